Background: an optimization exercise with open tools, aiming at small area. Do not read the settings as production practice.
RTL that was checked went through simulation tests only; none was proved equivalent to the original.
Order is by start time. A run may have started before the one above it ended, and the first run may already hold edits.
The series may have gaps, and a smaller design here may also do less where the tests do not look.
The RTL of runs 11, 12, 17 and 20 was laid out without a check of its function.
The clock port is modelled as an ideal driver; clocking choices that lean on that would not hold on a real chip.
No activity file was given, so power comes from the tool's default toggle rates.

==> design.v <==
package branch_target_buffer_pkg;
   localparam int DATA_WIDTH = 32;
   localparam logic [1:0] CTR_SNT = 2'b00;
   localparam logic [1:0] CTR_WNT = 2'b01;
   localparam logic [1:0] CTR_WT  = 2'b10;
   localparam logic [1:0] CTR_ST  = 2'b11;
   typedef struct packed {
      logic                  valid;
      logic [DATA_WIDTH-1:0] tag;
      logic [DATA_WIDTH-1:0] target;
      logic [1:0]            ctr;
   } btb_entry_t;
endpackage
module bpred_sat_counter
(
   input  logic [1:0] ctr,
   input  logic       taken,
   input  logic       force_st,
   output logic [1:0] ctr_next
);
   always_comb begin
      ctr_next = ctr;
      if (force_st) begin
         ctr_next = branch_target_buffer_pkg::CTR_ST;
      end else if (taken) begin
         if (ctr != branch_target_buffer_pkg::CTR_ST) ctr_next = ctr + 2'd1;
      end else begin
         if (ctr != branch_target_buffer_pkg::CTR_SNT) ctr_next = ctr - 2'd1;
      end
   end
endmodule
module branch_target_buffer
#(
   parameter int ENTRIES = 16
) (
   input  logic                  clk,
   input  logic                  rst_n,
   input  logic [branch_target_buffer_pkg::DATA_WIDTH-1:0] pc_i,
   output logic                  hit_o,
   output logic                  pred_taken_o,
   output logic [branch_target_buffer_pkg::DATA_WIDTH-1:0] pred_target_o,
   input  logic                  upd_valid_i,
   input  logic [branch_target_buffer_pkg::DATA_WIDTH-1:0] upd_pc_i,
   input  logic [branch_target_buffer_pkg::DATA_WIDTH-1:0] upd_imm_i,
   input  logic                  upd_taken_i,
   input  logic                  upd_jump_i,
   input  logic                  flush_i
);
   localparam int IDX_W = $clog2(ENTRIES);
   localparam int TAG_W = branch_target_buffer_pkg::DATA_WIDTH - IDX_W - 2;
   logic [ENTRIES-1:0]                                            tbl_valid;
   logic [ENTRIES-1:0][branch_target_buffer_pkg::DATA_WIDTH-1:0] tbl_tag;
   logic [ENTRIES-1:0][branch_target_buffer_pkg::DATA_WIDTH-1:0] tbl_target;
   logic [ENTRIES-1:0][1:0]                                       tbl_ctr;
   logic [IDX_W-1:0]      lk_idx;
   logic [TAG_W-1:0]      lk_tag;
   branch_target_buffer_pkg::btb_entry_t            lk_e;
   logic [IDX_W-1:0]      up_idx;
   logic [TAG_W-1:0]      up_tag;
   branch_target_buffer_pkg::btb_entry_t            up_e;
   logic                  up_hit;
   logic                  up_tk;
   logic [1:0]            ctr_base;
   logic [1:0]            ctr_next;
   logic [branch_target_buffer_pkg::DATA_WIDTH-1:0] up_target;
   assign lk_idx = pc_i[IDX_W+1:2];
   assign lk_tag = pc_i[branch_target_buffer_pkg::DATA_WIDTH-1:IDX_W+2];
   assign lk_e   = {tbl_valid[lk_idx], tbl_tag[lk_idx], tbl_target[lk_idx], tbl_ctr[lk_idx]};
   assign hit_o         = lk_e.valid && (lk_e.tag == {{(IDX_W+2){1'b0}}, lk_tag});
   assign pred_taken_o  = hit_o && lk_e.ctr[1];
   assign pred_target_o = pred_taken_o ? lk_e.target : pc_i + {{(branch_target_buffer_pkg::DATA_WIDTH-3){1'b0}}, 3'd4};
   assign up_idx    = upd_pc_i[IDX_W+1:2];
   assign up_tag    = upd_pc_i[branch_target_buffer_pkg::DATA_WIDTH-1:IDX_W+2];
   assign up_e      = {tbl_valid[up_idx], tbl_tag[up_idx], tbl_target[up_idx], tbl_ctr[up_idx]};
   assign up_hit    = up_e.valid && (up_e.tag == {{(IDX_W+2){1'b0}}, up_tag});
   assign up_tk     = upd_taken_i || upd_jump_i;
   assign up_target = upd_pc_i + upd_imm_i;
   assign ctr_base = up_hit ? up_e.ctr : branch_target_buffer_pkg::CTR_WNT;
   bpred_sat_counter u_ctr (
      .ctr      (ctr_base),
      .taken    (up_tk),
      .force_st (upd_jump_i),
      .ctr_next (ctr_next)
   );
   always_ff @(posedge clk) begin
      if (!rst_n) begin
         for (int i = 0; i < ENTRIES; i++) begin
            tbl_valid[i] <= 1'b0;
            tbl_ctr[i]   <= branch_target_buffer_pkg::CTR_WNT;
         end
      end else if (flush_i) begin
         for (int i = 0; i < ENTRIES; i++) begin
            tbl_valid[i] <= 1'b0;
         end
      end else if (upd_valid_i && (up_hit || up_tk)) begin
         tbl_valid[up_idx] <= 1'b1;
         tbl_tag[up_idx]   <= {{(IDX_W+2){1'b0}}, up_tag};
         tbl_ctr[up_idx]   <= ctr_next;
         if (up_tk) tbl_target[up_idx] <= up_target;
      end
   end
endmodule
==> run.sh <==
#!/bin/bash
# synth_recipe.tcl (not shown) runs the flow's synth.tcl, then flattens the netlist and writes it again
# the make line also repeats each setting of config.mk as NAME=value (left out here)
make -C /OpenROAD-flow-scripts/flow DESIGN_CONFIG=/design/flow/config.mk WORK_HOME=/design/flow/orfs CLKGATE_MAP_FILE= SYNTH_SCRIPT=/design/flow/synth_recipe.tcl finish
==> config.mk <==
export PLATFORM = sky130hd
export DESIGN_NAME = branch_target_buffer
export DESIGN_NICKNAME = branch_target_buffer
export VERILOG_FILES = /design/flow/design.v
export SDC_FILE = /design/flow/constraint.sdc
export NUM_CORES = 4
export LEC_CHECK = 0
export CAP_MARGIN = 20
export CORE_MARGIN = 2
export CORE_UTILIZATION = 40
export SLEW_MARGIN = 20
==> constraint.sdc <==
create_clock -name core_clock -period 7.0 [get_ports {clk}]
set_input_delay 1.4000 -clock core_clock [delete_from_list [all_inputs] [get_ports {clk}]]
set_output_delay 1.4000 -clock core_clock [all_outputs]
set_load 0.01 [all_outputs]
==> qor.log, run 1 <==
[outcome] outcome complete, no violations
[yosys] net count after synthesis 5109
[job] number of max-cap violations 0
[clock_tree] clock transition at the registers of the reported paths 0.06 ns
[layout] Post-layout nets 5159
[yosys] ys async rst share 0%
[grt] via count of the first global-routing pass 40340
[yosys] multiplexer share of the synthesized area 19.70%
[min_path] type of the worst min-delay path reg2reg
[yosys] adder-cell area share of the yosys netlist 0.8531%
[sta] final worst hold slack 0.4893 ns
[detailed_routing] Final Routed Wirelength 201000 µm
[floorplan] # rows 140
[clock_tree] number of clock buffers inserted by TritonCTS 117
[layout] Area growth, synth to finish 13.83%
[layout] # fillers 13120
[yosys] Cell variety after synth 80
[sta] Tcrit/Tclk final 97.08%
[sta] slew at the pin with the worst max-slew slack 1.079 ns
[detailed_routing] first-pass iteration count of the detailed router 5
[grt] largest net degree at the start of global routing 117
[placement] Port Buffers 135
[sta] timing-limited maximum frequency 147.2 MHz
[clock_tree] TritonCTS Sinks 1072
[clock_tree] Max Buffers Root-to-Sink 3
[floorplan] starting utilization of the core area 40.41%
[worst_setup_path] ordered cell list for the critical path buf_8 -> buf_12 -> buf_12 -> nor2b_1 -> a211oi_1 -> a31oi_1 -> xnor2_1 -> nand4_1 -> a2111oi_4 -> nand4_4 -> buf_4 -> mux2_1 -> clkdlybuf4s50_1
[detailed_routing] routed via count 42950
[grt] Tot GR Track Use 26.17%
[yosys] post-synthesis xor/xnor area fraction 1.916%
[sta] Total Neg Setup Slack 0 ns
[power] highest ir drop seen on vdd 212.3 µV
[clock_tree] CTS tree built
[yosys] Yosys warning total 2
[detailed_routing] DRC errors left 0
[clock_tree] Clk Latency, worst-skew pair 0.77 ns
[placement] setup slack after placement 0.1584 ns
[yosys] post-synthesis simple-gate area fraction 13.26%
[worst_setup_path] RR Startpoint tbl_tag[476]$_DFFE_PP_
[sta] RSZ-0062 raised after global routing no
[sta] min setup slack post-route 0.2047 ns
[layout] highest-count cells in the layout ignoring fill and taps nand2_1, edfxtp_1, o21ai_0
[yosys] dominant combinational cell family by area after synthesis multiplexers
[detailed_routing] final antenna-violating net count 0
[worst_setup_path] critical path type in2out
[detailed_routing] Via-to-Cell Ratio 6.100
[grt] first-pass GRT wire length 290300 µm
[sta] post-route clock skew 0.05699 ns
[yosys] synthesized instance count 4969
[detailed_routing] detailed router's first-iteration violation count 6069
[floorplan] die height 387.9 µm
[worst_setup_path] Slowest cell on crit path a2111oi_4
[min_path] hold_sp tbl_valid[9]$_SDFFE_PP0P_
[clock_tree] Clock Tree Root clkbuf_16
[worst_setup_path] startpoint type of the worst setup path primary input
[sta] clock period minus worst slack 6.795 ns
[worst_setup_path] crit path capture type output port
[min_path] end of the worst hold path tbl_valid[9]$_SDFFE_PP0P_
[worst_setup_path] end of the worst register-to-register path tbl_ctr[3]$_SDFFE_PN0P_
[yosys] compound-cell area share of the yosys netlist 7.393%
[layout] most frequent standard cell in the layout excluding fill and tap cells nand2_1
[sta] endpoints failing hold 0
[placement] global placement routability congestion 0.9062
[worst_setup_path] dominant cell type by count on the critical path buf_12
[min_path] number of instances on the worst hold path 1
[worst_setup_path] worst-path fanout max 62
[yosys] flip-flop and latch count after synthesis 1072
[placement] placed cells 6817
[floorplan] io pins 136
[sta] Setup Viol. Count Final 0
[yosys] top flip-flop cell by instance count after synthesis edfxtp_1
[floorplan] floorplan die area 150500 µm²
[yosys] Mapped Avg Cell Area 11.87 µm²
[floorplan] Die Wd 387.9 µm
[grt] grt ovf 0
[worst_setup_path] R2R depth 10
[sta] Max-Slew Margin vs Limit 28.05%
[layout] non-filler cells, final 7040
[clock_tree] CTS HTree Levels 3
[floorplan] Placeable Area 145900 µm²
[grt] number of antenna violations at the first check in global routing 16
[placement] Detailed Place HPWL 128400 µm
[power] leakage power 24.46 nW
[worst_setup_path] arrival time at the worst endpoint 5.40 ns
[power] total power density per cell area 232.5 nW/µm²
[worst_setup_path] data required time of the worst path 5.60 ns
[worst_setup_path] worst reg2reg setup slack 2.63 ns
[yosys] cell area after technology mapping 58960 µm²
[layout] fraction of final layout cells with drive strength greater than 1 19.81%
[detailed_routing] average wire length per cell after detail routing 28.55 µm
[yosys] EDFF count, synth 1024
[clock_tree] total of hold buffers inserted after clock tree synthesis 0
[yosys] proportion of synthesized chip area in sequential cells 53.78%
[sta] final number of max-transition violations 0
[layout] utilization after layout 46.00%
[worst_setup_path] delay of the slowest cell on the worst path 0.52 ns
cell families (layout without fill, tap and decap cells):
group                      count (synthesis)  after routing
and+or+nand+nor                         1883           1883
DFF                                     1072           1072
AOI/OAI and AO/OA                        732            732
muxes                                    673            673
buffers and inverters                    440            590
xor gates and xnor gates                 129            129
adders and majority gates                 40             40
other                                      0              4
state kept, by name, indices dropped and copies added, names as in the netlist:
name and count:
tbl_tag 512, tbl_target 512, tbl_ctr 32, tbl_valid 16
metal layers:
metal	GRT usage (%)	wire, µm
met1	37.52	82050
met2	40.59	91940
met3	4.334	20470
met4	8.447	6445
met5	0	89
worst max-delay path: cells and delay by family:
family	cells	cell delay, ns
mux	1	0.37
compound gates	3	1.03
simple gates	3	0.48
buf+inv	5	1.69
xor+xnor	1	0.27
cell usage after synthesis, types with 10 or more instances:
cell type	number	area, µm²
clkbuf_1	315	1182
o31ai_1	21	157.7
buf_1	34	127.6
nand2_1	1505	5649
and2_1	108	675.7
nor4_1	22	137.6
nand2b_1	30	187.7
ha_1	37	462.9
a21o_1	21	157.7
mux2_2	193	2173
buf_4	15	112.6
edfxtp_1	1024	30750
nand3_1	38	190.2
o221a_1	10	112.6
nand4_1	12	75.07
a221oi_1	14	122.6
mux2_1	28	315.3
a31oi_1	22	137.6
a211oi_1	37	277.8
and3_1	18	112.6
inv_1	17	63.81
o21ai_0	454	2272
mux2i_1	84	840.8
a32o_1	10	100.1
nor2_1	67	251.5
buf_2	48	240.2
dfxtp_1	48	960.9
a21oi_1	60	300.3
xnor2_1	84	735.7
nor3_1	22	110.1
xor2_1	45	394.1
o22ai_1	10	62.56
mux4_2	368	8288
nor2b_1	32	200.2
timing repair:
item	CTS	global route
setup endpoints to repair	0	1
gates resized for setup	0	2
setup buffers	0	0
stage by stage:
| stage | total power, W | cell area (µm²) |
|---|---|---|
| floorplan | 0.008673 | 59080 |
| global placement | 0.009419 | 63220 |
| detailed placement | 0.009453 | 63250 |
| CTS | 0.01562 | 67050 |
| global route | 0.01602 | 67100 |
| finish | 0.01560 | 67110 |
final cells by class:
cell class	instances	area [µm²]	area share (%)
inverter	22	85.08	0.1268
antenna	4	10.01	0.01491
timing repair buffer	349	3351	4.993
multi-input combinational	3457	25770	38.39
clock buffer	136	3009	4.484
sequential	1072	31710	47.25
clock inverter	83	783.3	1.167
tap	1917	2399	3.574
how the worst max path moves through the flow:
| stage | from | endpoint | slack, ns | depth (start not counted) |
|---|---|---|---|---|
| floorplan | upd_pc_i[2] | tbl_valid[5]$_SDFFE_PP0P_ | -5.65 | 13 |
| global placement | pc_i[2] | pred_target_o[29] | 0.30 | 13 |
| detailed placement | pc_i[2] | pred_target_o[18] | 0.16 | 13 |
| CTS | pc_i[2] | pred_target_o[18] | 0.17 | 13 |
| global route | pc_i[2] | pred_target_o[18] | 0.09 | 14 |
| finish | pc_i[3] | pred_target_o[20] | 0.20 | 13 |
power breakdown:
part           switching (W)  internal (W)  total (W)  leakage (nW)
combinational        0.00131      0.000753    0.00206          12.9
clock                0.00276       0.00349    0.00625          1.85
sequential         0.0000926       0.00721    0.00730          9.75
==> run 2, diff against run 1 <==
==> design.v (replaced) <==
package branch_target_buffer_pkg;
   localparam int DATA_WIDTH = 32;
   localparam logic [1:0] CTR_SNT = 2'b00;
   localparam logic [1:0] CTR_WNT = 2'b01;
   localparam logic [1:0] CTR_WT  = 2'b10;
   localparam logic [1:0] CTR_ST  = 2'b11;
endpackage
module bpred_sat_counter
(
   input  logic [1:0] ctr,
   input  logic       taken,
   input  logic       force_st,
   output logic [1:0] ctr_next
);
   always_comb begin
      ctr_next = ctr;
      if (force_st) begin
         ctr_next = branch_target_buffer_pkg::CTR_ST;
      end else if (taken) begin
         if (ctr != branch_target_buffer_pkg::CTR_ST) ctr_next = ctr + 2'd1;
      end else begin
         if (ctr != branch_target_buffer_pkg::CTR_SNT) ctr_next = ctr - 2'd1;
      end
   end
endmodule
module btb_aoi222
(
   input  logic a1, a2, b1, b2, c1, c2,
   output logic y
);
   assign y = ~((a1 & a2) | (b1 & b2) | (c1 & c2));
endmodule
module btb_nand2
(
   input  logic a, b,
   output logic y
);
   assign y = ~(a & b);
endmodule
module btb_nand3
(
   input  logic a, b, c,
   output logic y
);
   assign y = ~(a & b & c);
endmodule
module btb_nor2
(
   input  logic a, b,
   output logic y
);
   assign y = ~(a | b);
endmodule
module btb_mux16n
(
   input  logic [15:0] s,
   input  logic [15:0] d,
   output logic        yn
);
   logic [5:0] n;
   logic       p0, p1;
   btb_aoi222 u0 (.a1(s[0]),  .a2(d[0]),  .b1(s[1]),  .b2(d[1]),  .c1(s[2]),  .c2(d[2]),  .y(n[0]));
   btb_aoi222 u1 (.a1(s[3]),  .a2(d[3]),  .b1(s[4]),  .b2(d[4]),  .c1(s[5]),  .c2(d[5]),  .y(n[1]));
   btb_aoi222 u2 (.a1(s[6]),  .a2(d[6]),  .b1(s[7]),  .b2(d[7]),  .c1(s[8]),  .c2(d[8]),  .y(n[2]));
   btb_aoi222 u3 (.a1(s[9]),  .a2(d[9]),  .b1(s[10]), .b2(d[10]), .c1(s[11]), .c2(d[11]), .y(n[3]));
   btb_aoi222 u4 (.a1(s[12]), .a2(d[12]), .b1(s[13]), .b2(d[13]), .c1(s[14]), .c2(d[14]), .y(n[4]));
   btb_nand2  u5 (.a(s[15]), .b(d[15]), .y(n[5]));
   btb_nand3  u6 (.a(n[0]), .b(n[1]), .c(n[2]), .y(p0));
   btb_nand3  u7 (.a(n[3]), .b(n[4]), .c(n[5]), .y(p1));
   btb_nor2   u8 (.a(p0), .b(p1), .y(yn));
endmodule
module btb_vnext
(
   input  logic clr_n,
   input  logic v,
   input  logic we,
   output logic y
);
   assign y = clr_n & (v | we);
endmodule
module branch_target_buffer
(
   input  logic        clk,
   input  logic        rst_n,
   input  logic [31:0] pc_i,
   output logic        hit_o,
   output logic        pred_taken_o,
   output logic [31:0] pred_target_o,
   input  logic        upd_valid_i,
   input  logic [31:0] upd_pc_i,
   input  logic [31:0] upd_imm_i,
   input  logic        upd_taken_i,
   input  logic        upd_jump_i,
   input  logic        flush_i
);
   logic [15:0] tbl_valid;
   logic [25:0] tbl_tag    [16];
   logic [31:0] tbl_target [16];
   logic [1:0]  tbl_ctr    [16];
   logic [15:0] lk_sel, up_sel;
   logic [15:0] valid_d;
   logic [15:0] we_ctr, we_tgt;
   logic        lk_valid_n, up_valid_n;
   logic [25:0] lk_tag_n, up_tag_n;
   logic [31:0] lk_target_n;
   logic        lk_ctr1_n;
   logic [1:0]  up_ctr_n;
   logic        lk_match;
   logic        up_hit;
   logic        up_tk;
   logic        up_wr;
   logic        clr_n;
   logic [1:0]  up_ctr;
   logic [1:0]  ctr_base;
   logic [1:0]  ctr_next;
   logic [31:0] up_target;
   always_comb begin
      for (int i = 0; i < 16; i++) begin
         lk_sel[i] = (pc_i[5:2] == i[3:0]);
         up_sel[i] = (upd_pc_i[5:2] == i[3:0]);
      end
   end
   for (genvar b = 0; b < 26; b++) begin : g_tag
      logic [15:0] col;
      for (genvar i = 0; i < 16; i++) begin : g_col
         assign col[i] = tbl_tag[i][b];
      end
      btb_mux16n u_lk (.s(lk_sel), .d(col), .yn(lk_tag_n[b]));
      btb_mux16n u_up (.s(up_sel), .d(col), .yn(up_tag_n[b]));
   end
   for (genvar b = 0; b < 32; b++) begin : g_tgt
      logic [15:0] col;
      for (genvar i = 0; i < 16; i++) begin : g_col
         assign col[i] = tbl_target[i][b];
      end
      btb_mux16n u_lk (.s(lk_sel), .d(col), .yn(lk_target_n[b]));
   end
   for (genvar b = 0; b < 2; b++) begin : g_ctr
      logic [15:0] col;
      for (genvar i = 0; i < 16; i++) begin : g_col
         assign col[i] = tbl_ctr[i][b];
      end
      btb_mux16n u_up (.s(up_sel), .d(col), .yn(up_ctr_n[b]));
      if (b == 1) begin : g_lk
         btb_mux16n u_lk (.s(lk_sel), .d(col), .yn(lk_ctr1_n));
      end
   end
   btb_mux16n u_lk_valid (.s(lk_sel), .d(tbl_valid), .yn(lk_valid_n));
   btb_mux16n u_up_valid (.s(up_sel), .d(tbl_valid), .yn(up_valid_n));
   assign lk_match = !lk_valid_n && ((~lk_tag_n) == pc_i[31:6]);
   assign hit_o         = lk_match;
   assign pred_taken_o  = lk_match && !lk_ctr1_n;
   assign pred_target_o = pred_taken_o ? ~lk_target_n : {pc_i[31:2] + 30'd1, pc_i[1:0]};
   assign up_hit    = !up_valid_n && ((~up_tag_n) == upd_pc_i[31:6]);
   assign up_tk     = upd_taken_i || upd_jump_i;
   assign up_wr     = upd_valid_i && (up_hit || up_tk);
   assign up_target = upd_pc_i + upd_imm_i;
   assign up_ctr    = ~up_ctr_n;
   assign clr_n     = rst_n && !flush_i;
   assign ctr_base = up_hit ? up_ctr : branch_target_buffer_pkg::CTR_WNT;
   bpred_sat_counter u_ctr (
      .ctr      (ctr_base),
      .taken    (up_tk),
      .force_st (upd_jump_i),
      .ctr_next (ctr_next)
   );
   for (genvar i = 0; i < 16; i++) begin : g_ent
      assign we_ctr[i] = up_wr && up_sel[i];
      assign we_tgt[i] = upd_valid_i && up_tk && up_sel[i];
      btb_vnext u_vnext (.clr_n(clr_n), .v(tbl_valid[i]), .we(we_ctr[i]), .y(valid_d[i]));
      always_ff @(posedge clk) begin
         tbl_valid[i] <= valid_d[i];
         if (we_ctr[i]) tbl_ctr[i] <= ctr_next;
         if (we_tgt[i]) begin
            tbl_tag[i]    <= upd_pc_i[31:6];
            tbl_target[i] <= up_target;
         end
      end
   end
endmodule
--- a/config.mk
+++ b/config.mk
@@ -10,2 +10,3 @@
 export CORE_UTILIZATION = 40
 export SLEW_MARGIN = 20
+export SYNTH_HIERARCHICAL = 1
==> run 2 against run 1 <==
Still clean on timing, DRC and antenna. Clock skew down 0.029 ns. Global-route usage up 1.4 points. Register-to-register slack better by 0.46 ns. Critical endpoint is now pred_target_o[23]. Highest routed layer unchanged.
==> qor.log, run 2 <==
[layout] Area growth, synth to finish 24.23%
[worst_setup_path] delay of the slowest cell on the worst path 0.44 ns [-0.08 ns]
[floorplan] Placeable Area 96570 µm² [-34%]
[detailed_routing] DRC errors left 0 [unchanged]
[clock_tree] number of clock buffers inserted by TritonCTS 100 [-15%]
[clock_tree] Clock Tree Root clkbuf_16
[layout] highest-count cells in the layout ignoring fill and taps edfxtp_1, a222oi_1, buf_4
[sta] timing-limited maximum frequency 144.8 MHz [-1.6%]
[layout] post-route standard cell area excluding fillers 48420 µm² [-28%]
[layout] biggest regs tbl_target (512), tbl_tag (416), tbl_ctr (32)
[placement] setup slack after placement -0.4295 ns [-0.5879 ns]
[sta] final number of max-transition violations 0 [unchanged]
[clock_tree] CTS tree built
[min_path] number of instances on the worst hold path 1 [unchanged]
[detailed_routing] Final Routed Wirelength 141200 µm [-30%]
[detailed_routing] Via-to-Cell Ratio 6.692 [+9.7%]
[power] register share of total power 49.8% [+3.0 points]
[yosys] Cell variety after synth 57 [-29%]
[placement] global placement routability congestion 0.9229 [+1.8%]
[worst_setup_path] worst-path fanout max 13 [-79%]
[clock_tree] Clk Latency, worst-skew pair 0.70 ns [-0.07 ns]
[worst_setup_path] startpoint type of the worst setup path primary input
[yosys] flip-flop and latch count after synthesis 976 [-9.0%]
[layout] most frequent standard cell in the layout excluding fill and tap cells edfxtp_1
[layout] max reg flops 512
[clock_tree] CTS HTree Levels 3 [unchanged]
[floorplan] io pins 136 [unchanged]
[layout] largest register by flop count tbl_target
[detailed_routing] routed via count 28050 [-35%]
[worst_setup_path] worst reg2reg setup slack 3.09 ns [+0.46 ns]
[grt] grt ovf 0 [unchanged]
[yosys] Mapped Avg Cell Area 16.63 µm² [+40%]
[sta] slew at the pin with the worst max-slew slack 1.154 ns [+0.07515 ns]
[worst_setup_path] data required time of the worst path 5.60 ns [about the same]
[power] net switching power 0.003158 W [-24%]
[detailed_routing] detailed router's first-iteration violation count 6203 [+2.2%]
[detailed_routing] average wire length per cell after detail routing 33.69 µm [+18%]
[layout] Post-layout nets 2973 [-42%]
[worst_setup_path] arrival time at the worst endpoint 5.51 ns [+0.11 ns]
[sta] post-route clock skew 0.02843 ns [-0.02856 ns]
[sta] Max-Slew Margin vs Limit 23.04% [-5.0 points]
[grt] first-pass GRT wire length 196000 µm [-32%]
[clock_tree] TritonCTS Sinks 976 [-9.0%]
[worst_setup_path] Slowest cell on crit path a222oi_1
[grt] via count of the first global-routing pass 26960 [-33%]
[grt] largest net degree at the start of global routing 52 [-56%]
[clock_tree] Max Buffers Root-to-Sink 3 [unchanged]
[floorplan] starting utilization of the core area 40.36% [-0.049 points]
[grt] number of antenna violations at the first check in global routing 5 [-11]
[yosys] net count after synthesis 2482 [-51%]
[power] Pint 0.01037 W [-9.4%]
[sta] endpoints failing hold 0 [unchanged]
[power] power share of the clock group 41.3% [+1.3 points]
[worst_setup_path] critical path type in2out
[floorplan] # rows 114 [-19%]
[yosys] library cell occupying the most area in the post-synthesis netlist edfxtp_1
[worst_setup_path] ordered cell list for the critical path clkdlybuf4s15_2 -> inv_1 -> ha_2 -> and2_4 -> buf_12 -> buf_4 -> a222oi_1 -> nand3_1 -> nor2_1 -> xnor2_1 -> nor4_1 -> nand4_1 -> nor4_2 -> and2b_4 -> buf_12 -> buf_4 -> buf_6 -> buf_4 -> mux2i_1 -> clkdlybuf4s15_1
[worst_setup_path] end of the worst register-to-register path tbl_ctr[9][1]$_DFFE_PP_
[power] highest ir drop seen on vdd 206.9 µV [-2.5%]
[detailed_routing] final antenna-violating net count 0 [unchanged]
[worst_setup_path] crit path capture type output port
[sta] min setup slack post-route 0.09203 ns [-0.1127 ns]
[yosys] ys async rst share 0% [unchanged]
[yosys] synthesized instance count 2344 [-53%]
[min_path] type of the worst min-delay path reg2reg
[detailed_routing] first-pass iteration count of the detailed router 10 [+5]
[job] number of max-cap violations 0 [unchanged]
[yosys] cell types with the largest area share after synthesis edfxtp_1, a222oi_1, nand3_1
[min_path] end of the worst hold path tbl_valid[0]$_DFF_P_
[power] leakage power 16.26 nW [-34%]
[yosys] Yosys warning total 11 [+9]
[layout] fraction of final layout cells with drive strength greater than 1 17.98% [-1.8 points]
[sta] clock period minus worst slack 6.908 ns [+0.1127 ns]
[placement] cell area after placement 44480 µm² [-30%]
[power] total power density per cell area 279.5 nW/µm² [+20%]
[yosys] top flip-flop cell by instance count after synthesis edfxtp_1
[floorplan] Die Wd 316.1 µm [-19%]
[yosys] cell types with the highest counts after synthesis edfxtp_1, a222oi_1, nand3_1
[placement] Detailed Place HPWL 88320 µm [-31%]
[power] fraction of power consumed by combinational cells 8.9% [-4.3 points]
[worst_setup_path] dominant cell type by count on the critical path buf_4
[yosys] proportion of synthesized chip area in sequential cells 74.79% [+21 points]
[sta] Tcrit/Tclk final 98.69% [+1.6 points]
[layout] final antenna diode count 0 [-4]
[worst_setup_path] RR Startpoint tbl_tag[9][0]$_DFFE_PP_
[yosys] cell area after technology mapping 38970 µm² [-34%]
[grt] Tot GR Track Use 27.56% [+1.4 points]
[power] fraction of power spent switching nets 23.34% [-3.3 points]
[yosys] fraction of synthesized cell area taken by the top area cell type 73.97% [+22 points]
[yosys] EDFF count, synth 960 [-6.3%]
[outcome] outcome complete, no violations
[min_path] hold_sp tbl_valid[0]$_DFF_P_
[clock_tree] clock transition at the registers of the reported paths 0.06 ns [about the same]
[floorplan] die height 316.1 µm [-19%]
[sta] Setup Viol. Count Final 0 [unchanged]
[placement] Port Buffers 135 [unchanged]
[yosys] dominant cell by count in the synthesized netlist edfxtp_1
[worst_setup_path] R2R depth 13 [+3]
[floorplan] floorplan die area 99940 µm² [-34%]
-- run 2: cell count changes after synthesis, sizes merged, moves of 35 or more --
cell,change
nand2,-1373
buf,-95
nor2,+101
and2,-97
mux2i,-70
a211oi,-35
edfxtp,-64
a222oi,+445
clkbuf,-305
o21ai,-438
mux2,-221
nand3,+166
mux4,-368
-- run 2: worst max-delay path, delay by kind of cell --
family          cells  cell delay (ns)
xor+xnor            1             0.09
buf+inv             9             1.43
fa+ha+maj           1             0.27
compound gates      1             0.44
simple gates        7             1.63
mux                 1             0.20
-- run 2: worst max-delay path by stage --
stage,start,end,slack [ns],cells past startpoint
floorplan,pc_i[4],pred_target_o[10],0.54,14
global route,pc_i[3],pred_target_o[23],-0.01,19
finish,pc_i[2],pred_target_o[23],0.09,20
global placement,pc_i[2],pred_target_o[23],-0.35,16
detailed placement,pc_i[2],pred_target_o[25],-0.43,16
CTS,pc_i[2],pred_target_o[21],0.005,16
-- run 2: routing by layer --
| metal | vias up | track usage [%] | wire length (µm) |
|---|---|---|---|
| li1 | 11360 | - | - |
| met1 | 13960 | 38.27 | 52530 |
| met2 | 2316 | 41.88 | 62450 |
| met3 | 408 | 6.239 | 19390 |
| met4 | 6 | 11.73 | 6795 |
| met5 | - | 0 | 43 |
-- run 2: Yosys stat by module (local to each module, per instance), excerpt --
module,flops+latches,times used,cells inside
bpred_sat_counter,0,1,7
branch_target_buffer,976,1,1520
btb_aoi222,0,445,1
btb_nand2,0,89,1
btb_nand3,0,178,1
btb_nor2,0,89,1
btb_vnext,0,16,1
-- run 2: power groups by stage --
stage          sequential (W)  clock, W  combinational, W
3_3_place_gp          0.00685         0           0.00112
4_1_cts               0.00673   0.00562           0.00116
5_1_grt               0.00674   0.00585           0.00127
3_5_place_dp          0.00686         0           0.00115
2_1_floorplan         0.00685         0          0.000529
6_report              0.00673   0.00559           0.00121
-- run 2: through the flow --
stage	power (W)	TNS, ns	std cells	hold slack, ns	util (%)
3_3_place_gp	0.007974	-10.09	3984	0.4590	45.98
3_5_place_dp	0.008007	-11.69	3988	0.4706	46.06
4_1_cts	0.01351	0	4172	0.4896	49.67
5_1_grt	0.01386	-0.009729	4191	0.5021	50.14
6_report	0.01353	0	4191	0.4948	50.14
2_1_floorplan	0.007377	0	2344	0.4470	-
-- run 2: cells by family (layout without fill, tap and decap cells) --
family	Yosys count	count (layout)	share of synthesized area [%]
AOI/OAI and AO/OA	566	566	13.58
xor gates and xnor gates	107	107	2.405
adders and majority gates	36	36	1.175
buffers and inverters	44	612	0.5747
DFF	976	976	74.79
muxes	14	14	0.3596
and+or+nand+nor	601	604	7.118
-- run 2: final cells by class --
type                            count  area, µm²
Inverter                           26      97.59
Multi-Input combinational cell   1327       9995
Fill cell                        7901      48150
Tap cell                         1276       1597
Timing Repair Buffer              404       4116
Clock inverter                     66      889.6
Clock buffer                      116       2572
Sequential cell                   976      29150
-- run 2: repair_timing --
action	4_1_cts	5_1_grt
endpoints found under the setup margin	33	29
resized for setup	18	45
hold buffers	0	0
setup buffers	0	13
cloned	2	4
pin swaps	7	10
==> run 3, diff against run 2 <==
--- a/config.mk
+++ b/config.mk
@@ -8,5 +8,7 @@
 export CAP_MARGIN = 20
 export CORE_MARGIN = 2
-export CORE_UTILIZATION = 40
+export CORE_UTILIZATION = 60
+export CTS_BUF_LIST = sky130_fd_sc_hd__clkbuf_4 sky130_fd_sc_hd__clkbuf_8
+export CTS_CLUSTER_SIZE = 30
 export SLEW_MARGIN = 20
 export SYNTH_HIERARCHICAL = 1
==> run 3 against run 2 <==
Still clean. Via count rose by 2.0%. Global-route usage grew 12 points. Critical path depth is 1 lower. Fmax is essentially flat. Register-to-register slack is essentially flat. First-iteration DRC count rose by 9.2%. Sequential share of layout area up 1.9 points. Design area fell by 3.0%. Clock skew grew 0.012 ns. Cell count shrank 7.9%. Utilization grew 23 points. Critical path type unchanged. Largest cell class unchanged. Highest routed layer unchanged.
==> qor.log, run 3 <==
[power] total power density per cell area 268.8 nW/µm² [-3.8%]
[yosys] Cell variety after synth 57 [unchanged]
[yosys] cell types with the highest counts after synthesis edfxtp_1, a222oi_1, nand3_1
[grt] via count of the first global-routing pass 27790 [+3.1%]
[yosys] top flip-flop cell by instance count after synthesis edfxtp_1
[yosys] proportion of synthesized chip area in sequential cells 74.79% [unchanged]
[floorplan] Placeable Area 64350 µm² [-33%]
[worst_setup_path] worst reg2reg setup slack 3.08 ns [about the same]
[detailed_routing] Via-to-Cell Ratio 7.406 [+11%]
[sta] slew at the pin with the worst max-slew slack 1.176 ns [+0.02128 ns]
[grt] Global Route met2 Usage 61.56% [+20 points]
[yosys] cell types with the largest area share after synthesis edfxtp_1, a222oi_1, nand3_1
[layout] highest-count cells in the layout ignoring fill and taps edfxtp_1, a222oi_1, buf_4
[clock_tree] CTS tree built
[min_path] type of the worst min-delay path reg2reg
[placement] cell area after placement 43510 µm² [-2.2%]
[grt] grt ovf 0 [unchanged]
[worst_setup_path] crit path capture type output port
[sta] timing-limited maximum frequency 144.9 MHz [about the same]
[worst_setup_path] RR Startpoint tbl_tag[0][0]$_DFFE_PP_
[yosys] fraction of synthesized cell area taken by the top area cell type 73.97% [unchanged]
[floorplan] die height 258.9 µm [-18%]
[floorplan] io pins 136 [unchanged]
[sta] final worst hold slack 0.4843 ns [-0.01054 ns]
[layout] largest register by flop count tbl_target
[yosys] library cell occupying the most area in the post-synthesis netlist edfxtp_1
[yosys] dominant cell by count in the synthesized netlist edfxtp_1
[worst_setup_path] R2R depth 12 [-1]
[sta] Setup Viol. Count Final 0 [unchanged]
[sta] post-route clock skew 0.04019 ns [+0.01177 ns]
[clock_tree] number of clock buffers inserted by TritonCTS 155 [+55%]
[power] highest ir drop seen on vdd 218.2 µV [+5.4%]
[placement] Detailed Place HPWL 81530 µm [-7.7%]
[layout] Area growth, synth to finish 20.49%
[detailed_routing] detailed router's first-iteration violation count 6772 [+9.2%]
[grt] most heavily used metal layer in global routing met2
[worst_setup_path] data required time of the worst path 5.60 ns [about the same]
[grt] Tot GR Track Use 39.50% [+12 points]
[detailed_routing] routed via count 28600 [+2.0%]
[detailed_routing] average wire length per cell after detail routing 34.85 µm [+3.4%]
[clock_tree] CTS HTree Levels 4 [+1]
[placement] global placement routability congestion 0.9415 [+2.0%]
[floorplan] # rows 93 [-18%]
[outcome] outcome complete, no violations
[layout] fraction of final layout cells with drive strength greater than 1 19.97% [+2.0 points]
[sta] RSZ-0062 raised after global routing yes
[layout] post-route standard cell area excluding fillers 46960 µm² [-3.0%]
[sta] endpoints failing hold 0 [unchanged]
[worst_setup_path] startpoint type of the worst setup path primary input
[sta] final number of max-transition violations 0 [unchanged]
[clock_tree] clock transition at the registers of the reported paths 0.06 ns [about the same]
[grt] global-route met3 utilization 10.16% [+3.9 points]
[grt] largest net degree at the start of global routing 59 [+13%]
[floorplan] starting utilization of the core area 60.57% [+20 points]
[sta] Tcrit/Tclk final 98.60% [about the same]
[worst_setup_path] end of the worst register-to-register path tbl_ctr[14][1]$_DFFE_PP_
[detailed_routing] Final Routed Wirelength 134600 µm [-4.7%]
[min_path] hold_sp tbl_valid[13]$_DFF_P_
[clock_tree] TritonCTS Sinks 976 [unchanged]
[grt] first-pass GRT wire length 187200 µm [-4.5%]
[detailed_routing] DRC errors left 0 [unchanged]
[layout] most frequent standard cell in the layout excluding fill and tap cells edfxtp_1
[grt] Global Route met1 Usage 51.26% [+13 points]
[yosys] EDFF count, synth 960 [unchanged]
[grt] number of antenna violations at the first check in global routing 7 [+2]
[clock_tree] Clock Tree Root clkbuf_8
[yosys] synthesized instance count 2344 [unchanged]
[layout] max reg flops 512 [unchanged]
[power] leakage power 15.99 nW [-1.7%]
[detailed_routing] final antenna-violating net count 0 [unchanged]
[yosys] net count after synthesis 2482 [unchanged]
[clock_tree] Max Buffers Root-to-Sink 3 [unchanged]
[worst_setup_path] arrival time at the worst endpoint 5.50 ns [about the same]
[min_path] end of the worst hold path tbl_valid[13]$_DFF_P_
[yosys] flip-flop and latch count after synthesis 976 [unchanged]
[layout] biggest regs tbl_target (512), tbl_tag (416), tbl_ctr (32)
[min_path] number of instances on the worst hold path 1 [unchanged]
[worst_setup_path] worst-path fanout max 13 [unchanged]
[clock_tree] Clk Latency, worst-skew pair 0.83 ns [+0.13 ns]
[worst_setup_path] critical path type in2out
[floorplan] Die Wd 258.9 µm [-18%]
[floorplan] floorplan die area 67010 µm² [-33%]
[yosys] Yosys warning total 11 [unchanged]
[yosys] ys async rst share 0% [unchanged]
[sta] Max-Slew Margin vs Limit 21.44% [-1.6 points]
[sta] clock period minus worst slack 6.902 ns [-0.005869 ns]
[job] number of max-cap violations 0 [unchanged]
[placement] Port Buffers 135 [unchanged]
[yosys] cell area after technology mapping 38970 µm² [unchanged]
[yosys] Mapped Avg Cell Area 16.63 µm² [unchanged]
[layout] Post-layout nets 3021 [+1.6%]
[detailed_routing] first-pass iteration count of the detailed router 13 [+3]
-- run 3: cell types whose count changed in the layout (fill, tap and decap cells not counted), sizes merged --
cell,before,now
dlygate4sd2,4,0
and3,13,14
clkbuf,120,212
inv,29,36
dlymetal6s2s,28,23
clkdlybuf4s15,3,1
diode,0,7
clkinv,41,55
and2,14,15
clkdlybuf4s50,99,108
bufinv,17,1
clkinvlp,5,0
buf,266,258
-- run 3: cell families after synthesis --
group	share of synthesized area, %
XOR/XNOR	2.405
adder cells (fa/ha/maj)	1.175
multiplexers	0.3596
AO/OA/AOI/OAI	13.58
flip-flops	74.79
buffers and inverters	0.5747
AND/OR/NAND/NOR	7.118
-- run 3: routing by layer --
metal / wire length (µm) / up-vias
met5: 57 / -
met4: 7769 / 8
met3: 19870 / 529
met2: 62210 / 2642
met1: 44640 / 13920
li1: - / 11490
-- run 3: worst max path at each step --
| stage | from | cells after the start | end |
|---|---|---|---|
| final | pc_i[2] | 19 | pred_target_o[11] |
| after global routing | pc_i[2] | 19 | pred_target_o[11] |
| after CTS | pc_i[2] | 17 | pred_target_o[27] |
| after detailed placement | pc_i[2] | 18 | pred_target_o[27] |
| after global placement | pc_i[2] | 17 | pred_target_o[27] |
| after floorplan | pc_i[4] | 14 | pred_target_o[10] |
-- run 3: worst max-delay path, cell delays in order --
cell             delay (ns)
clkdlybuf4s15_2        0.25
buf_4                  0.16
ha_2                   0.22
and2_4                 0.21
buf_4                  0.17
a222oi_1               0.34
nand3_1                0.17
nor2_1                 0.16
xnor2_1                0.15
nor4_2                 0.30
buf_4                  0.18
nand4_1                0.10
nor4_2                 0.29
buf_4                  0.19
and2b_4                0.24
buf_8                  0.18
nor2_1                 0.08
a21oi_2                0.14
clkdlybuf4s50_1        0.55
-- run 3: per-module statistics from Yosys (local to each module, per instance), a selection --
module                area (µm²)  flops+latches  cells inside  times used
btb_nor2                   3.754              0             1          89
branch_target_buffer       32800            976          1520           1
btb_aoi222                 10.01              0             1         445
btb_nand3                  5.005              0             1         178
btb_nand2                  3.754              0             1          89
bpred_sat_counter          36.28              0             7           1
btb_vnext                  7.507              0             1          16
-- run 3: layout make-up --
type	instances	area, µm²
clock inverter	66	441.7
tap	855	1070
fill	4162	17390
timing repair buffer	395	3637
multi-input combinational	1329	9997
antenna	7	17.52
inverter	26	97.59
sequential	976	29150
clock buffer	207	2549
-- run 3: repair_timing --
| action | in CTS | in global routing |
|---|---|---|
| setup buffers | 0 | 16 |
| cloned | 0 | 6 |
| endpoints found under the setup margin | 33 | 33 |
| gates resized for setup | 8 | 46 |
| hold buffers | 0 | 0 |
| pin swaps | 2 | 20 |
-- run 3: per-stage QoR --
step / instances / util, % / setup TNS [ns] / total power (W) / setup WS (ns)
floorplan: 2344 / - / 0 / 0.007377 / 0.5438
global placement: 3555 / 67.53 / -8.003 / 0.007914 / -0.2930
global route: 3855 / 72.95 / -0.03845 / 0.01294 / -0.01814
finish: 3861 / 72.97 / 0 / 0.01262 / 0.09790
CTS: 3830 / 72.26 / 0 / 0.01257 / 0.02694
detailed placement: 3557 / 67.62 / -7.925 / 0.007947 / -0.3286
-- run 3: report_power, final --
| group | switching (W) | internal (W) | total [W] |
|---|---|---|---|
| clock network | 0.00228 | 0.00244 | 0.00472 |
| registers | 0.0000381 | 0.00670 | 0.00674 |
| logic | 0.000783 | 0.000377 | 0.00116 |
==> run 4, diff against run 3 <==
--- a/design.v
+++ b/design.v
@@ -51,4 +51,60 @@
 );
    assign y = ~(a | b);
+endmodule
+module btb_nor3
+(
+   input  logic a, b, c,
+   output logic y
+);
+   assign y = ~(a | b | c);
+endmodule
+module btb_nor4
+(
+   input  logic a, b, c, d,
+   output logic y
+);
+   assign y = ~(a | b | c | d);
+endmodule
+module btb_xor2
+(
+   input  logic a, b,
+   output logic y
+);
+   assign y = a ^ b;
+endmodule
+module btb_xnor2
+(
+   input  logic a, b,
+   output logic y
+);
+   assign y = ~(a ^ b);
+endmodule
+module btb_a21oi
+(
+   input  logic a1, a2, b1,
+   output logic y
+);
+   assign y = ~((a1 & a2) | b1);
+endmodule
+module btb_o21ai
+(
+   input  logic a1, a2, b1,
+   output logic y
+);
+   assign y = ~((a1 | a2) & b1);
+endmodule
+module btb_ha
+(
+   input  logic a, b,
+   output logic s, co
+);
+   assign {co, s} = {1'b0, a} + {1'b0, b};
+endmodule
+module btb_mux2i
+(
+   input  logic a0, a1, s,
+   output logic y
+);
+   assign y = ~(s ? a1 : a0);
 endmodule
 module btb_mux16n
@@ -69,4 +125,49 @@
    btb_nand3  u7 (.a(n[3]), .b(n[4]), .c(n[5]), .y(p1));
    btb_nor2   u8 (.a(p0), .b(p1), .y(yn));
+endmodule
+module btb_tagcmp
+(
+   input  logic [25:0] tag_n,
+   input  logic [25:0] tag,
+   input  logic        valid_n,
+   output logic [2:0]  grp_miss
+);
+   logic [26:0] mis;
+   logic [8:0]  z;
+   for (genvar b = 0; b < 26; b++) begin : g_b
+      btb_xnor2 u_x (.a(tag_n[b]), .b(tag[b]), .y(mis[b]));
+   end
+   assign mis[26] = valid_n;
+   for (genvar k = 0; k < 9; k++) begin : g_z
+      btb_nor3 u_z (.a(mis[3*k]), .b(mis[3*k+1]), .c(mis[3*k+2]), .y(z[k]));
+   end
+   for (genvar k = 0; k < 3; k++) begin : g_g
+      btb_nand3 u_g (.a(z[3*k]), .b(z[3*k+1]), .c(z[3*k+2]), .y(grp_miss[k]));
+   end
+endmodule
+module btb_add32
+(
+   input  logic [31:0] a,
+   input  logic [31:0] b,
+   output logic [31:0] s
+);
+   logic [32:0] c;
+   logic        g0;
+   btb_ha u_b0 (.a(a[0]), .b(b[0]), .s(s[0]), .co(g0));
+   btb_nand2 u_c1 (.a(a[0]), .b(b[0]), .y(c[1]));
+   for (genvar i = 1; i < 32; i++) begin : g_b
+      if (i % 2 == 1) begin : g_odd
+         logic np, ng;
+         btb_xnor2 u_p (.a(a[i]), .b(b[i]), .y(np));
+         btb_nand2 u_g (.a(a[i]), .b(b[i]), .y(ng));
+         btb_o21ai u_c (.a1(np), .a2(c[i]), .b1(ng), .y(c[i+1]));
+         btb_xor2  u_s (.a(np), .b(c[i]), .y(s[i]));
+      end else begin : g_even
+         logic p, g;
+         btb_ha    u_h (.a(a[i]), .b(b[i]), .s(p), .co(g));
+         btb_a21oi u_c (.a1(p), .a2(c[i]), .b1(g), .y(c[i+1]));
+         btb_xor2  u_s (.a(p), .b(c[i]), .y(s[i]));
+      end
+   end
 endmodule
 module btb_vnext
@@ -98,5 +199,5 @@
    logic [31:0] tbl_target [16];
    logic [1:0]  tbl_ctr    [16];
-   logic [15:0] lk_sel, up_sel;
+   logic [15:0] lk_sel, lt_sel, up_sel;
    logic [15:0] valid_d;
    logic [15:0] we_ctr, we_tgt;
@@ -106,5 +207,7 @@
    logic        lk_ctr1_n;
    logic [1:0]  up_ctr_n;
-   logic        lk_match;
+   logic [2:0]  lk_miss, up_miss;
+   logic [31:0] lk_inc_n;
+   logic [3:0]  lk_taken;
    logic        up_hit;
    logic        up_tk;
@@ -118,4 +221,5 @@
       for (int i = 0; i < 16; i++) begin
          lk_sel[i] = (pc_i[5:2] == i[3:0]);
+         lt_sel[i] = (pc_i[5:2] == i[3:0]);
          up_sel[i] = (upd_pc_i[5:2] == i[3:0]);
       end
@@ -134,5 +238,5 @@
          assign col[i] = tbl_target[i][b];
       end
-      btb_mux16n u_lk (.s(lk_sel), .d(col), .yn(lk_target_n[b]));
+      btb_mux16n u_lk (.s(lt_sel), .d(col), .yn(lk_target_n[b]));
    end
    for (genvar b = 0; b < 2; b++) begin : g_ctr
@@ -148,14 +252,21 @@
    btb_mux16n u_lk_valid (.s(lk_sel), .d(tbl_valid), .yn(lk_valid_n));
    btb_mux16n u_up_valid (.s(up_sel), .d(tbl_valid), .yn(up_valid_n));
-   assign lk_match = !lk_valid_n && ((~lk_tag_n) == pc_i[31:6]);
-   assign hit_o         = lk_match;
-   assign pred_taken_o  = lk_match && !lk_ctr1_n;
-   assign pred_target_o = pred_taken_o ? ~lk_target_n : {pc_i[31:2] + 30'd1, pc_i[1:0]};
-   assign up_hit    = !up_valid_n && ((~up_tag_n) == upd_pc_i[31:6]);
-   assign up_tk     = upd_taken_i || upd_jump_i;
-   assign up_wr     = upd_valid_i && (up_hit || up_tk);
-   assign up_target = upd_pc_i + upd_imm_i;
-   assign up_ctr    = ~up_ctr_n;
-   assign clr_n     = rst_n && !flush_i;
+   btb_tagcmp u_lk_cmp (.tag_n(lk_tag_n), .tag(pc_i[31:6]), .valid_n(lk_valid_n), .grp_miss(lk_miss));
+   btb_nor3   u_hit    (.a(lk_miss[0]), .b(lk_miss[1]), .c(lk_miss[2]), .y(hit_o));
+   for (genvar k = 0; k < 4; k++) begin : g_tk
+      btb_nor4 u_tk (.a(lk_miss[0]), .b(lk_miss[1]), .c(lk_miss[2]), .d(lk_ctr1_n), .y(lk_taken[k]));
+   end
+   assign pred_taken_o = lk_taken[0];
+   assign lk_inc_n = ~{pc_i[31:2] + 30'd1, pc_i[1:0]};
+   for (genvar b = 0; b < 32; b++) begin : g_out
+      btb_mux2i u_o (.a0(lk_inc_n[b]), .a1(lk_target_n[b]), .s(lk_taken[b / 8]), .y(pred_target_o[b]));
+   end
+   btb_tagcmp u_up_cmp (.tag_n(up_tag_n), .tag(upd_pc_i[31:6]), .valid_n(up_valid_n), .grp_miss(up_miss));
+   assign up_hit = ~|up_miss;
+   assign up_tk  = upd_taken_i || upd_jump_i;
+   assign up_wr  = upd_valid_i && (up_hit || up_tk);
+   assign up_ctr = ~up_ctr_n;
+   assign clr_n  = rst_n && !flush_i;
+   btb_add32 u_add (.a(upd_pc_i), .b(upd_imm_i), .s(up_target));
    assign ctr_base = up_hit ? up_ctr : branch_target_buffer_pkg::CTR_WNT;
    bpred_sat_counter u_ctr (
--- a/config.mk
+++ b/config.mk
@@ -8,7 +8,8 @@
 export CAP_MARGIN = 20
 export CORE_MARGIN = 2
-export CORE_UTILIZATION = 60
-export CTS_BUF_LIST = sky130_fd_sc_hd__clkbuf_4 sky130_fd_sc_hd__clkbuf_8
-export CTS_CLUSTER_SIZE = 30
+export CORE_UTILIZATION = 50
+export CTS_BUF_LIST = sky130_fd_sc_hd__clkbuf_16
+export CTS_CLUSTER_DIAMETER = 100
+export CTS_CLUSTER_SIZE = 20
 export SLEW_MARGIN = 20
 export SYNTH_HIERARCHICAL = 1
==> run 4 against run 3 <==
Global-route usage fell by 6.8 points. Sequential cell count did not move. Via count fell by 7.0%. Clock skew fell by 0.010 ns. Largest cell class unchanged. Largest power group unchanged. Highest routed layer unchanged.
==> qor.log, run 4 <==
[outcome] outcome complete, no violations
[layout] biggest regs tbl_target (512), tbl_tag (416), tbl_ctr (32)
[detailed_routing] Via-to-Cell Ratio 7.128 [-3.8%]
[worst_setup_path] crit path capture type output port
[layout] largest register by flop count tbl_target
[yosys] dominant cell by count in the synthesized netlist edfxtp_1
[grt] via count of the first global-routing pass 25730 [-7.4%]
[floorplan] # rows 101 [+8.6%]
[floorplan] starting utilization of the core area 50.52% [-10 points]
[yosys] cell types with the largest area share after synthesis edfxtp_1, a222oi_1, nand3_1
[layout] highest-count cells in the layout ignoring fill and taps edfxtp_1, a222oi_1, buf_4
[layout] max reg flops 512 [unchanged]
[grt] number of antenna violations at the first check in global routing 4 [-3]
[yosys] cell area after technology mapping 38370 µm² [-1.6%]
[detailed_routing] DRC errors left 0 [unchanged]
[detailed_routing] detailed router's first-iteration violation count 5434 [-20%]
[floorplan] Placeable Area 75950 µm² [+18%]
[layout] most frequent standard cell in the layout excluding fill and tap cells edfxtp_1
[detailed_routing] routed via count 26590 [-7.0%]
[placement] cell area after placement 43160 µm² [-0.80%]
[layout] Area growth, synth to finish 19.07%
[power] highest ir drop seen on vdd 209.4 µV [-4.0%]
[clock_tree] CTS tree built
[sta] timing-limited maximum frequency 144.3 MHz [-0.42%]
[clock_tree] clock transition at the registers of the reported paths 0.08 ns [+0.02 ns]
[detailed_routing] final antenna-violating net count 0 [unchanged]
[floorplan] floorplan die area 78970 µm² [+18%]
[grt] grt ovf 0 [unchanged]
[sta] slew at the pin with the worst max-slew slack 1.126 ns [-0.04952 ns]
[power] leakage power 15.03 nW [-6.0%]
[yosys] flip-flop and latch count after synthesis 976 [unchanged]
[sta] final worst hold slack 0.4836 ns [-0.0006440 ns]
[worst_setup_path] worst-path fanout max 9 [-4]
[yosys] synthesized instance count 2208 [-5.8%]
[sta] endpoints failing hold 0 [unchanged]
[yosys] ys async rst share 0% [unchanged]
[yosys] Cell variety after synth 35 [-39%]
[detailed_routing] average wire length per cell after detail routing 35.28 µm [+1.3%]
[sta] Max-Slew Margin vs Limit 24.67% [+3.2 points]
[placement] setup slack after placement -1.541 ns [-1.212 ns]
[worst_setup_path] data required time of the worst path 5.60 ns [about the same]
[yosys] Yosys warning total 11 [unchanged]
[min_path] hold_sp tbl_valid[13]$_DFF_P_
[yosys] fraction of synthesized cell area taken by the top area cell type 75.13% [+1.2 points]
[layout] Post-layout nets 2800 [-7.3%]
[placement] Port Buffers 135 [unchanged]
[job] number of max-cap violations 0 [unchanged]
[worst_setup_path] startpoint type of the worst setup path primary input
[yosys] cell types with the highest counts after synthesis edfxtp_1, a222oi_1, nand3_1
[yosys] net count after synthesis 2330 [-6.1%]
[yosys] EDFF count, synth 960 [unchanged]
[worst_setup_path] arrival time at the worst endpoint 5.53 ns [+0.03 ns]
[sta] clock period minus worst slack 6.931 ns [+0.02898 ns]
[yosys] top flip-flop cell by instance count after synthesis edfxtp_1
[worst_setup_path] RR Startpoint tbl_tag[9][17]$_DFFE_PP_
[grt] largest net degree at the start of global routing 50 [-15%]
[layout] post-route standard cell area excluding fillers 45690 µm² [-2.7%]
[clock_tree] number of clock buffers inserted by TritonCTS 54 [-65%]
[sta] Total Neg Setup Slack 0 ns [unchanged]
[placement] Detailed Place HPWL 74050 µm [-9.2%]
[clock_tree] TritonCTS Sinks 976 [unchanged]
[power] total power density per cell area 243.3 nW/µm² [-9.5%]
[sta] Setup Viol. Count Final 0 [unchanged]
[grt] first-pass GRT wire length 182900 µm [-2.3%]
[sta] Tcrit/Tclk final 99.02% [+0.41 points]
[worst_setup_path] CP startpoint pc_i[5]
[layout] # fillers 5678 [+36%]
[sta] min setup slack post-route 0.06892 ns [-0.02898 ns]
[floorplan] io pins 136 [unchanged]
[clock_tree] Clk Latency, worst-skew pair 0.66 ns [-0.17 ns]
[detailed_routing] Final Routed Wirelength 131600 µm [-2.2%]
[yosys] library cell occupying the most area in the post-synthesis netlist edfxtp_1
[floorplan] die height 281.0 µm [+8.6%]
[floorplan] Die Wd 281.0 µm [+8.6%]
[clock_tree] Max Buffers Root-to-Sink 3 [unchanged]
[sta] post-route clock skew 0.02992 ns [-0.01027 ns]
[clock_tree] CTS HTree Levels 2 [-2]
[min_path] type of the worst min-delay path reg2reg
[placement] global placement routability congestion 0.8679 [-7.8%]
[clock_tree] Clock Tree Root clkbuf_16
[yosys] Mapped Avg Cell Area 17.38 µm² [+4.5%]
[yosys] proportion of synthesized chip area in sequential cells 75.97% [+1.2 points]
[grt] Tot GR Track Use 32.74% [-6.8 points]
[layout] fraction of final layout cells with drive strength greater than 1 17.78% [-2.2 points]
[detailed_routing] first-pass iteration count of the detailed router 12 [-1]
[layout] utilization after layout 60.15% [-13 points]
[clock_tree] total of hold buffers inserted after clock tree synthesis 0 [unchanged]
[sta] final number of max-transition violations 0 [unchanged]
[worst_setup_path] critical path type in2out
[run 4: cell count changes in the layout (fill, tap and decap cells not counted), moves of 12 or more]
cell,delta
clkbuf_8,-159
clkbuf_16,+54
clkbuf_4,-50
nor2_1,-42
clkinv_1,-35
a21oi_1,-29
xnor2_1,+23
nor3_2,+19
ha_1,-17
clkinv_2,-16
o21ai_0,-16
inv_1,+14
mux2i_2,+12
xnor2_2,-12
[run 4: layout make-up]
| cell class | count | area [µm²] | share of cell area [%] |
|---|---|---|---|
| antenna | 1 | 2.502 | 0.005477 |
| multi-input combinational | 1219 | 9824 | 21.50 |
| tap | 1030 | 1289 | 2.821 |
| clock inverter | 23 | 137.6 | 0.3013 |
| sequential | 976 | 29150 | 63.80 |
| timing repair buffer | 405 | 3825 | 8.372 |
| inverter | 22 | 82.58 | 0.1808 |
| clock buffer | 55 | 1376 | 3.013 |
[run 4: through the flow]
step | instances | total power, W
floorplan | 2208 | 0.007327
global placement | 3591 | 0.007837
detailed placement | 3591 | 0.007872
CTS | 3703 | 0.01107
global route | 3731 | 0.01141
finish | 3731 | 0.01111
[run 4: worst paths after layout]
check                              to  cells past startpoint  slack (ns)
max                  pred_target_o[2]                     15        0.07
max reg2reg  tbl_ctr[11][0]$_DFFE_PP_                      9        3.56
min             tbl_valid[13]$_DFF_P_                      1        0.48
min reg2reg     tbl_valid[13]$_DFF_P_                      1        0.48
[run 4: critical path, stage by stage]
cell and delay [ns]:
dlygate4sd2_1 0.56, nor2b_2 0.55, and2_4 0.39, buf_4 0.18, a222oi_1 0.09, nand3_1 0.14
nor2_2 0.05, xnor2_1 0.13, nor3_2 0.31, nand3_1 0.16, buf_4 0.21, nor4_4 0.33
buf_12 0.19, mux2i_1 0.22, clkdlybuf4s50_1 0.58
[run 4: report_power, final]
part	switching (W)	leakage (nW)	internal, W	total [W]
Sequential	0.0000362	8.82	0.00668	0.00672
Combinational	0.000742	5.40	0.000401	0.00114
Clock	0.00180	0.812	0.00145	0.00325
[run 4: cell families after synthesis]
group / share of synthesized area (%)
adders and majority gates: 0.6522
DFF: 75.97
muxes: 0.8348
AOI/OAI and AO/OA: 12.51
buffers and inverters: 0.2772
and+or+nand+nor: 6.858
xor gates and xnor gates: 2.899
[run 4: per-module statistics from Yosys, one instance, submodules excluded, a selection]
| module | flops+latches | copies in the design | cells | area, µm² |
|---|---|---|---|---|
| bpred_sat_counter | 0 | 1 | 7 | 36.28 |
| btb_nor2 | 0 | 89 | 1 | 3.754 |
| btb_nor4 | 0 | 4 | 1 | 12.51 |
| btb_nand3 | 0 | 184 | 1 | 5.005 |
| btb_vnext | 0 | 16 | 1 | 7.507 |
| btb_a21oi | 0 | 15 | 1 | 8.758 |
| btb_aoi222 | 0 | 445 | 1 | 10.01 |
| btb_xor2 | 0 | 31 | 1 | 8.758 |
| branch_target_buffer | 976 | 1 | 1162 | 30270 |
[run 4: what timing repair did]
action	CTS	global route
endpoints found under the setup margin	106	112
setup buffers	22	24
cloned	12	3
resized for setup	44	59
pin swaps	29	39
[run 4: routing by layer]
layer	track usage, %	part of all wire, %	wire length (µm)	vias to the layer above
li1	-	-	-	10740
met1	44.73	36	47340	13440
met2	52.21	46	60690	2055
met3	6.168	13	17420	361
met4	12.92	4.7	6141	6
met5	0	0.045	59	-
==> run 5, diff against run 4 <==
--- a/config.mk
+++ b/config.mk
@@ -12,4 +12,5 @@
 export CTS_CLUSTER_DIAMETER = 100
 export CTS_CLUSTER_SIZE = 20
+export GPL_TIMING_DRIVEN = 0
 export SLEW_MARGIN = 20
 export SYNTH_HIERARCHICAL = 1
==> run 5 against run 4 <==
Cell count is 3.0% lower. Design area grew 1.2%. Register-to-register slack got worse by 0.11 ns. Still clean. Critical path depth unchanged. Clock-buffer cell count is the same. Utilization up 0.72 points. Die area is the same. Largest cell class unchanged. Sequential cell count is the same. Fmax up 0.33%. Setup slack improved by 0.023 ns.
==> qor.log, run 5 <==
[min_path] hold_sp tbl_valid[7]$_DFF_P_
[power] fraction of power consumed by combinational cells 9.8% [-0.5 points]
[yosys] synthesized instance count 2208 [unchanged]
[placement] Port Buffers 135 [unchanged]
[sta] timing-limited maximum frequency 144.8 MHz [+0.33%]
[grt] most heavily used metal layer in global routing met2
[sta] clock period minus worst slack 6.908 ns [-0.02275 ns]
[placement] global placement routability congestion 0.7877 [-9.2%]
[layout] largest register by flop count tbl_target
[power] highest ir drop seen on vdd 181.0 µV [-14%]
[sta] Tcrit/Tclk final 98.69% [-0.32 points]
[power] total power density per cell area 238.8 nW/µm² [-1.8%]
[worst_setup_path] critical path type in2out
[floorplan] floorplan die area 78970 µm² [unchanged]
[floorplan] starting utilization of the core area 50.52% [unchanged]
[yosys] net count after synthesis 2330 [unchanged]
[layout] most frequent standard cell in the layout excluding fill and tap cells edfxtp_1
[sta] final number of max-transition violations 0 [unchanged]
[power] net switching power 0.002536 W [-1.8%]
[worst_setup_path] crit path capture type output port
[yosys] proportion of synthesized chip area in sequential cells 75.97% [unchanged]
[yosys] Mapped Avg Cell Area 17.38 µm² [unchanged]
[grt] largest net degree at the start of global routing 40 [-20%]
[worst_setup_path] ordered cell list for the critical path dlygate4sd2_1 -> clkbuf_8 -> nor2_4 -> and2_4 -> buf_16 -> a222oi_1 -> nand3_1 -> nor2_1 -> xnor2_1 -> nor3_2 -> nand3_4 -> nor4_4 -> buf_8 -> mux2i_1 -> clkdlybuf4s50_1
[layout] fraction of final layout cells with drive strength greater than 1 14.56% [-3.2 points]
[power] register share of total power 60.9% [+0.5 points]
[detailed_routing] average wire length per cell after detail routing 35.70 µm [+1.2%]
[worst_setup_path] end of the worst register-to-register path tbl_ctr[2][0]$_DFFE_PP_
[clock_tree] Clk Latency, worst-skew pair 0.65 ns [about the same]
[power] power share of the clock group 29.4% [about the same]
[placement] Detailed Place HPWL 77320 µm [+4.4%]
[sta] post-route clock skew 0.02119 ns [-0.008730 ns]
[min_path] type of the worst min-delay path reg2reg
[yosys] Yosys warning total 11 [unchanged]
[layout] utilization after layout 60.87% [+0.72 points]
[detailed_routing] routed via count 25900 [-2.6%]
[grt] global-route met3 utilization 5.819% [-0.35 points]
[worst_setup_path] worst-path fanout max 35 [+26]
[layout] highest-count cells in the layout ignoring fill and taps edfxtp_1, a222oi_1, nand3_1
[clock_tree] total of hold buffers inserted after clock tree synthesis 0 [unchanged]
[clock_tree] CTS HTree Levels 2 [unchanged]
[worst_setup_path] delay of the slowest cell on the worst path 0.60 ns [+0.02 ns]
[worst_setup_path] startpoint type of the worst setup path primary input
[yosys] EDFF count, synth 960 [unchanged]
[grt] first-pass GRT wire length 178600 µm [-2.3%]
[floorplan] Die Wd 281.0 µm [unchanged]
[yosys] library cell occupying the most area in the post-synthesis netlist edfxtp_1
[yosys] cell types with the highest counts after synthesis edfxtp_1, a222oi_1, nand3_1
[yosys] top flip-flop cell by instance count after synthesis edfxtp_1
[detailed_routing] final antenna-violating net count 0 [unchanged]
[power] leakage power 14.66 nW [-2.4%]
[outcome] outcome complete, no violations
[worst_setup_path] R2R depth 10 [+1]
[grt] grt ovf 0 [unchanged]
[layout] max reg flops 512 [unchanged]
[power] Pint 0.008503 W [-0.34%]
[sta] final worst hold slack 0.4898 ns [+0.006179 ns]
[worst_setup_path] arrival time at the worst endpoint 5.51 ns [-0.02 ns]
[job] number of max-cap violations 0 [unchanged]
[floorplan] # rows 101 [unchanged]
[clock_tree] Max Buffers Root-to-Sink 3 [unchanged]
[clock_tree] TritonCTS Sinks 976 [unchanged]
[yosys] dominant cell by count in the synthesized netlist edfxtp_1
[yosys] cell types with the largest area share after synthesis edfxtp_1, a222oi_1, nand3_1
[detailed_routing] Final Routed Wirelength 129200 µm [-1.8%]
[detailed_routing] Via-to-Cell Ratio 7.154 [+0.37%]
[detailed_routing] first-pass iteration count of the detailed router 13 [+1]
[floorplan] die height 281.0 µm [unchanged]
[worst_setup_path] worst reg2reg setup slack 3.45 ns [-0.11 ns]
[sta] Max-Slew Margin vs Limit 22.51% [-2.2 points]
[clock_tree] Clock Tree Root clkbuf_16
[floorplan] Placeable Area 75950 µm² [unchanged]
[clock_tree] number of clock buffers inserted by TritonCTS 54 [unchanged]
[grt] Tot GR Track Use 32.25% [-0.48 points]
[yosys] Cell variety after synth 35 [unchanged]
[sta] Setup Viol. Count Final 0 [unchanged]
[min_path] number of instances on the worst hold path 1 [unchanged]
[grt] via count of the first global-routing pass 24960 [-3.0%]
[worst_setup_path] RR Startpoint tbl_tag[9][15]$_DFFE_PP_
[yosys] fraction of synthesized cell area taken by the top area cell type 75.13% [unchanged]
[yosys] flip-flop and latch count after synthesis 976 [unchanged]
[clock_tree] CTS tree built
[min_path] end of the worst hold path tbl_valid[7]$_DFF_P_
[detailed_routing] DRC errors left 0 [unchanged]
[layout] area of all sequential standard cells 29150 µm² [unchanged]
[layout] Post-layout nets 2689 [-4.0%]
[grt] number of antenna violations at the first check in global routing 2 [-2]
[sta] endpoints failing hold 0 [unchanged]
[worst_setup_path] data required time of the worst path 5.60 ns [about the same]
[grt] Global Route met2 Usage 51.27% [-0.94 points]
[power] fraction of power spent switching nets 22.98% [-0.25 points]
[floorplan] io pins 136 [unchanged]
[yosys] cell area after technology mapping 38370 µm² [unchanged]
[worst_setup_path] Slowest cell on crit path clkdlybuf4s50_1
[layout] # fillers 5499 [-3.2%]
[grt] Global Route met1 Usage 43.48% [-1.2 points]
[layout] Multi-input gate area 9931 µm² [+1.1%]
[yosys] ys async rst share 0% [unchanged]
[clock_tree] clock transition at the registers of the reported paths 0.08 ns [about the same]
[sta] slew at the pin with the worst max-slew slack 1.158 ns [+0.03195 ns]
[layout] Area growth, synth to finish 20.49%
[detailed_routing] detailed router's first-iteration violation count 4984 [-8.3%]
[layout] biggest regs tbl_target (512), tbl_tag (416), tbl_ctr (32)
[run 5: power groups by stage]
stage | combinational [W] | clock, W | sequential (W)
final | 0.00108 | 0.00324 | 0.00672
after floorplan | 0.000484 | 0 | 0.00684
after global placement | 0.000851 | 0 | 0.00686
after global routing | 0.00114 | 0.00347 | 0.00673
after detailed placement | 0.000941 | 0 | 0.00685
after CTS | 0.00101 | 0.00327 | 0.00672
[run 5: worst max-delay path by stage]
stage	startpoint	end	slack (ns)
floorplan	upd_pc_i[1]	tbl_target[0][31]$_DFFE_PP_	0.1
global placement	pc_i[2]	pred_target_o[11]	-4.20
detailed placement	upd_pc_i[2]	tbl_target[7][31]$_DFFE_PP_	-2.69
CTS	pc_i[5]	pred_target_o[31]	0.006
global route	upd_pc_i[0]	tbl_target[8][31]$_DFFE_PP_	-0.07
finish	pc_i[4]	pred_target_o[14]	0.09
[run 5: final cells by class]
cell class	count	share of cell area [%]
clock inverter	23	0.2544
sequential	976	63.05
multi-input combinational	1218	21.48
antenna	1	0.005413
timing repair buffer	290	9.121
tap	1030	2.788
buffer	5	0.08661
clock buffer	55	2.977
inverter	22	0.2355
[run 5: cell families (layout without fill, tap and decap cells)]
kind of cell	count (synthesis)	in the layout	share of synthesized area, %
buffers and inverters	27	395	0.2772
AO/OA/AOI/OAI	494	494	12.51
multiplexers	32	32	0.8348
XOR/XNOR	127	127	2.899
adder cells (fa/ha/maj)	20	20	0.6522
other	0	1	0
AND/OR/NAND/NOR	532	545	6.858
flip-flops	976	976	75.97
[run 5: metal layers]
metal / up-vias / part of all wire, %
met3: 387 / 12
met4: 2 / 5.1
met1: 13110 / 37
met5: - / 0.0077
li1: 10530 / -
met2: 1873 / 47
[run 5: worst max-delay path: cells and delay by family]
kind            cells  cell delay (ns)
compound gates      1             0.38
xor+xnor            1             0.12
buf+inv             5             1.63
mux                 1             0.31
simple gates        7             1.62
[run 5: per-stage QoR]
| step | TNS [ns] | cells | total power [W] | area [µm²] | worst slack (ns) |
|---|---|---|---|---|---|
| 2_1_floorplan | 0 | 2208 | 0.007327 | 38380 | 0.09876 |
| 3_3_place_gp | -2219.28 | 3373 | 0.007709 | 41020 | -4.203 |
| 4_1_cts | 0 | 3598 | 0.01100 | 45790 | 0.006374 |
| 3_5_place_dp | -339.92 | 3474 | 0.007794 | 43580 | -2.691 |
| 6_report | 0 | 3620 | 0.01104 | 46230 | 0.09167 |
| 5_1_grt | -1.465 | 3619 | 0.01133 | 46230 | -0.07255 |
[run 5: what timing repair did]
item | 4_1_cts | 5_1_grt
gates resized for setup | 66 | 37
endpoints found under the setup margin | 210 | 174
pin swaps | 24 | 35
hold endpoints to repair | 0 | 0
gates cloned | 13 | 0
setup buffers | 33 | 21
[run 5: per-module statistics from Yosys (local to each module, per instance), a selection]
module | cells | flip-flops and latches | copies in the design
btb_a21oi | 1 | 0 | 15
btb_xor2 | 1 | 0 | 31
btb_vnext | 1 | 0 | 16
btb_aoi222 | 1 | 0 | 445
btb_nor2 | 1 | 0 | 89
btb_nor4 | 1 | 0 | 4
btb_nand3 | 1 | 0 | 184
btb_mux2i | 1 | 0 | 32
btb_nor3 | 1 | 0 | 19
bpred_sat_counter | 7 | 0 | 1
==> run 6, diff against run 5 <==
==> flow/run.sh (new file) <==
#!/bin/bash
# Own layout flow: the standard flow, with three changes after synthesis.
#  - ports are buffered with buf_2 instead of the flow's default buffer;
#  - the clock tree uses clkbuf_16 only, larger sink clusters and no dummy loads;
#  - after global routing, gates on paths with positive slack are downsized
#    (RECOVER_POWER).
# Synthesis is the standard one, run unchanged. Each step's output goes to its
# own log file here.
set -euo pipefail
bash standard.sh synth > synth.log 2>&1
bash standard.sh \
   "BUFFER_PORTS_ARGS=-buffer_cell sky130_fd_sc_hd__buf_2" \
   "CTS_ARGS=-sink_clustering_enable -repair_clock_nets -dont_use_dummy_load -buf_list sky130_fd_sc_hd__clkbuf_16 -sink_clustering_size 20 -sink_clustering_max_diameter 100" \
   "RECOVER_POWER=100" \
   finish > finish.log 2>&1
==> standard.sh (new file) <==
#!/bin/bash
# synth_recipe.tcl (not shown) runs the flow's synth.tcl, then flattens the netlist and writes it again
# the make line also repeats each setting of config.mk as NAME=value (left out here)
make -C /OpenROAD-flow-scripts/flow DESIGN_CONFIG=/design/flow/config.mk WORK_HOME=/design/flow/orfs CLKGATE_MAP_FILE= SYNTH_SCRIPT=/design/flow/synth_recipe.tcl "${@:-finish}"
--- a/config.mk
+++ b/config.mk
@@ -9,7 +9,4 @@
 export CORE_MARGIN = 2
 export CORE_UTILIZATION = 50
-export CTS_BUF_LIST = sky130_fd_sc_hd__clkbuf_16
-export CTS_CLUSTER_DIAMETER = 100
-export CTS_CLUSTER_SIZE = 20
 export GPL_TIMING_DRIVEN = 0
 export SLEW_MARGIN = 20
removed: run.sh
==> run 6 against run 5 <==
Utilization decreased by 2.7 points. Sequential power is essentially flat. Die area stayed put. Largest power group unchanged.
==> qor.log, run 6 <==
[layout] max reg flops 512 [unchanged]
[detailed_routing] DRC errors left 0 [unchanged]
[floorplan] Placeable Area 75950 µm² [unchanged]
[grt] Global Route met2 Usage 47.69% [-3.6 points]
[yosys] cell types with the largest area share after synthesis edfxtp_1, a222oi_1, nand3_1
[min_path] number of instances on the worst hold path 1 [unchanged]
[yosys] synthesized instance count 2208 [unchanged]
[worst_setup_path] R2R depth 9 [-1]
[placement] placed cells 3463 [-0.32%]
[layout] area of all sequential standard cells 29150 µm² [unchanged]
[sta] Setup Viol. Count Final 0 [unchanged]
[floorplan] starting utilization of the core area 50.52% [unchanged]
[yosys] fraction of synthesized cell area taken by the top area cell type 75.13% [unchanged]
[placement] Port Buffers 135 [unchanged]
[job] number of max-cap violations 0 [unchanged]
[clock_tree] Clock Tree Root clkbuf_16
[power] total power density per cell area 243.2 nW/µm² [+1.8%]
[sta] Tcrit/Tclk final 97.95% [-0.74 points]
[detailed_routing] final antenna-violating net count 0 [unchanged]
[detailed_routing] detailed router's first-iteration violation count 4937 [-0.94%]
[layout] Post-layout nets 2620 [-2.6%]
[floorplan] # rows 101 [unchanged]
[detailed_routing] Via-to-Cell Ratio 7.181 [+0.38%]
[yosys] cell area after technology mapping 38370 µm² [unchanged]
[worst_setup_path] critical path type in2out
[layout] # fillers 5722 [+4.1%]
[clock_tree] CTS tree built
[clock_tree] Max Buffers Root-to-Sink 3 [unchanged]
[detailed_routing] Final Routed Wirelength 122000 µm [-5.6%]
[min_path] type of the worst min-delay path reg2reg
[placement] Detailed Place HPWL 77190 µm [-0.17%]
[power] highest ir drop seen on vdd 181.7 µV [+0.37%]
[floorplan] die height 281.0 µm [unchanged]
[layout] largest register by flop count tbl_target
[sta] final number of max-transition violations 0 [unchanged]
[layout] Area growth, synth to finish 15.16%
[layout] utilization after layout 58.18% [-2.7 points]
[floorplan] io pins 136 [unchanged]
[yosys] Cell variety after synth 35 [unchanged]
[outcome] outcome complete, no violations
[clock_tree] TritonCTS Sinks 976 [unchanged]
[layout] non-filler cells, final 3528 [-2.5%]
[grt] grt ovf 0 [unchanged]
[layout] fraction of final layout cells with drive strength greater than 1 15.71% [+1.1 points]
[sta] post-route clock skew 0.04704 ns [+0.02585 ns]
[grt] Global Route met1 Usage 42.18% [-1.3 points]
[layout] highest-count cells in the layout ignoring fill and taps edfxtp_1, a222oi_1, nand3_1
[placement] global placement routability congestion 0.7727 [-1.9%]
[clock_tree] clock transition at the registers of the reported paths 0.08 ns [about the same]
[clock_tree] number of clock buffers inserted by TritonCTS 54 [unchanged]
[grt] Tot GR Track Use 30.49% [-1.8 points]
[layout] Multi-input gate area 9547 µm² [-3.9%]
[floorplan] floorplan die area 78970 µm² [unchanged]
[sta] final worst hold slack 0.4875 ns [-0.002310 ns]
[grt] via count of the first global-routing pass 24730 [-0.92%]
[yosys] Yosys warning total 11 [unchanged]
[grt] number of antenna violations at the first check in global routing 3 [+1]
[detailed_routing] first-pass iteration count of the detailed router 12 [-1]
[floorplan] Die Wd 281.0 µm [unchanged]
[layout] biggest regs tbl_target (512), tbl_tag (416), tbl_ctr (32)
[sta] clock period minus worst slack 6.857 ns [-0.05171 ns]
[yosys] proportion of synthesized chip area in sequential cells 75.97% [unchanged]
[worst_setup_path] crit path capture type output port
[clock_tree] CTS HTree Levels 2 [unchanged]
[sta] slew at the pin with the worst max-slew slack 1.174 ns [+0.01548 ns]
[worst_setup_path] worst-path fanout max 35 [unchanged]
[yosys] net count after synthesis 2330 [unchanged]
[grt] largest net degree at the start of global routing 41 [+2.5%]
[power] leakage power 13.88 nW [-5.3%]
[grt] first-pass GRT wire length 170400 µm [-4.6%]
[yosys] top flip-flop cell by instance count after synthesis edfxtp_1
[worst_setup_path] arrival time at the worst endpoint 5.46 ns [-0.05 ns]
[yosys] ys async rst share 0% [unchanged]
[yosys] flip-flop and latch count after synthesis 976 [unchanged]
[sta] endpoints failing hold 0 [unchanged]
[yosys] library cell occupying the most area in the post-synthesis netlist edfxtp_1
[yosys] EDFF count, synth 960 [unchanged]
[worst_setup_path] startpoint type of the worst setup path primary input
[sta] timing-limited maximum frequency 145.8 MHz [+0.75%]
[sta] Max-Slew Margin vs Limit 21.50% [-1.0 points]
[yosys] cell types with the highest counts after synthesis edfxtp_1, a222oi_1, nand3_1
[yosys] Mapped Avg Cell Area 17.38 µm² [unchanged]
[clock_tree] total of hold buffers inserted after clock tree synthesis 0 [unchanged]
[worst_setup_path] data required time of the worst path 5.60 ns [about the same]
[clock_tree] Clk Latency, worst-skew pair 0.64 ns [about the same]
[detailed_routing] routed via count 25340 [-2.2%]
[yosys] dominant cell by count in the synthesized netlist edfxtp_1
[grt] global-route met3 utilization 6.110% [+0.29 points]
[layout] most frequent standard cell in the layout excluding fill and tap cells edfxtp_1
[detailed_routing] average wire length per cell after detail routing 34.59 µm [-3.1%]
[grt] most heavily used metal layer in global routing met2
-- run 6: cell types whose count changed in the layout (fill, tap and decap cells not counted), moves of 10 or more --
cell	change
buf_2	+112
and2_2	-10
clkbuf_1	+23
buf_16	-18
inv_1	-20
buf_4	-37
clkdlybuf4s50_1	-123
-- run 6: layout make-up --
class | instances | area share [%]
plain buffers | 5 | 0.05663
clock buffers | 54 | 3.058
inverters | 22 | 0.1926
diodes | 2 | 0.01133
multi-input cells | 1205 | 21.61
repair buffers | 234 | 6.190
flip-flops and latches | 976 | 65.97
well taps | 1030 | 2.917
-- run 6: worst paths after layout --
check / from / to / slack (ns)
hold / removal: tbl_valid[10]$_DFF_P_ / tbl_valid[10]$_DFF_P_ / 0.49
setup reg to reg: tbl_tag[0][16]$_DFFE_PP_ / tbl_ctr[4][1]$_DFFE_PP_ / 3.26
setup / recovery: pc_i[5] / pred_target_o[12] / 0.14
hold reg to reg: tbl_valid[10]$_DFF_P_ / tbl_valid[10]$_DFF_P_ / 0.49
-- run 6: Yosys stat by module (local to each module, per instance), excerpt --
module / cells / flops+latches
bpred_sat_counter: 7 / 0
btb_o21ai: 1 / 0
btb_vnext: 1 / 0
btb_nor2: 1 / 0
btb_ha: 1 / 0
btb_nor3: 1 / 0
btb_nand2: 1 / 0
btb_mux2i: 1 / 0
btb_a21oi: 1 / 0
btb_nor4: 1 / 0
btb_aoi222: 1 / 0
branch_target_buffer: 1162 / 976
btb_nand3: 1 / 0
btb_xnor2: 1 / 0
-- run 6: critical path, stage by stage --
cell and delay, ns:
buf_2 0.13, buf_2 0.25, nor2b_1 0.31, and2_4 0.56, buf_16 0.31, a222oi_1 0.17, nand3_1 0.10, nor2_1 0.08
xnor2_1 0.14, nor3_2 0.30, nand3_1 0.39, nor4_4 0.37, buf_4 0.19, buf_6 0.16, mux2i_1 0.30, buf_2 0.18
-- run 6: power by group --
part / internal (W) / switching [W] / leakage [nW] / total [W]
registers: 0.00668 / 0.0000354 / 8.82 / 0.00672
clock network: 0.00137 / 0.00172 / 0.665 / 0.00309
logic: 0.000287 / 0.000654 / 4.40 / 0.000941
-- run 6: what timing repair did --
| item | in CTS | in global routing |
|---|---|---|
| resized for setup | 23 | 15 |
| endpoints found under the setup margin | 141 | 123 |
| setup buffers | 1 | 8 |
| cloned | 0 | 0 |
| pin swaps | 5 | 11 |
-- run 6: logic make-up after synthesis --
kind of cell    Yosys count  synth area share [%]
fa+ha+maj                20                0.6522
compound gates          494                 12.51
simple gates            532                 6.858
mux                      32                0.8348
flops                   976                 75.97
xor+xnor                127                 2.899
buf+inv                  27                0.2772
-- run 6: through the flow --
stage	worst slack [ns]	area [µm²]	TNS (ns)	power, W
2_1_floorplan	0.09876	38380	0	0.007327
3_3_place_gp	-3.179	40340	-1579.63	0.007667
3_5_place_dp	-2.222	42560	-221.37	0.007744
4_1_cts	0.01343	44060	0	0.01075
5_1_grt	-0.01797	44180	-0.2287	0.01104
6_report	0.1434	44180	0	0.01074
-- run 6: per-layer routing --
layer / wire length, µm / vias to the layer above
met1: 46040 / 12810
met4: 5010 / 4
met3: 14870 / 320
met5: 84 / -
li1: - / 10360
met2: 56010 / 1849
==> run 7, diff against run 6 <==
==> flow/run.sh (replaced) <==
#!/bin/bash
# Own layout flow: the standard flow, with these changes after synthesis.
#  - ports are buffered with buf_2 instead of the flow's default buffer;
#  - placement, repair and routing may not use buffers larger than buf_6
#    (flow/dont_use.tcl, sourced before each of those steps);
#  - the clock tree uses clkbuf_8, sink clusters of up to 16 and no dummy loads.
# Synthesis is the standard one, run unchanged. Each step's output goes to its
# own log file here.
set -euo pipefail
DU=$PWD/flow/dont_use.tcl
bash standard.sh synth > synth.log 2>&1
bash standard.sh \
   "BUFFER_PORTS_ARGS=-buffer_cell sky130_fd_sc_hd__buf_2" \
   "CTS_ARGS=-sink_clustering_enable -repair_clock_nets -dont_use_dummy_load -buf_list sky130_fd_sc_hd__clkbuf_8 -sink_clustering_size 16 -sink_clustering_max_diameter 100" \
   "PRE_GLOBAL_PLACE_TCL=$DU" "PRE_RESIZE_TCL=$DU" "PRE_DETAIL_PLACE_TCL=$DU" \
   "PRE_CTS_TCL=$DU" "PRE_GLOBAL_ROUTE_TCL=$DU" "PRE_REPAIR_TIMING_POST_PLACE_TCL=$DU" \
   finish > finish.log 2>&1
==> flow/dont_use.tcl (new file) <==
set_dont_use {sky130_fd_sc_hd__buf_8 sky130_fd_sc_hd__buf_12 sky130_fd_sc_hd__buf_16 sky130_fd_sc_hd__bufbuf_8 sky130_fd_sc_hd__bufbuf_16 sky130_fd_sc_hd__clkdlybuf4s50_1 sky130_fd_sc_hd__clkdlybuf4s50_2}
--- a/config.mk
+++ b/config.mk
@@ -9,5 +9,4 @@
 export CORE_MARGIN = 2
 export CORE_UTILIZATION = 50
-export GPL_TIMING_DRIVEN = 0
 export SLEW_MARGIN = 20
 export SYNTH_HIERARCHICAL = 1
==> run 7 against run 6 <==
Synthesized cell count stayed put. Global-route usage up 1.3 points. Power down 4.0%. Cell count grew 2.7%. Design area is 3.5% lower. Critical path depth is 3 lower. Register-to-register slack better by 0.35 ns. Critical path type unchanged. Critical endpoint is now pred_target_o[14].
==> qor.log, run 7 <==
[power] register share of total power 65.1% [+2.6 points]
[layout] highest-count cells in the layout ignoring fill and taps edfxtp_1, a222oi_1, nand3_1
[placement] Port Buffers 135 [unchanged]
[grt] largest net degree at the start of global routing 47 [+15%]
[sta] Tcrit/Tclk final 97.47% [-0.48 points]
[sta] timing-limited maximum frequency 146.6 MHz [+0.49%]
[placement] setup slack after placement -1.036 ns [+1.186 ns]
[grt] first-pass GRT wire length 178500 µm [+4.7%]
[placement] cell area after placement 41400 µm² [-2.7%]
[detailed_routing] routed via count 25960 [+2.5%]
[yosys] Mapped Avg Cell Area 17.38 µm² [unchanged]
[power] total power density per cell area 242.0 nW/µm² [-0.48%]
[yosys] post-synthesis xor/xnor area fraction 2.899% [unchanged]
[yosys] multiplexer share of the synthesized area 0.8348% [unchanged]
[detailed_routing] final antenna-violating net count 0 [unchanged]
[floorplan] # rows 101 [unchanged]
[power] Pint 0.007856 W [-5.8%]
[yosys] compound-cell area share of the yosys netlist 12.51% [unchanged]
[yosys] dominant cell by count in the synthesized netlist edfxtp_1
[floorplan] Placeable Area 75950 µm² [unchanged]
[clock_tree] clock transition at the registers of the reported paths 0.10 ns [+0.02 ns]
[grt] number of antenna violations at the first check in global routing 4 [+1]
[power] net switching power 0.002462 W [+2.2%]
[sta] Setup Viol. Count Final 0 [unchanged]
[detailed_routing] Final Routed Wirelength 126900 µm [+4.0%]
[yosys] post-synthesis simple-gate area fraction 6.858% [unchanged]
[detailed_routing] DRC errors left 0 [unchanged]
[placement] global placement routability congestion 0.8688 [+12%]
[clock_tree] total of hold buffers inserted after clock tree synthesis 0 [unchanged]
[power] highest ir drop seen on vdd 158.7 µV [-13%]
[layout] Post-layout nets 2714 [+3.6%]
[sta] final worst hold slack 0.4920 ns [+0.004472 ns]
[layout] Area growth, synth to finish 11.12%
[yosys] adder-cell area share of the yosys netlist 0.6522% [unchanged]
[layout] biggest regs tbl_target (512), tbl_tag (416), tbl_ctr (32)
[power] power share of the clock group 25.6% [-3.1 points]
[placement] Detailed Place HPWL 73640 µm [-4.6%]
[clock_tree] CTS tree built
[worst_setup_path] crit path capture type output port
[yosys] cell types with the highest counts after synthesis edfxtp_1, a222oi_1, nand3_1
[yosys] Yosys warning total 11 [unchanged]
[floorplan] io pins 136 [unchanged]
[sta] final number of max-transition violations 0 [unchanged]
[worst_setup_path] startpoint type of the worst setup path primary input
[yosys] library cell occupying the most area in the post-synthesis netlist edfxtp_1
[sta] post-route clock skew 0.04576 ns [-0.001285 ns]
[layout] post-route standard cell area excluding fillers 42630 µm² [-3.5%]
[floorplan] starting utilization of the core area 50.52% [unchanged]
[grt] via count of the first global-routing pass 25420 [+2.8%]
[power] fraction of power consumed by combinational cells 9.2% [+0.4 points]
[floorplan] floorplan die area 78970 µm² [unchanged]
[power] fraction of power spent switching nets 23.86% [+1.5 points]
[yosys] Cell variety after synth 35 [unchanged]
[clock_tree] TritonCTS Sinks 976 [unchanged]
[clock_tree] number of clock buffers inserted by TritonCTS 70 [+30%]
[yosys] synthesized instance count 2208 [unchanged]
[sta] slew at the pin with the worst max-slew slack 1.241 ns [+0.06779 ns]
[sta] endpoints failing hold 0 [unchanged]
[sta] clock period minus worst slack 6.823 ns [-0.03369 ns]
[power] leakage power 13.52 nW [-2.6%]
[sta] min setup slack post-route 0.1771 ns [+0.03369 ns]
[grt] grt ovf 0 [unchanged]
[yosys] cell types with the largest area share after synthesis edfxtp_1, a222oi_1, nand3_1
[yosys] flip-flop and latch count after synthesis 976 [unchanged]
[worst_setup_path] worst-path fanout max 44 [+26%]
[layout] max reg flops 512 [unchanged]
[detailed_routing] average wire length per cell after detail routing 35.02 µm [+1.3%]
[yosys] proportion of synthesized chip area in sequential cells 75.97% [unchanged]
[layout] most frequent standard cell in the layout excluding fill and tap cells edfxtp_1
[worst_setup_path] critical path type in2out
[job] number of max-cap violations 0 [unchanged]
[yosys] cell area after technology mapping 38370 µm² [unchanged]
[detailed_routing] Via-to-Cell Ratio 7.166 [-0.22%]
[layout] fraction of final layout cells with drive strength greater than 1 16.18% [+0.47 points]
[layout] largest register by flop count tbl_target
[sta] Total Neg Setup Slack 0 ns [unchanged]
[worst_setup_path] arrival time at the worst endpoint 5.42 ns [-0.04 ns]
[yosys] EDFF count, synth 960 [unchanged]
[detailed_routing] first-pass iteration count of the detailed router 14 [+2]
[yosys] top flip-flop cell by instance count after synthesis edfxtp_1
[clock_tree] Clk Latency, worst-skew pair 0.72 ns [+0.08 ns]
[floorplan] die height 281.0 µm [unchanged]
[outcome] outcome complete, no violations
[yosys] fraction of synthesized cell area taken by the top area cell type 75.13% [unchanged]
[layout] # fillers 6019 [+5.2%]
[min_path] type of the worst min-delay path reg2reg
[yosys] ys async rst share 0% [unchanged]
[grt] Tot GR Track Use 31.79% [+1.3 points]
[detailed_routing] detailed router's first-iteration violation count 5331 [+8.0%]
[yosys] net count after synthesis 2330 [unchanged]
[yosys] dominant combinational cell family by area after synthesis compound AO/OA/AOI/OAI gates
[sta] Max-Slew Margin vs Limit 17.15% [-4.3 points]
[worst_setup_path] data required time of the worst path 5.60 ns [about the same]
[sta] RSZ-0062 raised after global routing no
[floorplan] Die Wd 281.0 µm [unchanged]
-- run 7: Yosys stat by module (local to each module, per instance), a selection --
| module | flops+latches | cell area (µm²) |
|---|---|---|
| btb_aoi222 | 0 | 10.01 |
| bpred_sat_counter | 0 | 36.28 |
| btb_o21ai | 0 | 5.005 |
| btb_a21oi | 0 | 8.758 |
| btb_mux2i | 0 | 10.01 |
| btb_nor4 | 0 | 12.51 |
| branch_target_buffer | 976 | 30270 |
| btb_nor2 | 0 | 3.754 |
| btb_nand2 | 0 | 3.754 |
| btb_xnor2 | 0 | 8.758 |
| btb_nor3 | 0 | 10.01 |
| btb_nand3 | 0 | 5.005 |
-- run 7: per-stage QoR --
step | instances | total power (W) | utilization, %
after floorplan | 2208 | 0.007327 | -
after global placement | 3539 | 0.007728 | 54.46
final | 3623 | 0.01032 | 56.13
after detailed placement | 3543 | 0.007757 | 54.52
after CTS | 3613 | 0.01030 | 55.83
after global routing | 3622 | 0.01058 | 56.13
-- run 7: cells by family after synthesis --
logic type,count (synthesis)
DFF,976
xor gates and xnor gates,127
adders and majority gates,20
and+or+nand+nor,532
AOI/OAI and AO/OA,494
muxes,32
buffers and inverters,27
-- run 7: power by group through the flow --
stage | combinational, W | sequential, W | clock, W
after detailed placement | 0.000904 | 0.00685 | 0
after global routing | 0.00102 | 0.00673 | 0.00284
after CTS | 0.000911 | 0.00672 | 0.00267
final | 0.000954 | 0.00672 | 0.00265
after global placement | 0.000882 | 0.00685 | 0
after floorplan | 0.000484 | 0.00684 | 0
-- run 7: layout make-up --
| type | instances | area, µm² | share of cell area (%) |
|---|---|---|---|
| diodes | 3 | 7.507 | 0.01761 |
| flip-flops and latches | 976 | 29150 | 68.37 |
| inverters | 22 | 83.83 | 0.1966 |
| well taps | 1030 | 1289 | 3.023 |
| repair buffers | 317 | 1605 | 3.765 |
| clock buffers | 70 | 963.4 | 2.260 |
| multi-input cells | 1205 | 9537 | 22.37 |
-- run 7: worst paths after layout --
path	from	endpoint	slack, ns	depth (start not counted)
min	tbl_valid[10]$_DFF_P_	tbl_valid[10]$_DFF_P_	0.49	1
max reg2reg	tbl_tag[0][15]$_DFFE_PP_	tbl_ctr[10][1]$_DFFE_PP_	3.61	9
max	pc_i[5]	pred_target_o[14]	0.18	13
min reg2reg	tbl_valid[10]$_DFF_P_	tbl_valid[10]$_DFF_P_	0.49	1
-- run 7: critical path, stage by stage --
cell and delay, ns:
buf_2 0.26, nor2b_1 0.33, and2_4 0.82, a222oi_1 0.21, nand3_1 0.14, nor2_1 0.08
xnor2_1 0.14, nor3_2 0.35, nand3_1 0.42, nor4_4 0.38, buf_4 0.31, mux2i_1 0.32
buf_2 0.18
-- run 7: what timing repair did --
item | in CTS | in global routing
setup buffers | 0 | 6
pin swaps | 1 | 6
endpoints found under the setup margin | 48 | 112
resized for setup | 4 | 16
-- run 7: metal layers --
layer,global-route usage (%),wire [µm],vias up
li1,-,-,10510
met5,0,34,-
met2,50.68,59480,1981
met1,43.05,46910,13180
met4,12.20,4709,2
met3,6.767,15750,295
==> run 8, diff against run 7 <==
--- a/config.mk
+++ b/config.mk
@@ -8,5 +8,5 @@
 export CAP_MARGIN = 20
 export CORE_MARGIN = 2
-export CORE_UTILIZATION = 50
+export CORE_UTILIZATION = 60
 export SLEW_MARGIN = 20
 export SYNTH_HIERARCHICAL = 1
==> run 8 against run 7 <==
Cell count shrank 4.2%. Fmax down 1.0%. Largest cell class unchanged. Routed wire length is 0.71% lower. Non-clock buffer count grew 32. Still clean. Setup slack worse by 0.072 ns. Highest routed layer is now met4. Largest power group unchanged.
==> qor.log, run 8 <==
[layout] biggest regs tbl_target (512), tbl_tag (416), tbl_ctr (32)
[sta] timing-limited maximum frequency 145.0 MHz [-1.0%]
[detailed_routing] first-pass iteration count of the detailed router 11 [-3]
[grt] largest net degree at the start of global routing 46 [-2.1%]
[layout] max reg flops 512 [unchanged]
[sta] clock period minus worst slack 6.895 ns [+0.07236 ns]
[floorplan] Placeable Area 63200 µm² [-17%]
[placement] global placement routability congestion 0.8849 [+1.9%]
[sta] slew at the pin with the worst max-slew slack 1.206 ns [-0.03574 ns]
[clock_tree] clock transition at the registers of the reported paths 0.10 ns [about the same]
[worst_setup_path] stages on the worst setup path 16 [+3]
[worst_setup_path] startpoint type of the worst setup path primary input
[layout] fraction of final layout cells with drive strength greater than 1 16.62% [+0.44 points]
[grt] grt ovf 0 [unchanged]
[yosys] dominant cell by count in the synthesized netlist edfxtp_1
[power] fraction of power consumed by combinational cells 9.4% [+0.2 points]
[sta] Setup Viol. Count Final 0 [unchanged]
[power] register share of total power 65.2% [about the same]
[worst_setup_path] crit path capture type output port
[worst_setup_path] worst-path fanout max 20 [-55%]
[detailed_routing] average wire length per cell after detail routing 36.28 µm [+3.6%]
[yosys] fraction of synthesized cell area taken by the top area cell type 75.13% [unchanged]
[worst_setup_path] end of the worst register-to-register path tbl_ctr[15][0]$_DFFE_PP_
[worst_setup_path] arrival time at the worst endpoint 5.50 ns [+0.08 ns]
[grt] first-pass GRT wire length 177700 µm [-0.43%]
[worst_setup_path] delay of the slowest cell on the worst path 0.46 ns [-0.36 ns]
[yosys] library cell occupying the most area in the post-synthesis netlist edfxtp_1
[detailed_routing] Final Routed Wirelength 126000 µm [-0.71%]
[placement] setup slack after placement -1.000 ns [+0.03620 ns]
[yosys] synthesized instance count 2208 [unchanged]
[worst_setup_path] RR Startpoint tbl_tag[0][16]$_DFFE_PP_
[sta] Max-Slew Margin vs Limit 19.05% [+1.9 points]
[sta] Tcrit/Tclk final 98.50% [+1.0 points]
[worst_setup_path] data required time of the worst path 5.60 ns [about the same]
[placement] Port Buffers 135 [unchanged]
[worst_setup_path] worst reg2reg setup slack 3.44 ns [-0.17 ns]
[power] power share of the clock group 25.4% [-0.2 points]
[yosys] Yosys warning total 11 [unchanged]
[floorplan] floorplan die area 65980 µm² [-16%]
[sta] post-route clock skew 0.03253 ns [-0.01323 ns]
[clock_tree] Clk Latency, worst-skew pair 0.71 ns [about the same]
[detailed_routing] routed via count 26500 [+2.1%]
[clock_tree] TritonCTS Sinks 976 [unchanged]
[yosys] ys async rst share 0% [unchanged]
[grt] number of antenna violations at the first check in global routing 4 [unchanged]
[floorplan] die height 256.9 µm [-8.6%]
[sta] min setup slack post-route 0.1047 ns [-0.07236 ns]
[worst_setup_path] Critical Path End pred_target_o[31]
[clock_tree] total of hold buffers inserted after clock tree synthesis 0 [unchanged]
[min_path] type of the worst min-delay path reg2reg
[layout] highest-count cells in the layout ignoring fill and taps edfxtp_1, a222oi_1, buf_2
[layout] most frequent standard cell in the layout excluding fill and tap cells edfxtp_1
[yosys] Cell variety after synth 35 [unchanged]
[sta] endpoints failing hold 0 [unchanged]
[detailed_routing] detailed router's first-iteration violation count 6490 [+22%]
[sta] final number of max-transition violations 0 [unchanged]
[outcome] outcome complete, no violations
[power] leakage power 13.64 nW [+0.88%]
[yosys] cell types with the largest area share after synthesis edfxtp_1, a222oi_1, nand3_1
[power] net switching power 0.002448 W [-0.57%]
[layout] Area growth, synth to finish 11.11% [about the same]
[clock_tree] number of clock buffers inserted by TritonCTS 70 [unchanged]
[power] total power density per cell area 241.9 nW/µm² [about the same]
[grt] Tot GR Track Use 37.72% [+5.9 points]
[layout] Post-layout nets 2747 [+1.2%]
[detailed_routing] Via-to-Cell Ratio 7.631 [+6.5%]
[yosys] cell area after technology mapping 38370 µm² [unchanged]
[floorplan] starting utilization of the core area 60.71% [+10 points]
[yosys] net count after synthesis 2330 [unchanged]
[floorplan] io pins 136 [unchanged]
[layout] # fillers 4337 [-28%]
[grt] via count of the first global-routing pass 26040 [+2.4%]
[yosys] proportion of synthesized chip area in sequential cells 75.97% [unchanged]
[power] highest ir drop seen on vdd 192.1 µV [+21%]
[yosys] EDFF count, synth 960 [unchanged]
[yosys] flip-flop and latch count after synthesis 976 [unchanged]
[yosys] top flip-flop cell by instance count after synthesis edfxtp_1
[clock_tree] CTS tree built
[yosys] Mapped Avg Cell Area 17.38 µm² [unchanged]
[worst_setup_path] crit path buf inv count 6 [+3]
[power] Pint 0.007864 W [+0.10%]
[yosys] cell types with the highest counts after synthesis edfxtp_1, a222oi_1, nand3_1
[worst_setup_path] Slowest cell on crit path buf_2
[detailed_routing] final antenna-violating net count 0 [unchanged]
[layout] largest register by flop count tbl_target
[worst_setup_path] R2R depth 11 [+2]
[floorplan] # rows 92 [-8.9%]
[worst_setup_path] ordered cell list for the critical path buf_2 -> ha_1 -> nor3b_4 -> buf_2 -> buf_4 -> a222oi_1 -> nand3_1 -> nor2_1 -> xnor2_1 -> nor3_2 -> nand3_1 -> buf_1 -> nor4_4 -> buf_2 -> mux2i_1 -> buf_2
[floorplan] Die Wd 256.9 µm [-8.6%]
[worst_setup_path] CP top delay family buffers and inverters
[power] fraction of power spent switching nets 23.74% [-0.12 points]
[detailed_routing] DRC errors left 0 [unchanged]
[job] number of max-cap violations 0 [unchanged]
[placement] Detailed Place HPWL 75530 µm [+2.6%]
[worst_setup_path] dominant cell type by count on the critical path buf_2
[sta] Total Neg Setup Slack 0 ns [unchanged]
[worst_setup_path] CP startpoint pc_i[2]
[worst_setup_path] critical path type in2out
run 8: worst reg2reg max path: stages (launching register included):
cell and delay (ns):
edfxtp_1 0.41, a222oi_1 0.35, nand3_1 0.13, nor2_1 0.15
xnor2_1 0.10, nor3_2 0.27, nand3_1 0.36, nor3_1 0.44
nand2_1 0.17, nand2b_1 0.18, a21oi_1 0.12, buf_1 0.58
run 8: logic make-up (layout without fill, tap and decap cells):
family	after synthesis	in the layout	synth area share (%)
compound gates	494	494	12.51
mux	32	32	0.8348
simple gates	532	532	6.858
xor+xnor	127	128	2.899
fa+ha+maj	20	20	0.6522
flops	976	976	75.97
other cells	0	3	0
buf+inv	27	441	0.2772
run 8: worst min path at each step:
stage,to,start,depth (start not counted)
after global placement,tbl_valid[0]$_DFF_P_,tbl_valid[0]$_DFF_P_,1
after floorplan,tbl_valid[0]$_DFF_P_,tbl_valid[0]$_DFF_P_,1
after detailed placement,tbl_valid[8]$_DFF_P_,tbl_valid[8]$_DFF_P_,1
final,tbl_valid[10]$_DFF_P_,tbl_valid[10]$_DFF_P_,1
after global routing,tbl_valid[8]$_DFF_P_,tbl_valid[8]$_DFF_P_,1
after CTS,tbl_valid[8]$_DFF_P_,tbl_valid[8]$_DFF_P_,1
run 8: routing by layer:
metal,vias to the layer above,global-route usage [%],part of all wire (%)
met4,0,16.81,4.8
met1,13190,52.22,35
li1,10590,-,-
met2,2306,58.57,46
met5,-,0,0
met3,404,7.861,14
run 8: area by class of cell:
| type | instances | area, µm² | area share (%) |
|---|---|---|---|
| flip-flops and latches | 976 | 29150 | 68.38 |
| multi-input cells | 1206 | 9618 | 22.56 |
| repair buffers | 349 | 1750 | 4.106 |
| well taps | 846 | 1059 | 2.483 |
| clock buffers | 70 | 963.4 | 2.260 |
| inverters | 22 | 83.83 | 0.1966 |
| diodes | 3 | 7.507 | 0.01761 |
run 8: what timing repair did:
| item | CTS | global route |
|---|---|---|
| resized for setup | 4 | 26 |
| setup buffers | 0 | 8 |
| pin swaps | 0 | 16 |
| hold endpoints to repair | 0 | 0 |
| endpoints found under the setup margin | 48 | 96 |
| cloned | 0 | 1 |
run 8: power by group through the flow:
stage,Sequential (W),Combinational (W),Clock [W]
CTS,0.00672,0.000909,0.00264
finish,0.00672,0.000973,0.00262
floorplan,0.00684,0.000484,0
global route,0.00673,0.00102,0.00283
detailed placement,0.00685,0.000902,0
global placement,0.00685,0.000878,0
run 8: through the flow:
| stage | instance area (µm²) | hold WS (ns) | cells | power [W] | util [%] |
|---|---|---|---|---|---|
| 2_1_floorplan | 38380 | 0.4470 | 2208 | 0.007327 | - |
| 5_1_grt | 42620 | 0.4968 | 3470 | 0.01058 | 67.45 |
| 4_1_cts | 42310 | 0.4897 | 3459 | 0.01026 | 66.96 |
| 3_5_place_dp | 41320 | 0.4671 | 3389 | 0.007756 | 65.38 |
| 3_3_place_gp | 41290 | 0.4592 | 3387 | 0.007724 | 65.34 |
| 6_report | 42630 | 0.4922 | 3472 | 0.01031 | 67.46 |
run 8: per-module statistics from Yosys, one instance, submodules excluded, excerpt:
module | times used | cells inside | flops+latches | area [µm²]
btb_nor3 | 19 | 1 | 0 | 10.01
btb_xor2 | 31 | 1 | 0 | 8.758
bpred_sat_counter | 1 | 7 | 0 | 36.28
btb_xnor2 | 68 | 1 | 0 | 8.758
btb_a21oi | 15 | 1 | 0 | 8.758
btb_nor2 | 89 | 1 | 0 | 3.754
btb_nand2 | 105 | 1 | 0 | 3.754
btb_aoi222 | 445 | 1 | 0 | 10.01
btb_nor4 | 4 | 1 | 0 | 12.51
==> run 9, diff against run 8 <==
==> flow/run.sh (replaced) <==
#!/bin/bash
# Own layout flow: the standard flow, with these changes after synthesis.
#  - ports are buffered with buf_2 instead of the flow's default buffer;
#  - placement, repair and routing may not use buffers larger than buf_6
#    (flow/dont_use.tcl, sourced before each of those steps);
#  - the clock tree uses clkbuf_8, sink clusters of up to 14 within 60 um and no dummy loads.
# Synthesis is the standard one, run unchanged. Each step's output goes to its
# own log file here.
set -euo pipefail
DU=$PWD/flow/dont_use.tcl
bash standard.sh synth > synth.log 2>&1
bash standard.sh \
   "BUFFER_PORTS_ARGS=-buffer_cell sky130_fd_sc_hd__buf_2" \
   "CTS_ARGS=-sink_clustering_enable -repair_clock_nets -dont_use_dummy_load -buf_list sky130_fd_sc_hd__clkbuf_8 -sink_clustering_size 14 -sink_clustering_max_diameter 60" \
   "PRE_GLOBAL_PLACE_TCL=$DU" "PRE_RESIZE_TCL=$DU" "PRE_DETAIL_PLACE_TCL=$DU" \
   "PRE_CTS_TCL=$DU" "PRE_GLOBAL_ROUTE_TCL=$DU" "PRE_REPAIR_TIMING_POST_PLACE_TCL=$DU" \
   finish > finish.log 2>&1
--- a/config.mk
+++ b/config.mk
@@ -8,5 +8,5 @@
 export CAP_MARGIN = 20
 export CORE_MARGIN = 2
-export CORE_UTILIZATION = 60
+export CORE_UTILIZATION = 50
 export SLEW_MARGIN = 20
 export SYNTH_HIERARCHICAL = 1
==> run 9 against run 8 <==
Global-route usage fell by 5.8 points. Design area up 0.53%. Critical endpoint is now pred_target_o[6]. Highest routed layer is now met5. Clock-buffer cell count is 13 higher. Largest power group unchanged. Setup slack better by 0.052 ns. Via count decreased by 1.6%.
==> qor.log, run 9 <==
[outcome] outcome complete, no violations
[worst_setup_path] startpoint type of the worst setup path primary input
[yosys] proportion of synthesized chip area in sequential cells 75.97% [unchanged]
[layout] non-filler cells, final 3637 [+4.8%]
[sta] endpoints failing hold 0 [unchanged]
[worst_setup_path] arrival time at the worst endpoint 5.44 ns [-0.06 ns]
[floorplan] Die Wd 281.0 µm [+9.4%]
[detailed_routing] routed via count 26060 [-1.6%]
[yosys] flip-flop and latch count after synthesis 976 [unchanged]
[sta] Max-Slew Margin vs Limit 19.88% [+0.83 points]
[yosys] library cell occupying the most area in the post-synthesis netlist edfxtp_1
[floorplan] die height 281.0 µm [+9.4%]
[layout] # fillers 6006 [+38%]
[yosys] cell types with the largest area share after synthesis edfxtp_1, a222oi_1, nand3_1
[layout] Post-layout nets 2728 [-0.69%]
[clock_tree] TritonCTS Sinks 976 [unchanged]
[floorplan] starting utilization of the core area 50.52% [-10 points]
[detailed_routing] final antenna-violating net count 0 [unchanged]
[grt] grt ovf 0 [unchanged]
[worst_setup_path] CP startpoint pc_i[5]
[sta] slew at the pin with the worst max-slew slack 1.193 ns [-0.01239 ns]
[power] Pint 0.008015 W [+1.9%]
[placement] placed cells 3543 [+4.5%]
[worst_setup_path] worst-path fanout max 44 [+120%]
[placement] global placement routability congestion 0.8688 [-1.8%]
[power] net switching power 0.002508 W [+2.5%]
[min_path] hold_sp tbl_valid[10]$_DFF_P_
[layout] area of all sequential standard cells 29150 µm² [unchanged]
[grt] first-pass GRT wire length 179100 µm [+0.76%]
[sta] final worst hold slack 0.4907 ns [-0.001431 ns]
[power] power share of the clock group 27.0% [+1.6 points]
[power] total chip power 0.01052 W [+2.1%]
[yosys] dominant cell by count in the synthesized netlist edfxtp_1
[layout] highest-count cells in the layout ignoring fill and taps edfxtp_1, a222oi_1, nand3_1, buf_2, nand2_1
[layout] post-route standard cell area excluding fillers 42850 µm² [+0.53%]
[worst_setup_path] RR Startpoint tbl_tag[3][16]$_DFFE_PP_
[clock_tree] number of clock buffers inserted by TritonCTS 83 [+19%]
[detailed_routing] Final Routed Wirelength 127500 µm [+1.2%]
[detailed_routing] average wire length per cell after detail routing 35.05 µm [-3.4%]
[layout] fraction of final layout cells with drive strength greater than 1 16.74% [+0.12 points]
[layout] most frequent standard cell in the layout excluding fill and tap cells edfxtp_1
[clock_tree] total of hold buffers inserted after clock tree synthesis 0 [unchanged]
[detailed_routing] first-pass iteration count of the detailed router 11 [unchanged]
[sta] final number of max-transition violations 0 [unchanged]
[worst_setup_path] critical path type in2out
[worst_setup_path] crit path capture type output port
[sta] Tcrit/Tclk final 97.76% [-0.74 points]
[yosys] top flip-flop cell by instance count after synthesis edfxtp_1
[grt] Tot GR Track Use 31.90% [-5.8 points]
[power] highest ir drop seen on vdd 192.1 µV [about the same]
[clock_tree] clock transition at the registers of the reported paths 0.09 ns [about the same]
[floorplan] Placeable Area 75950 µm² [+20%]
[floorplan] # rows 101 [+9.8%]
[yosys] ys async rst share 0% [unchanged]
[detailed_routing] detailed router's first-iteration violation count 5514 [-15%]
[yosys] Cell variety after synth 35 [unchanged]
[grt] via count of the first global-routing pass 25530 [-2.0%]
[placement] Port Buffers 135 [unchanged]
[grt] largest net degree at the start of global routing 47 [+2.2%]
[job] number of max-cap violations 0 [unchanged]
[layout] biggest regs tbl_target (512), tbl_tag (416), tbl_ctr (32)
[power] fraction of power spent switching nets 23.83% [+0.093 points]
[yosys] fraction of synthesized cell area taken by the top area cell type 75.13% [unchanged]
[floorplan] floorplan die area 78970 µm² [+20%]
[sta] clock period minus worst slack 6.843 ns [-0.05187 ns]
[grt] number of antenna violations at the first check in global routing 4 [unchanged]
[detailed_routing] DRC errors left 0 [unchanged]
[power] fraction of power consumed by combinational cells 9.1% [-0.3 points]
[worst_setup_path] data required time of the worst path 5.60 ns [about the same]
[yosys] cell types with the highest counts after synthesis edfxtp_1, a222oi_1, nand3_1
[sta] Total Neg Setup Slack 0 ns [unchanged]
[clock_tree] CTS tree built
[floorplan] io pins 136 [unchanged]
[layout] max reg flops 512 [unchanged]
[clock_tree] Clk Latency, worst-skew pair 0.73 ns [+0.02 ns]
[power] total power density per cell area 245.6 nW/µm² [+1.5%]
[yosys] EDFF count, synth 960 [unchanged]
[layout] largest register by flop count tbl_target
[layout] Area growth, synth to finish 11.69%
[detailed_routing] Via-to-Cell Ratio 7.166 [-6.1%]
[layout] Multi-input gate area 9579 µm² [-0.40%]
[yosys] cell area after technology mapping 38370 µm² [unchanged]
[power] leakage power 13.62 nW [about the same]
[placement] cell area after placement 41400 µm² [+0.21%]
[yosys] net count after synthesis 2330 [unchanged]
[yosys] Yosys warning total 11 [unchanged]
[sta] timing-limited maximum frequency 146.1 MHz [+0.76%]
[sta] post-route clock skew 0.04537 ns [+0.01284 ns]
[placement] Detailed Place HPWL 73640 µm [-2.5%]
[yosys] Mapped Avg Cell Area 17.38 µm² [unchanged]
[yosys] synthesized instance count 2208 [unchanged]
[power] register share of total power 63.8% [-1.4 points]
[sta] Setup Viol. Count Final 0 [unchanged]
[min_path] type of the worst min-delay path reg2reg
[run 9: cell counts after synthesis]
Identical to the previous run, type by type.
[run 9: cell type report]
| type | instances | share of cell area (%) |
|---|---|---|
| Sequential cell | 976 | 68.02 |
| Multi-Input combinational cell | 1206 | 22.35 |
| Timing Repair Buffer | 317 | 3.743 |
| Tap cell | 1030 | 3.007 |
| Clock buffer | 83 | 2.666 |
| Inverter | 22 | 0.1956 |
| Antenna cell | 3 | 0.01752 |
[run 9: metal layers]
layer  vias to the layer above  part of all wire, %  GRT usage (%)
met4                         2                  3.9          12.57
li1                      10550                    -              -
met3                       320                   13          6.501
met5                         -                0.010              0
met2                      1987                   47          50.95
met1                     13200                   37          43.18
[run 9: power by group through the flow]
stage / logic, W / clock network [W] / registers, W
floorplan: 0.000484 / 0 / 0.00684
global placement: 0.000882 / 0 / 0.00685
detailed placement: 0.000904 / 0 / 0.00685
CTS: 0.000912 / 0.00288 / 0.00672
global route: 0.00102 / 0.00306 / 0.00673
finish: 0.000959 / 0.00285 / 0.00672
[run 9: final timing paths]
| check | end | slack [ns] | depth (start not counted) |
|---|---|---|---|
| setup reg to reg | tbl_ctr[6][0]$_DFFE_PP_ | 3.66 | 11 |
| setup / recovery | pred_target_o[6] | 0.16 | 13 |
| hold / removal | tbl_valid[10]$_DFF_P_ | 0.49 | 1 |
| hold reg to reg | tbl_valid[10]$_DFF_P_ | 0.49 | 1 |
[run 9: stage by stage]
step                setup WS [ns]  utilization (%)
detailed placement         -1.036            54.52
global placement          -0.8360            54.46
finish                     0.1566            56.42
floorplan                 0.09876                -
global route             -0.02501            56.42
CTS                    -0.0009242            56.07
[run 9: what timing repair did]
item,in CTS,in global routing
setup buffers,0,6
endpoints found under the setup margin,48,112
pin swaps,1,14
gates resized for setup,4,20
cloned,0,1
hold endpoints to repair,0,0
[run 9: logic make-up (layout without fill, tap and decap cells)]
logic type,Yosys count,count (layout),synth area share [%]
adder cells (fa/ha/maj),20,20,0.6522
AND/OR/NAND/NOR,532,532,6.858
other,0,3,0
AO/OA/AOI/OAI,494,494,12.51
multiplexers,32,32,0.8348
flip-flops,976,976,75.97
XOR/XNOR,127,128,2.899
buffers and inverters,27,422,0.2772
[run 9: worst max-delay path, cell delays in order]
cell and delay (ns):
buf_2 0.26, nor2b_1 0.33, and2_4 0.79, a222oi_1 0.21, nand3_1 0.17, nor2_1 0.09
xnor2_1 0.14, nor3_2 0.38, nand3_1 0.42, nor4_4 0.36, buf_2 0.37, mux2i_1 0.30
buf_2 0.17
[run 9: Yosys stat by module, one instance, submodules excluded, excerpt]
module | flops+latches | cells inside | times used | cell area [µm²]
bpred_sat_counter | 0 | 7 | 1 | 36.28
branch_target_buffer | 976 | 1162 | 1 | 30270
btb_a21oi | 0 | 1 | 15 | 8.758
btb_aoi222 | 0 | 1 | 445 | 10.01
btb_ha | 0 | 1 | 16 | 12.51
btb_mux2i | 0 | 1 | 32 | 10.01
btb_nand2 | 0 | 1 | 105 | 3.754
btb_nand3 | 0 | 1 | 184 | 5.005
btb_nor2 | 0 | 1 | 89 | 3.754
btb_nor4 | 0 | 1 | 4 | 12.51
btb_xnor2 | 0 | 1 | 68 | 8.758
btb_xor2 | 0 | 1 | 31 | 8.758
==> run 10, diff against run 9 <==
--- a/flow/run.sh
+++ b/flow/run.sh
@@ -1,5 +1,5 @@
 #!/bin/bash
 # Own layout flow: the standard flow, with these changes after synthesis.
-#  - ports are buffered with buf_2 instead of the flow's default buffer;
+#  - ports are buffered with buf_1 instead of the flow's default buffer;
 #  - placement, repair and routing may not use buffers larger than buf_6
 #    (flow/dont_use.tcl, sourced before each of those steps);
@@ -11,5 +11,5 @@
 bash standard.sh synth > synth.log 2>&1
 bash standard.sh \
-   "BUFFER_PORTS_ARGS=-buffer_cell sky130_fd_sc_hd__buf_2" \
+   "BUFFER_PORTS_ARGS=-buffer_cell sky130_fd_sc_hd__buf_1" \
    "CTS_ARGS=-sink_clustering_enable -repair_clock_nets -dont_use_dummy_load -buf_list sky130_fd_sc_hd__clkbuf_8 -sink_clustering_size 14 -sink_clustering_max_diameter 60" \
    "PRE_GLOBAL_PLACE_TCL=$DU" "PRE_RESIZE_TCL=$DU" "PRE_DETAIL_PLACE_TCL=$DU" \
==> run 10 against run 9 <==
Still clean on timing, DRC and antenna. Setup slack improved by 0.013 ns. Clock skew increased by 0.017 ns. Via count decreased by 0.24%. Clock-buffer cell count fell by 1. Critical endpoint is now pred_target_o[3]. Largest power group unchanged.
==> qor.log, run 10 <==
[yosys] proportion of synthesized chip area in sequential cells 75.97% [unchanged]
[min_path] type of the worst min-delay path reg2reg
[sta] Max-Slew Margin vs Limit 14.37% [-5.5 points]
[power] fraction of power consumed by combinational cells 9.1% [about the same]
[yosys] library cell occupying the most area in the post-synthesis netlist edfxtp_1
[grt] number of antenna violations at the first check in global routing 3 [-1]
[job] number of max-cap violations 0 [unchanged]
[worst_setup_path] worst reg2reg setup slack 3.32 ns [-0.34 ns]
[worst_setup_path] arrival time at the worst endpoint 5.43 ns [about the same]
[power] leakage power 13.39 nW [-1.8%]
[worst_setup_path] startpoint type of the worst setup path primary input
[yosys] fraction of synthesized cell area taken by the top area cell type 75.13% [unchanged]
[power] Pint 0.007998 W [-0.22%]
[power] register share of total power 64.1% [+0.3 points]
[detailed_routing] Via-to-Cell Ratio 7.073 [-1.3%]
[yosys] flip-flop and latch count after synthesis 976 [unchanged]
[outcome] outcome complete, no violations
[layout] largest register by flop count tbl_target
[detailed_routing] top metal layer carrying routed signals met5
[yosys] post-synthesis xor/xnor area fraction 2.899% [unchanged]
[yosys] top flip-flop cell by instance count after synthesis edfxtp_1
[sta] timing-limited maximum frequency 146.4 MHz [+0.19%]
[floorplan] floorplan die area 78970 µm² [unchanged]
[sta] Setup Viol. Count Final 0 [unchanged]
[placement] Port Buffers 135 [unchanged]
[detailed_routing] average wire length per cell after detail routing 34.21 µm [-2.4%]
[detailed_routing] first-pass iteration count of the detailed router 13 [+2]
[layout] # fillers 6033 [+0.45%]
[floorplan] starting utilization of the core area 50.52% [unchanged]
[grt] first-pass GRT wire length 176800 µm [-1.3%]
[clock_tree] number of clock buffers inserted by TritonCTS 82 [-1.2%]
[floorplan] Placeable Area 75950 µm² [unchanged]
[placement] global placement routability congestion 0.8808 [+1.4%]
[detailed_routing] detailed-route wire length on metal 1 46530 µm [-0.78%]
[clock_tree] clock transition at the registers of the reported paths 0.09 ns [about the same]
[yosys] multiplexer share of the synthesized area 0.8348% [unchanged]
[clock_tree] TritonCTS Sinks 976 [unchanged]
[layout] Post-layout nets 2766 [+1.4%]
[sta] slew at the pin with the worst max-slew slack 1.275 ns [+0.08204 ns]
[worst_setup_path] worst-path fanout max 38 [-14%]
[power] total power density per cell area 244.8 nW/µm² [-0.30%]
[grt] via count of the first global-routing pass 25590 [+0.27%]
[detailed_routing] wire length on met3 14700 µm [-8.7%]
[detailed_routing] DRC errors left 0 [unchanged]
[placement] Detailed Place HPWL 77020 µm [+4.6%]
[yosys] cell types with the largest area share after synthesis edfxtp_1, a222oi_1, nand3_1
[yosys] ys async rst share 0% [unchanged]
[yosys] synthesized instance count 2208 [unchanged]
[yosys] Cell variety after synth 35 [unchanged]
[layout] biggest regs tbl_target (512), tbl_tag (416), tbl_ctr (32)
[yosys] adder-cell area share of the yosys netlist 0.6522% [unchanged]
[yosys] dominant cell by count in the synthesized netlist edfxtp_1
[yosys] Yosys warning total 11 [unchanged]
[floorplan] die height 281.0 µm [unchanged]
[floorplan] Die Wd 281.0 µm [unchanged]
[worst_setup_path] critical path type in2out
[detailed_routing] routed via count 26000 [-0.24%]
[yosys] net count after synthesis 2330 [unchanged]
[sta] final number of max-transition violations 0 [unchanged]
[clock_tree] CTS tree built
[sta] post-route clock skew 0.06260 ns [+0.01723 ns]
[detailed_routing] detailed router's first-iteration violation count 5314 [-3.6%]
[layout] most frequent standard cell in the layout excluding fill and tap cells edfxtp_1
[yosys] compound-cell area share of the yosys netlist 12.51% [unchanged]
[yosys] post-synthesis simple-gate area fraction 6.858% [unchanged]
[detailed_routing] WL met2 60240 µm [+1.1%]
[worst_setup_path] crit path capture type output port
[yosys] cell types with the highest counts after synthesis edfxtp_1, a222oi_1, nand3_1
[sta] RSZ-0062 raised after global routing no
[sta] Tcrit/Tclk final 97.58% [-0.18 points]
[grt] largest net degree at the start of global routing 43 [-8.5%]
[power] power share of the clock group 26.9% [about the same]
[power] highest ir drop seen on vdd 201.7 µV [+5.0%]
[detailed_routing] Final Routed Wirelength 125800 µm [-1.3%]
[placement] placed cells 3578 [+0.99%]
[layout] max reg flops 512 [unchanged]
[sta] endpoints failing hold 0 [unchanged]
[power] fraction of power spent switching nets 23.72% [-0.11 points]
[yosys] cell area after technology mapping 38370 µm² [unchanged]
[floorplan] io pins 136 [unchanged]
[yosys] Mapped Avg Cell Area 17.38 µm² [unchanged]
[floorplan] # rows 101 [unchanged]
[layout] fraction of final layout cells with drive strength greater than 1 12.26% [-4.5 points]
[clock_tree] total of hold buffers inserted after clock tree synthesis 0 [unchanged]
[power] net switching power 0.002487 W [-0.84%]
[yosys] dominant combinational cell family by area after synthesis compound AO/OA/AOI/OAI gates
[clock_tree] Clk Latency, worst-skew pair 0.73 ns [about the same]
[sta] clock period minus worst slack 6.831 ns [-0.01271 ns]
[yosys] EDFF count, synth 960 [unchanged]
[grt] grt ovf 0 [unchanged]
[worst_setup_path] data required time of the worst path 5.60 ns [about the same]
[layout] highest-count cells in the layout ignoring fill and taps edfxtp_1, a222oi_1, buf_1
[layout] utilization after layout 56.39% [about the same]
[grt] Tot GR Track Use 31.50% [-0.40 points]
[detailed_routing] final antenna-violating net count 0 [unchanged]
[layout] Area growth, synth to finish 11.62% [about the same]
[layout] non-filler cells, final 3676 [+1.1%]
[run 10: power by group through the flow]
| stage | clock network [W] | registers, W | logic, W |
|---|---|---|---|
| finish | 0.00282 | 0.00672 | 0.000949 |
| global route | 0.00305 | 0.00673 | 0.00101 |
| CTS | 0.00284 | 0.00672 | 0.000908 |
| detailed placement | 0 | 0.00685 | 0.000901 |
| global placement | 0 | 0.00685 | 0.000876 |
| floorplan | 0 | 0.00684 | 0.000484 |
[run 10: worst paths after layout]
check	from	to	depth (start not counted)
max reg2reg	tbl_tag[0][16]$_DFFE_PP_	tbl_ctr[5][0]$_DFFE_PP_	11
max	pc_i[2]	pred_target_o[3]	14
min	tbl_valid[13]$_DFF_P_	tbl_valid[13]$_DFF_P_	1
min reg2reg	tbl_valid[13]$_DFF_P_	tbl_valid[13]$_DFF_P_	1
[run 10: layout make-up]
class	instances	area (µm²)	share of cell area, %
Inverter	22	83.83	0.1958
Sequential cell	976	29150	68.06
Clock buffer	82	1129	2.635
Timing Repair Buffer	356	1614	3.769
Multi-Input combinational cell	1206	9552	22.30
Tap cell	1030	1289	3.009
Antenna cell	4	10.01	0.02337
[run 10: metal layers]
metal  global-route usage, %  vias to the layer above
met2                   51.69                     1905
met3                   6.069                      275
met5                  0.8130                        -
met1                   42.08                    13200
li1                        -                    10620
met4                   11.24                        2
[run 10: kinds of logic after synthesis]
kind of cell               after synthesis
DFF                                    976
AOI/OAI and AO/OA                      494
muxes                                   32
buffers and inverters                   27
xor gates and xnor gates               127
adders and majority gates               20
and+or+nand+nor                        532
[run 10: what timing repair did]
| item | 4_1_cts | 5_1_grt |
|---|---|---|
| cloned | 0 | 1 |
| pin swaps | 0 | 15 |
| resized for setup | 5 | 18 |
| setup endpoints to repair | 48 | 136 |
| setup buffers | 0 | 10 |
[run 10: modules after synthesis (local to each module, per instance), excerpt]
module,cells,flip-flops and latches,copies in the design,area [µm²]
btb_a21oi,1,0,15,8.758
btb_mux2i,1,0,32,10.01
bpred_sat_counter,7,0,1,36.28
branch_target_buffer,1162,976,1,30270
btb_ha,1,0,16,12.51
btb_xor2,1,0,31,8.758
btb_nor2,1,0,89,3.754
btb_nor4,1,0,4,12.51
btb_nand2,1,0,105,3.754
[run 10: metrics by stage]
step           hold WS, ns  setup TNS (ns)  power [W]  setup WS [ns]  area (µm²)
6_report            0.4912               0    0.01048         0.1693       42820
5_1_grt             0.5160               0    0.01079       0.007566       42820
4_1_cts             0.4901               0    0.01047       0.001567       42570
3_5_place_dp        0.4695          -96.64   0.007755         -1.156       41400
3_3_place_gp        0.4593          -75.52   0.007722        -0.9458       41390
2_1_floorplan       0.4470               0   0.007327        0.09876       38380
[run 10: critical path, stage by stage]
cell	delay, ns
buf_1	0.32
inv_1	0.15
ha_1	0.28
and2_4	0.40
a222oi_1	0.51
nand3_1	0.19
nor2_1	0.14
xnor2_1	0.09
nor3_2	0.30
nand3_1	0.38
nor4_4	0.37
buf_4	0.29
mux2i_1	0.34
buf_1	0.20
==> run 11, diff against run 10 <==
--- a/design.v
+++ b/design.v
@@ -146,4 +146,34 @@
    end
 endmodule
+module btb_or3
+(
+   input  logic a, b, c,
+   output logic y
+);
+   assign y = a | b | c;
+endmodule
+module btb_tagcmp_s
+(
+   input  logic [25:0] tag_n,
+   input  logic [25:0] tag,
+   input  logic        valid_n,
+   output logic [2:0]  grp_miss
+);
+   logic [23:0] eq;
+   logic [1:0]  mis;
+   logic [8:0]  m;
+   for (genvar b = 0; b < 24; b++) begin : g_b
+      btb_xor2 u_x (.a(tag_n[b]), .b(tag[b]), .y(eq[b]));
+   end
+   btb_xnor2 u_x24 (.a(tag_n[24]), .b(tag[24]), .y(mis[0]));
+   btb_xnor2 u_x25 (.a(tag_n[25]), .b(tag[25]), .y(mis[1]));
+   for (genvar k = 0; k < 8; k++) begin : g_m
+      btb_nand3 u_m (.a(eq[3*k]), .b(eq[3*k+1]), .c(eq[3*k+2]), .y(m[k]));
+   end
+   btb_or3 u_m8 (.a(mis[0]), .b(mis[1]), .c(valid_n), .y(m[8]));
+   for (genvar k = 0; k < 3; k++) begin : g_g
+      btb_or3 u_g (.a(m[3*k]), .b(m[3*k+1]), .c(m[3*k+2]), .y(grp_miss[k]));
+   end
+endmodule
 module btb_add32
 (
@@ -262,5 +292,5 @@
       btb_mux2i u_o (.a0(lk_inc_n[b]), .a1(lk_target_n[b]), .s(lk_taken[b / 8]), .y(pred_target_o[b]));
    end
-   btb_tagcmp u_up_cmp (.tag_n(up_tag_n), .tag(upd_pc_i[31:6]), .valid_n(up_valid_n), .grp_miss(up_miss));
+   btb_tagcmp_s u_up_cmp (.tag_n(up_tag_n), .tag(upd_pc_i[31:6]), .valid_n(up_valid_n), .grp_miss(up_miss));
    assign up_hit = ~|up_miss;
    assign up_tk  = upd_taken_i || upd_jump_i;
--- a/flow/run.sh
+++ b/flow/run.sh
@@ -1,5 +1,5 @@
 #!/bin/bash
 # Own layout flow: the standard flow, with these changes after synthesis.
-#  - ports are buffered with buf_1 instead of the flow's default buffer;
+#  - ports are buffered with buf_2 instead of the flow's default buffer;
 #  - placement, repair and routing may not use buffers larger than buf_6
 #    (flow/dont_use.tcl, sourced before each of those steps);
@@ -11,5 +11,5 @@
 bash standard.sh synth > synth.log 2>&1
 bash standard.sh \
-   "BUFFER_PORTS_ARGS=-buffer_cell sky130_fd_sc_hd__buf_1" \
+   "BUFFER_PORTS_ARGS=-buffer_cell sky130_fd_sc_hd__buf_2" \
    "CTS_ARGS=-sink_clustering_enable -repair_clock_nets -dont_use_dummy_load -buf_list sky130_fd_sc_hd__clkbuf_8 -sink_clustering_size 14 -sink_clustering_max_diameter 60" \
    "PRE_GLOBAL_PLACE_TCL=$DU" "PRE_RESIZE_TCL=$DU" "PRE_DETAIL_PLACE_TCL=$DU" \
==> run 11 against run 10 <==
Still clean. Sequential power hardly changed. Utilization is 0.15 points higher. Design area is 0.26% higher. Clock skew is 0.013 ns lower. Non-clock buffer count is 2 higher. Sequential share of layout area is 0.18 points lower. Combinational power is 2.2% lower. First-iteration DRC count is 2.7% higher. Setup slack worse by 0.049 ns.
==> qor.log, run 11 <==
[detailed_routing] detailed router's first-iteration violation count 5459 [+2.7%]
[worst_setup_path] CP top delay family simple AND/OR/NAND/NOR gates
[worst_setup_path] Slowest cell on crit path and2_4
[sta] endpoints failing hold 0 [unchanged]
[worst_setup_path] delay of the slowest cell on the worst path 0.72 ns [+0.21 ns]
[sta] Total Neg Setup Slack 0 ns [unchanged]
[detailed_routing] routed via count 25890 [-0.43%]
[layout] Post-layout nets 2766 [unchanged]
[clock_tree] CTS tree built
[layout] largest register by flop count tbl_target
[detailed_routing] Via-to-Cell Ratio 7.046 [-0.38%]
[clock_tree] number of clock buffers inserted by TritonCTS 81 [-1.2%]
[sta] RSZ-0062 raised after global routing yes
[sta] Setup Viol. Count Final 0 [unchanged]
[grt] number of antenna violations at the first check in global routing 5 [+2]
[layout] highest-count cells in the layout ignoring fill and taps edfxtp_1, a222oi_1, buf_2
[detailed_routing] first-pass iteration count of the detailed router 10 [-3]
[yosys] cell types with the largest area share after synthesis edfxtp_1, a222oi_1, nand3_1
[clock_tree] Clk Latency, worst-skew pair 0.72 ns [about the same]
[yosys] dominant cell by count in the synthesized netlist edfxtp_1
[floorplan] die height 280.9 µm [about the same]
[yosys] net count after synthesis 2330 [unchanged]
[yosys] Cell variety after synth 36 [+2.9%]
[grt] Tot GR Track Use 31.94% [+0.44 points]
[yosys] EDFF count, synth 960 [unchanged]
[power] leakage power 13.80 nW [+3.1%]
[worst_setup_path] crit path capture type output port
[sta] min setup slack post-route 0.1202 ns [-0.04911 ns]
[sta] clock period minus worst slack 6.880 ns [+0.04911 ns]
[yosys] library cell occupying the most area in the post-synthesis netlist edfxtp_1
[layout] # fillers 5990 [-0.71%]
[detailed_routing] Final Routed Wirelength 126500 µm [+0.60%]
[yosys] flip-flop and latch count after synthesis 976 [unchanged]
[sta] final number of max-transition violations 0 [unchanged]
[worst_setup_path] crit path buf inv count 4 [unchanged]
[yosys] Yosys warning total 11 [unchanged]
[clock_tree] TritonCTS Sinks 976 [unchanged]
[grt] largest net degree at the start of global routing 46 [+7.0%]
[floorplan] io pins 136 [unchanged]
[job] number of max-cap violations 0 [unchanged]
[power] highest ir drop seen on vdd 145.3 µV [-28%]
[worst_setup_path] worst-path fanout max 42 [+11%]
[grt] via count of the first global-routing pass 25560 [-0.13%]
[floorplan] floorplan die area 78890 µm² [about the same]
[floorplan] Placeable Area 75950 µm² [unchanged]
[worst_setup_path] data required time of the worst path 5.60 ns [about the same]
[worst_setup_path] critical path type in2out
[floorplan] # rows 101 [unchanged]
[yosys] fraction of synthesized cell area taken by the top area cell type 75.21% [+0.078 points]
[yosys] cell types with the highest counts after synthesis edfxtp_1, a222oi_1, nand3_1
[yosys] top flip-flop cell by instance count after synthesis edfxtp_1
[outcome] outcome complete, no violations
[clock_tree] clock transition at the registers of the reported paths 0.08 ns [about the same]
[clock_tree] total of hold buffers inserted after clock tree synthesis 0 [unchanged]
[detailed_routing] final antenna-violating net count 0 [unchanged]
[min_path] type of the worst min-delay path reg2reg
[worst_setup_path] ordered cell list for the critical path buf_2 -> inv_1 -> ha_1 -> and2_4 -> a222oi_1 -> nand3_1 -> nor2_1 -> xnor2_1 -> nor3_2 -> nand3_1 -> nor4_4 -> buf_4 -> mux2i_1 -> buf_2
[yosys] proportion of synthesized chip area in sequential cells 76.05% [+0.079 points]
[placement] setup slack after placement -1.413 ns [-0.2563 ns]
[detailed_routing] average wire length per cell after detail routing 34.44 µm [+0.66%]
[yosys] synthesized instance count 2208 [unchanged]
[floorplan] starting utilization of the core area 50.47% [-0.053 points]
[yosys] ys async rst share 0% [unchanged]
[sta] slew at the pin with the worst max-slew slack 1.190 ns [-0.08511 ns]
[grt] grt ovf 0 [unchanged]
[sta] Max-Slew Margin vs Limit 20.47% [+6.1 points]
[worst_setup_path] startpoint type of the worst setup path primary input
[placement] global placement routability congestion 0.8454 [-4.0%]
[sta] Tcrit/Tclk final 98.28% [+0.70 points]
[sta] post-route clock skew 0.05009 ns [-0.01251 ns]
[yosys] cell area after technology mapping 38330 µm² [-0.10%]
[layout] Area growth, synth to finish 12.03%
[floorplan] Die Wd 280.9 µm [about the same]
[layout] fraction of final layout cells with drive strength greater than 1 16.99% [+4.7 points]
[sta] timing-limited maximum frequency 145.4 MHz [-0.71%]
[yosys] Mapped Avg Cell Area 17.36 µm² [-0.10%]
[detailed_routing] DRC errors left 0 [unchanged]
[power] total power density per cell area 243.2 nW/µm² [-0.65%]
[placement] Detailed Place HPWL 77580 µm [+0.74%]
[grt] first-pass GRT wire length 178800 µm [+1.1%]
[layout] most frequent standard cell in the layout excluding fill and tap cells edfxtp_1
[worst_setup_path] arrival time at the worst endpoint 5.48 ns [+0.05 ns]
[sta] final worst hold slack 0.4903 ns [-0.0008490 ns]
[placement] Port Buffers 135 [unchanged]
[layout] biggest regs tbl_target (512), tbl_tag (416), tbl_ctr (32)
[layout] max reg flops 512 [unchanged]
-- run 11: power breakdown --
group	internal (W)	switching (W)	leakage [nW]
clock	0.00104	0.00176	0.582
sequential	0.00668	0.0000361	8.82
combinational	0.000267	0.000661	4.40
total	0.00798	0.00246	13.8
-- run 11: layout make-up --
class | count | area (µm²) | area share, %
tap | 1030 | 1289 | 3.001
antenna | 2 | 5.005 | 0.01166
multi-input combinational | 1205 | 9457 | 22.02
inverter | 22 | 83.83 | 0.1952
clock buffer | 81 | 1115 | 2.596
sequential | 976 | 29150 | 67.88
timing repair buffer | 358 | 1841 | 4.287
-- run 11: per-stage QoR --
step           total power [W]  instances  cell area [µm²]  utilization [%]
2_1_floorplan         0.007313       2208            38340                -
3_3_place_gp          0.007705       3577            41520            54.67
3_5_place_dp          0.007733       3581            41570            54.73
4_1_cts                0.01045       3667            42780            56.33
5_1_grt                0.01074       3673            42930            56.53
6_report               0.01044       3674            42940            56.53
-- run 11: logic make-up after synthesis --
group | Yosys count | share of synthesized area (%)
adder cells (fa/ha/maj) | 20 | 0.6529
buffers and inverters | 27 | 0.2775
XOR/XNOR | 127 | 2.902
AO/OA/AOI/OAI | 494 | 12.52
flip-flops | 976 | 76.05
multiplexers | 32 | 0.8357
AND/OR/NAND/NOR | 532 | 6.761
-- run 11: timing repair --
item / in CTS / in global routing
setup endpoints to repair: 64 / 96
setup buffers: 5 / 3
pin swaps: 2 / 4
hold endpoints to repair: 0 / 0
resized for setup: 9 / 9
-- run 11: per-module statistics from Yosys (local to each module, per instance), a selection --
| module | flip-flops and latches | area [µm²] | cells inside |
|---|---|---|---|
| btb_xor2 | 0 | 8.758 | 1 |
| btb_nor4 | 0 | 12.51 | 1 |
| btb_nand3 | 0 | 5.005 | 1 |
| btb_xnor2 | 0 | 8.758 | 1 |
| btb_aoi222 | 0 | 10.01 | 1 |
| btb_vnext | 0 | 7.507 | 1 |
| btb_nor3 | 0 | 10.01 | 1 |
| branch_target_buffer | 976 | 30270 | 1162 |
-- run 11: layer usage --
metal / vias up / part of all wire (%) / track usage (%)
met1: 13040 / 37 / 43.75
met2: 1869 / 46 / 50.22
met5: - / 0.037 / 0
li1: 10620 / - / -
met4: 6 / 4.3 / 13.55
met3: 345 / 13 / 6.326
-- run 11: worst paths after layout --
path	start	to	slack [ns]	cells after the start
setup reg to reg	tbl_tag[0][12]$_DFFE_PP_	tbl_ctr[4][1]$_DFFE_PP_	3.46	10
hold / removal	tbl_valid[5]$_DFF_P_	tbl_valid[5]$_DFF_P_	0.49	1
setup / recovery	pc_i[2]	pred_target_o[13]	0.12	14
hold reg to reg	tbl_valid[5]$_DFF_P_	tbl_valid[5]$_DFF_P_	0.49	1
==> run 12, diff against run 11 <==
--- a/design.v
+++ b/design.v
@@ -229,5 +229,5 @@
    logic [31:0] tbl_target [16];
    logic [1:0]  tbl_ctr    [16];
-   logic [15:0] lk_sel, lt_sel, up_sel;
+   logic [15:0] lk_sel, up_sel;
    logic [15:0] valid_d;
    logic [15:0] we_ctr, we_tgt;
@@ -251,5 +251,4 @@
       for (int i = 0; i < 16; i++) begin
          lk_sel[i] = (pc_i[5:2] == i[3:0]);
-         lt_sel[i] = (pc_i[5:2] == i[3:0]);
          up_sel[i] = (upd_pc_i[5:2] == i[3:0]);
       end
@@ -268,5 +267,5 @@
          assign col[i] = tbl_target[i][b];
       end
-      btb_mux16n u_lk (.s(lt_sel), .d(col), .yn(lk_target_n[b]));
+      btb_mux16n u_lk (.s(lk_sel), .d(col), .yn(lk_target_n[b]));
    end
    for (genvar b = 0; b < 2; b++) begin : g_ctr
==> run 12 against run 11 <==
Still clean. Routed wire length did not move. Critical path depth did not move. Utilization did not move. Die area did not move. Clock power barely moved. Design area did not move. Combinational power barely moved. Register-to-register slack barely moved. Setup slack did not move. Clock skew did not move. Sequential power barely moved. Via count did not move.
==> qor.log, run 12 <==
[sta] RSZ-0062 raised after global routing yes
[worst_setup_path] CP top delay family simple AND/OR/NAND/NOR gates
[floorplan] # rows 101 [unchanged]
[worst_setup_path] delay of the slowest cell on the worst path 0.72 ns [about the same]
[detailed_routing] detailed router's first-iteration violation count 5459 [unchanged]
[worst_setup_path] arrival time at the worst endpoint 5.48 ns [about the same]
[job] number of max-cap violations 0 [unchanged]
[yosys] Cell variety after synth 36 [unchanged]
[grt] via count of the first global-routing pass 25560 [unchanged]
[clock_tree] clock transition at the registers of the reported paths 0.08 ns [about the same]
[grt] first-pass GRT wire length 178800 µm [unchanged]
[sta] Max-Slew Margin vs Limit 20.47% [unchanged]
[placement] Detailed Place HPWL 77580 µm [unchanged]
[detailed_routing] final antenna-violating net count 0 [unchanged]
[clock_tree] number of clock buffers inserted by TritonCTS 81 [unchanged]
[power] net switching power 0.002459 W [unchanged]
[power] power share of the clock group 26.8% [about the same]
[yosys] ys async rst share 0% [unchanged]
[power] register share of total power 64.3% [about the same]
[yosys] Mapped Avg Cell Area 17.36 µm² [unchanged]
[grt] largest net degree at the start of global routing 46 [unchanged]
[power] fraction of power consumed by combinational cells 8.9% [about the same]
[worst_setup_path] Slowest cell on crit path and2_4
[sta] Setup Viol. Count Final 0 [unchanged]
[floorplan] Placeable Area 75950 µm² [unchanged]
[worst_setup_path] crit path buf inv count 4 [unchanged]
[yosys] flip-flop and latch count after synthesis 976 [unchanged]
[clock_tree] TritonCTS Sinks 976 [unchanged]
[sta] post-route clock skew 0.05009 ns [unchanged]
[detailed_routing] Final Routed Wirelength 126500 µm [unchanged]
[layout] # fillers 5990 [unchanged]
[yosys] library cell occupying the most area in the post-synthesis netlist edfxtp_1
[yosys] cell types with the largest area share after synthesis edfxtp_1, a222oi_1, nand3_1
[floorplan] die height 280.9 µm [unchanged]
[layout] highest-count cells in the layout ignoring fill and taps edfxtp_1, a222oi_1, buf_2
[worst_setup_path] worst reg2reg setup slack 3.46 ns [about the same]
[yosys] synthesized instance count 2208 [unchanged]
[sta] final worst hold slack 0.4903 ns [unchanged]
[placement] setup slack after placement -1.413 ns [unchanged]
[worst_setup_path] crit path capture type output port
[floorplan] starting utilization of the core area 50.47% [unchanged]
[yosys] cell types with the highest counts after synthesis edfxtp_1, a222oi_1, nand3_1
[sta] timing-limited maximum frequency 145.4 MHz [unchanged]
[power] fraction of power spent switching nets 23.55% [unchanged]
[power] total chip power 0.01044 W [unchanged]
[clock_tree] Clk Latency, worst-skew pair 0.72 ns [about the same]
[layout] biggest regs tbl_target (512), tbl_tag (416), tbl_ctr (32)
[floorplan] io pins 136 [unchanged]
[placement] Port Buffers 135 [unchanged]
[power] leakage power 13.80 nW [unchanged]
[worst_setup_path] data required time of the worst path 5.60 ns [about the same]
[grt] number of antenna violations at the first check in global routing 5 [unchanged]
[detailed_routing] average wire length per cell after detail routing 34.44 µm [unchanged]
[floorplan] floorplan die area 78890 µm² [unchanged]
[yosys] cell area after technology mapping 38330 µm² [unchanged]
[sta] Total Neg Setup Slack 0 ns [unchanged]
[power] total power density per cell area 243.2 nW/µm² [unchanged]
[power] highest ir drop seen on vdd 145.3 µV [unchanged]
[worst_setup_path] startpoint type of the worst setup path primary input
[layout] max reg flops 512 [unchanged]
[sta] Tcrit/Tclk final 98.28% [unchanged]
[placement] global placement routability congestion 0.8454 [unchanged]
[worst_setup_path] worst-path fanout max 42 [unchanged]
[layout] fraction of final layout cells with drive strength greater than 1 16.99% [unchanged]
[yosys] EDFF count, synth 960 [unchanged]
[yosys] fraction of synthesized cell area taken by the top area cell type 75.21% [unchanged]
[yosys] top flip-flop cell by instance count after synthesis edfxtp_1
[power] Pint 0.007985 W [unchanged]
[layout] largest register by flop count tbl_target
[sta] clock period minus worst slack 6.880 ns [unchanged]
[layout] most frequent standard cell in the layout excluding fill and tap cells edfxtp_1
[clock_tree] CTS tree built
[detailed_routing] DRC errors left 0 [unchanged]
[grt] grt ovf 0 [unchanged]
[detailed_routing] routed via count 25890 [unchanged]
[yosys] dominant cell by count in the synthesized netlist edfxtp_1
[detailed_routing] Via-to-Cell Ratio 7.046 [unchanged]
[yosys] net count after synthesis 2330 [unchanged]
[sta] endpoints failing hold 0 [unchanged]
[sta] slew at the pin with the worst max-slew slack 1.190 ns [unchanged]
[yosys] proportion of synthesized chip area in sequential cells 76.05% [unchanged]
[worst_setup_path] ordered cell list for the critical path buf_2 -> inv_1 -> ha_1 -> and2_4 -> a222oi_1 -> nand3_1 -> nor2_1 -> xnor2_1 -> nor3_2 -> nand3_1 -> nor4_4 -> buf_4 -> mux2i_1 -> buf_2
[outcome] outcome complete, no violations
[layout] Area growth, synth to finish 12.03% [unchanged]
[floorplan] Die Wd 280.9 µm [unchanged]
[detailed_routing] first-pass iteration count of the detailed router 10 [unchanged]
[grt] Tot GR Track Use 31.94% [unchanged]
[min_path] type of the worst min-delay path reg2reg
[sta] min setup slack post-route 0.1202 ns [unchanged]
[yosys] Yosys warning total 11 [unchanged]
[clock_tree] total of hold buffers inserted after clock tree synthesis 0 [unchanged]
[worst_setup_path] critical path type in2out
[sta] final number of max-transition violations 0 [unchanged]
[layout] Post-layout nets 2766 [unchanged]
==> run 12: cell counts after synthesis <==
Identical to the previous run, type by type.
==> run 12: layout make-up <==
class	count	area (µm²)	area share [%]
inverter	22	83.83	0.1952
tap	1030	1289	3.001
timing repair buffer	358	1841	4.287
sequential	976	29150	67.88
clock buffer	81	1115	2.596
antenna	2	5.005	0.01166
multi-input combinational	1205	9457	22.02
==> run 12: per-module statistics from Yosys, one instance, submodules excluded, a selection <==
module	copies in the design	cells inside	flops+latches
btb_o21ai	15	1	0
btb_mux2i	32	1	0
btb_xor2	55	1	0
btb_nor3	10	1	0
bpred_sat_counter	1	7	0
btb_nand2	105	1	0
btb_nor4	4	1	0
btb_nor2	89	1	0
==> run 12: logic make-up (layout without fill, tap and decap cells) <==
| logic type | after synthesis | in the layout | share of synthesized area, % |
|---|---|---|---|
| xor gates and xnor gates | 127 | 127 | 2.902 |
| AOI/OAI and AO/OA | 494 | 494 | 12.52 |
| DFF | 976 | 976 | 76.05 |
| muxes | 32 | 32 | 0.8357 |
| and+or+nand+nor | 532 | 532 | 6.761 |
| buffers and inverters | 27 | 461 | 0.2775 |
| other | 0 | 2 | 0 |
| adders and majority gates | 20 | 20 | 0.6529 |
==> run 12: power groups by stage <==
stage	Sequential (W)	Clock, W	Combinational (W)
after floorplan	0.00684	0	0.000470
after global routing	0.00673	0.00302	0.000995
final	0.00672	0.00280	0.000928
after detailed placement	0.00685	0	0.000880
after CTS	0.00672	0.00284	0.000897
after global placement	0.00685	0	0.000859
==> run 12: metrics by stage <==
stage / utilization, % / instances / area (µm²)
after detailed placement: 54.73 / 3581 / 41570
after global routing: 56.53 / 3673 / 42930
after floorplan: - / 2208 / 38340
after global placement: 54.67 / 3577 / 41520
final: 56.53 / 3674 / 42940
after CTS: 56.33 / 3667 / 42780
==> run 12: metal layers <==
metal  global-route usage, %  share of wire (%)
met1                   43.75                 37
met2                   50.22                 46
met3                   6.326                 13
met4                   13.55                4.3
met5                       0              0.037
==> run 12: worst register-to-register path, stage by stage (launching register included) <==
cell      delay [ns]
edfxtp_1        0.41
a222oi_1        0.41
nand3_1         0.14
nor2_1          0.16
xor2_1          0.29
nand3_1         0.11
or3_1           0.54
nor4_1          0.38
nor2_1          0.11
a21oi_1         0.46
buf_2           0.32
==> run 12: worst paths after layout <==
check                                               from                       to  cells after the start
worst min-delay path                tbl_valid[5]$_DFF_P_     tbl_valid[5]$_DFF_P_                      1
worst min register to register      tbl_valid[5]$_DFF_P_     tbl_valid[5]$_DFF_P_                      1
worst max-delay path                             pc_i[2]        pred_target_o[13]                     14
worst max register to register  tbl_tag[0][12]$_DFFE_PP_  tbl_ctr[4][1]$_DFFE_PP_                     10
==> run 12: what timing repair did <==
item,CTS,global route
setup endpoints to repair,64,96
hold endpoints to repair,0,0
resized for setup,9,9
setup buffers,5,3
pin swaps,2,4
==> run 13, diff against run 12 <==
--- a/design.v
+++ b/design.v
@@ -146,34 +146,4 @@
    end
 endmodule
-module btb_or3
-(
-   input  logic a, b, c,
-   output logic y
-);
-   assign y = a | b | c;
-endmodule
-module btb_tagcmp_s
-(
-   input  logic [25:0] tag_n,
-   input  logic [25:0] tag,
-   input  logic        valid_n,
-   output logic [2:0]  grp_miss
-);
-   logic [23:0] eq;
-   logic [1:0]  mis;
-   logic [8:0]  m;
-   for (genvar b = 0; b < 24; b++) begin : g_b
-      btb_xor2 u_x (.a(tag_n[b]), .b(tag[b]), .y(eq[b]));
-   end
-   btb_xnor2 u_x24 (.a(tag_n[24]), .b(tag[24]), .y(mis[0]));
-   btb_xnor2 u_x25 (.a(tag_n[25]), .b(tag[25]), .y(mis[1]));
-   for (genvar k = 0; k < 8; k++) begin : g_m
-      btb_nand3 u_m (.a(eq[3*k]), .b(eq[3*k+1]), .c(eq[3*k+2]), .y(m[k]));
-   end
-   btb_or3 u_m8 (.a(mis[0]), .b(mis[1]), .c(valid_n), .y(m[8]));
-   for (genvar k = 0; k < 3; k++) begin : g_g
-      btb_or3 u_g (.a(m[3*k]), .b(m[3*k+1]), .c(m[3*k+2]), .y(grp_miss[k]));
-   end
-endmodule
 module btb_add32
 (
@@ -229,5 +199,5 @@
    logic [31:0] tbl_target [16];
    logic [1:0]  tbl_ctr    [16];
-   logic [15:0] lk_sel, up_sel;
+   logic [15:0] lk_sel, lt_sel, up_sel;
    logic [15:0] valid_d;
    logic [15:0] we_ctr, we_tgt;
@@ -251,4 +221,5 @@
       for (int i = 0; i < 16; i++) begin
          lk_sel[i] = (pc_i[5:2] == i[3:0]);
+         lt_sel[i] = (pc_i[5:2] == i[3:0]);
          up_sel[i] = (upd_pc_i[5:2] == i[3:0]);
       end
@@ -267,5 +238,5 @@
          assign col[i] = tbl_target[i][b];
       end
-      btb_mux16n u_lk (.s(lk_sel), .d(col), .yn(lk_target_n[b]));
+      btb_mux16n u_lk (.s(lt_sel), .d(col), .yn(lk_target_n[b]));
    end
    for (genvar b = 0; b < 2; b++) begin : g_ctr
@@ -291,5 +262,5 @@
       btb_mux2i u_o (.a0(lk_inc_n[b]), .a1(lk_target_n[b]), .s(lk_taken[b / 8]), .y(pred_target_o[b]));
    end
-   btb_tagcmp_s u_up_cmp (.tag_n(up_tag_n), .tag(upd_pc_i[31:6]), .valid_n(up_valid_n), .grp_miss(up_miss));
+   btb_tagcmp u_up_cmp (.tag_n(up_tag_n), .tag(upd_pc_i[31:6]), .valid_n(up_valid_n), .grp_miss(up_miss));
    assign up_hit = ~|up_miss;
    assign up_tk  = upd_taken_i || upd_jump_i;
--- a/config.mk
+++ b/config.mk
@@ -8,5 +8,5 @@
 export CAP_MARGIN = 20
 export CORE_MARGIN = 2
-export CORE_UTILIZATION = 50
+export CORE_UTILIZATION = 55
 export SLEW_MARGIN = 20
 export SYNTH_HIERARCHICAL = 1
==> run 13 against run 12 <==
Clock-buffer cell count is the same. Non-clock buffer count shrank 41. Critical endpoint is now pred_target_o[27]. Largest power group unchanged. Still clean on timing, DRC and antenna. Clock power is essentially flat. Sequential cell count is the same. Largest cell class unchanged.
==> qor.log, run 13 <==
[floorplan] io pins 136 [unchanged]
[sta] clock period minus worst slack 6.840 ns [-0.03972 ns]
[placement] Port Buffers 135 [unchanged]
[floorplan] die height 268.1 µm [-4.5%]
[layout] post-route standard cell area excluding fillers 42730 µm² [-0.49%]
[sta] endpoints failing hold 0 [unchanged]
[detailed_routing] final antenna-violating net count 0 [unchanged]
[detailed_routing] average wire length per cell after detail routing 35.68 µm [+3.6%]
[floorplan] # rows 96 [-5.0%]
[power] total power density per cell area 245.5 nW/µm² [+0.94%]
[outcome] outcome complete, no violations
[yosys] fraction of synthesized cell area taken by the top area cell type 75.13% [-0.078 points]
[sta] final worst hold slack 0.4927 ns [+0.002342 ns]
[detailed_routing] top metal layer carrying routed signals met4
[worst_setup_path] startpoint type of the worst setup path primary input
[detailed_routing] WL met2 58640 µm [+1.3%]
[detailed_routing] detailed router's first-iteration violation count 5305 [-2.8%]
[power] highest ir drop seen on vdd 190.5 µV [+31%]
[yosys] dominant cell by count in the synthesized netlist edfxtp_1
[grt] largest net degree at the start of global routing 46 [unchanged]
[floorplan] Placeable Area 68830 µm² [-9.4%]
[grt] number of antenna violations at the first check in global routing 3 [-2]
[grt] via count of the first global-routing pass 25330 [-0.91%]
[yosys] Yosys warning total 11 [unchanged]
[worst_setup_path] crit path capture type output port
[clock_tree] Clk Latency, worst-skew pair 0.72 ns [about the same]
[sta] timing-limited maximum frequency 146.2 MHz [+0.58%]
[sta] slew at the pin with the worst max-slew slack 1.281 ns [+0.09133 ns]
[detailed_routing] detailed-route wire length on metal 1 46610 µm [-1.0%]
[sta] Setup Viol. Count Final 0 [unchanged]
[grt] Tot GR Track Use 34.92% [+3.0 points]
[placement] Detailed Place HPWL 73000 µm [-5.9%]
[yosys] Mapped Avg Cell Area 17.38 µm² [+0.10%]
[layout] highest-count cells in the layout ignoring fill and taps edfxtp_1, a222oi_1, buf_2
[yosys] Cell variety after synth 35 [-2.8%]
[layout] biggest regs tbl_target (512), tbl_tag (416), tbl_ctr (32)
[clock_tree] clock transition at the registers of the reported paths 0.09 ns [about the same]
[worst_setup_path] arrival time at the worst endpoint 5.44 ns [-0.04 ns]
[floorplan] starting utilization of the core area 55.75% [+5.3 points]
[grt] grt ovf 0 [unchanged]
[worst_setup_path] worst-path fanout max 45 [+7.1%]
[yosys] cell area after technology mapping 38370 µm² [+0.10%]
[floorplan] floorplan die area 71890 µm² [-8.9%]
[yosys] top flip-flop cell by instance count after synthesis edfxtp_1
[sta] Max-Slew Margin vs Limit 14.37% [-6.1 points]
[grt] first-pass GRT wire length 176800 µm [-1.1%]
[detailed_routing] DRC errors left 0 [unchanged]
[job] number of max-cap violations 0 [unchanged]
[layout] Multi-input gate area 9604 µm² [+1.6%]
[placement] cell area after placement 41230 µm² [-0.82%]
[sta] post-route clock skew 0.06039 ns [+0.01031 ns]
[yosys] flip-flop and latch count after synthesis 976 [unchanged]
[clock_tree] TritonCTS Sinks 976 [unchanged]
[yosys] synthesized instance count 2208 [unchanged]
[clock_tree] number of clock buffers inserted by TritonCTS 81 [unchanged]
[power] total chip power 0.01049 W [+0.45%]
[layout] most frequent standard cell in the layout excluding fill and tap cells edfxtp_1
[floorplan] Die Wd 268.1 µm [-4.5%]
[detailed_routing] routed via count 25930 [+0.17%]
[min_path] type of the worst min-delay path reg2reg
[layout] fraction of final layout cells with drive strength greater than 1 16.68% [-0.32 points]
[sta] final number of max-transition violations 0 [unchanged]
[layout] largest register by flop count tbl_target
[yosys] EDFF count, synth 960 [unchanged]
[worst_setup_path] critical path type in2out
[sta] Tcrit/Tclk final 97.72% [-0.57 points]
[layout] max reg flops 512 [unchanged]
[yosys] library cell occupying the most area in the post-synthesis netlist edfxtp_1
[yosys] net count after synthesis 2330 [unchanged]
[detailed_routing] first-pass iteration count of the detailed router 10 [unchanged]
[yosys] cell types with the highest counts after synthesis edfxtp_1, a222oi_1, nand3_1
[placement] global placement routability congestion 0.8896 [+5.2%]
[layout] Area growth, synth to finish 11.36%
[power] leakage power 13.63 nW [-1.2%]
[detailed_routing] Via-to-Cell Ratio 7.336 [+4.1%]
[layout] # fillers 5146 [-14%]
[yosys] proportion of synthesized chip area in sequential cells 75.97% [-0.079 points]
[clock_tree] CTS tree built
[layout] Post-layout nets 2726 [-1.4%]
[worst_setup_path] data required time of the worst path 5.60 ns [about the same]
[detailed_routing] wire length on met3 16200 µm [+1.2%]
[yosys] cell types with the largest area share after synthesis edfxtp_1, a222oi_1, nand3_1
[layout] area of all sequential standard cells 29150 µm² [unchanged]
[yosys] ys async rst share 0% [unchanged]
[detailed_routing] Final Routed Wirelength 126100 µm [-0.31%]
[layout] utilization after layout 62.08% [+5.5 points]
run 13: cell count changes after synthesis, sizes merged:
cell and change:
nor3 +9, xnor2 +24, xor2 -24, nand3 -5, or3 -4
run 13: cell families after synthesis:
family                     synth area share (%)
AOI/OAI and AO/OA                         12.51
xor gates and xnor gates                  2.899
adders and majority gates                0.6522
buffers and inverters                    0.2772
DFF                                       75.97
muxes                                    0.8348
and+or+nand+nor                           6.858
run 13: cell type report:
type	count	area share [%]
Antenna cell	2	0.01171
Clock buffer	81	2.609
Inverter	22	0.1962
Multi-Input combinational cell	1206	22.48
Sequential cell	976	68.22
Tap cell	931	2.726
Timing Repair Buffer	317	3.760
run 13: through the flow:
step	worst slack [ns]	setup TNS (ns)	cells
3_5_place_dp	-1.322	-92.73	3434
2_1_floorplan	0.09876	0	2208
5_1_grt	-0.006648	-0.02350	3535
6_report	0.1599	0	3535
4_1_cts	0.07728	0	3518
3_3_place_gp	-1.133	-80.70	3432
run 13: metal layers:
metal  GRT usage, %  vias up
li1               -    10540
met1          48.43    13060
met3          6.946      318
met2          55.03     2019
met4          13.48        0
met5         0.3378        -
run 13: timing repair:
item / in CTS / in global routing
gates cloned: 0 / 1
resized for setup: 10 / 16
hold buffers: 0 / 0
pin swaps: 1 / 15
endpoints found under the hold margin: 0 / 0
setup endpoints to repair: 48 / 129
setup buffers: 3 / 14
run 13: power by group:
group	internal, W	switching, W
Clock	0.00104	0.00176
Combinational	0.000283	0.000698
Sequential	0.00668	0.0000355
Total	0.00800	0.00249
run 13: worst max-delay path, stage by stage:
cell	delay, ns
buf_2	0.19
ha_1	0.30
and3b_4	0.98
a222oi_1	0.17
nand3_1	0.21
nor2_1	0.07
xnor2_1	0.14
nor3_2	0.26
nand3_1	0.34
nor4_4	0.35
buf_4	0.31
mux2i_1	0.42
buf_2	0.22
run 13: modules after synthesis, one instance, submodules excluded, excerpt:
module / cells / area, µm²
btb_xnor2: 1 / 8.758
btb_nor3: 1 / 10.01
btb_xor2: 1 / 8.758
btb_nand2: 1 / 3.754
btb_mux2i: 1 / 10.01
btb_a21oi: 1 / 8.758
btb_aoi222: 1 / 10.01
btb_nor4: 1 / 12.51
run 13: final timing paths:
check / depth (start not counted) / slack [ns] / to / startpoint
worst max-delay path: 13 / 0.16 / pred_target_o[27] / pc_i[2]
worst min-delay path: 1 / 0.49 / tbl_valid[7]$_DFF_P_ / tbl_valid[7]$_DFF_P_
worst max register to register: 11 / 3.44 / tbl_ctr[14][0]$_DFFE_PP_ / tbl_tag[3][10]$_DFFE_PP_
worst min register to register: 1 / 0.49 / tbl_valid[7]$_DFF_P_ / tbl_valid[7]$_DFF_P_
==> run 14, diff against run 13 <==
--- a/config.mk
+++ b/config.mk
@@ -8,5 +8,5 @@
 export CAP_MARGIN = 20
 export CORE_MARGIN = 2
-export CORE_UTILIZATION = 55
+export CORE_UTILIZATION = 45
 export SLEW_MARGIN = 20
 export SYNTH_HIERARCHICAL = 1
==> run 14 against run 13 <==
Sequential power hardly changed. Worst hold slack lost 0.0040 ns. Cell count up 6.6%. Clock power is 2% higher. Routed wire length down 1.0%. Area after synthesis stayed put. Highest routed layer is now met5. Sequential share of layout area decreased by 0.65 points. Fmax about the same. Global-route usage down 6.8 points. Sequential cell count did not move. Largest cell class unchanged.
==> qor.log, run 14 <==
[grt] via count of the first global-routing pass 25080 [-0.99%]
[power] net switching power 0.002492 W [about the same]
[power] register share of total power 63.9% [about the same]
[layout] Post-layout nets 2743 [+0.62%]
[grt] number of antenna violations at the first check in global routing 3 [unchanged]
[power] leakage power 13.70 nW [+0.51%]
[sta] Tcrit/Tclk final 97.75% [about the same]
[yosys] ys async rst share 0% [unchanged]
[yosys] EDFF count, synth 960 [unchanged]
[yosys] Mapped Avg Cell Area 17.38 µm² [unchanged]
[yosys] synthesized instance count 2208 [unchanged]
[detailed_routing] Final Routed Wirelength 124800 µm [-1.0%]
[yosys] fraction of synthesized cell area taken by the top area cell type 75.13% [unchanged]
[detailed_routing] routed via count 25650 [-1.1%]
[detailed_routing] DRC errors left 0 [unchanged]
[floorplan] Die Wd 296.0 µm [+10%]
[placement] global placement routability congestion 0.8525 [-4.2%]
[yosys] cell area after technology mapping 38370 µm² [unchanged]
[power] highest ir drop seen on vdd 99.02 µV [-48%]
[yosys] dominant cell by count in the synthesized netlist edfxtp_1
[yosys] cell types with the highest counts after synthesis edfxtp_1, a222oi_1, nand3_1
[sta] Max-Slew Margin vs Limit 22.70% [+8.3 points]
[power] total power density per cell area 243.7 nW/µm² [-0.74%]
[clock_tree] TritonCTS Sinks 976 [unchanged]
[sta] endpoints failing hold 0 [unchanged]
[yosys] top flip-flop cell by instance count after synthesis edfxtp_1
[placement] Detailed Place HPWL 73710 µm [+0.96%]
[sta] clock period minus worst slack 6.843 ns [+0.002655 ns]
[floorplan] io pins 136 [unchanged]
[detailed_routing] first-pass iteration count of the detailed router 10 [unchanged]
[layout] biggest regs tbl_target (512), tbl_tag (416), tbl_ctr (32)
[placement] cell area after placement 41600 µm² [+0.90%]
[yosys] Yosys warning total 11 [unchanged]
[worst_setup_path] arrival time at the worst endpoint 5.44 ns [about the same]
[detailed_routing] final antenna-violating net count 0 [unchanged]
[yosys] library cell occupying the most area in the post-synthesis netlist edfxtp_1
[clock_tree] Clk Latency, worst-skew pair 0.73 ns [about the same]
[power] Pint 0.008021 W [+0.27%]
[grt] grt ovf 0 [unchanged]
[yosys] cell types with the largest area share after synthesis edfxtp_1, a222oi_1, nand3_1
[grt] Tot GR Track Use 28.13% [-6.8 points]
[yosys] proportion of synthesized chip area in sequential cells 75.97% [unchanged]
[floorplan] starting utilization of the core area 45.20% [-11 points]
[detailed_routing] detailed router's first-iteration violation count 5053 [-4.8%]
[outcome] outcome complete, no violations
[yosys] Cell variety after synth 35 [unchanged]
[layout] max reg flops 512 [unchanged]
[layout] post-route standard cell area excluding fillers 43140 µm² [+0.96%]
[sta] RSZ-0062 raised after global routing no
[placement] Port Buffers 135 [unchanged]
[floorplan] Placeable Area 84880 µm² [+23%]
[floorplan] die height 296.0 µm [+10%]
[layout] largest register by flop count tbl_target
[layout] most frequent standard cell in the layout excluding fill and tap cells edfxtp_1
[job] number of max-cap violations 0 [unchanged]
[clock_tree] total of hold buffers inserted after clock tree synthesis 0 [unchanged]
[clock_tree] CTS tree built
[worst_setup_path] crit path capture type output port
[clock_tree] clock transition at the registers of the reported paths 0.06 ns [-0.03 ns]
[worst_setup_path] worst-path fanout max 47 [+4.4%]
[worst_setup_path] startpoint type of the worst setup path primary input
[min_path] type of the worst min-delay path reg2reg
[power] fraction of power consumed by combinational cells 9.1% [-0.3 points]
[grt] largest net degree at the start of global routing 53 [+15%]
[clock_tree] number of clock buffers inserted by TritonCTS 83 [+2.5%]
[floorplan] # rows 107 [+11%]
[detailed_routing] Via-to-Cell Ratio 6.810 [-7.2%]
[sta] slew at the pin with the worst max-slew slack 1.157 ns [-0.1247 ns]
[sta] Setup Viol. Count Final 0 [unchanged]
[grt] first-pass GRT wire length 175800 µm [-0.59%]
[worst_setup_path] data required time of the worst path 5.60 ns [about the same]
[power] power share of the clock group 27.0% [+0.4 points]
[power] fraction of power spent switching nets 23.71% [-0.040 points]
[layout] fraction of final layout cells with drive strength greater than 1 17.22% [+0.54 points]
[yosys] flip-flop and latch count after synthesis 976 [unchanged]
[layout] Area growth, synth to finish 12.43%
[layout] highest-count cells in the layout ignoring fill and taps edfxtp_1, a222oi_1, nand3_1
[sta] Total Neg Setup Slack 0 ns [unchanged]
[worst_setup_path] critical path type in2out
[detailed_routing] average wire length per cell after detail routing 33.13 µm [-7.1%]
[floorplan] floorplan die area 87610 µm² [+22%]
[sta] timing-limited maximum frequency 146.1 MHz [about the same]
[sta] final number of max-transition violations 0 [unchanged]
[sta] post-route clock skew 0.06486 ns [+0.004466 ns]
[yosys] net count after synthesis 2330 [unchanged]
[run 14: power groups by stage]
stage               combinational, W  clock, W  sequential (W)
global route                 0.00102   0.00308         0.00673
finish                      0.000958   0.00284         0.00672
floorplan                   0.000484         0         0.00684
CTS                         0.000909   0.00287         0.00672
global placement            0.000875         0         0.00685
detailed placement          0.000901         0         0.00685
[run 14: timing repair]
item | in CTS | in global routing
gates resized for setup | 6 | 18
endpoints found under the setup margin | 64 | 128
setup buffers | 0 | 10
pin swaps | 0 | 13
cloned | 0 | 1
[run 14: worst max-delay path, cell delays in order]
cell	delay, ns
buf_2	0.27
nor2b_1	0.27
and2_4	0.86
a222oi_1	0.31
nand3_1	0.16
nor2_1	0.07
xnor2_1	0.14
nor3_2	0.27
nand3_1	0.43
nor4_4	0.36
buf_2	0.40
mux2i_1	0.30
buf_2	0.17
[run 14: path summary, 6_finish.rpt]
path,from,to,slack (ns),cells past startpoint
setup / recovery,pc_i[4],pred_target_o[29],0.16,13
hold / removal,tbl_valid[4]$_DFF_P_,tbl_valid[4]$_DFF_P_,0.49,1
setup reg to reg,tbl_tag[9][10]$_DFFE_PP_,tbl_ctr[13][1]$_DFFE_PP_,3.41,10
hold reg to reg,tbl_valid[4]$_DFF_P_,tbl_valid[4]$_DFF_P_,0.49,1
[run 14: kinds of logic (layout without fill, tap and decap cells)]
group | after synthesis | in the layout | synth area share (%)
DFF | 976 | 976 | 75.97
other | 0 | 4 | 0
adders and majority gates | 20 | 20 | 0.6522
and+or+nand+nor | 532 | 532 | 6.858
AOI/OAI and AO/OA | 494 | 494 | 12.51
xor gates and xnor gates | 127 | 128 | 2.899
muxes | 32 | 32 | 0.8348
buffers and inverters | 27 | 437 | 0.2772
[run 14: layer usage]
metal | track usage (%) | vias to the layer above | routed length [µm]
li1 | - | 10570 | -
met1 | 38.26 | 12960 | 46410
met2 | 45.42 | 1840 | 58700
met3 | 5.209 | 279 | 15240
met4 | 10.36 | 2 | 4453
met5 | 0 | - | 12
[run 14: per-stage QoR]
stage	total power, W	instances	util [%]	setup WS [ns]	hold WS, ns
CTS	0.01050	3748	50.42	0.05043	0.4859
global placement	0.007721	3664	49.00	-0.9952	0.4557
finish	0.01051	3767	50.82	0.1572	0.4887
floorplan	0.007327	2208	-	0.09876	0.4470
global route	0.01083	3764	50.81	0.01047	0.5094
detailed placement	0.007754	3665	49.01	-1.113	0.4706
[run 14: layout make-up]
class,instances,area (µm²)
flip-flops and latches,976,29150
fillers,7062,41740
diodes,4,10.01
multi-input cells,1206,9607
clock buffers,83,1142
repair buffers,332,1715
well taps,1144,1431
inverters,22,83.83
[run 14: per-module statistics from Yosys, one instance, submodules excluded, a selection]
| module | cell area [µm²] | times used |
|---|---|---|
| btb_nor4 | 12.51 | 4 |
| btb_ha | 12.51 | 16 |
| btb_xor2 | 8.758 | 31 |
| branch_target_buffer | 30270 | 1 |
| btb_xnor2 | 8.758 | 68 |
| btb_a21oi | 8.758 | 15 |
| btb_nand3 | 5.005 | 184 |
| btb_nor3 | 10.01 | 19 |
| btb_vnext | 7.507 | 16 |
| btb_nor2 | 3.754 | 89 |
| btb_nand2 | 3.754 | 105 |
| btb_aoi222 | 10.01 | 445 |
| btb_o21ai | 5.005 | 15 |
| btb_mux2i | 10.01 | 32 |
| bpred_sat_counter | 36.28 | 1 |
==> run 15, diff against run 14 <==
--- a/config.mk
+++ b/config.mk
@@ -8,5 +8,6 @@
 export CAP_MARGIN = 20
 export CORE_MARGIN = 2
-export CORE_UTILIZATION = 45
+export CORE_UTILIZATION = 50
+export GPL_ROUTABILITY_DRIVEN = 0
 export SLEW_MARGIN = 20
 export SYNTH_HIERARCHICAL = 1
==> run 15 against run 14 <==
Combinational power is essentially flat. Still clean on timing, DRC and antenna. Largest cell class unchanged. Area after synthesis is the same. Global-route usage grew 3.8 points.
==> qor.log, run 15 <==
[outcome] outcome complete, no violations
[detailed_routing] DRC errors left 0 [unchanged]
[grt] most heavily used metal layer in global routing met2
[sta] post-route clock skew 0.04537 ns [-0.01949 ns]
[job] number of max-cap violations 0 [unchanged]
[clock_tree] CTS tree built
[power] total power density per cell area 245.6 nW/µm² [+0.76%]
[worst_setup_path] data required time of the worst path 5.60 ns [about the same]
[placement] Detailed Place HPWL 73640 µm [about the same]
[sta] Max-Slew Margin vs Limit 19.88% [-2.8 points]
[floorplan] starting utilization of the core area 50.52% [+5.3 points]
[placement] setup slack after placement -1.036 ns [+0.07684 ns]
[layout] largest register by flop count tbl_target
[layout] non-filler cells, final 3637 [-3.5%]
[yosys] ys async rst share 0% [unchanged]
[sta] Tcrit/Tclk final 97.76% [about the same]
[yosys] cell types with the highest counts after synthesis edfxtp_1, a222oi_1, nand3_1
[detailed_routing] Final Routed Wirelength 127500 µm [+2.1%]
[layout] Post-layout nets 2728 [-0.55%]
[detailed_routing] first-pass iteration count of the detailed router 11 [+1]
[worst_setup_path] Slowest cell on crit path and2_4
[yosys] Cell variety after synth 35 [unchanged]
[min_path] type of the worst min-delay path reg2reg
[yosys] net count after synthesis 2330 [unchanged]
[placement] Port Buffers 135 [unchanged]
[floorplan] die height 281.0 µm [-5.1%]
[worst_setup_path] startpoint type of the worst setup path primary input
[floorplan] # rows 101 [-5.6%]
[grt] largest net degree at the start of global routing 47 [-11%]
[floorplan] Placeable Area 75950 µm² [-11%]
[detailed_routing] Via-to-Cell Ratio 7.166 [+5.2%]
[min_path] hold_sp tbl_valid[10]$_DFF_P_
[placement] placed cells 3543 [-3.3%]
[worst_setup_path] ordered cell list for the critical path buf_2 -> nor2b_1 -> and2_4 -> a222oi_1 -> nand3_1 -> nor2_1 -> xnor2_1 -> nor3_2 -> nand3_1 -> nor4_4 -> buf_2 -> mux2i_1 -> buf_2
[yosys] cell types with the largest area share after synthesis edfxtp_1, a222oi_1, nand3_1
[grt] global-route met3 utilization 6.501% [+1.3 points]
[grt] Global Route met2 Usage 50.95% [+5.5 points]
[yosys] fraction of synthesized cell area taken by the top area cell type 75.13% [unchanged]
[detailed_routing] routed via count 26060 [+1.6%]
[worst_setup_path] CP top delay family simple AND/OR/NAND/NOR gates
[worst_setup_path] crit path capture type output port
[power] highest ir drop seen on vdd 192.1 µV [+94%]
[floorplan] Die Wd 281.0 µm [-5.1%]
[worst_setup_path] delay of the slowest cell on the worst path 0.79 ns [-0.07 ns]
[worst_setup_path] arrival time at the worst endpoint 5.44 ns [about the same]
[grt] number of antenna violations at the first check in global routing 4 [+1]
[yosys] Yosys warning total 11 [unchanged]
[layout] max reg flops 512 [unchanged]
[clock_tree] clock transition at the registers of the reported paths 0.09 ns [+0.03 ns]
[clock_tree] Clk Latency, worst-skew pair 0.73 ns [about the same]
[layout] Area growth, synth to finish 11.69%
[detailed_routing] average wire length per cell after detail routing 35.05 µm [+5.8%]
[grt] grt ovf 0 [unchanged]
[sta] min setup slack post-route 0.1566 ns [-0.0006620 ns]
[worst_setup_path] critical path type in2out
[yosys] cell area after technology mapping 38370 µm² [unchanged]
[layout] biggest regs tbl_target (512), tbl_tag (416), tbl_ctr (32)
[layout] most frequent standard cell in the layout excluding fill and tap cells edfxtp_1
[sta] final number of max-transition violations 0 [unchanged]
[yosys] EDFF count, synth 960 [unchanged]
[grt] Global Route met1 Usage 43.18% [+4.9 points]
[yosys] library cell occupying the most area in the post-synthesis netlist edfxtp_1
[yosys] proportion of synthesized chip area in sequential cells 75.97% [unchanged]
[worst_setup_path] RR Startpoint tbl_tag[3][16]$_DFFE_PP_
[sta] Total Neg Setup Slack 0 ns [unchanged]
[layout] utilization after layout 56.42% [+5.6 points]
[clock_tree] number of clock buffers inserted by TritonCTS 83 [unchanged]
[yosys] Mapped Avg Cell Area 17.38 µm² [unchanged]
[worst_setup_path] worst-path fanout max 44 [-6.4%]
[worst_setup_path] dominant cell type by count on the critical path buf_2
[detailed_routing] final antenna-violating net count 0 [unchanged]
[sta] Setup Viol. Count Final 0 [unchanged]
[worst_setup_path] CP startpoint pc_i[5]
[yosys] synthesized instance count 2208 [unchanged]
[sta] endpoints failing hold 0 [unchanged]
[clock_tree] TritonCTS Sinks 976 [unchanged]
[layout] highest-count cells in the layout ignoring fill and taps edfxtp_1, a222oi_1, nand3_1, buf_2, nand2_1
[sta] clock period minus worst slack 6.843 ns [+0.0006620 ns]
[clock_tree] total of hold buffers inserted after clock tree synthesis 0 [unchanged]
[grt] first-pass GRT wire length 179100 µm [+1.9%]
[sta] timing-limited maximum frequency 146.1 MHz [about the same]
[layout] fraction of final layout cells with drive strength greater than 1 16.74% [-0.48 points]
[yosys] dominant cell by count in the synthesized netlist edfxtp_1
[detailed_routing] detailed router's first-iteration violation count 5514 [+9.1%]
[yosys] top flip-flop cell by instance count after synthesis edfxtp_1
[floorplan] floorplan die area 78970 µm² [-9.9%]
[grt] Tot GR Track Use 31.90% [+3.8 points]
[worst_setup_path] crit path buf inv count 3 [unchanged]
[layout] # fillers 6006 [-15%]
[floorplan] io pins 136 [unchanged]
[grt] via count of the first global-routing pass 25530 [+1.8%]
[power] leakage power 13.62 nW [-0.54%]
[sta] slew at the pin with the worst max-slew slack 1.193 ns [+0.03647 ns]
[yosys] flip-flop and latch count after synthesis 976 [unchanged]
==> run 15: cell count changes in the layout (fill, tap and decap cells not counted), moves of 2 or more <==
| cell | change |
|---|---|
| xor2_2 | -5 |
| buf_4 | -14 |
| o21ai_1 | -2 |
| o21ai_2 | +2 |
| xor2_1 | +5 |
==> run 15: modules after synthesis (local to each module, per instance), excerpt <==
| module | flops+latches | area, µm² | copies in the design | cells |
|---|---|---|---|---|
| branch_target_buffer | 976 | 30270 | 1 | 1162 |
| btb_aoi222 | 0 | 10.01 | 445 | 1 |
| btb_ha | 0 | 12.51 | 16 | 1 |
| btb_mux2i | 0 | 10.01 | 32 | 1 |
| btb_nand2 | 0 | 3.754 | 105 | 1 |
| btb_nand3 | 0 | 5.005 | 184 | 1 |
| btb_nor2 | 0 | 3.754 | 89 | 1 |
| btb_nor4 | 0 | 12.51 | 4 | 1 |
| btb_o21ai | 0 | 5.005 | 15 | 1 |
==> run 15: timing repair <==
item                                    CTS  global route
cloned                                    0             1
setup buffers                             0             6
resized for setup                         4            20
pin swaps                                 1            14
endpoints found under the setup margin   48           112
==> run 15: cells by family (layout without fill, tap and decap cells) <==
kind of cell / after synthesis / after routing / share of synthesized area (%)
fa+ha+maj: 20 / 20 / 0.6522
other cells: 0 / 3 / 0
simple gates: 532 / 532 / 6.858
mux: 32 / 32 / 0.8348
compound gates: 494 / 494 / 12.51
buf+inv: 27 / 422 / 0.2772
flops: 976 / 976 / 75.97
xor+xnor: 127 / 128 / 2.899
==> run 15: layer usage <==
metal / routed length [µm] / vias to the layer above
li1: - / 10550
met3: 16100 / 320
met4: 4920 / 2
met1: 46890 / 13200
met5: 13 / -
met2: 59560 / 1987
==> run 15: worst paths after layout <==
kind / end / slack [ns] / cells after the start
max reg2reg: tbl_ctr[6][0]$_DFFE_PP_ / 3.66 / 11
max: pred_target_o[6] / 0.16 / 13
min reg2reg: tbl_valid[10]$_DFF_P_ / 0.49 / 1
min: tbl_valid[10]$_DFF_P_ / 0.49 / 1
==> run 15: layout make-up <==
class / count / area, µm² / area share, %
Timing Repair Buffer: 317 / 1604 / 3.743
Multi-Input combinational cell: 1206 / 9579 / 22.35
Tap cell: 1030 / 1289 / 3.007
Inverter: 22 / 83.83 / 0.1956
Antenna cell: 3 / 7.507 / 0.01752
Sequential cell: 976 / 29150 / 68.02
Clock buffer: 83 / 1142 / 2.666
==> run 15: where the power goes <==
part	internal, W	leakage [nW]	switching (W)
clock	0.00106	0.597	0.00178
sequential	0.00668	8.82	0.0000363
combinational	0.000272	4.21	0.000687
==> run 15: per-stage QoR <==
| stage | total power (W) | hold slack [ns] | cell area [µm²] |
|---|---|---|---|
| after detailed placement | 0.007757 | 0.4660 | 41400 |
| after global routing | 0.01081 | 0.5094 | 42850 |
| final | 0.01052 | 0.4907 | 42850 |
| after CTS | 0.01051 | 0.4894 | 42580 |
| after global placement | 0.007728 | 0.4573 | 41360 |
| after floorplan | 0.007327 | 0.4470 | 38380 |
==> run 15: worst reg2reg max path, delay by kind of cell, from the launching register on <==
family | cells | cell delay (ns)
buf+inv | 1 | 0.32
xor+xnor | 1 | 0.09
flops | 1 | 0.40
compound gates | 2 | 0.53
simple gates | 7 | 1.77
==> run 16, diff against run 15 <==
--- a/config.mk
+++ b/config.mk
@@ -9,5 +9,5 @@
 export CORE_MARGIN = 2
 export CORE_UTILIZATION = 50
-export GPL_ROUTABILITY_DRIVEN = 0
+export GPL_TIMING_DRIVEN = 0
 export SLEW_MARGIN = 20
 export SYNTH_HIERARCHICAL = 1
==> run 16 against run 15 <==
Still clean on timing, DRC and antenna. Area after synthesis is the same. Utilization grew 0.30 points. Clock power shrank 3%. First-iteration DRC count shrank 6.8%. Routed wire length shrank 1.2%. Sequential power is essentially flat. Worst hold slack lost 0.0023 ns. Sequential cell count is the same. Power shrank 1.1%. Fmax shrank 0.99%. Non-clock buffer count shrank 71. Critical endpoint is now pred_target_o[11]. Largest cell class unchanged. Highest routed layer unchanged.
==> qor.log, run 16 <==
[outcome] outcome complete, no violations
[sta] Tcrit/Tclk final 98.74% [+0.97 points]
[worst_setup_path] dominant cell type by count on the critical path buf_2
[layout] most frequent standard cell in the layout excluding fill and tap cells edfxtp_1
[placement] cell area after placement 41530 µm² [+0.30%]
[worst_setup_path] startpoint type of the worst setup path primary input
[clock_tree] CTS tree built
[worst_setup_path] arrival time at the worst endpoint 5.51 ns [+0.07 ns]
[worst_setup_path] CP top delay family simple AND/OR/NAND/NOR gates
[grt] Tot GR Track Use 31.29% [-0.62 points]
[worst_setup_path] RR Startpoint tbl_tag[0][16]$_DFFE_PP_
[detailed_routing] routed via count 25510 [-2.1%]
[sta] Setup Viol. Count Final 0 [unchanged]
[worst_setup_path] stages on the worst setup path 15 [+2]
[worst_setup_path] worst-path fanout max 35 [-20%]
[detailed_routing] final antenna-violating net count 0 [unchanged]
[detailed_routing] average wire length per cell after detail routing 35.30 µm [+0.71%]
[yosys] dominant cell by count in the synthesized netlist edfxtp_1
[worst_setup_path] CP startpoint pc_i[5]
[yosys] flip-flop and latch count after synthesis 976 [unchanged]
[layout] largest register by flop count tbl_target
[placement] Port Buffers 135 [unchanged]
[floorplan] die height 281.0 µm [unchanged]
[yosys] cell types with the largest area share after synthesis edfxtp_1, a222oi_1, nand3_1
[floorplan] io pins 136 [unchanged]
[yosys] synthesized instance count 2208 [unchanged]
[layout] non-filler cells, final 3568 [-1.9%]
[grt] via count of the first global-routing pass 24720 [-3.2%]
[floorplan] # rows 101 [unchanged]
[worst_setup_path] ordered cell list for the critical path buf_2 -> buf_2 -> nor2b_1 -> and2_4 -> clkbuf_8 -> a222oi_1 -> nand3_1 -> nor2_1 -> xnor2_1 -> nor3_2 -> nand3_4 -> nor4_4 -> buf_4 -> mux2i_1 -> buf_2
[yosys] fraction of synthesized cell area taken by the top area cell type 75.13% [unchanged]
[grt] largest net degree at the start of global routing 41 [-13%]
[layout] Area growth, synth to finish 12.28%
[grt] first-pass GRT wire length 173100 µm [-3.3%]
[clock_tree] Clk Latency, worst-skew pair 0.71 ns [-0.02 ns]
[detailed_routing] Final Routed Wirelength 126000 µm [-1.2%]
[sta] final number of max-transition violations 0 [unchanged]
[sta] slew at the pin with the worst max-slew slack 1.152 ns [-0.04151 ns]
[sta] timing-limited maximum frequency 144.7 MHz [-0.99%]
[min_path] type of the worst min-delay path reg2reg
[worst_setup_path] Slowest cell on crit path and2_4
[floorplan] floorplan die area 78970 µm² [unchanged]
[worst_setup_path] crit path buf inv count 5 [+2]
[placement] placed cells 3463 [-2.3%]
[floorplan] Die Wd 281.0 µm [unchanged]
[worst_setup_path] R2R depth 10 [-1]
[yosys] net count after synthesis 2330 [unchanged]
[layout] highest-count cells in the layout ignoring fill and taps edfxtp_1, a222oi_1, nand3_1
[sta] endpoints failing hold 0 [unchanged]
[sta] clock period minus worst slack 6.912 ns [+0.06815 ns]
[yosys] library cell occupying the most area in the post-synthesis netlist edfxtp_1
[worst_setup_path] critical path type in2out
[placement] global placement routability congestion 0.7727
[worst_setup_path] data required time of the worst path 5.60 ns [about the same]
[power] total power density per cell area 241.6 nW/µm² [-1.6%]
[clock_tree] number of clock buffers inserted by TritonCTS 80 [-3.6%]
[detailed_routing] first-pass iteration count of the detailed router 12 [+1]
[yosys] Yosys warning total 11 [unchanged]
[worst_setup_path] worst reg2reg setup slack 3.54 ns [-0.12 ns]
[worst_setup_path] end of the worst register-to-register path tbl_ctr[6][0]$_DFFE_PP_
[sta] post-route clock skew 0.03739 ns [-0.007978 ns]
[detailed_routing] Via-to-Cell Ratio 7.149 [-0.24%]
[clock_tree] TritonCTS Sinks 976 [unchanged]
[power] highest ir drop seen on vdd 130.2 µV [-32%]
[power] leakage power 13.61 nW [about the same]
[yosys] cell area after technology mapping 38370 µm² [unchanged]
[yosys] top flip-flop cell by instance count after synthesis edfxtp_1
[clock_tree] clock transition at the registers of the reported paths 0.09 ns [about the same]
[layout] Post-layout nets 2659 [-2.5%]
[yosys] ys async rst share 0% [unchanged]
[yosys] EDFF count, synth 960 [unchanged]
[floorplan] Placeable Area 75950 µm² [unchanged]
[layout] fraction of final layout cells with drive strength greater than 1 18.03% [+1.3 points]
[worst_setup_path] delay of the slowest cell on the worst path 0.48 ns [-0.31 ns]
[sta] Max-Slew Margin vs Limit 22.96% [+3.1 points]
[yosys] cell types with the highest counts after synthesis edfxtp_1, a222oi_1, nand3_1
[yosys] Mapped Avg Cell Area 17.38 µm² [unchanged]
[layout] biggest regs tbl_target (512), tbl_tag (416), tbl_ctr (32)
[worst_setup_path] crit path capture type output port
[worst_setup_path] Critical Path End pred_target_o[11]
[layout] max reg flops 512 [unchanged]
[clock_tree] total of hold buffers inserted after clock tree synthesis 0 [unchanged]
[detailed_routing] detailed router's first-iteration violation count 5137 [-6.8%]
[yosys] proportion of synthesized chip area in sequential cells 75.97% [unchanged]
[yosys] Cell variety after synth 35 [unchanged]
[layout] post-route standard cell area excluding fillers 43080 µm² [+0.53%]
[grt] grt ovf 0 [unchanged]
[grt] number of antenna violations at the first check in global routing 7 [+3]
[placement] Detailed Place HPWL 76350 µm [+3.7%]
[job] number of max-cap violations 0 [unchanged]
[floorplan] starting utilization of the core area 50.52% [unchanged]
[detailed_routing] DRC errors left 0 [unchanged]
run 16: cell counts after synthesis:
Identical to the previous run, type by type.
run 16: where the power goes:
| group | leakage, nW | internal [W] | switching, W |
|---|---|---|---|
| sequential | 8.82 | 0.00668 | 0.0000353 |
| clock | 0.575 | 0.00102 | 0.00174 |
| combinational | 4.22 | 0.000267 | 0.000661 |
run 16: repair_timing:
item                       in CTS  in global routing
setup endpoints to repair     150                127
cloned                          6                  3
pin swaps                       8                 10
setup buffers                  10                  3
gates resized for setup        24                 26
run 16: cell type report:
type,instances,area (µm²)
Inverter,22,87.58
Buffer,5,25.02
Fill cell,5885,32870
Sequential cell,976,29150
Antenna cell,3,7.507
Tap cell,1030,1289
Clock buffer,80,1101
Multi-Input combinational cell,1211,9646
Timing Repair Buffer,241,1775
run 16: kinds of logic after synthesis:
logic type	Yosys count	share of synthesized area, %
fa+ha+maj	20	0.6522
buf+inv	27	0.2772
simple gates	532	6.858
xor+xnor	127	2.899
compound gates	494	12.51
flops	976	75.97
mux	32	0.8348
run 16: metrics by stage:
step / utilization, % / setup TNS, ns / hold slack (ns) / power (W) / setup WS, ns
after detailed placement: 54.68 / -223.81 / 0.4694 / 0.007714 / -2.238
after global routing: 56.72 / -0.001100 / 0.5209 / 0.01071 / -0.0005898
after CTS: 56.42 / 0 / 0.4899 / 0.01040 / 0.02136
after floorplan: - / 0 / 0.4470 / 0.007327 / 0.09876
final: 56.72 / 0 / 0.4884 / 0.01041 / 0.08843
after global placement: 53.12 / -1579.63 / 0.4596 / 0.007667 / -3.179
run 16: routing by layer:
layer	GRT usage, %	vias to the layer above	share of wire [%]
met5	0	-	0.0095
met4	12.93	2	4.3
met3	6.509	350	13
met2	48.50	1939	45
met1	43.35	12810	37
li1	-	10410	-
run 16: worst min path at each step:
stage,start,end,slack [ns],cells past startpoint
after floorplan,tbl_valid[0]$_DFF_P_,tbl_valid[0]$_DFF_P_,0.45,1
after global routing,tbl_valid[2]$_DFF_P_,tbl_valid[2]$_DFF_P_,0.52,1
after detailed placement,tbl_valid[10]$_DFF_P_,tbl_valid[10]$_DFF_P_,0.47,1
final,tbl_valid[10]$_DFF_P_,tbl_valid[10]$_DFF_P_,0.49,1
after CTS,tbl_valid[10]$_DFF_P_,tbl_valid[10]$_DFF_P_,0.49,1
after global placement,tbl_valid[12]$_DFF_P_,tbl_valid[12]$_DFF_P_,0.46,1
run 16: Yosys stat by module, one instance, submodules excluded, a selection:
module	cells	flops+latches	area, µm²
btb_ha	1	0	12.51
btb_vnext	1	0	7.507
btb_nor2	1	0	3.754
btb_nand3	1	0	5.005
btb_o21ai	1	0	5.005
btb_nand2	1	0	3.754
bpred_sat_counter	7	0	36.28
btb_a21oi	1	0	8.758
btb_mux2i	1	0	10.01
btb_aoi222	1	0	10.01
btb_xnor2	1	0	8.758
btb_nor3	1	0	10.01
btb_xor2	1	0	8.758
branch_target_buffer	1162	976	30270
btb_nor4	1	0	12.51
run 16: worst reg2reg max path, stage by stage, from the launching register on:
cell      delay [ns]
edfxtp_1        0.40
a222oi_1        0.37
nand3_1         0.12
nor2_1          0.16
xnor2_1         0.10
nor3_2          0.26
nand3_1         0.33
nor3_1          0.48
nand2_1         0.17
nand2b_1        0.19
a21oi_2         0.55
==> run 17, diff against run 16 <==
--- a/design.v
+++ b/design.v
@@ -169,4 +169,20 @@
          btb_xor2  u_s (.a(p), .b(c[i]), .y(s[i]));
       end
+   end
+endmodule
+module btb_dec16
+(
+   input  logic [3:0]  a,
+   output logic [15:0] y
+);
+   logic [3:0] lo_n, hi_n;
+   always_comb begin
+      for (int k = 0; k < 4; k++) begin
+         lo_n[k] = ~(a[1:0] == k[1:0]);
+         hi_n[k] = ~(a[3:2] == k[1:0]);
+      end
+   end
+   for (genvar i = 0; i < 16; i++) begin : g_y
+      btb_nor2 u_y (.a(lo_n[i % 4]), .b(hi_n[i / 4]), .y(y[i]));
    end
 endmodule
@@ -218,11 +234,7 @@
    logic [1:0]  ctr_next;
    logic [31:0] up_target;
-   always_comb begin
-      for (int i = 0; i < 16; i++) begin
-         lk_sel[i] = (pc_i[5:2] == i[3:0]);
-         lt_sel[i] = (pc_i[5:2] == i[3:0]);
-         up_sel[i] = (upd_pc_i[5:2] == i[3:0]);
-      end
-   end
+   btb_dec16 u_lk_dec (.a(pc_i[5:2]),     .y(lk_sel));
+   btb_dec16 u_lt_dec (.a(pc_i[5:2]),     .y(lt_sel));
+   btb_dec16 u_up_dec (.a(upd_pc_i[5:2]), .y(up_sel));
    for (genvar b = 0; b < 26; b++) begin : g_tag
       logic [15:0] col;
--- a/config.mk
+++ b/config.mk
@@ -9,5 +9,4 @@
 export CORE_MARGIN = 2
 export CORE_UTILIZATION = 50
-export GPL_TIMING_DRIVEN = 0
 export SLEW_MARGIN = 20
 export SYNTH_HIERARCHICAL = 1
==> run 17 against run 16 <==
Largest power group unchanged. Clock skew up 0.0084 ns. Area after synthesis about the same. Die area about the same. Still clean.
==> qor.log, run 17 <==
[outcome] outcome complete, no violations
[worst_setup_path] Slowest cell on crit path buf_1
[power] net switching power 0.002505 W [+2.8%]
[grt] via count of the first global-routing pass 25480 [+3.1%]
[detailed_routing] routed via count 26330 [+3.2%]
[grt] Tot GR Track Use 32.79% [+1.5 points]
[clock_tree] Clk Latency, worst-skew pair 0.70 ns [about the same]
[sta] final number of max-transition violations 0 [unchanged]
[sta] Setup Viol. Count Final 0 [unchanged]
[power] highest ir drop seen on vdd 149.3 µV [+15%]
[yosys] top flip-flop cell by instance count after synthesis edfxtp_1
[worst_setup_path] CP top delay family buffers and inverters
[yosys] library cell occupying the most area in the post-synthesis netlist edfxtp_1
[worst_setup_path] delay of the slowest cell on the worst path 0.86 ns [+0.38 ns]
[worst_setup_path] crit path buf inv count 6 [+1]
[detailed_routing] Final Routed Wirelength 130300 µm [+3.5%]
[worst_setup_path] crit path capture type output port
[grt] number of antenna violations at the first check in global routing 7 [unchanged]
[floorplan] starting utilization of the core area 50.55% [about the same]
[worst_setup_path] worst-path fanout max 12 [-66%]
[worst_setup_path] arrival time at the worst endpoint 5.28 ns [-0.23 ns]
[layout] biggest regs tbl_target (512), tbl_tag (416), tbl_ctr (32)
[yosys] cell types with the highest counts after synthesis edfxtp_1, a222oi_1, nand3_1
[grt] first-pass GRT wire length 182200 µm [+5.2%]
[yosys] flip-flop and latch count after synthesis 976 [unchanged]
[detailed_routing] detailed router's first-iteration violation count 5544 [+7.9%]
[worst_setup_path] data required time of the worst path 5.60 ns [about the same]
[placement] global placement routability congestion 0.8874 [+15%]
[floorplan] io pins 136 [unchanged]
[sta] clock period minus worst slack 6.683 ns [-0.2288 ns]
[yosys] cell area after technology mapping 38400 µm² [about the same]
[sta] endpoints failing hold 0 [unchanged]
[floorplan] die height 281.1 µm [about the same]
[clock_tree] TritonCTS Sinks 976 [unchanged]
[placement] cell area after placement 41630 µm² [+0.24%]
[layout] post-route standard cell area excluding fillers 42960 µm² [-0.27%]
[floorplan] # rows 101 [unchanged]
[grt] grt ovf 0 [unchanged]
[power] Pint 0.008013 W [+0.50%]
[layout] Area growth, synth to finish 11.90%
[floorplan] Placeable Area 75950 µm² [unchanged]
[yosys] EDFF count, synth 960 [unchanged]
[power] total power density per cell area 244.8 nW/µm² [+1.3%]
[detailed_routing] final antenna-violating net count 0 [unchanged]
[yosys] Mapped Avg Cell Area 17.29 µm² [-0.51%]
[worst_setup_path] critical path type in2out
[layout] fraction of final layout cells with drive strength greater than 1 17.56% [-0.46 points]
[power] fraction of power consumed by combinational cells 9.3% [+0.4 points]
[yosys] cell types with the largest area share after synthesis edfxtp_1, a222oi_1, nand3_1
[detailed_routing] DRC errors left 0 [unchanged]
[clock_tree] CTS tree built
[yosys] Cell variety after synth 33 [-5.7%]
[layout] max reg flops 512 [unchanged]
[placement] Port Buffers 135 [unchanged]
[clock_tree] clock transition at the registers of the reported paths 0.09 ns [about the same]
[placement] Detailed Place HPWL 77800 µm [+1.9%]
[yosys] fraction of synthesized cell area taken by the top area cell type 75.08% [about the same]
[power] leakage power 13.50 nW [-0.81%]
[layout] most frequent standard cell in the layout excluding fill and tap cells edfxtp_1
[layout] largest register by flop count tbl_target
[sta] Tcrit/Tclk final 95.47% [-3.3 points]
[floorplan] Die Wd 281.1 µm [about the same]
[floorplan] floorplan die area 79020 µm² [about the same]
[layout] Post-layout nets 2723 [+2.4%]
[detailed_routing] Via-to-Cell Ratio 7.238 [+1.3%]
[job] number of max-cap violations 0 [unchanged]
[yosys] dominant cell by count in the synthesized netlist edfxtp_1
[power] power share of the clock group 26.8% [+0.2 points]
[sta] Max-Slew Margin vs Limit 6.778% [-16 points]
[min_path] type of the worst min-delay path reg2reg
[grt] largest net degree at the start of global routing 47 [+15%]
[yosys] Yosys warning total 12 [+1]
[clock_tree] number of clock buffers inserted by TritonCTS 83 [+3.8%]
[power] register share of total power 63.9% [-0.6 points]
[worst_setup_path] dominant cell type by count on the critical path buf_2
[detailed_routing] average wire length per cell after detail routing 35.83 µm [+1.5%]
[yosys] proportion of synthesized chip area in sequential cells 75.91% [about the same]
[sta] slew at the pin with the worst max-slew slack 1.388 ns [+0.2367 ns]
[yosys] synthesized instance count 2221 [+0.59%]
[yosys] net count after synthesis 2340 [+0.43%]
[worst_setup_path] ordered cell list for the critical path buf_2 -> nand2b_1 -> nor2_2 -> buf_1 -> a222oi_1 -> nand3_1 -> nor2_1 -> xnor2_1 -> nor3_2 -> nand3_1 -> buf_2 -> nor4_2 -> buf_1 -> mux2i_1 -> buf_4 -> buf_2
[sta] post-route clock skew 0.04579 ns [+0.008396 ns]
[layout] highest-count cells in the layout ignoring fill and taps edfxtp_1, a222oi_1, nand3_1
[layout] utilization after layout 56.57% [-0.15 points]
[yosys] ys async rst share 0% [unchanged]
[detailed_routing] first-pass iteration count of the detailed router 12 [unchanged]
[sta] timing-limited maximum frequency 149.6 MHz [+3.4%]
[power] fraction of power spent switching nets 23.81% [+0.41 points]
[power] total chip power 0.01052 W [+1.0%]
[worst_setup_path] startpoint type of the worst setup path primary input
-- run 17: area by class of cell --
type / instances / area, µm²
Inverter: 6 / 22.52
Fill cell: 5892 / 32990
Tap cell: 1030 / 1289
Multi-Input combinational cell: 1236 / 9764
Sequential cell: 976 / 29150
Timing Repair Buffer: 301 / 1585
Clock buffer: 83 / 1142
Antenna cell: 5 / 12.51
-- run 17: Yosys stat by module (local to each module, per instance), excerpt --
module	flip-flops and latches	cells	copies in the design
btb_a21oi	0	1	15
btb_mux2i	0	1	32
btb_aoi222	0	1	445
btb_nor3	0	1	19
btb_nand2	0	1	105
btb_o21ai	0	1	15
btb_xor2	0	1	31
btb_nor2	0	1	137
btb_vnext	0	1	16
btb_ha	0	1	16
btb_nand3	0	1	184
bpred_sat_counter	0	7	1
-- run 17: path summary, 6_finish.rpt --
check	startpoint	endpoint	slack, ns	depth (start not counted)
hold / removal	tbl_valid[2]$_DFF_P_	tbl_valid[2]$_DFF_P_	0.49	1
setup / recovery	pc_i[2]	pred_target_o[25]	0.32	16
hold reg to reg	tbl_valid[2]$_DFF_P_	tbl_valid[2]$_DFF_P_	0.49	1
setup reg to reg	tbl_tag[12][9]$_DFFE_PP_	tbl_ctr[9][0]$_DFFE_PP_	3.33	11
-- run 17: routing by layer --
metal  track usage, %  wire length, µm
met1            45.73            49090
met2            50.26            58310
met3            8.396            18470
met4            11.42             4414
met5                0               23
-- run 17: power groups by stage --
stage / logic (W) / registers [W] / clock network, W
after floorplan: 0.000487 / 0.00684 / 0
after global placement: 0.000904 / 0.00685 / 0
after detailed placement: 0.000931 / 0.00685 / 0
after CTS: 0.000935 / 0.00672 / 0.00287
after global routing: 0.00103 / 0.00673 / 0.00305
final: 0.000976 / 0.00672 / 0.00282
-- run 17: what timing repair did --
item | 4_1_cts | 5_1_grt
hold endpoints to repair | 0 | 0
cloned | 0 | 1
setup endpoints to repair | 32 | 96
setup buffers | 0 | 1
gates resized for setup | 2 | 15
pin swaps | 0 | 5
hold buffers | 0 | 0
-- run 17: cell families after synthesis --
family / after synthesis / share of synthesized area (%)
xor gates and xnor gates: 127 / 2.897
muxes: 32 / 0.8342
buffers and inverters: 10 / 0.09775
adders and majority gates: 17 / 0.5540
AOI/OAI and AO/OA: 494 / 12.50
and+or+nand+nor: 565 / 7.205
DFF: 976 / 75.91
-- run 17: per-stage QoR --
step                      setup WS (ns)  std cells  setup TNS [ns]  hold slack [ns]
final                            0.3172       3637               0           0.4914
after global routing           -0.03346       3635         -0.4590           0.5037
after CTS                       0.04101       3630               0           0.4880
after detailed placement        -0.8714       3547          -50.14           0.4674
after global placement          -0.6984       3546          -34.31           0.4578
after floorplan                 0.09876       2221               0           0.4470
==> run 18, diff against run 17 <==
--- a/design.v
+++ b/design.v
@@ -169,20 +169,4 @@
          btb_xor2  u_s (.a(p), .b(c[i]), .y(s[i]));
       end
-   end
-endmodule
-module btb_dec16
-(
-   input  logic [3:0]  a,
-   output logic [15:0] y
-);
-   logic [3:0] lo_n, hi_n;
-   always_comb begin
-      for (int k = 0; k < 4; k++) begin
-         lo_n[k] = ~(a[1:0] == k[1:0]);
-         hi_n[k] = ~(a[3:2] == k[1:0]);
-      end
-   end
-   for (genvar i = 0; i < 16; i++) begin : g_y
-      btb_nor2 u_y (.a(lo_n[i % 4]), .b(hi_n[i / 4]), .y(y[i]));
    end
 endmodule
@@ -234,7 +218,11 @@
    logic [1:0]  ctr_next;
    logic [31:0] up_target;
-   btb_dec16 u_lk_dec (.a(pc_i[5:2]),     .y(lk_sel));
-   btb_dec16 u_lt_dec (.a(pc_i[5:2]),     .y(lt_sel));
-   btb_dec16 u_up_dec (.a(upd_pc_i[5:2]), .y(up_sel));
+   always_comb begin
+      for (int i = 0; i < 16; i++) begin
+         lk_sel[i] = (pc_i[5:2] == i[3:0]);
+         lt_sel[i] = (pc_i[5:2] == i[3:0]);
+         up_sel[i] = (upd_pc_i[5:2] == i[3:0]);
+      end
+   end
    for (genvar b = 0; b < 26; b++) begin : g_tag
       logic [15:0] col;
--- a/config.mk
+++ b/config.mk
@@ -6,7 +6,7 @@
 export NUM_CORES = 4
 export LEC_CHECK = 0
-export CAP_MARGIN = 20
+export CAP_MARGIN = 5
 export CORE_MARGIN = 2
 export CORE_UTILIZATION = 50
-export SLEW_MARGIN = 20
+export SLEW_MARGIN = 5
 export SYNTH_HIERARCHICAL = 1
==> run 18 against run 17 <==
Die area is essentially flat. Power decreased by 0.21%. Utilization decreased by 0.42 points. Via count shrank 0.79%. Clock skew up 0.00085 ns. Register-to-register slack gained 0.35 ns. Highest routed layer is now met4. First-iteration DRC count fell by 2.7%. Worst hold slack improved by 0.00078 ns. Clock power barely moved. Combinational power decreased by 3.8%. Sequential power barely moved. Global-route usage shrank 0.80 points.
==> qor.log, run 18 <==
[yosys] top flip-flop cell by instance count after synthesis edfxtp_1
[worst_setup_path] crit path capture type output port
[grt] grt ovf 0 [unchanged]
[yosys] dominant cell by count in the synthesized netlist edfxtp_1
[yosys] Mapped Avg Cell Area 17.38 µm² [+0.52%]
[detailed_routing] Via-to-Cell Ratio 7.201 [-0.52%]
[sta] post-route clock skew 0.04664 ns [+0.0008526 ns]
[yosys] Yosys warning total 11 [-1]
[layout] highest-count cells in the layout ignoring fill and taps edfxtp_1, a222oi_1, nand3_1
[yosys] library cell occupying the most area in the post-synthesis netlist edfxtp_1
[worst_setup_path] crit path buf inv count 3 [-3]
[detailed_routing] Final Routed Wirelength 127100 µm [-2.5%]
[placement] placed cells 3540 [-0.20%]
[clock_tree] CTS tree built
[worst_setup_path] ordered cell list for the critical path buf_2 -> nor2b_1 -> and2_4 -> a222oi_1 -> nand3_1 -> nor2_1 -> xnor2_1 -> nor3_2 -> nand3_1 -> nor4_4 -> buf_2 -> mux2i_1 -> buf_2
[clock_tree] clock transition at the registers of the reported paths 0.10 ns [about the same]
[placement] cell area after placement 41380 µm² [-0.60%]
[clock_tree] number of clock buffers inserted by TritonCTS 82 [-1.2%]
[sta] endpoints failing hold 0 [unchanged]
[grt] Tot GR Track Use 31.99% [-0.80 points]
[yosys] synthesized instance count 2208 [-0.59%]
[detailed_routing] average wire length per cell after detail routing 35.04 µm [-2.2%]
[detailed_routing] detailed router's first-iteration violation count 5394 [-2.7%]
[layout] post-route standard cell area excluding fillers 42650 µm² [-0.74%]
[layout] largest register by flop count tbl_target
[floorplan] die height 281.0 µm [about the same]
[worst_setup_path] worst-path fanout max 41 [+29]
[placement] Port Buffers 135 [unchanged]
[sta] slew at the pin with the worst max-slew slack 1.322 ns [-0.06589 ns]
[worst_setup_path] Slowest cell on crit path and2_4
[grt] first-pass GRT wire length 179600 µm [-1.4%]
[sta] Tcrit/Tclk final 97.54% [+2.1 points]
[min_path] type of the worst min-delay path reg2reg
[sta] Setup Viol. Count Final 0 [unchanged]
[worst_setup_path] startpoint type of the worst setup path primary input
[power] total power density per cell area 246.1 nW/µm² [+0.54%]
[grt] number of antenna violations at the first check in global routing 3 [-4]
[layout] biggest regs tbl_target (512), tbl_tag (416), tbl_ctr (32)
[layout] max reg flops 512 [unchanged]
[placement] Detailed Place HPWL 73570 µm [-5.4%]
[worst_setup_path] arrival time at the worst endpoint 5.43 ns [+0.15 ns]
[worst_setup_path] delay of the slowest cell on the worst path 0.73 ns [-0.13 ns]
[job] number of max-cap violations 0 [unchanged]
[sta] timing-limited maximum frequency 146.5 MHz [-2.1%]
[layout] Area growth, synth to finish 11.15%
[detailed_routing] routed via count 26120 [-0.79%]
[power] leakage power 13.55 nW [+0.34%]
[clock_tree] TritonCTS Sinks 976 [unchanged]
[detailed_routing] final antenna-violating net count 0 [unchanged]
[detailed_routing] first-pass iteration count of the detailed router 10 [-2]
[yosys] flip-flop and latch count after synthesis 976 [unchanged]
[yosys] net count after synthesis 2330 [-0.43%]
[floorplan] floorplan die area 78970 µm² [about the same]
[yosys] proportion of synthesized chip area in sequential cells 75.97% [about the same]
[outcome] outcome complete, no violations
[sta] final number of max-transition violations 0 [unchanged]
[power] highest ir drop seen on vdd 190.2 µV [+27%]
[grt] via count of the first global-routing pass 25660 [+0.69%]
[yosys] ys async rst share 0% [unchanged]
[sta] Max-Slew Margin vs Limit 11.74% [+5.0 points]
[floorplan] Placeable Area 75950 µm² [unchanged]
[yosys] fraction of synthesized cell area taken by the top area cell type 75.13% [about the same]
[yosys] Cell variety after synth 35 [+6.1%]
[layout] Post-layout nets 2718 [-0.18%]
[placement] global placement routability congestion 0.8688 [-2.1%]
[floorplan] io pins 136 [unchanged]
[sta] clock period minus worst slack 6.828 ns [+0.1452 ns]
[yosys] cell types with the largest area share after synthesis edfxtp_1, a222oi_1, nand3_1
[floorplan] # rows 101 [unchanged]
[layout] non-filler cells, final 3627 [-0.27%]
[sta] RSZ-0062 raised after global routing no
[worst_setup_path] worst reg2reg setup slack 3.68 ns [+0.35 ns]
[clock_tree] Clk Latency, worst-skew pair 0.72 ns [+0.02 ns]
[yosys] cell area after technology mapping 38370 µm² [about the same]
[floorplan] Die Wd 281.0 µm [about the same]
[worst_setup_path] CP top delay family simple AND/OR/NAND/NOR gates
[detailed_routing] DRC errors left 0 [unchanged]
[worst_setup_path] dominant cell type by count on the critical path buf_2
[grt] largest net degree at the start of global routing 47 [unchanged]
[yosys] EDFF count, synth 960 [unchanged]
[layout] most frequent standard cell in the layout excluding fill and tap cells edfxtp_1
[layout] fraction of final layout cells with drive strength greater than 1 15.81% [-1.8 points]
[worst_setup_path] critical path type in2out
[floorplan] starting utilization of the core area 50.52% [about the same]
[worst_setup_path] data required time of the worst path 5.60 ns [about the same]
[yosys] cell types with the highest counts after synthesis edfxtp_1, a222oi_1, nand3_1
[clock_tree] total of hold buffers inserted after clock tree synthesis 0 [unchanged]
[run 18: cell types whose count changed after synthesis, moves of 8 or more]
cell,change
and3_1,-13
inv_1,+16
nand2b_1,-12
nand3_1,+8
nor2_1,-14
[run 18: kinds of logic after synthesis]
group                      after synthesis  share of synthesized area (%)
DFF                                    976                          75.97
and+or+nand+nor                        532                          6.858
AOI/OAI and AO/OA                      494                          12.51
xor gates and xnor gates               127                          2.899
muxes                                   32                         0.8348
buffers and inverters                   27                         0.2772
adders and majority gates               20                         0.6522
[run 18: what timing repair did]
| action | 4_1_cts | 5_1_grt |
|---|---|---|
| pin swaps | 0 | 3 |
| setup buffers | 0 | 1 |
| cloned | 0 | 1 |
| resized for setup | 4 | 12 |
| endpoints found under the setup margin | 35 | 96 |
[run 18: final timing paths]
check / start / endpoint / cells past startpoint
min reg2reg: tbl_valid[10]$_DFF_P_ / tbl_valid[10]$_DFF_P_ / 1
max: pc_i[5] / pred_target_o[6] / 13
max reg2reg: tbl_tag[6][15]$_DFFE_PP_ / tbl_ctr[6][0]$_DFFE_PP_ / 11
min: tbl_valid[10]$_DFF_P_ / tbl_valid[10]$_DFF_P_ / 1
[run 18: through the flow]
step | power, W | worst slack [ns] | TNS (ns) | util (%) | hold WS, ns
after floorplan | 0.007327 | 0.09876 | 0 | - | 0.4470
after global placement | 0.007728 | -0.8360 | -49.72 | 54.46 | 0.4573
after detailed placement | 0.007756 | -1.003 | -67.69 | 54.48 | 0.4660
after CTS | 0.01049 | 0.01320 | 0 | 56.01 | 0.4889
after global routing | 0.01079 | 0.01293 | 0 | 56.15 | 0.5058
final | 0.01050 | 0.1720 | 0 | 56.15 | 0.4922
[run 18: final cells by class]
type                            count  area (µm²)
Antenna cell                        3       7.507
Fill cell                        6022       33300
Timing Repair Buffer              308        1546
Inverter                           22       83.83
Clock buffer                       82        1129
Tap cell                         1030        1289
Multi-Input combinational cell   1206        9443
Sequential cell                   976       29150
[run 18: per-module statistics from Yosys (local to each module, per instance), a selection]
| module | area [µm²] | copies in the design | cells inside |
|---|---|---|---|
| btb_o21ai | 5.005 | 15 | 1 |
| btb_xnor2 | 8.758 | 68 | 1 |
| btb_vnext | 7.507 | 16 | 1 |
| bpred_sat_counter | 36.28 | 1 | 7 |
| btb_xor2 | 8.758 | 31 | 1 |
| branch_target_buffer | 30270 | 1 | 1162 |
[run 18: power by group]
| part | switching, W | total (W) | internal, W |
|---|---|---|---|
| Sequential | 0.0000360 | 0.00672 | 0.00668 |
| Clock | 0.00179 | 0.00284 | 0.00105 |
| Combinational | 0.000676 | 0.000939 | 0.000262 |
[run 18: per-layer routing]
metal | wire length [µm] | GRT usage (%)
met4 | 4972 | 13.04
met2 | 59090 | 50.77
met1 | 47440 | 43.46
met5 | 0 | 0
met3 | 15600 | 6.459
==> run 19, diff against run 18 <==
--- a/config.mk
+++ b/config.mk
@@ -6,7 +6,7 @@
 export NUM_CORES = 4
 export LEC_CHECK = 0
-export CAP_MARGIN = 5
+export CAP_MARGIN = 0
 export CORE_MARGIN = 2
 export CORE_UTILIZATION = 50
-export SLEW_MARGIN = 5
+export SLEW_MARGIN = 0
 export SYNTH_HIERARCHICAL = 1
==> run 19 against run 18 <==
Now fails the layout checks on capacitance limit, slew limit. Area after synthesis is the same. Largest power group unchanged. Clock-buffer cell count is 1 higher. Critical endpoint unchanged. Critical path type unchanged. Sequential power about the same. Routed wire length up 0.25%.
==> qor.log, run 19 <==
[outcome] outcome finished with violations
[outcome] set of violated layout checks capacitance limit, slew limit
[sta] Tcrit/Tclk final 97.91% [+0.37 points]
[job] number of max-cap violations 1 [+1]
[detailed_routing] routed via count 26090 [-0.11%]
[layout] most frequent standard cell in the layout excluding fill and tap cells edfxtp_1
[sta] final number of max-transition violations 26 [+26]
[placement] Detailed Place HPWL 73140 µm [-0.58%]
[sta] endpoints failing hold 0 [unchanged]
[sta] post-route clock skew 0.04162 ns [-0.005018 ns]
[grt] first-pass GRT wire length 179500 µm [about the same]
[layout] fraction of final layout cells with drive strength greater than 1 15.79% [-0.018 points]
[grt] Global Route met1 Usage 43.65% [+0.19 points]
[yosys] top flip-flop cell by instance count after synthesis edfxtp_1
[detailed_routing] Final Routed Wirelength 127400 µm [+0.25%]
[grt] largest net degree at the start of global routing 47 [unchanged]
[placement] Port Buffers 135 [unchanged]
[detailed_routing] detailed router's first-iteration violation count 5594 [+3.7%]
[layout] Post-layout nets 2721 [+0.11%]
[detailed_routing] final antenna-violating net count 0 [unchanged]
[clock_tree] TritonCTS Sinks 976 [unchanged]
[floorplan] # rows 101 [unchanged]
[sta] clock period minus worst slack 6.854 ns [+0.02593 ns]
[placement] cell area after placement 41360 µm² [about the same]
[worst_setup_path] arrival time at the worst endpoint 5.45 ns [+0.02 ns]
[detailed_routing] Via-to-Cell Ratio 7.187 [-0.19%]
[worst_setup_path] critical path type in2out
[layout] utilization after layout 56.18% [about the same]
[grt] number of antenna violations at the first check in global routing 7 [+4]
[floorplan] Die Wd 281.0 µm [unchanged]
[sta] Setup Viol. Count Final 0 [unchanged]
[power] Pint 0.008008 W [+0.16%]
[detailed_routing] average wire length per cell after detail routing 35.10 µm [+0.17%]
[layout] Area growth, synth to finish 11.21% [about the same]
[sta] Total Neg Setup Slack 0 ns [unchanged]
[power] fraction of power spent switching nets 23.75% [-0.074 points]
[layout] # fillers 6017 [-0.083%]
[clock_tree] clock transition at the registers of the reported paths 0.08 ns [-0.02 ns]
[yosys] synthesized instance count 2208 [unchanged]
[grt] grt ovf 0 [unchanged]
[layout] largest register by flop count tbl_target
[sta] slew at the pin with the worst max-slew slack 1.571 ns [+0.2486 ns]
[worst_setup_path] Slowest cell on crit path and2_4
[power] total power density per cell area 246.1 nW/µm² [about the same]
[power] leakage power 13.55 nW [about the same]
[power] highest ir drop seen on vdd 160.1 µV [-16%]
[power] fraction of power consumed by combinational cells 9.0% [about the same]
[worst_setup_path] ordered cell list for the critical path buf_2 -> nor2b_1 -> and2_4 -> a222oi_1 -> nand3_1 -> nor2_1 -> xnor2_1 -> nor3_2 -> nand3_1 -> nor4_4 -> buf_2 -> mux2i_1 -> buf_2
[yosys] Yosys warning total 11 [unchanged]
[clock_tree] number of clock buffers inserted by TritonCTS 83 [+1.2%]
[detailed_routing] DRC errors left 0 [unchanged]
[detailed_routing] first-pass iteration count of the detailed router 12 [+2]
[yosys] flip-flop and latch count after synthesis 976 [unchanged]
[grt] via count of the first global-routing pass 25400 [-1.0%]
[sta] Max-Slew Margin vs Limit -4.989% [-17 points]
[power] net switching power 0.002494 W [-0.25%]
[power] register share of total power 64.0% [about the same]
[yosys] fraction of synthesized cell area taken by the top area cell type 75.13% [unchanged]
[layout] max reg flops 512 [unchanged]
[layout] post-route standard cell area excluding fillers 42670 µm² [about the same]
[worst_setup_path] worst-path fanout max 44 [+7.3%]
[clock_tree] Clk Latency, worst-skew pair 0.71 ns [about the same]
[yosys] Cell variety after synth 35 [unchanged]
[floorplan] Placeable Area 75950 µm² [unchanged]
[worst_setup_path] delay of the slowest cell on the worst path 0.81 ns [+0.08 ns]
[yosys] net count after synthesis 2330 [unchanged]
[layout] biggest regs tbl_target (512), tbl_tag (416), tbl_ctr (32)
[power] power share of the clock group 27.0% [about the same]
[placement] global placement routability congestion 0.8688 [unchanged]
[floorplan] die height 281.0 µm [unchanged]
[grt] most heavily used metal layer in global routing met2
[worst_setup_path] startpoint type of the worst setup path primary input
[clock_tree] CTS tree built
[yosys] Mapped Avg Cell Area 17.38 µm² [unchanged]
[yosys] cell types with the largest area share after synthesis edfxtp_1, a222oi_1, nand3_1
[layout] highest-count cells in the layout ignoring fill and taps edfxtp_1, a222oi_1, nand3_1
[grt] Tot GR Track Use 32.02% [about the same]
[yosys] dominant cell by count in the synthesized netlist edfxtp_1
[yosys] proportion of synthesized chip area in sequential cells 75.97% [unchanged]
[min_path] type of the worst min-delay path reg2reg
[worst_setup_path] data required time of the worst path 5.60 ns [about the same]
[worst_setup_path] dominant cell type by count on the critical path buf_2
[grt] global-route met3 utilization 6.634% [+0.17 points]
[placement] setup slack after placement -1.100 ns [-0.09730 ns]
[yosys] EDFF count, synth 960 [unchanged]
[floorplan] floorplan die area 78970 µm² [unchanged]
[yosys] cell types with the highest counts after synthesis edfxtp_1, a222oi_1, nand3_1
[sta] min setup slack post-route 0.1460 ns [-0.02593 ns]
[sta] timing-limited maximum frequency 145.9 MHz [-0.38%]
[yosys] cell area after technology mapping 38370 µm² [unchanged]
[floorplan] starting utilization of the core area 50.52% [unchanged]
[worst_setup_path] crit path capture type output port
[yosys] library cell occupying the most area in the post-synthesis netlist edfxtp_1
[floorplan] io pins 136 [unchanged]
[grt] Global Route met2 Usage 50.60% [-0.17 points]
[yosys] ys async rst share 0% [unchanged]
[run 19: final timing paths]
check	cells past startpoint	to	slack, ns	startpoint
hold / removal	1	tbl_valid[10]$_DFF_P_	0.49	tbl_valid[10]$_DFF_P_
hold reg to reg	1	tbl_valid[10]$_DFF_P_	0.49	tbl_valid[10]$_DFF_P_
setup reg to reg	9	tbl_ctr[10][0]$_DFFE_PP_	3.57	tbl_tag[12][15]$_DFFE_PP_
setup / recovery	13	pred_target_o[6]	0.15	pc_i[5]
[run 19: Yosys stat by module (local to each module, per instance), a selection]
module                times used  flops+latches  cells inside  cell area [µm²]
branch_target_buffer           1            976          1162            30270
btb_nor4                       4              0             1            12.51
btb_ha                        16              0             1            12.51
btb_mux2i                     32              0             1            10.01
btb_aoi222                   445              0             1            10.01
btb_xnor2                     68              0             1            8.758
btb_a21oi                     15              0             1            8.758
btb_xor2                      31              0             1            8.758
btb_vnext                     16              0             1            7.507
btb_nand3                    184              0             1            5.005
btb_nand2                    105              0             1            3.754
[run 19: layer usage]
metal  up-vias  wire (µm)
met5         -         23
li1      10540          -
met4         4       4887
met1     13280      47460
met2      1987      59030
met3       280      16020
[run 19: kinds of logic (layout without fill, tap and decap cells)]
kind of cell,after synthesis,in the layout,synth area share (%)
AO/OA/AOI/OAI,494,494,12.51
XOR/XNOR,127,128,2.899
adder cells (fa/ha/maj),20,20,0.6522
buffers and inverters,27,415,0.2772
flip-flops,976,976,75.97
multiplexers,32,32,0.8348
other,0,3,0
AND/OR/NAND/NOR,532,532,6.858
[run 19: layout make-up]
cell class	instances	area, µm²	area share, %
diodes	3	7.507	0.01759
inverters	22	83.83	0.1965
multi-input cells	1206	9454	22.16
clock buffers	83	1142	2.677
repair buffers	310	1543	3.616
flip-flops and latches	976	29150	68.31
well taps	1030	1289	3.020
[run 19: power groups by stage]
stage	logic, W	clock network [W]	registers [W]
after floorplan	0.000484	0	0.00684
after global placement	0.000882	0	0.00685
after detailed placement	0.000902	0	0.00685
after CTS	0.000909	0.00288	0.00672
after global routing	0.00100	0.00308	0.00673
final	0.000944	0.00284	0.00672
[run 19: metrics by stage]
step	cells	hold slack (ns)	power, W
final	3630	0.4877	0.01050
after global routing	3629	0.5069	0.01081
after CTS	3622	0.4858	0.01051
after detailed placement	3539	0.4669	0.007756
after global placement	3539	0.4573	0.007728
after floorplan	2208	0.4470	0.007327
[run 19: repair_timing]
item                                    4_1_cts  5_1_grt
setup buffers                                 0        4
endpoints found under the setup margin       48       96
gates resized for setup                       4       14
pin swaps                                     2        9
cloned                                        0        1
hold buffers                                  0        0
[run 19: critical path, delay by kind of cell]
kind / cells / cell delay (ns)
AND/OR/NAND/NOR: 7 / 2.54
XOR/XNOR: 1 / 0.14
buffers and inverters: 3 / 0.81
multiplexers: 1 / 0.29
AO/OA/AOI/OAI: 1 / 0.21
==> run 20, diff against run 19 <==
--- a/design.v
+++ b/design.v
@@ -146,4 +146,34 @@
    end
 endmodule
+module btb_or3
+(
+   input  logic a, b, c,
+   output logic y
+);
+   assign y = a | b | c;
+endmodule
+module btb_tagcmp_s
+(
+   input  logic [25:0] tag_n,
+   input  logic [25:0] tag,
+   input  logic        valid_n,
+   output logic [2:0]  grp_miss
+);
+   logic [23:0] eq;
+   logic [1:0]  mis;
+   logic [8:0]  m;
+   for (genvar b = 0; b < 24; b++) begin : g_b
+      btb_xor2 u_x (.a(tag_n[b]), .b(tag[b]), .y(eq[b]));
+   end
+   btb_xnor2 u_x24 (.a(tag_n[24]), .b(tag[24]), .y(mis[0]));
+   btb_xnor2 u_x25 (.a(tag_n[25]), .b(tag[25]), .y(mis[1]));
+   for (genvar k = 0; k < 8; k++) begin : g_m
+      btb_nand3 u_m (.a(eq[3*k]), .b(eq[3*k+1]), .c(eq[3*k+2]), .y(m[k]));
+   end
+   btb_or3 u_m8 (.a(mis[0]), .b(mis[1]), .c(valid_n), .y(m[8]));
+   for (genvar k = 0; k < 3; k++) begin : g_g
+      btb_or3 u_g (.a(m[3*k]), .b(m[3*k+1]), .c(m[3*k+2]), .y(grp_miss[k]));
+   end
+endmodule
 module btb_add32
 (
@@ -262,5 +292,5 @@
       btb_mux2i u_o (.a0(lk_inc_n[b]), .a1(lk_target_n[b]), .s(lk_taken[b / 8]), .y(pred_target_o[b]));
    end
-   btb_tagcmp u_up_cmp (.tag_n(up_tag_n), .tag(upd_pc_i[31:6]), .valid_n(up_valid_n), .grp_miss(up_miss));
+   btb_tagcmp_s u_up_cmp (.tag_n(up_tag_n), .tag(upd_pc_i[31:6]), .valid_n(up_valid_n), .grp_miss(up_miss));
    assign up_hit = ~|up_miss;
    assign up_tk  = upd_taken_i || upd_jump_i;
==> flow/run.sh (replaced) <==
#!/bin/bash
# Own layout flow: the standard flow, with these changes after synthesis.
#  - ports are buffered with buf_2 instead of the flow's default buffer;
#  - placement, repair and routing may not use buffers larger than buf_6
#    (flow/dont_use.tcl, sourced before each of those steps);
#  - the clock tree uses clkbuf_4, sink clusters of up to 8 within 60 um and no dummy loads.
# Synthesis is the standard one, run unchanged. Each step's output goes to its
# own log file here.
set -euo pipefail
DU=$PWD/flow/dont_use.tcl
bash standard.sh synth > synth.log 2>&1
bash standard.sh \
   "BUFFER_PORTS_ARGS=-buffer_cell sky130_fd_sc_hd__buf_2" \
   "CTS_ARGS=-sink_clustering_enable -repair_clock_nets -dont_use_dummy_load -buf_list sky130_fd_sc_hd__clkbuf_4 -sink_clustering_size 8 -sink_clustering_max_diameter 60" \
   "PRE_GLOBAL_PLACE_TCL=$DU" "PRE_RESIZE_TCL=$DU" "PRE_DETAIL_PLACE_TCL=$DU" \
   "PRE_CTS_TCL=$DU" "PRE_GLOBAL_ROUTE_TCL=$DU" "PRE_REPAIR_TIMING_POST_PLACE_TCL=$DU" \
   finish > finish.log 2>&1
--- a/config.mk
+++ b/config.mk
@@ -6,7 +6,7 @@
 export NUM_CORES = 4
 export LEC_CHECK = 0
-export CAP_MARGIN = 0
+export CAP_MARGIN = 5
 export CORE_MARGIN = 2
 export CORE_UTILIZATION = 50
-export SLEW_MARGIN = 0
+export SLEW_MARGIN = 5
 export SYNTH_HIERARCHICAL = 1
==> run 20 against run 19 <==
The run now finishes clean. Clock power decreased by 4%. Sequential share of layout area decreased by 0.050 points. Synthesized cell count unchanged. Utilization about the same. Non-clock buffer count increased by 34. Setup slack improved by 0.047 ns. Critical path type unchanged. Largest power group unchanged. Highest routed layer unchanged.
==> qor.log, run 20 <==
[worst_setup_path] worst reg2reg setup slack 3.49 ns [-0.08 ns]
[yosys] ys async rst share 0% [unchanged]
[placement] global placement routability congestion 0.8454 [-2.7%]
[sta] timing-limited maximum frequency 146.9 MHz [+0.69%]
[layout] biggest regs tbl_target (512), tbl_tag (416), tbl_ctr (32)
[detailed_routing] routed via count 26410 [+1.2%]
[yosys] library cell occupying the most area in the post-synthesis netlist edfxtp_1
[yosys] cell area after technology mapping 38330 µm² [-0.10%]
[worst_setup_path] end of the worst register-to-register path tbl_ctr[1][1]$_DFFE_PP_
[detailed_routing] Via-to-Cell Ratio 7.099 [-1.2%]
[power] total power density per cell area 242.7 nW/µm² [-1.4%]
[power] leakage power 13.78 nW [+1.7%]
[floorplan] io pins 136 [unchanged]
[floorplan] Placeable Area 75950 µm² [unchanged]
[grt] first-pass GRT wire length 180500 µm [+0.56%]
[worst_setup_path] R2R depth 10 [+1]
[detailed_routing] final antenna-violating net count 0 [unchanged]
[worst_setup_path] arrival time at the worst endpoint 5.41 ns [-0.04 ns]
[yosys] fraction of synthesized cell area taken by the top area cell type 75.21% [+0.078 points]
[sta] endpoints failing hold 0 [unchanged]
[clock_tree] TritonCTS Sinks 976 [unchanged]
[sta] Total Neg Setup Slack 0 ns [unchanged]
[yosys] dominant cell by count in the synthesized netlist edfxtp_1
[clock_tree] Clk Latency, worst-skew pair 1.04 ns [+0.33 ns]
[worst_setup_path] RR Startpoint tbl_tag[12][12]$_DFFE_PP_
[worst_setup_path] Critical Path End pred_target_o[13]
[sta] min setup slack post-route 0.1932 ns [+0.04716 ns]
[worst_setup_path] critical path type in2out
[worst_setup_path] crit path capture type output port
[yosys] top flip-flop cell by instance count after synthesis edfxtp_1
[layout] Post-layout nets 2813 [+3.4%]
[sta] Tcrit/Tclk final 97.24% [-0.67 points]
[floorplan] starting utilization of the core area 50.47% [-0.053 points]
[layout] max reg flops 512 [unchanged]
[detailed_routing] Final Routed Wirelength 127800 µm [+0.28%]
[yosys] cell types with the largest area share after synthesis edfxtp_1, a222oi_1, nand3_1
[yosys] Cell variety after synth 36 [+2.9%]
[detailed_routing] average wire length per cell after detail routing 34.35 µm [-2.1%]
[detailed_routing] DRC errors left 0 [unchanged]
[grt] grt ovf 0 [unchanged]
[layout] fraction of final layout cells with drive strength greater than 1 17.85% [+2.1 points]
[sta] final number of max-transition violations 0 [-100%]
[grt] largest net degree at the start of global routing 46 [-2.1%]
[placement] setup slack after placement -1.383 ns [-0.2836 ns]
[detailed_routing] first-pass iteration count of the detailed router 12 [unchanged]
[placement] Detailed Place HPWL 77060 µm [+5.4%]
[placement] Port Buffers 135 [unchanged]
[sta] post-route clock skew 0.06957 ns [+0.02795 ns]
[min_path] type of the worst min-delay path reg2reg
[sta] clock period minus worst slack 6.807 ns [-0.04716 ns]
[sta] Setup Viol. Count Final 0 [unchanged]
[floorplan] # rows 101 [unchanged]
[worst_setup_path] data required time of the worst path 5.60 ns [about the same]
[grt] via count of the first global-routing pass 26010 [+2.4%]
[floorplan] Die Wd 280.9 µm [about the same]
[layout] # fillers 6029 [+0.20%]
[layout] most frequent standard cell in the layout excluding fill and tap cells edfxtp_1
[sta] Max-Slew Margin vs Limit 9.570% [+15 points]
[layout] utilization after layout 56.22% [about the same]
[worst_setup_path] startpoint type of the worst setup path primary input
[floorplan] die height 280.9 µm [about the same]
[layout] largest register by flop count tbl_target
[outcome] outcome complete, no violations
[floorplan] floorplan die area 78890 µm² [about the same]
[layout] Area growth, synth to finish 11.40%
[yosys] EDFF count, synth 960 [unchanged]
[yosys] proportion of synthesized chip area in sequential cells 76.05% [+0.079 points]
[worst_setup_path] CP startpoint pc_i[2]
[yosys] cell types with the highest counts after synthesis edfxtp_1, a222oi_1, nand3_1
[worst_setup_path] worst-path fanout max 11 [-75%]
[yosys] Mapped Avg Cell Area 17.36 µm² [-0.10%]
[clock_tree] clock transition at the registers of the reported paths 0.09 ns [about the same]
[yosys] flip-flop and latch count after synthesis 976 [unchanged]
[clock_tree] number of clock buffers inserted by TritonCTS 140 [+69%]
[clock_tree] CTS tree built
[job] number of max-cap violations 0 [-1]
[sta] slew at the pin with the worst max-slew slack 1.353 ns [-0.2179 ns]
[yosys] Yosys warning total 11 [unchanged]
[yosys] net count after synthesis 2330 [unchanged]
[yosys] synthesized instance count 2208 [unchanged]
[grt] number of antenna violations at the first check in global routing 6 [-1]
[grt] Tot GR Track Use 32.33% [+0.32 points]
[layout] highest-count cells in the layout ignoring fill and taps edfxtp_1, a222oi_1, buf_2
[detailed_routing] detailed router's first-iteration violation count 5552 [-0.75%]
[power] highest ir drop seen on vdd 130.2 µV [-19%]
-- run 20: cell families after synthesis --
logic type / after synthesis / synth area share (%)
flops: 976 / 76.05
simple gates: 532 / 6.761
compound gates: 494 / 12.52
xor+xnor: 127 / 2.902
mux: 32 / 0.8357
buf+inv: 27 / 0.2775
fa+ha+maj: 20 / 0.6529
-- run 20: routing by layer --
layer	routed length, µm	share of wire [%]	GRT usage (%)
met4	4882	3.8	12.89
met2	59280	46	51.41
met3	16910	13	6.617
met5	13	0.010	0
met1	46690	37	43.95
-- run 20: worst min path at each step --
stage / start / endpoint / slack [ns] / cells after the start
2_1_floorplan: tbl_valid[0]$_DFF_P_ / tbl_valid[0]$_DFF_P_ / 0.45 / 1
3_3_place_gp: tbl_valid[5]$_DFF_P_ / tbl_valid[5]$_DFF_P_ / 0.46 / 1
3_5_place_dp: tbl_valid[8]$_DFF_P_ / tbl_valid[8]$_DFF_P_ / 0.47 / 1
4_1_cts: tbl_valid[1]$_DFF_P_ / tbl_valid[1]$_DFF_P_ / 0.49 / 1
5_1_grt: tbl_valid[3]$_DFF_P_ / tbl_valid[3]$_DFF_P_ / 0.51 / 1
6_report: tbl_valid[1]$_DFF_P_ / tbl_valid[1]$_DFF_P_ / 0.49 / 1
-- run 20: repair_timing --
item / 4_1_cts / 5_1_grt
setup buffers: 0 / 0
hold buffers: 0 / 0
cloned: 0 / 2
gates resized for setup: 3 / 10
pin swaps: 0 / 2
endpoints found under the setup margin: 48 / 96
-- run 20: per-module statistics from Yosys (local to each module, per instance), excerpt --
module      flops+latches  cell area [µm²]
btb_or3                 0            6.256
btb_a21oi               0            8.758
btb_aoi222              0            10.01
btb_ha                  0            12.51
btb_nor4                0            12.51
btb_vnext               0            7.507
btb_nor3                0            10.01
btb_nor2                0            3.754
-- run 20: stage by stage --
stage / instances / hold WS (ns) / power (W) / cell area [µm²]
2_1_floorplan: 2208 / 0.4470 / 0.007313 / 38340
3_3_place_gp: 3577 / 0.4582 / 0.007705 / 41520
3_5_place_dp: 3577 / 0.4689 / 0.007734 / 41520
4_1_cts: 3717 / 0.4906 / 0.01038 / 42590
5_1_grt: 3720 / 0.5124 / 0.01069 / 42700
6_report: 3720 / 0.4897 / 0.01037 / 42700
-- run 20: layout make-up --
class	count	area (µm²)	share of cell area, %
antenna	1	2.502	0.005861
clock buffer	140	1051	2.461
inverter	22	83.83	0.1963
multi-input combinational	1207	9400	22.02
sequential	976	29150	68.26
tap	1030	1289	3.018
timing repair buffer	344	1724	4.038
-- run 20: where the power goes --
| group | total, W | switching [W] | leakage, nW | internal, W |
|---|---|---|---|---|
| registers | 0.00672 | 0.0000361 | 8.82 | 0.00668 |
| clock network | 0.00273 | 0.00181 | 0.644 | 0.000921 |
| logic | 0.000915 | 0.000659 | 4.32 | 0.000256 |
-- run 20: worst max-delay path: stages --
cell and delay, ns:
buf_2 0.17, ha_1 0.24, nor3b_4 0.68, buf_4 0.36, a222oi_1 0.15, nand3_1 0.12
nor2_1 0.06, xnor2_1 0.14, nor3_2 0.30, nand3_1 0.39, nor4_4 0.39, buf_4 0.33
mux2i_1 0.43, buf_2 0.22

-- what the ideal ports hide --
The results above use ideal ports. As a check the final layouts listed here were re-extracted and re-timed, cells and wires unchanged.
Step 1 (the two cells are an assumption about what drives the block):
set clk [get_ports {clk}]
set_driving_cell -lib_cell sky130_fd_sc_hd__clkbuf_16 $clk
set_driving_cell -lib_cell sky130_fd_sc_hd__buf_2 [delete_from_list [all_inputs] $clk]
Step 2 adds t to the input delays and takes it off the output delays; t is the mean of the earliest and latest rising clock arrival at the registers after step 1. Input paths then give back, and output paths get back, about the clock's delay inside the block.
Slacks: ideal / step 1 / step 2; pairs: ideal / step 1.
run | t, ns | setup WS [ns] | hold slack, ns | clock arrival spread, ns | slew at the worst register clock pin (ns)
run 1 | 0.828 | 0.205 / 0.155 / 0.155 | 0.489 / 0.489 / 0.489 | 0.058 / 0.058 | 0.07 / 0.07
run 2 | 0.750 | 0.092 / 0.064 / 0.064 | 0.495 / 0.495 / 0.495 | 0.031 / 0.031 | 0.06 / 0.06
run 3 | 0.881 | 0.098 / 0.075 / 0.075 | 0.484 / 0.484 / 0.484 | 0.044 / 0.043 | 0.07 / 0.07
run 4 | 0.714 | 0.069 / 0.046 / -0.356 | 0.484 / 0.484 / 0.484 | 0.031 / 0.032 | 0.09 / 0.09
run 5 | 0.702 | 0.092 / 0.064 / -0.458 | 0.490 / 0.490 / 0.490 | 0.021 / 0.021 | 0.09 / 0.09
run 6 | 0.678 | 0.143 / 0.119 / -0.364 | 0.488 / 0.488 / 0.488 | 0.051 / 0.051 | 0.09 / 0.09
run 7 | 0.763 | 0.177 / 0.151 / -0.340 | 0.492 / 0.492 / 0.492 | 0.047 / 0.046 | 0.12 / 0.12
run 8 | 0.752 | 0.105 / 0.080 / -0.362 | 0.492 / 0.492 / 0.492 | 0.043 / 0.043 | 0.11 / 0.11
run 9 | 0.754 | 0.157 / 0.130 / -0.410 | 0.491 / 0.491 / 0.491 | 0.066 / 0.066 | 0.10 / 0.10
run 10 | 0.766 | 0.169 / 0.131 / -0.324 | 0.491 / 0.491 / 0.491 | 0.063 / 0.063 | 0.10 / 0.10
run 11 | 0.754 | 0.120 / 0.097 / -0.400 | 0.490 / 0.490 / 0.490 | 0.058 / 0.058 | 0.10 / 0.10
run 12 | 0.754 | 0.120 / 0.097 / -0.400 | 0.490 / 0.490 / 0.490 | 0.058 / 0.058 | 0.10 / 0.10
run 13 | 0.754 | 0.160 / 0.132 / -0.438 | 0.493 / 0.493 / 0.493 | 0.067 / 0.067 | 0.09 / 0.09
run 14 | 0.762 | 0.157 / 0.131 / -0.224 | 0.489 / 0.489 / 0.489 | 0.077 / 0.077 | 0.09 / 0.09
run 15 | 0.754 | 0.157 / 0.130 / -0.410 | 0.491 / 0.491 / 0.491 | 0.066 / 0.066 | 0.10 / 0.10
run 16 | 0.753 | 0.088 / 0.062 / -0.442 | 0.488 / 0.488 / 0.488 | 0.049 / 0.048 | 0.10 / 0.10
run 17 | 0.738 | 0.317 / 0.248 / -0.380 | 0.491 / 0.491 / 0.491 | 0.065 / 0.065 | 0.10 / 0.10
run 18 | 0.760 | 0.172 / 0.146 / -0.322 | 0.492 / 0.492 / 0.492 | 0.059 / 0.059 | 0.10 / 0.10
run 19 | 0.740 | 0.146 / 0.119 / -0.401 | 0.488 / 0.488 / 0.488 | 0.064 / 0.064 | 0.10 / 0.10
run 20 | 1.053 | 0.193 / 0.168 / -0.589 | 0.490 / 0.490 / 0.490 | 0.095 / 0.096 | 0.10 / 0.10
For run 20, which loses most, drivers alone change the setup slack by -0.025 ns; drivers and shift together by -0.782 ns.
